This is an optimization exercise on Yosys and OpenROAD, whose aim is small area and few clock cycles per item, not a production implementation.
Function was checked by simulation only, so behaviour that the tests miss may differ from the original.
Order is by start time. A run may have started before the one above it ended, and the first run may already hold edits.
The series may have gaps, and a smaller design here may also do less where the tests do not look.
No driver is modelled on the clock port, so clocking that relies on it looks cheaper here than on a real chip.
Power figures rest on the tool's default switching activity, not on a simulated workload.

File: flow/constraint.sdc
create_clock -name core_clock -period 8.0 [get_ports {aclk}]
set_input_delay 1.6000 -clock core_clock [delete_from_list [all_inputs] [get_ports {aclk}]]
set_output_delay 1.6000 -clock core_clock [all_outputs]
set_load 0.01 [all_outputs]
File: flow/config.mk
export PLATFORM = sky130hd
export DESIGN_NAME = layer_loader_top
export DESIGN_NICKNAME = layer_loader_top
export VERILOG_FILES = /design/flow/design.v
export SDC_FILE = /design/flow/constraint.sdc
export NUM_CORES = 4
export LEC_CHECK = 0
export CAP_MARGIN = 20
export CORE_MARGIN = 2
export CORE_UTILIZATION = 40
export SLEW_MARGIN = 20
File: flow/design.v
package load_pkg;
	localparam int unsigned BEAT_BYTES  = 8;
	localparam int unsigned BURST_BEATS = 16;
	localparam int unsigned BURST_BYTES = BEAT_BYTES * BURST_BEATS;
	localparam int unsigned UNIT_BURSTS = 4;
	localparam int unsigned N_CONV_UNIT = 8;
	typedef logic [31:0]                      addr_t;
	typedef logic [24:0]                      nburst_t;
	typedef logic [7:0]                       last_bytes_t;
	typedef logic [31:0]                      byte_cnt_t;
	typedef logic [BEAT_BYTES*8-1:0]          beat_t;
	typedef logic [$clog2(N_CONV_UNIT)-1:0]   cu_sel_t;
	typedef logic [N_CONV_UNIT-1:0]           cu_mask_t;
	typedef struct packed {
		addr_t       addr;
		nburst_t     nburst;
		last_bytes_t last_bytes;
	} stream_desc_t;
	typedef struct packed {
		stream_desc_t wei;
		stream_desc_t ftm;
	} layer_desc_t;
	typedef struct packed {
		addr_t   addr;
		nburst_t nburst;
	} rd_req_t;
	typedef enum logic [2:0] {
		ST_IDLE,
		ST_WEI_HOLD,
		ST_WEI_WAIT,
		ST_FTM_HOLD,
		ST_FTM_WAIT
	} load_state_t;
endpackage
`timescale 1ns/1ps
module stream_chunker
(
	input  logic         aclk,
	input  logic         aresetn,
	input  logic         init_i,
	input  logic         advance_i,
	input  load_pkg::stream_desc_t desc_i,
	output load_pkg::rd_req_t      chunk_o,
	output logic         last_o,
	output logic         exhausted_o,
	output load_pkg::byte_cnt_t    expect_o
);
	load_pkg::nburst_t     rema_r;
	load_pkg::nburst_t     nburst_r;
	load_pkg::addr_t       addr_r;
	load_pkg::last_bytes_t last_bytes_r;
	load_pkg::byte_cnt_t   expect_r;
	logic        last_r;
	logic        exhausted_r;
	load_pkg::nburst_t     src_rema;
	load_pkg::last_bytes_t src_last_bytes;
	logic        take_last;
	load_pkg::nburst_t     take_bursts;
	load_pkg::byte_cnt_t   take_bytes;
	always_comb begin
		src_rema       = init_i ? desc_i.nburst : rema_r;
		src_last_bytes = init_i ? desc_i.last_bytes : last_bytes_r;
		take_last      = (src_rema <= load_pkg::nburst_t'(load_pkg::UNIT_BURSTS));
		if (take_last) begin
			take_bursts = src_rema;
			take_bytes  = load_pkg::byte_cnt_t'(src_rema - load_pkg::nburst_t'(1)) * load_pkg::BURST_BYTES
				+ load_pkg::byte_cnt_t'(src_last_bytes);
		end else begin
			take_bursts = load_pkg::nburst_t'(load_pkg::UNIT_BURSTS);
			take_bytes  = load_pkg::byte_cnt_t'(load_pkg::UNIT_BURSTS * load_pkg::BURST_BYTES);
		end
	end
	always_ff @(posedge aclk) begin
		if (!aresetn) begin
			rema_r      <= '0;
			expect_r    <= '0;
			last_r      <= 1'b0;
			exhausted_r <= 1'b1;
		end else if (init_i) begin
			rema_r      <= src_rema - take_bursts;
			expect_r    <= take_bytes;
			last_r      <= take_last;
			exhausted_r <= 1'b0;
		end else if (advance_i) begin
			if (last_r) begin
				exhausted_r <= 1'b1;
			end else begin
				rema_r   <= src_rema - take_bursts;
				expect_r <= expect_r + take_bytes;
				last_r   <= take_last;
			end
		end
	end
	always_ff @(posedge aclk) begin
		if (init_i) begin
			addr_r       <= desc_i.addr;
			nburst_r     <= take_bursts;
			last_bytes_r <= desc_i.last_bytes;
		end else if (advance_i && !last_r) begin
			addr_r   <= addr_r + load_pkg::addr_t'(nburst_r) * load_pkg::addr_t'(load_pkg::BURST_BYTES);
			nburst_r <= take_bursts;
		end
	end
	assign chunk_o.addr   = addr_r;
	assign chunk_o.nburst = nburst_r;
	assign last_o         = last_r;
	assign exhausted_o    = exhausted_r;
	assign expect_o       = expect_r;
endmodule
`timescale 1ns/1ps
module beat_counter
(
	input  logic      aclk,
	input  logic      aresetn,
	input  logic      init_i,
	input  logic      beat_i,
	input  load_pkg::byte_cnt_t expect_i,
	output logic      pending_o,
	output load_pkg::cu_sel_t   cu_sel_o
);
	load_pkg::byte_cnt_t count_r;
	load_pkg::cu_sel_t   sel_r;
	always_ff @(posedge aclk) begin
		if (!aresetn) begin
			count_r <= '0;
			sel_r   <= '0;
		end else if (init_i) begin
			count_r <= '0;
			sel_r   <= '0;
		end else if (beat_i) begin
			count_r <= count_r + load_pkg::byte_cnt_t'(load_pkg::BEAT_BYTES);
			if (sel_r == load_pkg::cu_sel_t'(load_pkg::N_CONV_UNIT - 1)) begin
				sel_r <= '0;
			end else begin
				sel_r <= sel_r + load_pkg::cu_sel_t'(1);
			end
		end
	end
	assign pending_o = (count_r != expect_i);
	assign cu_sel_o  = sel_r;
endmodule
`timescale 1ns/1ps
module load_scheduler
(
	input  logic     aclk,
	input  logic     aresetn,
	input  logic     desc_we_i,
	output logic     desc_ready_o,
	input  logic     wb_full_i,
	input  logic     fb_full_i,
	input  logic     wb_sufficient_i,
	input  logic     rd_beat_i,
	input  load_pkg::beat_t    rd_data_i,
	output logic     rd_start_o,
	output load_pkg::rd_req_t  rd_req_o,
	input  load_pkg::rd_req_t  wei_chunk_i,
	input  logic     wei_last_i,
	input  logic     wei_exhausted_i,
	input  logic     wei_pending_i,
	input  load_pkg::cu_sel_t  wei_cu_sel_i,
	input  load_pkg::rd_req_t  ftm_chunk_i,
	input  logic     ftm_last_i,
	input  logic     ftm_exhausted_i,
	input  logic     ftm_pending_i,
	input  load_pkg::cu_sel_t  ftm_cu_sel_i,
	output logic     wei_init_o,
	output logic     wei_advance_o,
	output logic     wei_beat_o,
	output logic     ftm_init_o,
	output logic     ftm_advance_o,
	output logic     ftm_beat_o,
	output load_pkg::cu_mask_t wb_we_o,
	output load_pkg::cu_mask_t fb_we_o,
	output load_pkg::beat_t    buf_data_o,
	output logic     layer_done_o
);
	load_pkg::load_state_t state_r;
	load_pkg::load_state_t state_nxt;
	logic        accept;
	logic        ftm_active;
	assign desc_ready_o = (state_r == load_pkg::ST_IDLE);
	assign accept       = desc_we_i && desc_ready_o;
	always_comb begin
		state_nxt    = state_r;
		layer_done_o = 1'b0;
		case (state_r)
			load_pkg::ST_IDLE: begin
				if (accept) begin
					state_nxt = load_pkg::ST_WEI_HOLD;
				end
			end
			load_pkg::ST_WEI_HOLD: begin
				if (!wb_full_i) begin
					state_nxt = load_pkg::ST_WEI_WAIT;
				end
			end
			load_pkg::ST_WEI_WAIT: begin
				if (!wei_pending_i) begin
					if (wei_last_i && ftm_exhausted_i) begin
						state_nxt    = load_pkg::ST_IDLE;
						layer_done_o = 1'b1;
					end else if (!ftm_exhausted_i && (wb_sufficient_i || wei_last_i)) begin
						state_nxt = load_pkg::ST_FTM_HOLD;
					end else begin
						state_nxt = load_pkg::ST_WEI_HOLD;
					end
				end
			end
			load_pkg::ST_FTM_HOLD: begin
				if (!fb_full_i) begin
					state_nxt = load_pkg::ST_FTM_WAIT;
				end
			end
			load_pkg::ST_FTM_WAIT: begin
				if (!ftm_pending_i) begin
					if (ftm_last_i && wei_exhausted_i) begin
						state_nxt    = load_pkg::ST_IDLE;
						layer_done_o = 1'b1;
					end else if (ftm_last_i) begin
						state_nxt = load_pkg::ST_WEI_HOLD;
					end else begin
						state_nxt = load_pkg::ST_FTM_HOLD;
					end
				end
			end
			default: state_nxt = load_pkg::ST_IDLE;
		endcase
	end
	always_ff @(posedge aclk) begin
		if (!aresetn) begin
			state_r <= load_pkg::ST_IDLE;
		end else begin
			state_r <= state_nxt;
		end
	end
	assign wei_init_o = accept;
	assign ftm_init_o = accept;
	assign wei_advance_o = (state_r == load_pkg::ST_WEI_WAIT) && !wei_pending_i;
	assign ftm_advance_o = (state_r == load_pkg::ST_FTM_WAIT) && !ftm_pending_i;
	assign ftm_active = (state_r == load_pkg::ST_FTM_HOLD) || (state_r == load_pkg::ST_FTM_WAIT);
	assign rd_start_o = ((state_r == load_pkg::ST_WEI_HOLD) && !wb_full_i)
		|| ((state_r == load_pkg::ST_FTM_HOLD) && !fb_full_i);
	assign rd_req_o   = ftm_active ? ftm_chunk_i : wei_chunk_i;
	assign wei_beat_o = rd_beat_i && (state_r == load_pkg::ST_WEI_WAIT);
	assign ftm_beat_o = rd_beat_i && (state_r == load_pkg::ST_FTM_WAIT);
	assign wb_we_o    = wei_beat_o ? (load_pkg::cu_mask_t'(1) << wei_cu_sel_i) : '0;
	assign fb_we_o    = ftm_beat_o ? (load_pkg::cu_mask_t'(1) << ftm_cu_sel_i) : '0;
	assign buf_data_o = rd_data_i;
endmodule
`timescale 1ns/1ps
module layer_loader
(
	input  logic        aclk,
	input  logic        aresetn,
	input  logic        desc_we_i,
	input  load_pkg::layer_desc_t desc_i,
	output logic        desc_ready_o,
	input  logic        wb_full_i,
	input  logic        fb_full_i,
	input  logic        wb_sufficient_i,
	output logic        rd_start_o,
	output load_pkg::rd_req_t     rd_req_o,
	input  logic        rd_beat_i,
	input  load_pkg::beat_t       rd_data_i,
	output load_pkg::cu_mask_t    wb_we_o,
	output load_pkg::cu_mask_t    fb_we_o,
	output load_pkg::beat_t       buf_data_o,
	output logic        layer_done_o
);
	load_pkg::rd_req_t   wei_chunk;
	logic      wei_last;
	logic      wei_exhausted;
	load_pkg::byte_cnt_t wei_expect;
	logic      wei_pending;
	load_pkg::cu_sel_t   wei_cu_sel;
	logic      wei_init;
	logic      wei_advance;
	logic      wei_beat;
	load_pkg::rd_req_t   ftm_chunk;
	logic      ftm_last;
	logic      ftm_exhausted;
	load_pkg::byte_cnt_t ftm_expect;
	logic      ftm_pending;
	load_pkg::cu_sel_t   ftm_cu_sel;
	logic      ftm_init;
	logic      ftm_advance;
	logic      ftm_beat;
	stream_chunker u_wei_chunker (
		.aclk        (aclk),
		.aresetn     (aresetn),
		.init_i      (wei_init),
		.advance_i   (wei_advance),
		.desc_i      (desc_i.wei),
		.chunk_o     (wei_chunk),
		.last_o      (wei_last),
		.exhausted_o (wei_exhausted),
		.expect_o    (wei_expect)
	);
	stream_chunker u_ftm_chunker (
		.aclk        (aclk),
		.aresetn     (aresetn),
		.init_i      (ftm_init),
		.advance_i   (ftm_advance),
		.desc_i      (desc_i.ftm),
		.chunk_o     (ftm_chunk),
		.last_o      (ftm_last),
		.exhausted_o (ftm_exhausted),
		.expect_o    (ftm_expect)
	);
	beat_counter u_wei_beats (
		.aclk      (aclk),
		.aresetn   (aresetn),
		.init_i    (wei_init),
		.beat_i    (wei_beat),
		.expect_i  (wei_expect),
		.pending_o (wei_pending),
		.cu_sel_o  (wei_cu_sel)
	);
	beat_counter u_ftm_beats (
		.aclk      (aclk),
		.aresetn   (aresetn),
		.init_i    (ftm_init),
		.beat_i    (ftm_beat),
		.expect_i  (ftm_expect),
		.pending_o (ftm_pending),
		.cu_sel_o  (ftm_cu_sel)
	);
	load_scheduler u_sched (
		.aclk            (aclk),
		.aresetn         (aresetn),
		.desc_we_i       (desc_we_i),
		.desc_ready_o    (desc_ready_o),
		.wb_full_i       (wb_full_i),
		.fb_full_i       (fb_full_i),
		.wb_sufficient_i (wb_sufficient_i),
		.rd_beat_i       (rd_beat_i),
		.rd_data_i       (rd_data_i),
		.rd_start_o      (rd_start_o),
		.rd_req_o        (rd_req_o),
		.wei_chunk_i     (wei_chunk),
		.wei_last_i      (wei_last),
		.wei_exhausted_i (wei_exhausted),
		.wei_pending_i   (wei_pending),
		.wei_cu_sel_i    (wei_cu_sel),
		.ftm_chunk_i     (ftm_chunk),
		.ftm_last_i      (ftm_last),
		.ftm_exhausted_i (ftm_exhausted),
		.ftm_pending_i   (ftm_pending),
		.ftm_cu_sel_i    (ftm_cu_sel),
		.wei_init_o      (wei_init),
		.wei_advance_o   (wei_advance),
		.wei_beat_o      (wei_beat),
		.ftm_init_o      (ftm_init),
		.ftm_advance_o   (ftm_advance),
		.ftm_beat_o      (ftm_beat),
		.wb_we_o         (wb_we_o),
		.fb_we_o         (fb_we_o),
		.buf_data_o      (buf_data_o),
		.layer_done_o    (layer_done_o)
	);
endmodule
`timescale 1ns/1ps
module layer_loader_top (
	input  logic        aclk,
	input  logic        aresetn,
	input  logic        desc_we_i,
	input  logic [31:0] desc_wei_addr_i,
	input  logic [24:0] desc_wei_nburst_i,
	input  logic [7:0]  desc_wei_last_bytes_i,
	input  logic [31:0] desc_ftm_addr_i,
	input  logic [24:0] desc_ftm_nburst_i,
	input  logic [7:0]  desc_ftm_last_bytes_i,
	output logic        desc_ready_o,
	input  logic        wb_full_i,
	input  logic        fb_full_i,
	input  logic        wb_sufficient_i,
	output logic        rd_start_o,
	output logic [31:0] rd_addr_o,
	output logic [24:0] rd_nburst_o,
	input  logic        rd_beat_i,
	input  logic [63:0] rd_data_i,
	output logic [7:0]  wb_we_o,
	output logic [7:0]  fb_we_o,
	output logic [63:0] buf_data_o,
	output logic        layer_done_o
);
	load_pkg::layer_desc_t desc;
	load_pkg::rd_req_t     rd_req;
	assign desc.wei.addr       = desc_wei_addr_i;
	assign desc.wei.nburst     = desc_wei_nburst_i;
	assign desc.wei.last_bytes = desc_wei_last_bytes_i;
	assign desc.ftm.addr       = desc_ftm_addr_i;
	assign desc.ftm.nburst     = desc_ftm_nburst_i;
	assign desc.ftm.last_bytes = desc_ftm_last_bytes_i;
	layer_loader u_loader (
		.aclk            (aclk),
		.aresetn         (aresetn),
		.desc_we_i       (desc_we_i),
		.desc_i          (desc),
		.desc_ready_o    (desc_ready_o),
		.wb_full_i       (wb_full_i),
		.fb_full_i       (fb_full_i),
		.wb_sufficient_i (wb_sufficient_i),
		.rd_start_o      (rd_start_o),
		.rd_req_o        (rd_req),
		.rd_beat_i       (rd_beat_i),
		.rd_data_i       (rd_data_i),
		.wb_we_o         (wb_we_o),
		.fb_we_o         (fb_we_o),
		.buf_data_o      (buf_data_o),
		.layer_done_o    (layer_done_o)
	);
	assign rd_addr_o   = rd_req.addr;
	assign rd_nburst_o = rd_req.nburst;
endmodule
File: flow/run.sh
#!/bin/bash
# synth_recipe.tcl (not shown) runs the flow's synth.tcl, then flattens the netlist and writes it again
# the make line also repeats each setting of config.mk as NAME=value (left out here)
make -C /OpenROAD-flow-scripts/flow DESIGN_CONFIG=/design/flow/config.mk WORK_HOME=/design/flow/orfs CLKGATE_MAP_FILE= SYNTH_SCRIPT=/design/flow/synth_recipe.tcl finish
==> reports/qor.yml, run 1 <==
drcViolationCount: 0
cts-root-buf: "clkbuf_16"
rows: 89
criticalPathCategory: "in2reg"
synth_xor_area_share_pct: 9.64
critPathMaxFanout: 5
synth_cells: 2848
min_period_ns: 7.54
startpoint_type: "input pin"
syn_area_per_cell_um2: 8.29
syn_area_mm2: 0.0236
drt_iter0_drc: 1560
dp_slack_ns: -0.0684
synth_comb_area_leader: "simple AND/OR/NAND/NOR gates"
final.setup.tns_ns: 0
drtAntennaViolNets: 0
nets: 3405
finalCritPeriodShare_pct: 94.3
cts_tree: "built"
cts_resized: 0
hold_path_class: "reg2reg"
clock_sinks: 315
die_y_um: 247
grt_use_total_pct: 24.6
synthDistinctLibCells: 96
whs_ns: 0.442
vdd_ir_drop_max_mv: 0.155
slew_headroom_pct: 35.7
die_area_mm2: 0.0610
rsz0062_at_grt: "no"
area_growth_pct: 19.4
synthAdderAreaFrac_pct: 7.33
report.final.hold_viol_count: 0
yosys.area_share.simple_pct: 22.3
first_global_vias: 21636
synth_compound_gate_area_share_pct: 17.9
ys_seq_area_share_pct: 31.5
critPathRequiredTime_ns: 8.47
portBuffers: 212
dp_hpwl_mm: 56.1
ctsHoldBuffers: 0
final_util_pct: 48.0
io_pins: 341
drv_slew: 0
place_congestion: 0.924
grt_max_degree: 115
vias: 22021
die_w_um: 247
r2r_slack_ns: 1.44
grt_pass1_wl_mm: 120
numCtsBuffers: 39
synthMuxAreaShare_pct: 5.73
synthArstFlopShare_pct: 0
maxCapViolCount: 0
end_kind: "flip-flop"
ys.flop_type: "dfxtp_1"
cts_setup_buffers: 0
grt_overflow: 0
synth-warning-count: 3
fin_ws_ns: 0.457
critical_path_arrival_ns: 8.01
synth_edf_count: 114
clkTransAtPathRegs_ns: 0.05
ys_ff_latch: 315
fin_area_mm2: 0.0282
antenna_found_initial: 6
setup_viol: 0
initial_core_util_pct: 40.2
tightest_slew_ns: 0.962
wl_mm: 76.3
p_per_area_mw_per_mm2: 244
cts_buffer_depth: 3
fin_skew_ns: 0.0209
drive_above_1_share_pct: 10.4
dpl-instance-area_mm2: 0.0268
drtPass1Iterations: 6
status: "complete, no violations"
core_mm2: 0.0587
max_freq_ghz: 0.133
h-tree-depth: 2
wire_per_inst_um: 19.7
clk_latency_ns: 0.56
p_leak_nw: 10.9
via_per_inst: 5.69
[final cells by class]
cell class / instances / area [um^2]
clock inverters: 18 / 185
flip-flops and latches: 315 / 7450
well taps: 773 / 967
multi-input cells: 2321 / 15100
diodes: 1 / 2.50
inverters: 56 / 218
fillers: 5698 / 30500
repair buffers: 335 / 3100
clock buffers: 52 / 1150
[cell usage after synthesis, drive strengths merged (66+ instances only)]
library cell	n	share of area [%]
edfxtp	114	14
nor3	71	1.5
nand2	307	4.9
o21ai	141	3.0
xor2	106	3.9
xnor2	154	5.7
nand3	89	1.9
clkbuf	91	1.5
nor2	297	4.7
dfxtp	201	17
ha	132	7.0
a21oi	215	4.6
buf	109	3.1
mux2	66	3.1
[state kept, by name (all words and copies together) (netlist names), 25 cells and up]
name and flops:
u_loader.u_ftm_chunker.nburst_r 25, u_loader.u_wei_beats.count_r 29, u_loader.u_ftm_chunker.rema_r 25, u_loader.u_wei_chunker.nburst_r 25, u_loader.u_ftm_chunker.addr_r 32, u_loader.u_ftm_chunker.expect_r 32
u_loader.u_ftm_beats.count_r 29, u_loader.u_wei_chunker.addr_r 32, u_loader.u_wei_chunker.rema_r 25, u_loader.u_wei_chunker.expect_r 32
[per-layer routing]
layer	GRT usage (%)	part of all wire, %	up-vias
met1	32.4	45	10561
met4	6.48	2.0	12
met2	41.7	47	665
met3	4.09	6.1	117
met5	0	0.094	-
li1	-	-	10666
[where the power goes]
group	internal (mW)	switching, mW	total [mW]	leakage [nW]
clock	1.11	0.751	1.86	0.660
combinational	1.22	1.62	2.83	7.51
sequential	1.97	0.213	2.18	2.73
[metrics by stage]
step	total power, mW	std cells
2_1_floorplan	4.09	2892
3_5_place_dp	5.01	3800
6_report	6.88	3871
3_3_place_gp	4.96	3799
4_1_cts	6.90	3870
5_1_grt	7.30	3870
[cell usage in the layout (no fill, tap or decap), drive strengths merged, types with 89 or more instances in the layout]
| master | instances |
|---|---|
| nand2 | 307 |
| dfxtp | 201 |
| edfxtp | 114 |
| buf | 123 |
| nor2 | 297 |
| clkdlybuf4s50 | 212 |
| a21oi | 215 |
| xor2 | 106 |
| nand3 | 89 |
| o21ai | 141 |
| ha | 132 |
| xnor2 | 154 |
[worst max-delay path: stages]
cell and delay, ns:
clkdlybuf4s50_1 0.48, or4b_4 0.56, inv_8 0.09, mux2i_4 0.24
ha_4 0.18, nor4b_1 0.26, mux2i_1 0.17, a2111oi_1 0.38
buf_4 0.18, xor2_1 0.06, nor4_1 0.28, nand4_1 0.18
nor4b_2 0.40, xnor2_2 0.22, nor2_1 0.08, ha_1 0.32
and4_1 0.22, nand3_1 0.10, a211oi_2 0.30, o21ai_1 0.16
a2111oi_2 0.38, buf_4 0.19, o31ai_2 0.06, or3b_2 0.48
a21oi_2 0.14, xnor2_1 0.08, a211oi_2 0.20
[cell families after synthesis]
family                     after synthesis
AOI/OAI and AO/OA                      660
muxes                                  124
buffers and inverters                  256
adders and majority gates              136
DFF                                    315
and+or+nand+nor                       1095
other                                    2
xor gates and xnor gates               260
[path summary, 6_finish.rpt]
path	cells after the start	startpoint	end
max	27	desc_we_i	u_loader.u_wei_chunker.expect_r[30]
min reg2reg	2	u_loader.u_wei_chunker.last_bytes_r[0]	u_loader.u_wei_chunker.last_bytes_r[0]
min	2	u_loader.u_wei_chunker.last_bytes_r[0]	u_loader.u_wei_chunker.last_bytes_r[0]
max reg2reg	26	u_loader.u_sched.state_r[0]	u_loader.u_wei_chunker.expect_r[30]
Testbench counts, summed over its fixed seeds: cycles 88,107, beats 73,010.
==> run 2: changes to the inputs <==
==> flow/design.v (replaced) <==
`timescale 1ns/1ps
module layer_loader_top (
	input  logic        aclk,
	input  logic        aresetn,
	input  logic        desc_we_i,
	input  logic [31:0] desc_wei_addr_i,
	input  logic [24:0] desc_wei_nburst_i,
	input  logic [7:0]  desc_wei_last_bytes_i,
	input  logic [31:0] desc_ftm_addr_i,
	input  logic [24:0] desc_ftm_nburst_i,
	input  logic [7:0]  desc_ftm_last_bytes_i,
	output logic        desc_ready_o,
	input  logic        wb_full_i,
	input  logic        fb_full_i,
	input  logic        wb_sufficient_i,
	output logic        rd_start_o,
	output logic [31:0] rd_addr_o,
	output logic [24:0] rd_nburst_o,
	input  logic        rd_beat_i,
	input  logic [63:0] rd_data_i,
	output logic [7:0]  wb_we_o,
	output logic [7:0]  fb_we_o,
	output logic [63:0] buf_data_o,
	output logic        layer_done_o
);
	logic        active;    
	logic        open;      
	logic        sel;       
	logic        w_done;    
	logic        f_done;    
	logic [31:0] w_addr, f_addr;
	logic [24:0] w_rem, f_rem;
	logic [3:0]  w_lbi, f_lbi;
	logic [5:0]  k;         
	logic [24:0] c_rem;
	logic        c_final;
	logic        c_full;
	assign c_rem   = sel ? f_rem : w_rem;
	assign c_final = (c_rem[24:3] == '0) && !(c_rem[2] && (c_rem[1:0] != 2'b00));
	assign c_full  = sel ? fb_full_i : wb_full_i;
	assign desc_ready_o = !active;
	assign rd_start_o   = active && !open && !c_full;
	assign rd_addr_o    = sel ? f_addr : w_addr;
	assign rd_nburst_o  = {22'd0, !c_final || c_rem[2], c_final ? c_rem[1:0] : 2'b00};
	logic       beat;
	logic       s_done;
	logic [1:0] hi_t;
	logic [3:0] lo_t;
	logic       last_beat;
	assign beat      = rd_beat_i && open;
	assign s_done    = sel ? f_done : w_done;
	assign hi_t      = s_done ? ((sel ? f_rem[1:0] : w_rem[1:0]) - 2'd1) : 2'b11;
	assign lo_t      = s_done ? (sel ? f_lbi : w_lbi) : 4'hf;
	assign last_beat = beat && (k == {hi_t, lo_t});
	assign layer_done_o = last_beat && w_done && f_done;
	assign wb_we_o      = (beat && !sel) ? (8'd1 << k[2:0]) : 8'd0;
	assign fb_we_o      = (beat &&  sel) ? (8'd1 << k[2:0]) : 8'd0;
	assign buf_data_o   = rd_data_i;
	logic sel_nxt;
	assign sel_nxt = !f_done && (sel || w_done || wb_sufficient_i);
	always_ff @(posedge aclk) begin
		if (!aresetn) begin
			active <= 1'b0;
			open   <= 1'b0;
		end else begin
			if (!active) active <= desc_we_i;
			else if (layer_done_o) active <= 1'b0;
			if (rd_start_o) open <= 1'b1;
			else if (last_beat) open <= 1'b0;
		end
	end
	always_ff @(posedge aclk) begin
		k <= open ? (k + {5'd0, beat}) : 6'd0;
	end
	always_ff @(posedge aclk) begin
		if (!active) begin
			sel    <= 1'b0;
			w_done <= 1'b0;
			f_done <= 1'b0;
		end else begin
			if (last_beat) sel <= sel_nxt;
			if (rd_start_o && !sel && c_final) w_done <= 1'b1;
			if (rd_start_o &&  sel && c_final) f_done <= 1'b1;
		end
	end
	always_ff @(posedge aclk) begin
		if (!active) begin
			w_addr <= desc_wei_addr_i;
			w_rem  <= desc_wei_nburst_i;
			w_lbi  <= desc_wei_last_bytes_i[6:3] - 4'd1;
		end else if (rd_start_o && !sel) begin
			w_addr[31:9] <= w_addr[31:9] + 23'd1;
			w_rem[24:2]  <= w_rem[24:2] - 23'd1;
		end
	end
	always_ff @(posedge aclk) begin
		if (!active) begin
			f_addr <= desc_ftm_addr_i;
			f_rem  <= desc_ftm_nburst_i;
			f_lbi  <= desc_ftm_last_bytes_i[6:3] - 4'd1;
		end else if (rd_start_o && sel) begin
			f_addr[31:9] <= f_addr[31:9] + 23'd1;
			f_rem[24:2]  <= f_rem[24:2] - 23'd1;
		end
	end
endmodule
==> run 2 against run 1 <==
First-iteration DRC count fell by 84%. Hold slack improved by 0.13 ns. Non-clock buffer count fell by 148. Clock skew fell by 0.0071 ns. Setup slack improved by 2.2 ns. Global-route usage fell by 7.0 points. Sequential share of layout area rose by 11 points. Still clean on timing, DRC and antenna. Highest routed layer is now met4. Power fell by 71%.
==> reports/qor.yml, run 2 <==
grtUsageMet1_pct: 23.8
report.final.hold_viol_count: 0
antenna_found_initial: 1
cts_tree: "built"
finalCritPeriodShare_pct: 67.0
tightest_slew_ns: 0.934
power_mw: 2.02
dpl-instance-area_mm2: 0.00967
synth_top_area_share_pct: 44.8
slew_headroom_pct: 37.6
hold_depth: 2
crit_path_max_incr_delay_ns: 0.85
syn_area_per_cell_um2: 10.1
drcViolationCount: 0
grt_overflow: 0
synthArstFlopShare_pct: 0
use_met2_pct: 27.2
drt_iter0_drc: 242
synth_compound_gate_area_share_pct: 7.00
h-tree-depth: 4
ys_ff_latch: 133
p_per_area_mw_per_mm2: 196
die_area_mm2: 0.0216
core_mm2: 0.0202
grtUsageMet3_pct: 5.87
clk_latency_ns: 0.42
busiest_layer: "met2"
cts_setup_buffers: 0
rsz0062_at_grt: "no"
fin_area_mm2: 0.0103
final.setup.tns_ns: 0
cts-root-buf: "clkbuf_16"
io_pins: 341
drive_above_1_share_pct: 9.39
layout_commonest_cell: "clkdlybuf4s50_1"
vias: 5943
yosys-top-cells-area: "edfxtp_1 (45%), buf_4 (7.9%), nor2_1 (5.6%)"
wire_per_inst_um: 15.8
initial_core_util_pct: 40.6
largestRegisters: "f_addr x32, w_addr x32"
grt_use_total_pct: 17.7
ctsHoldBuffers: 0
crit_path_start: "wb_full_i"
synth_edf_count: 122
drtPass1Iterations: 4
startpoint_type: "input pin"
place_congestion: 0.791
worstPathCellList: "clkdlybuf4s50_1 > nor2b_1 > a2111oi_1 > clkdlybuf4s50_1"
ys_top_cells_by_count: "edfxtp_1 (122), nor2_1 (121), buf_4 (86), a21oi_1 (81), xor2_1 (45)"
whs_endpoint: "k[5]"
final_cell_mix: "clkdlybuf4s50_1 (182), edfxtp_1 (122), nor2_1 (121)"
vdd_ir_drop_max_mv: 0.179
multi_input_area_mm2: 0.00353
grt_pass1_wl_mm: 29.9
clock_sinks: 133
synth_xor_area_share_pct: 9.53
via_per_inst: 4.96
setup_viol: 0
syn_area_mm2: 0.00818
ys.flop_type: "edfxtp_1"
r2r_slack_ns: 4.95
synthDistinctLibCells: 50
portBuffers: 182
critPathMaxFanout: 4
crit_slowest_cell: "a2111oi_1"
synth_comb_area_leader: "simple AND/OR/NAND/NOR gates"
status: "complete, no violations"
cts_resized: 0
dp_hpwl_mm: 13.5
wl_mm: 18.9
hold_path_class: "reg2reg"
p_leak_nw: 3.52
synth_most_common_cell: "edfxtp_1"
nets: 1125
drv_slew: 0
first_global_vias: 5797
cp_common_cell: "clkdlybuf4s50_1"
yosys.area_share.simple_pct: 18.6
synthAdderAreaFrac_pct: 1.38
holdCritStartpoint: "k[5]"
critPathRequiredTime_ns: 6.40
drtAntennaViolNets: 0
regArea_mm2: 0.00389
grt_max_degree: 111
criticalPathCategory: "in2out"
min_period_ns: 5.36
r2r_cells: 5
r2r_end: "f_addr[28]"
ys_seq_area_share_pct: 47.5
synth_top_cell_by_area: "edfxtp_1"
area_growth_pct: 25.7
synth_cells: 808
whs_ns: 0.572
rows: 52
critical_path_arrival_ns: 3.76
cts_buffer_depth: 2
fillers: 1895
clkTransAtPathRegs_ns: 0.05
die_y_um: 147
maxCapViolCount: 0
reg2reg_from: "active"
max_freq_ghz: 0.187
fin_skew_ns: 0.0137
end_kind: "output pin"
die_w_um: 147
synthMuxAreaShare_pct: 5.46
numCtsBuffers: 17
synth-warning-count: 1
==> run 2: stage by stage <==
| step | setup WS [ns] | utilization [%] | std cells |
|---|---|---|---|
| finish | 2.64 | 51.0 | 1198 |
| global route | 2.54 | 51.0 | 1198 |
| CTS | 2.64 | 50.9 | 1197 |
| detailed placement | 2.64 | 48.0 | 1166 |
| global placement | 2.63 | 48.0 | 1166 |
| floorplan | 2.45 | - | 829 |
==> run 2: per-layer routing <==
layer / wire [um] / vias up
met5: 0 / -
met4: 289 / 0
met3: 1190 / 21
met2: 8730 / 170
met1: 8730 / 2779
li1: - / 2973
==> run 2: critical path, delay by kind of cell <==
family	cells	cell delay [ns]
buf+inv	2	1.15
simple gates	1	0.16
compound gates	1	0.85
==> run 2: cell families after synthesis <==
| kind of cell | count (synthesis) |
|---|---|
| other cells | 1 |
| compound gates | 107 |
| buf+inv | 136 |
| flops | 133 |
| fa+ha+maj | 9 |
| xor+xnor | 89 |
| mux | 40 |
| simple gates | 293 |
==> run 2: worst max path at each step <==
stage | to | slack, ns | depth (start not counted)
after floorplan | w_addr[10] | 2.45 | 1
after global placement | rd_start_o | 2.63 | 4
after detailed placement | rd_start_o | 2.64 | 4
after CTS | rd_start_o | 2.64 | 4
after global routing | layer_done_o | 2.54 | 8
final | rd_start_o | 2.64 | 4
==> run 2: layout make-up <==
type                            instances  area share, %
Sequential cell                       133           37.8
Multi-Input combinational cell        560           34.3
Timing Repair Buffer                  187           18.1
Clock buffer                           17           4.14
Tap cell                              270           3.29
Clock inverter                         14           1.72
Inverter                               16          0.584
Antenna cell                            1         0.0243
==> run 2: where the power goes <==
group	total [mW]	internal [mW]	leakage [nW]	switching, mW
Clock	0.800	0.492	0.280	0.308
Sequential	0.922	0.848	1.31	0.0739
Combinational	0.293	0.165	1.93	0.129
Testbench counts for the RTL of run 2, summed over its fixed seeds: cycles 86,800, beats 73,010.
==> run 3: changes to the inputs <==
--- a/flow/design.v
+++ b/flow/design.v
@@ -85,2 +85,5 @@
 	end
+	logic w_step, f_step;
+	assign w_step = rd_start_o && !sel;
+	assign f_step = rd_start_o &&  sel;
 	always_ff @(posedge aclk) begin
@@ -89,6 +92,9 @@
 			w_rem  <= desc_wei_nburst_i;
-			w_lbi  <= desc_wei_last_bytes_i[6:3] - 4'd1;
-		end else if (rd_start_o && !sel) begin
-			w_addr[31:9] <= w_addr[31:9] + 23'd1;
-			w_rem[24:2]  <= w_rem[24:2] - 23'd1;
+			f_addr <= desc_ftm_addr_i;
+			f_rem  <= desc_ftm_nburst_i;
+		end else begin
+			w_addr[31:9] <= w_addr[31:9] + {22'd0, w_step};
+			w_rem[24:2]  <= w_rem[24:2]  - {22'd0, w_step};
+			f_addr[31:9] <= f_addr[31:9] + {22'd0, f_step};
+			f_rem[24:2]  <= f_rem[24:2]  - {22'd0, f_step};
 		end
@@ -97,8 +103,4 @@
 		if (!active) begin
-			f_addr <= desc_ftm_addr_i;
-			f_rem  <= desc_ftm_nburst_i;
-			f_lbi  <= desc_ftm_last_bytes_i[6:3] - 4'd1;
-		end else if (rd_start_o && sel) begin
-			f_addr[31:9] <= f_addr[31:9] + 23'd1;
-			f_rem[24:2]  <= f_rem[24:2] - 23'd1;
+			w_lbi <= desc_wei_last_bytes_i[6:3] - 4'd1;
+			f_lbi <= desc_ftm_last_bytes_i[6:3] - 4'd1;
 		end
==> run 3 against run 2 <==
Die area is 12% lower. Design area down 10%. Clock power decreased by 5.8%. Largest power group unchanged.
==> reports/qor.yml, run 3 <==
status: "complete, no violations"
diodes: 0
slew_headroom_pct: 37.0
min_period_ns: 5.40
r2r_end: "f_addr[31]"
h-tree-depth: 4
final_cell_mix: "clkdlybuf4s50_1 (182), nor2_1 (115), dfxtp_1 (101)"
synth_top_cell_by_area: "dfxtp_1"
clock_sinks: 133
synth_edf_count: 30
io_pins: 341
core_mm2: 0.0178
rsz0062_at_grt: "no"
ctsHoldBuffers: 0
drcViolationCount: 0
die_area_mm2: 0.0191
ys_seq_area_share_pct: 41.2
switching_share_pct: 26.4
via_per_inst: 4.91
synthArstFlopShare_pct: 0
critical_path.endpoint: "layer_done_o"
power_frac_clock_pct: 41.5
drv_slew: 0
syn_area_mm2: 0.00719
r2r_slack_ns: 3.75
area_growth_pct: 28.1
synth_cells: 805
die_w_um: 138
vdd_ir_drop_max_mv: 0.152
initial_core_util_pct: 40.5
crit_path_start: "sel"
clk_latency_ns: 0.42
grt_use_total_pct: 17.6
switching_power_uw: 481
vias: 5660
maxCapViolCount: 0
final.setup.tns_ns: 0
nets: 1125
r2r_cells: 11
layout_commonest_cell: "clkdlybuf4s50_1"
largestRegisters: "f_addr x32, w_addr x32"
end_kind: "output pin"
fin_skew_ns: 0.0114
grt_max_degree: 103
tightest_slew_ns: 0.945
synthDistinctLibCells: 49
cts_resized: 0
yosys-top-cells-area: "dfxtp_1 (29%), edfxtp_1 (13%), buf_4 (9.0%)"
cts_tree: "built"
clkTransAtPathRegs_ns: 0.06
wire_per_inst_um: 14.7
wl_mm: 17.0
syn_area_per_cell_um2: 8.94
reg2reg_from: "active"
drt_iter0_drc: 188
drtAntennaViolNets: 0
hold_path_class: "reg2reg"
ys_top_cells_by_count: "nor2_1 (115), dfxtp_1 (103), buf_4 (86), a21oi_1 (80), xor2_1 (49)"
ys.flop_type: "dfxtp_1"
setup_viol: 0
drive_above_1_share_pct: 8.66
critical_path_arrival_ns: 3.80
die_y_um: 138
p_per_area_mw_per_mm2: 197
antenna_found_initial: 0
dp_hpwl_mm: 12.3
max_freq_ghz: 0.185
ys_ff_latch: 133
drtPass1Iterations: 6
p_int_mw: 1.34
final_util_pct: 51.8
first_global_vias: 5394
p_comb_share_pct: 13.7
critPathMaxFanout: 42
startpoint_type: "flip-flop"
grt_overflow: 0
cts_setup_buffers: 0
report.final.hold_viol_count: 0
cts_buffer_depth: 2
portBuffers: 182
criticalPathCategory: "reg2out"
grt_pass1_wl_mm: 27.1
cts-root-buf: "clkbuf_16"
synth_top_area_share_pct: 28.7
critPathRequiredTime_ns: 6.40
p_leak_nw: 3.35
synth-warning-count: 1
dp_slack_ns: 2.74
rows: 49
synth_most_common_cell: "nor2_1"
finalCritPeriodShare_pct: 67.5
place_congestion: 0.785
p_seq_share_pct: 44.8
fin_ws_ns: 2.60
numCtsBuffers: 17
## run 3: worst min-delay path by stage
stage / depth (start not counted) / end / slack [ns] / startpoint
CTS: 2 / w_rem[10] / 0.50 / w_rem[10]
detailed placement: 2 / w_rem[10] / 0.48 / w_rem[10]
finish: 2 / w_rem[10] / 0.50 / w_rem[10]
floorplan: 2 / w_rem[10] / 0.46 / w_rem[10]
global placement: 2 / w_rem[10] / 0.48 / w_rem[10]
global route: 2 / w_rem[10] / 0.53 / w_rem[10]
## run 3: cell type report
cell class,count,area [um^2]
timing repair buffer,185,1840
clock inverter,15,149
tap,229,287
multi-input combinational,556,3470
fill,1652,8570
inverter,18,67.6
sequential,133,2970
clock buffer,17,425
## run 3: cells by family (layout without fill, tap and decap cells)
kind of cell | count (synthesis) | in the layout | share of synthesized area (%)
simple gates | 279 | 279 | 18.7
buf+inv | 137 | 235 | 11.7
flops | 133 | 133 | 41.2
compound gates | 107 | 107 | 8.28
xor+xnor | 93 | 93 | 11.3
mux | 42 | 42 | 6.50
fa+ha+maj | 13 | 13 | 2.26
other cells | 1 | 22 | 0.0521
## run 3: per-stage QoR
step           instances  area, um^2  hold slack (ns)  total power [mW]
2_1_floorplan        826        7270            0.457             0.986
3_3_place_gp        1121        8640            0.482              1.07
3_5_place_dp        1121        8640            0.481              1.08
4_1_cts             1153        9210            0.499              1.84
5_1_grt             1153        9210            0.526              1.91
6_report            1153        9210            0.498              1.82
## run 3: worst max-delay path, cell delays in order, from the launching register on
cell	delay, ns
dfxtp_2	0.47
buf_4	0.50
inv_1	0.19
a21boi_0	0.51
a21oi_1	0.10
o22a_1	0.24
nor4_1	0.54
and3_1	0.26
clkdlybuf4s50_1	0.54
## run 3: power groups by stage
stage	Sequential [mW]	Combinational (mW)	Clock (mW)
2_1_floorplan	0.806	0.180	0
3_3_place_gp	0.825	0.248	0
3_5_place_dp	0.827	0.249	0
4_1_cts	0.813	0.252	0.776
5_1_grt	0.823	0.276	0.807
6_report	0.813	0.249	0.754
## run 3: layer usage
layer / vias to the layer above / part of all wire (%) / GRT usage [%]
met2: 194 / 46 / 28.2
li1: 2873 / - / -
met4: 0 / 2.4 / 7.41
met1: 2557 / 44 / 21.4
met3: 36 / 7.5 / 6.41
met5: - / 0 / 0
Testbench counts for the RTL of run 3, summed over its fixed seeds: cycles 86,800, beats 73,010.
==> run 4: changes to the inputs <==
--- a/flow/config.mk
+++ b/flow/config.mk
@@ -7,2 +7,3 @@
 export LEC_CHECK = 0
+export ABC_AREA = 1
 export CAP_MARGIN = 20
==> run 4 against run 3 <==
Setup slack better by 0.56 ns. Critical path type is now in2out. Largest cell class unchanged. Largest power group unchanged. Flip-flop and latch count did not move. Power grew 0.48%. Maximum frequency grew 12%. Routed wire length is 14% higher. Clock power shrank 1%.
==> reports/qor.yml, run 4 <==
clock_sinks: 133
status: "complete, no violations"
core_mm2: 0.0194
via_per_inst: 4.58
largestRegisters: "f_addr x32, w_addr x32"
synth_top_area_share_pct: 26.2
worstPathCellList: "clkdlybuf4s50_1 > nand2_1 > inv_1 > nand2_1 > nor3_1 > clkdlybuf4s50_1"
criticalPathCategory: "in2out"
grtUsageMet1_pct: 24.4
busiest_layer: "met2"
critPathMaxFanout: 8
r2r_end: "w_addr[31]"
use_met2_pct: 31.6
synthArstFlopShare_pct: 0
die_area_mm2: 0.0208
synth_cells: 1121
area_growth_pct: 25.7
crit_path_max_incr_delay_ns: 0.57
cts_buffer_depth: 2
report.final.hold_viol_count: 0
drt_iter0_drc: 332
drtPass1Iterations: 6
r2r_cells: 14
switching_share_pct: 28.6
ctsHoldBuffers: 0
crit_path_start: "rd_beat_i"
cts_tree: "built"
numCtsBuffers: 17
reg2reg_from: "sel"
grt_max_degree: 89
p_int_mw: 1.30
startpoint_type: "input pin"
p_per_area_mw_per_mm2: 185
synthDistinctLibCells: 35
slew_headroom_pct: 43.9
fillers: 1961
p_leak_nw: 4.17
h-tree-depth: 4
vdd_ir_drop_max_mv: 0.121
maxCapViolCount: 0
antenna_found_initial: 0
first_global_vias: 6341
cts_resized: 0
drv_slew: 0
synth_top_cell_by_area: "dfxtp_1"
finalCritPeriodShare_pct: 60.4
ys.flop_type: "dfxtp_1"
synth-warning-count: 1
final_cell_mix: "nand2_1 (340), clkdlybuf4s50_1 (182), nor2_1 (137)"
ys_top_cells_by_count: "nand2_1 (340), nor2_1 (137), dfxtp_1 (103), buf_4 (87), inv_1 (86)"
critical_path.endpoint: "wb_we_o[7]"
setup_viol: 0
crit_slowest_cell: "clkdlybuf4s50_1"
cp.depth: 6
io_pins: 341
die_w_um: 144
fin_skew_ns: 0.0170
diodes: 0
grtUsageMet3_pct: 4.04
die_y_um: 144
ys_seq_area_share_pct: 37.7
wl_mm: 19.4
drtAntennaViolNets: 0
p_comb_share_pct: 15.4
multi_input_area_mm2: 0.00385
drcViolationCount: 0
switching_power_uw: 523
grt_pass1_wl_mm: 30.7
final.setup.tns_ns: 0
ys_ff_latch: 133
syn_area_per_cell_um2: 7.01
stdcell_count: 1505
dp.cells: 1473
hold_path_class: "reg2reg"
cp_num_buf_inv: 3
syn_area_mm2: 0.00786
layout_commonest_cell: "nand2_1"
nets: 1441
rows: 51
rsz0062_at_grt: "no"
dp_hpwl_mm: 14.2
r2r_slack_ns: 5.03
vias: 6892
initial_core_util_pct: 40.5
max_freq_ghz: 0.207
wire_per_inst_um: 12.9
cts-root-buf: "clkbuf_16"
synth_most_common_cell: "nand2_1"
critical_path_arrival_ns: 3.24
cts_setup_buffers: 0
clkTransAtPathRegs_ns: 0.06
p_seq_share_pct: 43.9
tightest_slew_ns: 0.842
cp_top_family: "buffers and inverters"
clk_latency_ns: 0.42
grt_use_total_pct: 18.8
end_kind: "output pin"
synth_edf_count: 30
critPathRequiredTime_ns: 6.40
place_congestion: 0.830
yosys-top-cells-area: "dfxtp_1 (26%), nand2_1 (16%), edfxtp_1 (11%)"
drive_above_1_share_pct: 5.56
portBuffers: 182
min_period_ns: 4.84
regArea_mm2: 0.00297
grt_overflow: 0
power_frac_clock_pct: 40.7
==> run 4: metal layers <==
layer,part of all wire [%],vias to the layer above
li1,-,3665
met1,46,3039
met2,48,163
met3,5.0,25
met4,1.1,0
met5,0,-
==> run 4: how the worst min path moves through the flow <==
stage                          from   endpoint  slack [ns]  depth (start not counted)
after CTS                 f_rem[10]  f_rem[10]        0.50                          2
after detailed placement  f_rem[10]  f_rem[10]        0.49                          2
after global routing      w_rem[12]  w_rem[12]        0.52                          2
final                      f_rem[4]   f_rem[4]        0.50                          2
after floorplan           f_rem[10]  f_rem[10]        0.46                          2
after global placement    f_rem[10]  f_rem[10]        0.48                          2
==> run 4: cell type report <==
class | instances | area share (%)
clock buffers | 17 | 4.30
clock inverters | 15 | 1.39
inverters | 88 | 3.37
multi-input cells | 802 | 38.9
flip-flops and latches | 133 | 30.0
well taps | 265 | 3.35
repair buffers | 185 | 18.7
==> run 4: logic make-up (layout without fill, tap and decap cells) <==
family                   count (synthesis)  in the layout  share of synthesized area, %
AND/OR/NAND/NOR                        601            601                          32.0
flip-flops                             133            133                          37.7
other                                    1             22                        0.0477
AO/OA/AOI/OAI                          107            107                          7.18
adder cells (fa/ha/maj)                 13             13                          2.07
multiplexers                             1              1                         0.127
XOR/XNOR                                58             58                          6.46
buffers and inverters                  207            305                          14.4
==> run 4: power by group through the flow <==
stage          logic, mW  clock network (mW)  registers [mW]
2_1_floorplan      0.196                   0           0.803
6_report           0.281               0.743           0.802
5_1_grt            0.320               0.794           0.810
3_5_place_dp       0.283                   0           0.815
3_3_place_gp       0.280                   0           0.815
4_1_cts            0.285               0.764           0.801
==> run 4: stage by stage <==
step                      total power, mW  instance area (um^2)  setup slack (ns)  utilization (%)  hold slack, ns
after floorplan                     0.998                  7940              4.22                -           0.461
final                                1.83                  9880              3.16             50.9           0.497
after CTS                            1.85                  9880              3.18             50.9           0.497
after detailed placement             1.10                  9320              3.17             48.0           0.487
after global placement               1.09                  9320              3.17             48.0           0.484
after global routing                 1.92                  9880              3.05             50.9           0.515
==> run 4: worst reg2reg max path: cells and delay by family, from the launching register on <==
family | cells | cell delay (ns)
adders and majority gates | 2 | 0.41
and+or+nand+nor | 9 | 1.56
buffers and inverters | 1 | 0.31
AOI/OAI and AO/OA | 1 | 0.07
DFF | 1 | 0.32
xor gates and xnor gates | 1 | 0.19
==> run 5: changes to the inputs <==
==> flow/flow/run.sh (new file) <==
#!/bin/bash
# Standard layout, with the ports buffered by the smallest buffer and a clock tree of small
# clock buffers without dummy loads.
set -euo pipefail
export BUFFER_PORTS_ARGS="-buffer_cell sky130_fd_sc_hd__buf_1"
export CTS_ARGS="-sink_clustering_enable -repair_clock_nets -dont_use_dummy_load -buf_list {sky130_fd_sc_hd__clkbuf_8}"
bash standard.sh finish > standard.log 2>&1
==> flow/standard.sh (new file) <==
#!/bin/bash
# synth_recipe.tcl (not shown) runs the flow's synth.tcl, then flattens the netlist and writes it again
# the make line also repeats each setting of config.mk as NAME=value (left out here)
make -C /OpenROAD-flow-scripts/flow DESIGN_CONFIG=/design/flow/config.mk WORK_HOME=/design/flow/orfs CLKGATE_MAP_FILE= SYNTH_SCRIPT=/design/flow/synth_recipe.tcl "${@:-finish}"
--- a/flow/config.mk
+++ b/flow/config.mk
@@ -7,6 +7,5 @@
 export LEC_CHECK = 0
-export ABC_AREA = 1
 export CAP_MARGIN = 20
 export CORE_MARGIN = 2
-export CORE_UTILIZATION = 40
+export CORE_UTILIZATION = 65
 export SLEW_MARGIN = 20
removed: flow/run.sh
==> run 5 against run 4 <==
Still clean on timing, DRC and antenna. Register-to-register slack worse by 1.2 ns. Clock power down 45%. Critical path depth up 2. Synthesized cell count down 28%. Synthesized area down 8.5%. Cell count down 30%. Design area down 23%. Sequential share of layout area up 9.0 points. Clock-buffer cell count unchanged. Critical endpoint is now layer_done_o. Largest cell class unchanged. Largest power group unchanged.
==> reports/qor.yml, run 5 <==
status: "complete, no violations"
clock_sinks: 133
grt_use_total_pct: 29.6
drcViolationCount: 0
syn_area_mm2: 0.00719
ys_top_cells_by_count: "nor2_1 (115), dfxtp_1 (103), buf_4 (86), a21oi_1 (80), xor2_1 (49)"
portBuffers: 182
min_period_ns: 5.17
hold_path_class: "reg2reg"
wire_per_inst_um: 17.4
largestRegisters: "f_addr x32, w_addr x32"
io_pins: 341
synthDistinctLibCells: 49
synth-warning-count: 1
wl_mm: 18.2
cts_resized: 0
drtPass1Iterations: 5
layout_commonest_cell: "buf_1"
die_y_um: 109
grt_max_degree: 98
ctsHoldBuffers: 0
rows: 38
nets: 1124
vdd_ir_drop_max_mv: 0.151
tightest_slew_ns: 0.884
cts_tree: "built"
busiest_layer: "met2"
final_util_pct: 70.3
fin_skew_ns: 0.0160
finalCritPeriodShare_pct: 64.6
synth_top_area_share_pct: 28.7
area_growth_pct: 5.88
final.setup.tns_ns: 0
slew_headroom_pct: 41.1
clk_latency_ns: 0.45
place_congestion: 0.896
via_per_inst: 5.50
core_mm2: 0.0108
yosys-top-cells-area: "dfxtp_1 (29%), edfxtp_1 (13%), buf_4 (9.0%)"
critPathMaxFanout: 50
startpoint_type: "flip-flop"
synth_edf_count: 30
cts_buffer_depth: 2
grt_pass1_wl_mm: 26.4
die_w_um: 109
drtAntennaViolNets: 0
dp_hpwl_mm: 14.2
numCtsBuffers: 17
synth_most_common_cell: "nor2_1"
drive_above_1_share_pct: 7.05
ys_seq_area_share_pct: 41.2
critical_path_arrival_ns: 3.57
cp_top_family: "simple AND/OR/NAND/NOR gates"
synth_top_cell_by_area: "dfxtp_1"
ys_ff_latch: 133
drt_iter0_drc: 345
rsz0062_at_grt: "no"
h-tree-depth: 4
final_cell_mix: "buf_1 (182), nor2_1 (115), dfxtp_1 (101)"
max_freq_ghz: 0.194
first_global_vias: 5187
cp_num_buf_inv: 1
use_met2_pct: 45.5
report.final.hold_viol_count: 0
synth_cells: 805
crit_slowest_cell: "dfxtp_4"
grt_overflow: 0
criticalPathCategory: "reg2out"
cts-root-buf: "clkbuf_8"
critPathRequiredTime_ns: 6.40
ys.flop_type: "dfxtp_1"
syn_area_per_cell_um2: 8.94
die_area_mm2: 0.0119
setup_viol: 0
diodes: 0
p_leak_nw: 2.71
drv_slew: 0
grtUsageMet1_pct: 30.8
crit_path_max_incr_delay_ns: 0.76
synthArstFlopShare_pct: 0
antenna_found_initial: 1
maxCapViolCount: 0
clkTransAtPathRegs_ns: 0.06
p_per_area_mw_per_mm2: 185
vias: 5759
cp_common_cell: "nor4_1"
cts_setup_buffers: 0
grtUsageMet3_pct: 22.0
initial_core_util_pct: 66.4
end_kind: "output pin"
worstPathCellList: "mux2i_1 > ha_1 > nor4_1 > a31oi_1 > o22a_1 > nor4_1 > and3_1 > buf_1"
## run 5: cell count changes in the layout (fill, tap and decap cells not counted), sizes merged, moves of 7 or more
cell           change
a21oi             +63
and2               +7
and3              +12
buf              +181
clkdlybuf4s50    -182
inv               -78
mux2              +38
nand2            -312
nand3             -33
nor2              -32
nor4              +13
o21ai             -69
xnor2             +26
xor2               +9
## run 5: final timing paths
| check | from | to | slack (ns) | cells after the start |
|---|---|---|---|---|
| setup / recovery | sel | layer_done_o | 2.83 | 8 |
| hold / removal | w_rem[10] | w_rem[10] | 0.49 | 2 |
| setup reg to reg | active | w_rem[23] | 3.87 | 10 |
| hold reg to reg | w_rem[10] | w_rem[10] | 0.49 | 2 |
## run 5: area by class of cell
class,count,area [um^2]
well taps,140,175
inverters,18,67.6
clock buffers,17,234
flip-flops and latches,133,2970
repair buffers,184,698
multi-input cells,556,3470
fillers,908,3220
## run 5: where the power goes
| part | total [mW] | internal (mW) | switching (mW) |
|---|---|---|---|
| Clock | 0.407 | 0.186 | 0.220 |
| Sequential | 0.815 | 0.751 | 0.0640 |
| Combinational | 0.189 | 0.0898 | 0.0991 |
| Total | 1.41 | 1.03 | 0.383 |
## run 5: per-layer routing
metal / wire, um / part of all wire (%)
met5: 16 / 0.088
met4: 554 / 3.0
met3: 2840 / 16
met2: 8250 / 45
met1: 6560 / 36
## run 5: stage by stage
| step | setup WS, ns | instances | hold slack [ns] | cell area [um^2] | power [mW] |
|---|---|---|---|---|---|
| 6_report | 2.83 | 1048 | 0.487 | 7620 | 1.41 |
| 5_1_grt | 2.52 | 1048 | 0.564 | 7620 | 1.47 |
| 4_1_cts | 2.49 | 1048 | 0.489 | 7610 | 1.42 |
| 3_5_place_dp | 3.00 | 1031 | 0.478 | 7380 | 1.02 |
| 3_3_place_gp | 3.09 | 1031 | 0.471 | 7380 | 1.01 |
| 2_1_floorplan | 3.66 | 826 | 0.457 | 7270 | 0.986 |
## run 5: worst reg2reg max path, stage by stage (launching register included)
cell and delay, ns:
dfxtp_4 0.82, inv_1 0.15, buf_4 0.30, nor4_1 0.67
ha_1 0.30, nor3b_1 0.50, nand3_1 0.29, or4_4 0.57
nor4_4 0.15, xnor2_1 0.14, a21oi_1 0.08
## run 5: logic make-up after synthesis
logic type               after synthesis  synth area share (%)
buffers and inverters                137                  11.7
AO/OA/AOI/OAI                        107                  8.28
other                                  1                0.0521
adder cells (fa/ha/maj)               13                  2.26
multiplexers                          42                  6.50
XOR/XNOR                              93                  11.3
flip-flops                           133                  41.2
AND/OR/NAND/NOR                      279                  18.7
==> run 6: changes to the inputs <==
==> flow/flow/run.sh (replaced) <==
#!/bin/bash
# Standard layout, with the ports buffered by the smallest buffer and a clock tree of small
# clock buffers without dummy loads.
set -euo pipefail
export BUFFER_PORTS_ARGS="-buffer_cell sky130_fd_sc_hd__buf_1"
export CTS_ARGS="-sink_clustering_enable -repair_clock_nets -dont_use_dummy_load -root_buf sky130_fd_sc_hd__clkbuf_8 -buf_list {sky130_fd_sc_hd__clkbuf_4}"
bash standard.sh finish > standard.log 2>&1
==> run 6 against run 5 <==
Still clean. Sequential share of layout area increased by 0.52 points. Routed wire length decreased by 0.42%. Hold slack improved by 0.0042 ns. Flip-flop and latch count unchanged. Clock power down 24%. Register-to-register slack about the same. Die area unchanged. First-iteration DRC count increased by 17%. Critical path type unchanged. Critical endpoint unchanged. Largest power group unchanged.
==> reports/qor.yml, run 6 <==
diodes: 0
crit_path_max_incr_delay_ns: 0.77
p_seq_share_pct: 62.0
core_mm2: 0.0108
fin_skew_ns: 0.0252
crit_slowest_cell: "dfxtp_4"
hold_path_class: "reg2reg"
synthArstFlopShare_pct: 0
critPathRequiredTime_ns: 6.40
die_area_mm2: 0.0119
cts_buffer_depth: 2
cts_tree: "built"
r2r_slack_ns: 3.86
final.setup.tns_ns: 0
ys_seq_area_share_pct: 41.2
first_global_vias: 5170
worstPathCellList: "mux2i_1 > ha_1 > nor4_1 > a31oi_1 > o22a_1 > nor4_1 > and3_1 > buf_1"
drcViolationCount: 0
portBuffers: 182
critical_path_arrival_ns: 3.57
synthDistinctLibCells: 49
drive_above_1_share_pct: 7.05
cts-root-buf: "clkbuf_8"
clk_latency_ns: 0.44
drt_iter0_drc: 405
ys_ff_latch: 133
numCtsBuffers: 17
drtPass1Iterations: 7
nets: 1124
final_cell_mix: "buf_1 (182), nor2_1 (115), dfxtp_1 (101)"
clkTransAtPathRegs_ns: 0.09
slew_headroom_pct: 40.9
cp_top_family: "simple AND/OR/NAND/NOR gates"
syn_area_per_cell_um2: 8.94
criticalPathCategory: "reg2out"
place_congestion: 0.896
grt_max_degree: 98
cp_common_cell: "nor4_1"
syn_area_mm2: 0.00719
switching_power_uw: 369
clock_sinks: 133
min_period_ns: 5.17
rows: 38
synth_top_cell_by_area: "dfxtp_1"
io_pins: 341
p_comb_share_pct: 14.4
dp_hpwl_mm: 14.2
max_freq_ghz: 0.194
cp_num_buf_inv: 1
final_util_pct: 69.3
ys_top_cells_by_count: "nor2_1 (115), dfxtp_1 (103), buf_4 (86), a21oi_1 (80), xor2_1 (49)"
cts_resized: 0
synth_most_common_cell: "nor2_1"
wire_per_inst_um: 17.3
synth_edf_count: 30
synth_top_area_share_pct: 28.7
setup_viol: 0
initial_core_util_pct: 66.4
drv_slew: 0
p_int_uw: 944
layout_commonest_cell: "buf_1"
finalCritPeriodShare_pct: 64.6
die_w_um: 109
vias: 5765
startpoint_type: "flip-flop"
switching_share_pct: 28.1
cts_setup_buffers: 0
ctsHoldBuffers: 0
ys.flop_type: "dfxtp_1"
grt_use_total_pct: 29.6
die_y_um: 109
report.final.hold_viol_count: 0
tightest_slew_ns: 0.887
antenna_found_initial: 1
maxCapViolCount: 0
status: "complete, no violations"
grt_overflow: 0
synth_cells: 805
synth-warning-count: 1
largestRegisters: "f_addr x32, w_addr x32"
yosys-top-cells-area: "dfxtp_1 (29%), edfxtp_1 (13%), buf_4 (9.0%)"
drtAntennaViolNets: 0
vdd_ir_drop_max_mv: 0.125
critPathMaxFanout: 50
p_per_area_mw_per_mm2: 175
h-tree-depth: 4
area_growth_pct: 4.49
grt_pass1_wl_mm: 26.2
via_per_inst: 5.50
p_leak_nw: 2.67
rsz0062_at_grt: "no"
wl_mm: 18.1
end_kind: "output pin"
power_frac_clock_pct: 23.7
run 6: cells by family (layout without fill, tap and decap cells):
logic type	after synthesis	count (layout)	share of synthesized area (%)
compound gates	107	107	8.28
other cells	1	22	0.0521
buf+inv	137	219	11.7
mux	42	42	6.50
flops	133	133	41.2
simple gates	279	279	18.7
fa+ha+maj	13	13	2.26
xor+xnor	93	93	11.3
run 6: through the flow:
step           total power [mW]  cells  worst slack (ns)  hold slack, ns  instance area, um^2
3_3_place_gp               1.01   1031              3.09           0.471                 7380
5_1_grt                    1.38   1048              2.53           0.570                 7520
2_1_floorplan             0.986    826              3.66           0.457                 7270
3_5_place_dp               1.02   1031              3.00           0.478                 7380
4_1_cts                    1.32   1048              2.51           0.493                 7510
6_report                   1.31   1048              2.83           0.491                 7520
run 6: layout make-up:
type / instances / area, um^2
Clock buffer: 17 / 134
Fill cell: 925 / 3320
Inverter: 18 / 67.6
Multi-Input combinational cell: 556 / 3470
Sequential cell: 133 / 2970
Tap cell: 140 / 175
Timing Repair Buffer: 184 / 698
run 6: worst paths after layout:
path / from / endpoint / depth (start not counted)
worst max-delay path: sel / layer_done_o / 8
worst min-delay path: w_rem[10] / w_rem[10] / 2
worst max register to register: active / w_rem[23] / 10
worst min register to register: w_rem[10] / w_rem[10] / 2
run 6: tightest hold or removal path, stage by stage (launching register included):
cell	delay (ns)
dfxtp_1	0.32
o41ai_1	0.06
a31oi_1	0.07
run 6: per-layer routing:
layer  up-vias  track usage [%]  wire length, um
li1       2861                -                -
met1      2606             30.5             6540
met2       260             45.8             8290
met3        36             21.1             2870
met4         2             13.2              426
met5         -                0               12
run 6: power by group through the flow:
stage / logic [mW] / registers, mW / clock network [mW]
6_report: 0.189 / 0.814 / 0.311
5_1_grt: 0.211 / 0.824 / 0.342
4_1_cts: 0.189 / 0.813 / 0.317
3_5_place_dp: 0.188 / 0.828 / 0
3_3_place_gp: 0.182 / 0.824 / 0
2_1_floorplan: 0.180 / 0.806 / 0
==> run 7: changes to the inputs <==
==> flow/flow/run.sh (replaced) <==
#!/bin/bash
# Standard layout, with the ports buffered by the smallest buffer and a clock tree of small
# clock buffers without dummy loads.
set -euo pipefail
export BUFFER_PORTS_ARGS="-buffer_cell sky130_fd_sc_hd__buf_1"
export CTS_ARGS="-sink_clustering_enable -repair_clock_nets -dont_use_dummy_load -buf_list {sky130_fd_sc_hd__clkbuf_8} -sink_clustering_size 30 -sink_clustering_max_diameter 100"
bash standard.sh finish > standard.log 2>&1
==> run 7 against run 6 <==
Still clean. Largest power group unchanged. Clock-buffer cell count is the same. Register-to-register slack hardly changed. Design area up 1.3%. Routed wire length rose by 0.42%. Clock skew fell by 0.0092 ns. Synthesized area is the same. Power is 7.4% higher. Synthesized cell count is the same.
==> reports/qor.yml, run 7 <==
status: "complete, no violations"
report.final.hold_viol_count: 0
die_area_mm2: 0.0119
p_leak_nw: 2.71
drv_slew: 0
tightest_slew_ns: 0.884
drt_iter0_drc: 345
syn_area_mm2: 0.00719
p_per_area_mw_per_mm2: 185
final.setup.tns_ns: 0
cp_num_buf_inv: 1
maxCapViolCount: 0
rsz0062_at_grt: "no"
critPathMaxFanout: 50
cts_setup_buffers: 0
first_global_vias: 5187
synthDistinctLibCells: 49
ys_seq_area_share_pct: 41.2
initial_core_util_pct: 66.4
synthMuxAreaShare_pct: 6.50
cts_tree: "built"
drive_above_1_share_pct: 7.05
die_y_um: 109
synth_cells: 805
ctsHoldBuffers: 0
syn_area_per_cell_um2: 8.94
ys_ff_latch: 133
max_freq_ghz: 0.194
via_per_inst: 5.50
clk_latency_ns: 0.45
portBuffers: 182
synth_edf_count: 30
critical_path_arrival_ns: 3.57
diodes: 0
synthArstFlopShare_pct: 0
grt_pass1_wl_mm: 26.4
slew_headroom_pct: 41.1
final_cell_mix: "buf_1 (182), nor2_1 (115), dfxtp_1 (101)"
area_growth_pct: 5.88
largestRegisters: "f_addr x32, w_addr x32"
ys_top_cells_by_count: "nor2_1 (115), dfxtp_1 (103), buf_4 (86), a21oi_1 (80), xor2_1 (49)"
synth_most_common_cell: "nor2_1"
numCtsBuffers: 17
synth_compound_gate_area_share_pct: 8.28
grt_max_degree: 98
whs_ns: 0.487
fin_skew_ns: 0.0160
crit_path_max_incr_delay_ns: 0.76
setup_viol: 0
criticalPathCategory: "reg2out"
clkTransAtPathRegs_ns: 0.06
clock_sinks: 133
cts_resized: 0
dp_hpwl_mm: 14.2
synth-warning-count: 1
layout_commonest_cell: "buf_1"
synth_xor_area_share_pct: 11.3
synth_top_area_share_pct: 28.7
die_w_um: 109
drtPass1Iterations: 5
h-tree-depth: 4
end_kind: "output pin"
min_period_ns: 5.17
yosys-top-cells-area: "dfxtp_1 (29%), edfxtp_1 (13%), buf_4 (9.0%)"
cts_buffer_depth: 2
cp_common_cell: "nor4_1"
hold_path_class: "reg2reg"
io_pins: 341
worstPathCellList: "mux2i_1 > ha_1 > nor4_1 > a31oi_1 > o22a_1 > nor4_1 > and3_1 > buf_1"
finalCritPeriodShare_pct: 64.6
grt_overflow: 0
cp_top_family: "simple AND/OR/NAND/NOR gates"
wire_per_inst_um: 17.4
vdd_ir_drop_max_mv: 0.151
drtAntennaViolNets: 0
rows: 38
crit_slowest_cell: "dfxtp_4"
nets: 1124
place_congestion: 0.896
wl_mm: 18.2
ys.flop_type: "dfxtp_1"
grt_use_total_pct: 29.6
yosys.area_share.simple_pct: 18.7
core_mm2: 0.0108
synthAdderAreaFrac_pct: 2.26
synth_top_cell_by_area: "dfxtp_1"
critPathRequiredTime_ns: 6.40
drcViolationCount: 0
antenna_found_initial: 1
cts-root-buf: "clkbuf_8"
vias: 5759
synth_comb_area_leader: "simple AND/OR/NAND/NOR gates"
startpoint_type: "flip-flop"
run 7: cell counts after synthesis:
No cell type changed its count.
run 7: worst paths after layout:
kind / start / to / slack [ns] / cells after the start
max: sel / layer_done_o / 2.83 / 8
min reg2reg: w_rem[10] / w_rem[10] / 0.49 / 2
max reg2reg: active / w_rem[23] / 3.87 / 10
min: w_rem[10] / w_rem[10] / 0.49 / 2
run 7: worst min-delay path, delay by kind of cell, from the launching register on:
family | cells | cell delay, ns
flops | 1 | 0.31
compound gates | 2 | 0.13
run 7: cells by family (layout without fill, tap and decap cells):
group | after synthesis | after routing
buf+inv | 137 | 219
simple gates | 279 | 279
other cells | 1 | 22
mux | 42 | 42
flops | 133 | 133
xor+xnor | 93 | 93
compound gates | 107 | 107
fa+ha+maj | 13 | 13
run 7: power breakdown:
part           switching (mW)  leakage, nW  internal [mW]
Clock                   0.220        0.122          0.186
Sequential             0.0640         1.17          0.751
Combinational          0.0991         1.42         0.0898
run 7: final cells by class:
type | count | area, um^2
flip-flops and latches | 133 | 2970
inverters | 18 | 67.6
clock buffers | 17 | 234
multi-input cells | 556 | 3470
well taps | 140 | 175
fillers | 908 | 3220
repair buffers | 184 | 698
run 7: metrics by stage:
stage,power [mW],instances,cell area (um^2),utilization [%],setup WS [ns]
after detailed placement,1.02,1031,7380,68.1,3.00
after floorplan,0.986,826,7270,-,3.66
final,1.41,1048,7620,70.3,2.83
after CTS,1.42,1048,7610,70.2,2.49
after global routing,1.47,1048,7620,70.3,2.52
after global placement,1.01,1031,7380,68.1,3.09
run 7: metal layers:
layer | track usage, % | vias up | routed length (um)
met5 | 0 | - | 16
met4 | 12.1 | 2 | 554
met3 | 22.0 | 38 | 2840
met2 | 45.5 | 259 | 8250
met1 | 30.8 | 2611 | 6560
li1 | - | 2849 | -
==> run 8: changes to the inputs <==
==> flow/flow/run.sh (replaced) <==
#!/bin/bash
# Standard layout, with the ports buffered by the smallest buffer and a clock tree of small
# clock buffers without dummy loads.
set -euo pipefail
export BUFFER_PORTS_ARGS="-buffer_cell sky130_fd_sc_hd__buf_1"
export CTS_ARGS="-sink_clustering_enable -repair_clock_nets -dont_use_dummy_load -buf_list {sky130_fd_sc_hd__clkbuf_16} -sink_clustering_size 50 -sink_clustering_max_diameter 200"
bash standard.sh finish > standard.log 2>&1
==> run 8 against run 7 <==
Cell count is the same. Synthesized area stayed put. Sequential share of layout area decreased by 0.96 points. Clock power grew about 50%. Largest cell class unchanged. Largest power group unchanged. Highest routed layer unchanged.
==> reports/qor.yml, run 8 <==
status: "complete, no violations"
cts_setup_buffers: 0
cts-root-buf: "clkbuf_16"
vdd_ir_drop_max_mv: 0.260
synth_most_common_cell: "nor2_1"
criticalPathCategory: "reg2out"
r2r_slack_ns: 3.85
max_freq_ghz: 0.196
drcViolationCount: 0
finalCritPeriodShare_pct: 63.8
switching_share_pct: 25.1
die_y_um: 109
diodes: 0
ys_seq_area_share_pct: 41.2
rows: 38
grt_max_degree: 98
wire_per_inst_um: 17.4
h-tree-depth: 4
first_global_vias: 5195
setup_viol: 0
wl_mm: 18.3
synthDistinctLibCells: 49
critPathMaxFanout: 50
largestRegisters: "f_addr x32, w_addr x32"
nets: 1124
cts_resized: 0
fin_skew_ns: 0.0121
die_w_um: 109
dp.cells: 1031
initial_core_util_pct: 66.4
hold_path_class: "reg2reg"
synth_top_cell_by_area: "dfxtp_1"
clk_latency_ns: 0.41
io_pins: 341
syn_area_per_cell_um2: 8.94
critical_path_arrival_ns: 3.50
p_int_mw: 1.21
drv_slew: 0
synth_cells: 805
p_seq_share_pct: 50.6
p_comb_share_pct: 11.7
crit_slowest_cell: "dfxtp_4"
maxCapViolCount: 0
yosys-top-cells-area: "dfxtp_1 (29%), edfxtp_1 (13%), buf_4 (9.0%)"
cts_buffer_depth: 2
drtAntennaViolNets: 0
syn_area_mm2: 0.00719
via_per_inst: 5.50
switching_power_uw: 406
synth-warning-count: 1
drtPass1Iterations: 5
hold_depth: 2
final.setup.tns_ns: 0
final_util_pct: 72.0
cp_common_cell: "nor4_1"
ctsHoldBuffers: 0
portBuffers: 182
ys_ff_latch: 133
worstPathCellList: "mux2i_1 > ha_1 > nor4_1 > a31oi_1 > o22a_1 > nor4_1 > and3_1 > buf_1"
final_cell_mix: "buf_1 (182), nor2_1 (115), dfxtp_1 (101)"
power_frac_clock_pct: 37.7
fillers: 880
min_period_ns: 5.10
drive_above_1_share_pct: 7.05
ys_top_cells_by_count: "nor2_1 (115), dfxtp_1 (103), buf_4 (86), a21oi_1 (80), xor2_1 (49)"
cts_tree: "built"
grt_use_total_pct: 29.6
p_leak_nw: 2.80
dp_hpwl_mm: 14.2
startpoint_type: "flip-flop"
synth_top_area_share_pct: 28.7
grt_overflow: 0
vias: 5760
p_per_area_mw_per_mm2: 207
synthArstFlopShare_pct: 0
clkTransAtPathRegs_ns: 0.05
slew_headroom_pct: 42.2
report.final.hold_viol_count: 0
end_kind: "output pin"
ys.flop_type: "dfxtp_1"
crit_path_max_incr_delay_ns: 0.76
place_congestion: 0.896
rsz0062_at_grt: "no"
fin_area_mm2: 0.00781
r2r_cells: 10
die_area_mm2: 0.0119
numCtsBuffers: 17
synth_edf_count: 30
clock_sinks: 133
layout_commonest_cell: "buf_1"
tightest_slew_ns: 0.866
drt_iter0_drc: 430
stdcell_count: 1048
dpl-instance-area_mm2: 0.00738
critPathRequiredTime_ns: 6.40
area_growth_pct: 8.54
core_mm2: 0.0108
antenna_found_initial: 1
grt_pass1_wl_mm: 26.5
==> run 8: cell counts after synthesis <==
Identical to the previous run, type by type.
==> run 8: metal layers <==
layer	part of all wire, %	global-route usage [%]	vias to the layer above	wire [um]
li1	-	-	2854	-
met4	1.8	9.13	4	322
met5	0.34	2.68	-	62
met2	47	47.2	276	8510
met3	15	20.8	32	2790
met1	36	31.0	2594	6590
==> run 8: cells by family after synthesis <==
logic type / Yosys count / synth area share [%]
flip-flops: 133 / 41.2
adder cells (fa/ha/maj): 13 / 2.26
XOR/XNOR: 93 / 11.3
multiplexers: 42 / 6.50
AND/OR/NAND/NOR: 279 / 18.7
other: 1 / 0.0521
buffers and inverters: 137 / 11.7
AO/OA/AOI/OAI: 107 / 8.28
==> run 8: critical path, delay by kind of cell (launching register included) <==
family          cells  cell delay, ns
mux                 1            0.48
flops               1            0.76
fa+ha+maj           1            0.34
compound gates      2            0.27
buf+inv             1            0.15
simple gates        3            1.06
==> run 8: per-stage QoR <==
step,hold slack (ns),power (mW),setup slack (ns)
2_1_floorplan,0.457,0.986,3.66
3_3_place_gp,0.471,1.01,3.09
3_5_place_dp,0.478,1.02,3.00
4_1_cts,0.487,1.62,2.54
5_1_grt,0.562,1.68,2.57
6_report,0.485,1.61,2.90
==> run 8: worst paths after layout <==
kind,from,endpoint
min,w_rem[10],w_rem[10]
max,sel,layer_done_o
min reg2reg,w_rem[10],w_rem[10]
max reg2reg,active,w_rem[23]
==> run 8: cell type report <==
type	count	area [um^2]	area share, %
Clock buffer	17	425	5.45
Sequential cell	133	2970	38.0
Tap cell	140	175	2.24
Timing Repair Buffer	184	698	8.94
Multi-Input combinational cell	556	3470	44.5
Inverter	18	67.6	0.865
==> run 8: power by group through the flow <==
stage               sequential, mW  combinational, mW  clock, mW
floorplan                    0.806              0.180          0
global placement             0.824              0.182          0
detailed placement           0.828              0.188          0
CTS                          0.815              0.189      0.618
global route                 0.825              0.211      0.644
finish                       0.817              0.189      0.609
==> run 9: changes to the inputs <==
--- a/flow/design.v
+++ b/flow/design.v
@@ -88,2 +88,15 @@
 	assign f_step = rd_start_o &&  sel;
+	logic [22:0] w_addr_t, w_rem_t, f_addr_t, f_rem_t;
+	always_comb begin
+		w_addr_t[0] = w_step;
+		w_rem_t[0]  = w_step;
+		f_addr_t[0] = f_step;
+		f_rem_t[0]  = f_step;
+		for (int i = 1; i < 23; i++) begin
+			w_addr_t[i] = w_addr_t[i-1] &  w_addr[8+i];
+			w_rem_t[i]  = w_rem_t[i-1]  & !w_rem[1+i];
+			f_addr_t[i] = f_addr_t[i-1] &  f_addr[8+i];
+			f_rem_t[i]  = f_rem_t[i-1]  & !f_rem[1+i];
+		end
+	end
 	always_ff @(posedge aclk) begin
@@ -95,6 +108,6 @@
 		end else begin
-			w_addr[31:9] <= w_addr[31:9] + {22'd0, w_step};
-			w_rem[24:2]  <= w_rem[24:2]  - {22'd0, w_step};
-			f_addr[31:9] <= f_addr[31:9] + {22'd0, f_step};
-			f_rem[24:2]  <= f_rem[24:2]  - {22'd0, f_step};
+			w_addr[31:9] <= w_addr[31:9] ^ w_addr_t;
+			w_rem[24:2]  <= w_rem[24:2]  ^ w_rem_t;
+			f_addr[31:9] <= f_addr[31:9] ^ f_addr_t;
+			f_rem[24:2]  <= f_rem[24:2]  ^ f_rem_t;
 		end
==> flow/flow/run.sh (replaced) <==
#!/bin/bash
# Standard layout, with the ports buffered by the smallest buffer and a clock tree of small
# clock buffers without dummy loads.
set -euo pipefail
export BUFFER_PORTS_ARGS="-buffer_cell sky130_fd_sc_hd__buf_1"
export CTS_ARGS="-sink_clustering_enable -repair_clock_nets -dont_use_dummy_load -buf_list {sky130_fd_sc_hd__clkbuf_8}"
bash standard.sh finish > standard.log 2>&1
==> run 9 against run 8 <==
Still clean. Synthesized cell count decreased by 16%. Clock-buffer cell count unchanged. First-iteration DRC count decreased by 57%. Largest cell class unchanged. Highest routed layer unchanged.
==> reports/qor.yml, run 9 <==
clkTransAtPathRegs_ns: 0.06
fin_area_mm2: 0.00752
rsz0062_at_grt: "no"
synth_compound_gate_area_share_pct: 5.13
h-tree-depth: 4
crit_path_max_incr_delay_ns: 0.27
first_global_vias: 4843
synth_xor_area_share_pct: 2.11
r2r_cells: 26
final_util_pct: 70.3
yosys.area_share.simple_pct: 7.98
tightest_slew_ns: 0.859
cp.depth: 28
fin_skew_ns: 0.0108
synth_top_cell_by_area: "dfxtp_1"
grt_max_degree: 101
diodes: 0
core_mm2: 0.0107
drt_iter0_drc: 184
io_pins: 341
synthArstFlopShare_pct: 0
fillers: 884
grt_overflow: 0
ys_top_cells_by_count: "dfxtp_1 (103), ha_1 (93), buf_4 (86), mux2_2 (76), inv_1 (57)"
wl_mm: 14.6
cts_resized: 0
syn_area_per_cell_um2: 10.4
grt_use_total_pct: 25.3
rows: 38
place_congestion: 0.823
grt_pass1_wl_mm: 22.3
cts-root-buf: "clkbuf_8"
antenna_found_initial: 0
synthAdderAreaFrac_pct: 16.5
whs_ns: 0.554
ctsHoldBuffers: 0
status: "complete, no violations"
nets: 1084
area_growth_pct: 6.67
maxCapViolCount: 0
cp_top_family: "adder cells"
p_leak_nw: 3.37
synth_top_area_share_pct: 29.2
initial_core_util_pct: 65.9
cts_setup_buffers: 0
startpoint_type: "input pin"
wire_per_inst_um: 15.7
ys_ff_latch: 133
final.setup.tns_ns: 0
clock_sinks: 133
hold_depth: 2
cts_buffer_depth: 2
dpl-instance-area_mm2: 0.00727
critPathMaxFanout: 3
numCtsBuffers: 17
synthMuxAreaShare_pct: 12.6
slew_headroom_pct: 42.2
largestRegisters: "f_addr x32, w_addr x32"
cts_tree: "built"
synth_comb_area_leader: "adder cells"
drcViolationCount: 0
dp_hpwl_mm: 11.2
final_cell_mix: "buf_1 (182), dfxtp_1 (101), ha_1 (93)"
critPathRequiredTime_ns: 8.33
report.final.hold_viol_count: 0
drtPass1Iterations: 4
layout_commonest_cell: "buf_1"
yosys-top-cells-area: "dfxtp_1 (29%), ha_1 (17%), edfxtp_1 (13%)"
die_w_um: 108
vias: 4908
die_area_mm2: 0.0117
portBuffers: 182
die_y_um: 108
vdd_ir_drop_max_mv: 0.124
syn_area_mm2: 0.00705
synth_edf_count: 30
setup_viol: 0
cp_num_buf_inv: 2
crit_slowest_cell: "ha_1"
min_period_ns: 6.27
ys.flop_type: "dfxtp_1"
clk_latency_ns: 0.44
ys_seq_area_share_pct: 42.0
criticalPathCategory: "in2reg"
synth_most_common_cell: "dfxtp_1"
max_freq_ghz: 0.159
synthDistinctLibCells: 41
drtAntennaViolNets: 0
p_per_area_mw_per_mm2: 181
synth_cells: 675
critical_path_arrival_ns: 6.60
drive_above_1_share_pct: 13.1
end_kind: "flip-flop"
via_per_inst: 5.29
synth-warning-count: 1
drv_slew: 0
finalCritPeriodShare_pct: 78.4
hold_path_class: "reg2reg"
cp_common_cell: "ha_1"
## run 9: changes by cell type in the layout (fill, tap and decap cells not counted), moves of 38 or more
cell | previous run | this run
ha_1 | 13 | 93
nor2_1 | 115 | 39
inv_1 | 18 | 56
mux2_2 | 38 | 76
a21oi_1 | 80 | 26
xor2_1 | 49 | 7
## run 9: area by class of cell
type                       count  area, um^2  share of cell area, %
multi-input combinational    395        3210                   42.6
tap                          140         175                   2.33
inverter                      57         214                   2.84
timing repair buffer         186         726                   9.65
sequential                   133        2970                   39.5
clock buffer                  17         234                   3.11
## run 9: report_power, final
part,internal [mW],leakage (nW),switching [mW]
clock,0.186,0.122,0.212
combinational,0.0852,2.08,0.0961
sequential,0.752,1.17,0.0313
total,1.02,3.37,0.339
## run 9: path summary, 6_finish.rpt
path,slack [ns],start,to
setup / recovery,1.73,wb_full_i,f_addr[30]
hold / removal,0.55,f_addr[31],f_addr[31]
setup reg to reg,2.13,active,w_addr[30]
hold reg to reg,0.55,f_addr[31],f_addr[31]
## run 9: stage by stage
stage	setup slack, ns	total power, mW	std cells
floorplan	1.76	0.949	696
finish	1.73	1.36	928
CTS	1.73	1.37	927
global placement	1.35	0.963	910
global route	1.41	1.43	928
detailed placement	1.27	0.978	910
## run 9: kinds of logic after synthesis
family | Yosys count
other | 1
buffers and inverters | 168
AOI/OAI and AO/OA | 64
xor gates and xnor gates | 17
DFF | 133
and+or+nand+nor | 120
adders and majority gates | 93
muxes | 79
## run 9: metal layers
metal / wire length (um) / global-route usage [%] / vias to the layer above
met1: 5890 / 27.0 / 2238
met3: 1450 / 11.8 / 35
li1: - / - / 2414
met4: 404 / 11.5 / 2
met2: 6810 / 42.2 / 219
met5: 54 / 3.57 / -
## run 9: worst min-delay path: cells and delay by family, from the launching register on
| kind | cells | cell delay, ns |
|---|---|---|
| DFF | 1 | 0.32 |
| xor gates and xnor gates | 1 | 0.13 |
| AOI/OAI and AO/OA | 1 | 0.06 |
Testbench counts for the RTL of run 9, summed over its fixed seeds: cycles 86,800, beats 73,010.
==> run 10: changes to the inputs <==
--- a/flow/config.mk
+++ b/flow/config.mk
@@ -9,3 +9,3 @@
 export CORE_MARGIN = 2
-export CORE_UTILIZATION = 65
+export CORE_UTILIZATION = 80
 export SLEW_MARGIN = 20
==> run 10 against run 9 <==
Still clean. Hold slack improved by 0.012 ns. Clock power about the same. Sequential share of layout area increased by 0.38 points. Synthesized area unchanged. Maximum frequency decreased by 0.42%. Die area decreased by 18%. Design area decreased by 0.86%. Critical path depth increased by 1. Setup slack got worse by 0.027 ns. Cell count decreased by 3.7%. Synthesized cell count unchanged. Sequential power about the same. Critical path type unchanged. Largest cell class unchanged.
==> reports/qor.yml, run 10 <==
crit_slowest_cell: "ha_1"
ctsHoldBuffers: 0
min_period_ns: 6.30
fin_skew_ns: 0.0334
cts_resized: 0
critPathRequiredTime_ns: 8.24
synthAdderAreaFrac_pct: 16.5
layout_commonest_cell: "buf_1"
setup_viol: 0
maxCapViolCount: 0
largestRegisters: "f_addr x32, w_addr x32"
initial_core_util_pct: 81.7
ys_top_cells_by_count: "dfxtp_1 (103), ha_1 (93), buf_4 (86), mux2_2 (76), inv_1 (57)"
core_mm2: 0.00864
drive_above_1_share_pct: 12.8
numCtsBuffers: 17
diodes: 0
rsz0062_at_grt: "no"
synth_comb_area_leader: "adder cells"
synth_compound_gate_area_share_pct: 5.13
grt_max_degree: 101
multi_input_area_mm2: 0.00321
drcViolationCount: 0
synthMuxAreaShare_pct: 12.6
synth_top_area_share_pct: 29.2
tightest_slew_ns: 1.08
clkTransAtPathRegs_ns: 0.06
final_cell_mix: "buf_1 (182), dfxtp_1 (101), ha_1 (93)"
h-tree-depth: 4
synthDistinctLibCells: 41
die_y_um: 97.9
stdcell_count: 894
finalCritPeriodShare_pct: 78.7
area_growth_pct: 5.75
ys_seq_area_share_pct: 42.0
criticalPathCategory: "in2reg"
via_per_inst: 5.54
synth_top_cell_by_area: "dfxtp_1"
final.setup.tns_ns: 0
io_pins: 341
ys_ff_latch: 133
rows: 34
syn_area_per_cell_um2: 10.4
crit_path_max_incr_delay_ns: 0.21
cts_tree: "built"
hold_path_class: "reg2reg"
power_mw: 1.36
synthArstFlopShare_pct: 0
synth_most_common_cell: "dfxtp_1"
slew_headroom_pct: 28.1
die_area_mm2: 0.00958
dp.cells: 877
fillers: 480
cp_common_cell: "ha_1"
cts_buffer_depth: 2
wl_mm: 15.1
critical_path_arrival_ns: 6.54
drtPass1Iterations: 4
nets: 1082
startpoint_type: "input pin"
place_congestion: 0.859
ys.flop_type: "dfxtp_1"
dp_hpwl_mm: 11.7
synth-warning-count: 1
first_global_vias: 5072
cts_setup_buffers: 0
drv_slew: 0
antenna_found_initial: 0
synth_cells: 675
p_leak_nw: 3.36
drtAntennaViolNets: 0
cts-root-buf: "clkbuf_8"
clk_latency_ns: 0.43
clock_sinks: 133
yosys.area_share.simple_pct: 7.98
portBuffers: 182
regArea_mm2: 0.00297
syn_area_mm2: 0.00705
status: "complete, no violations"
end_kind: "flip-flop"
synth_edf_count: 30
yosys-top-cells-area: "dfxtp_1 (29%), ha_1 (17%), edfxtp_1 (13%)"
wire_per_inst_um: 16.9
grt_overflow: 0
max_freq_ghz: 0.159
grt_pass1_wl_mm: 23.8
critPathMaxFanout: 3
vias: 4955
grt_use_total_pct: 31.8
report.final.hold_viol_count: 0
p_per_area_mw_per_mm2: 183
synth_xor_area_share_pct: 2.11
vdd_ir_drop_max_mv: 0.194
drt_iter0_drc: 163
die_w_um: 97.9
==> run 10: cell counts after synthesis <==
Identical to the previous run, type by type.
==> run 10: cells by family after synthesis <==
| family | count (synthesis) |
|---|---|
| flops | 133 |
| mux | 79 |
| xor+xnor | 17 |
| compound gates | 64 |
| other cells | 1 |
| buf+inv | 168 |
| fa+ha+maj | 93 |
| simple gates | 120 |
==> run 10: routing by layer <==
layer	GRT usage [%]	part of all wire, %	vias to the layer above
li1	-	-	2411
met1	34.5	38	2273
met2	54.3	50	225
met4	12.0	2.8	0
met3	15.0	9.3	46
met5	0	0	-
==> run 10: worst max-delay path, delay by kind of cell <==
family                     cells  cell delay (ns)
and+or+nand+nor                2             0.29
xor gates and xnor gates       1             0.18
AOI/OAI and AO/OA              2             0.22
buffers and inverters          2             0.18
adders and majority gates     22             4.10
==> run 10: per-stage QoR <==
step / hold WS (ns) / utilization, % / worst slack, ns / instance area (um^2)
CTS: 0.562 / 86.3 / 1.67 / 7450
detailed placement: 0.549 / 83.6 / 1.26 / 7220
global route: 0.585 / 86.4 / 1.43 / 7460
finish: 0.566 / 86.4 / 1.70 / 7460
floorplan: 0.507 / - / 1.76 / 7130
global placement: 0.530 / 83.6 / 1.32 / 7220
==> run 10: worst paths after layout <==
path	start	to	slack, ns	cells past startpoint
worst max-delay path	wb_full_i	f_addr[31]	1.70	29
worst max register to register	sel	f_addr[31]	2.08	27
worst min-delay path	f_done	active	0.57	1
worst min register to register	f_done	active	0.57	1
==> run 10: report_power, final <==
| part | total, mW | internal [mW] | switching (mW) | leakage [nW] |
|---|---|---|---|---|
| clock network | 0.395 | 0.187 | 0.209 | 0.122 |
| registers | 0.784 | 0.751 | 0.0325 | 1.17 |
| logic | 0.182 | 0.0847 | 0.0973 | 2.07 |
| total | 1.36 | 1.02 | 0.338 | 3.36 |
==> run 10: final cells by class <==
type / count / area share, %
Sequential cell: 133 / 39.8
Clock buffer: 17 / 3.14
Inverter: 57 / 2.87
Timing Repair Buffer: 184 / 9.36
Tap cell: 108 / 1.81
Multi-Input combinational cell: 395 / 43.0
==> run 11: changes to the inputs <==
==> flow/flow/run.sh (replaced) <==
#!/bin/bash
# Standard synthesis, then its combinational logic re-mapped by ABC for area (registers kept
# as they are); then the standard layout, with the ports buffered by the smallest buffer and a
# clock tree of clkbuf_8 without dummy loads. Each tool's output goes to a log here.
set -euo pipefail
W=$(pwd)
export BUFFER_PORTS_ARGS="-buffer_cell sky130_fd_sc_hd__buf_1"
export CTS_ARGS="-sink_clustering_enable -repair_clock_nets -dont_use_dummy_load -buf_list {sky130_fd_sc_hd__clkbuf_8}"
bash standard.sh synth > standard_synth.log 2>&1
R=$W/orfs/results/${FLOW_PLATFORM:-sky130hd}/layer_loader_top/base
LIB=$FLOW_HOME/platforms/sky130hd/lib/sky130_fd_sc_hd__tt_025C_1v80.lib
cp $R/1_2_yosys.v $W/standard_1_2_yosys.v
sed -e "s#LIBFILE#$LIB#g" -e "s#INFILE#$W/standard_1_2_yosys.v#" -e "s#OUTFILE#$W/remapped.v#" \
    -e "s#SCRIPTFILE#$W/flow/abc_area.script#" -e "s#TOPNAME#${FLOW_TOP:-layer_loader_top}#" \
    $W/flow/remap.ys > $W/remap_run.ys
yosys -s $W/remap_run.ys > remap.log 2>&1
cp $W/remapped.v $R/1_2_yosys.v
rm -f $R/1_synth.odb $R/1_synth.sdc
bash standard.sh finish > standard.log 2>&1
==> flow/flow/abc_area.script (new file) <==
strash
dch -f
amap -m
==> flow/flow/remap.ys (new file) <==
# Re-map the combinational logic of the standard synthesis for area. The registers are kept
# as they are (black boxes here), with their names and cell types.
read_liberty -ignore_miss_func LIBFILE
blackbox sky130_fd_sc_hd__*df* sky130_fd_sc_hd__*dl*
read_verilog INFILE
hierarchy -top TOPNAME
flatten
delete t:$scopeinfo
opt -purge
abc -liberty LIBFILE -dont_use sky130_fd_sc_hd__lpflow_bleeder_1 -dont_use sky130_fd_sc_hd__lpflow_clkbufkapwr_1 -dont_use sky130_fd_sc_hd__lpflow_clkbufkapwr_16 -dont_use sky130_fd_sc_hd__lpflow_clkbufkapwr_2 -dont_use sky130_fd_sc_hd__lpflow_clkbufkapwr_4 -dont_use sky130_fd_sc_hd__lpflow_clkbufkapwr_8 -dont_use sky130_fd_sc_hd__lpflow_clkinvkapwr_1 -dont_use sky130_fd_sc_hd__lpflow_clkinvkapwr_16 -dont_use sky130_fd_sc_hd__lpflow_clkinvkapwr_2 -dont_use sky130_fd_sc_hd__lpflow_clkinvkapwr_4 -dont_use sky130_fd_sc_hd__lpflow_clkinvkapwr_8 -dont_use sky130_fd_sc_hd__lpflow_decapkapwr_12 -dont_use sky130_fd_sc_hd__lpflow_decapkapwr_3 -dont_use sky130_fd_sc_hd__lpflow_decapkapwr_4 -dont_use sky130_fd_sc_hd__lpflow_decapkapwr_6 -dont_use sky130_fd_sc_hd__lpflow_decapkapwr_8 -dont_use sky130_fd_sc_hd__lpflow_inputiso0n_1 -dont_use sky130_fd_sc_hd__lpflow_inputiso0p_1 -dont_use sky130_fd_sc_hd__lpflow_inputiso1n_1 -dont_use sky130_fd_sc_hd__lpflow_inputiso1p_1 -dont_use sky130_fd_sc_hd__lpflow_inputisolatch_1 -dont_use sky130_fd_sc_hd__lpflow_isobufsrc_1 -dont_use sky130_fd_sc_hd__lpflow_isobufsrc_16 -dont_use sky130_fd_sc_hd__lpflow_isobufsrc_2 -dont_use sky130_fd_sc_hd__lpflow_isobufsrc_4 -dont_use sky130_fd_sc_hd__lpflow_isobufsrc_8 -dont_use sky130_fd_sc_hd__lpflow_isobufsrckapwr_16 -dont_use sky130_fd_sc_hd__lpflow_lsbuf_lh_hl_isowell_tap_1 -dont_use sky130_fd_sc_hd__lpflow_lsbuf_lh_hl_isowell_tap_2 -dont_use sky130_fd_sc_hd__lpflow_lsbuf_lh_hl_isowell_tap_4 -dont_use sky130_fd_sc_hd__lpflow_lsbuf_lh_isowell_4 -dont_use sky130_fd_sc_hd__lpflow_lsbuf_lh_isowell_tap_1 -dont_use sky130_fd_sc_hd__lpflow_lsbuf_lh_isowell_tap_2 -dont_use sky130_fd_sc_hd__lpflow_lsbuf_lh_isowell_tap_4 -dont_use sky130_fd_sc_hd__probe_p_8 -dont_use sky130_fd_sc_hd__probec_p_8  -script SCRIPTFILE
read_liberty -lib -overwrite LIBFILE
opt_clean -purge
hilomap -singleton -hicell sky130_fd_sc_hd__conb_1 HI -locell sky130_fd_sc_hd__conb_1 LO
insbuf -buf sky130_fd_sc_hd__buf_4 A X
splitnets
opt_clean -purge
check -assert -mapped
stat -liberty LIBFILE
write_verilog -noattr -nohex -nodec OUTFILE
--- a/flow/config.mk
+++ b/flow/config.mk
@@ -9,3 +9,3 @@
 export CORE_MARGIN = 2
-export CORE_UTILIZATION = 80
+export CORE_UTILIZATION = 65
 export SLEW_MARGIN = 20
==> run 11 against run 10 <==
Sequential power barely moved. Design area fell by 6.0%. Synthesized cell count rose by 26%. Synthesized area fell by 3.0%. Sequential share of layout area rose by 2.4 points. Via count rose by 16%. Critical path depth rose by 4. Clock power rose by 1%. Setup slack got worse by 0.19 ns. Routed wire length rose by 14%. Maximum frequency fell by 3.0%. Critical endpoint is now w_rem[24]. Largest cell class is now registers. Highest routed layer unchanged.
==> reports/qor.yml, run 11 <==
syn_area_mm2: 0.00684
area_growth_pct: 2.51
via_per_inst: 5.35
cts_resized: 0
core_mm2: 0.0103
critPathRequiredTime_ns: 8.30
fillers: 928
dp_hpwl_mm: 13.4
slew_headroom_pct: 36.3
vias: 5758
antenna_found_initial: 0
nets: 1143
final_util_pct: 68.2
rows: 37
switching_power_uw: 347
portBuffers: 182
tightest_slew_ns: 0.955
critPathMaxFanout: 6
finalCritPeriodShare_pct: 81.1
power_frac_clock_pct: 29.3
final.setup.tns_ns: 0
cp_common_cell: "nor2_1"
numCtsBuffers: 17
report.final.hold_viol_count: 0
fin_area_mm2: 0.00701
rsz0062_at_grt: "no"
largestRegisters: "f_addr x32, w_addr x32"
grt_pass1_wl_mm: 26.4
clkTransAtPathRegs_ns: 0.07
setup_viol: 0
syn_area_per_cell_um2: 8.02
wire_per_inst_um: 16.0
final_cell_mix: "buf_1 (182), nand2_1 (131), o21ai_0 (105)"
crit_path_max_incr_delay_ns: 0.40
fin_skew_ns: 0.0228
p_comb_share_pct: 12.7
initial_core_util_pct: 66.6
hold_path_class: "reg2reg"
crit_slowest_cell: "or3_1"
switching_share_pct: 25.5
maxCapViolCount: 0
cts_tree: "built"
grt_max_degree: 99
p_leak_nw: 2.60
grt_overflow: 0
min_period_ns: 6.49
grt_use_total_pct: 30.4
drtAntennaViolNets: 0
wl_mm: 17.2
cts_buffer_depth: 2
vdd_ir_drop_max_mv: 0.159
clock_sinks: 133
diodes: 0
clk_latency_ns: 0.44
cts_setup_buffers: 0
fin_ws_ns: 1.51
p_int_mw: 1.01
drv_slew: 0
drt_iter0_drc: 344
dpl-instance-area_mm2: 0.00678
io_pins: 341
die_area_mm2: 0.0114
dp_slack_ns: 1.01
die_w_um: 107
ctsHoldBuffers: 0
die_y_um: 107
startpoint_type: "input pin"
h-tree-depth: 4
p_per_area_mw_per_mm2: 194
drcViolationCount: 0
critical_path_arrival_ns: 6.79
first_global_vias: 5331
place_congestion: 0.941
cts-root-buf: "clkbuf_8"
synth_cells: 853
drive_above_1_share_pct: 2.45
end_kind: "flip-flop"
layout_commonest_cell: "buf_1"
max_freq_ghz: 0.154
status: "complete, no violations"
synth-warning-count: 1
p_seq_share_pct: 57.9
criticalPathCategory: "in2reg"
drtPass1Iterations: 5
[run 11: cell types whose count changed in the layout (fill, tap and decap cells not counted), moves of 52 or more]
cell	previous run	this run
inv_1	56	0
clkinv_1	0	84
ha_1	93	0
nor2_1	39	91
o21ai_0	26	105
nand2_1	31	131
mux2_2	76	0
[run 11: power groups by stage]
stage                     clock network [mW]  logic [mW]  registers (mW)
final                                  0.399       0.173           0.787
after global routing                   0.436       0.198           0.795
after CTS                              0.408       0.174           0.787
after detailed placement                   0       0.173           0.801
after global placement                     0       0.167           0.798
after floorplan                            0       0.177           0.793
[run 11: metal layers]
| layer | up-vias | global-route usage [%] | share of wire (%) |
|---|---|---|---|
| met5 | - | 0 | 0 |
| met4 | 0 | 15.5 | 4.3 |
| met3 | 57 | 19.2 | 15 |
| met2 | 247 | 48.5 | 46 |
| met1 | 2520 | 30.8 | 36 |
| li1 | 2934 | - | - |
[run 11: cell type report]
cell class / count / area (um^2) / area share [%]
flip-flops and latches: 133 / 2960 / 42.3
multi-input cells: 519 / 2610 / 37.2
repair buffers: 186 / 713 / 10.2
inverters: 85 / 322 / 4.59
clock buffers: 17 / 234 / 3.34
well taps: 136 / 170 / 2.43
[run 11: path summary, 6_finish.rpt]
check | startpoint | end | slack, ns | cells past startpoint
worst min register to register | f_done | f_done | 0.47 | 2
worst max register to register | sel | w_rem[24] | 1.93 | 32
worst max-delay path | wb_full_i | w_rem[24] | 1.51 | 33
worst min-delay path | f_done | f_done | 0.47 | 2
[run 11: worst max-delay path, delay by kind of cell]
kind / cells / cell delay (ns)
and+or+nand+nor: 21 / 3.88
AOI/OAI and AO/OA: 2 / 0.14
buffers and inverters: 10 / 1.15
[run 11: stage by stage]
stage	hold slack [ns]	total power, mW	cells
after floorplan	0.438	0.970	874
after global placement	0.449	0.964	1059
after detailed placement	0.456	0.974	1059
after CTS	0.466	1.37	1076
after global routing	0.491	1.43	1076
final	0.468	1.36	1076
==> run 12: changes to the inputs <==
--- a/flow/flow/run.sh
+++ b/flow/flow/run.sh
@@ -7,3 +7,3 @@
 export BUFFER_PORTS_ARGS="-buffer_cell sky130_fd_sc_hd__buf_1"
-export CTS_ARGS="-sink_clustering_enable -repair_clock_nets -dont_use_dummy_load -buf_list {sky130_fd_sc_hd__clkbuf_8}"
+export CTS_ARGS="-sink_clustering_enable -repair_clock_nets -dont_use_dummy_load -root_buf sky130_fd_sc_hd__clkbuf_8 -buf_list {sky130_fd_sc_hd__clkbuf_4}"
 bash standard.sh synth > standard_synth.log 2>&1
==> run 12 against run 11 <==
Critical path type unchanged. Still clean on timing, DRC and antenna. Critical path depth unchanged. Cell count unchanged. Highest routed layer unchanged. Core utilization is 0.97 points lower. Clock power is 24% lower. Sequential share of layout area is 0.61 points higher. Critical endpoint unchanged. Combinational power barely moved. Register-to-register slack is essentially flat. Clock skew up 0.013 ns. Design area shrank 1.4%. Routed wire length down 0.82%.
==> reports/qor.yml, run 12 <==
die_area_mm2: 0.0114
fin_ws_ns: 1.49
portBuffers: 182
fin_area_mm2: 0.00691
cts_resized: 0
ctsHoldBuffers: 0
dp.cells: 1059
drtPass1Iterations: 5
whs_ns: 0.469
grt_max_degree: 99
cts_tree: "built"
end_kind: "flip-flop"
area_growth_pct: 1.04
nets: 1143
clock_sinks: 133
clkTransAtPathRegs_ns: 0.11
numCtsBuffers: 17
via_per_inst: 5.33
finalCritPeriodShare_pct: 81.3
cts_buffer_depth: 2
stdcell_count: 1076
final_util_pct: 67.3
first_global_vias: 5312
grt_overflow: 0
final_cell_mix: "buf_1 (182), nand2_1 (131), o21ai_0 (105)"
p_per_area_mw_per_mm2: 183
synth_cells: 853
antenna_found_initial: 0
die_y_um: 107
diodes: 0
report.final.hold_viol_count: 0
fillers: 941
reg2reg_from: "sel"
tightest_slew_ns: 0.936
wire_per_inst_um: 15.9
synth-warning-count: 1
holdCritStartpoint: "f_done"
final.setup.tns_ns: 0
cts-root-buf: "clkbuf_8"
dp_hpwl_mm: 13.4
vias: 5738
syn_area_mm2: 0.00684
dpl-instance-area_mm2: 0.00678
crit_path_max_incr_delay_ns: 0.40
crit_path_start: "wb_full_i"
wl_mm: 17.1
clk_latency_ns: 0.42
startpoint_type: "input pin"
initial_core_util_pct: 66.6
hold_depth: 2
syn_area_per_cell_um2: 8.02
drt_iter0_drc: 341
die_w_um: 107
criticalPathCategory: "in2reg"
min_period_ns: 6.51
crit_slowest_cell: "or3_1"
maxCapViolCount: 0
slew_headroom_pct: 37.6
layout_commonest_cell: "buf_1"
critPathRequiredTime_ns: 8.29
dp_slack_ns: 1.01
grt_pass1_wl_mm: 26.2
cp_common_cell: "nor2_1"
fin_skew_ns: 0.0358
critical_path_arrival_ns: 6.79
r2r_cells: 32
largestRegisters: "f_addr x32, w_addr x32"
hold_path_class: "reg2reg"
place_congestion: 0.941
drive_above_1_share_pct: 2.45
setup_viol: 0
drtAntennaViolNets: 0
critPathMaxFanout: 6
drcViolationCount: 0
rsz0062_at_grt: "no"
cts_setup_buffers: 0
core_mm2: 0.0103
max_freq_ghz: 0.154
rows: 37
vdd_ir_drop_max_mv: 0.149
drv_slew: 0
status: "complete, no violations"
power_mw: 1.26
p_leak_nw: 2.56
io_pins: 341
grt_use_total_pct: 30.2
h-tree-depth: 4
## run 12: per-layer routing
metal | track usage (%) | up-vias | share of wire [%] | routed length [um]
met5 | 0 | - | 0 | 0
met4 | 13.6 | 0 | 3.9 | 674
met3 | 20.5 | 56 | 15 | 2540
met2 | 48.1 | 235 | 46 | 7820
met1 | 30.6 | 2514 | 35 | 6050
li1 | - | 2933 | - | -
## run 12: worst paths after layout
kind | to | slack (ns)
worst max-delay path | w_rem[24] | 1.49
worst min-delay path | f_done | 0.47
worst max register to register | w_rem[24] | 1.94
worst min register to register | f_done | 0.47
## run 12: layout make-up
| cell class | count | area (um^2) | share of cell area [%] |
|---|---|---|---|
| Sequential cell | 133 | 2960 | 42.9 |
| Multi-Input combinational cell | 519 | 2610 | 37.7 |
| Timing Repair Buffer | 186 | 713 | 10.3 |
| Inverter | 85 | 322 | 4.65 |
| Tap cell | 136 | 170 | 2.46 |
| Clock buffer | 17 | 134 | 1.94 |
## run 12: worst max-delay path, delay by kind of cell
kind	cells	cell delay, ns
AOI/OAI and AO/OA	2	0.14
buffers and inverters	10	1.15
and+or+nand+nor	21	3.87
## run 12: power by group
group	switching [mW]	internal [mW]	total (mW)
clock	0.200	0.104	0.304
combinational	0.0978	0.0753	0.173
sequential	0.0366	0.749	0.786
==> run 13: changes to the inputs <==
--- a/flow/design.v
+++ b/flow/design.v
@@ -85,16 +85,15 @@
 	end
-	logic w_step, f_step;
-	assign w_step = rd_start_o && !sel;
-	assign f_step = rd_start_o &&  sel;
-	logic [22:0] w_addr_t, w_rem_t, f_addr_t, f_rem_t;
-	always_comb begin
-		w_addr_t[0] = w_step;
-		w_rem_t[0]  = w_step;
-		f_addr_t[0] = f_step;
-		f_rem_t[0]  = f_step;
-		for (int i = 1; i < 23; i++) begin
-			w_addr_t[i] = w_addr_t[i-1] &  w_addr[8+i];
-			w_rem_t[i]  = w_rem_t[i-1]  & !w_rem[1+i];
-			f_addr_t[i] = f_addr_t[i-1] &  f_addr[8+i];
-			f_rem_t[i]  = f_rem_t[i-1]  & !f_rem[1+i];
+	logic       rot;
+	logic       c_inc, c_dec;      
+	logic       a_lsb, r_lsb;
+	assign rot   = beat && !s_done && (k < 6'd23);
+	assign a_lsb = sel ? f_addr[9] : w_addr[9];
+	assign r_lsb = sel ? f_rem[2]  : w_rem[2];
+	always_ff @(posedge aclk) begin
+		if (rd_start_o) begin
+			c_inc <= 1'b1;
+			c_dec <= 1'b1;
+		end else if (rot) begin
+			c_inc <= c_inc &&  a_lsb;
+			c_dec <= c_dec && !r_lsb;
 		end
@@ -107,7 +106,7 @@
 			f_rem  <= desc_ftm_nburst_i;
-		end else begin
-			w_addr[31:9] <= w_addr[31:9] ^ w_addr_t;
-			w_rem[24:2]  <= w_rem[24:2]  ^ w_rem_t;
-			f_addr[31:9] <= f_addr[31:9] ^ f_addr_t;
-			f_rem[24:2]  <= f_rem[24:2]  ^ f_rem_t;
+		end else if (rot) begin
+			w_addr[31:9] <= {w_addr[9] ^ (c_inc && !sel), w_addr[31:10]};
+			w_rem[24:2]  <= {w_rem[2]  ^ (c_dec && !sel), w_rem[24:3]};
+			f_addr[31:9] <= {f_addr[9] ^ (c_inc &&  sel), f_addr[31:10]};
+			f_rem[24:2]  <= {f_rem[2]  ^ (c_dec &&  sel), f_rem[24:3]};
 		end
--- a/flow/flow/run.sh
+++ b/flow/flow/run.sh
@@ -7,3 +7,3 @@
 export BUFFER_PORTS_ARGS="-buffer_cell sky130_fd_sc_hd__buf_1"
-export CTS_ARGS="-sink_clustering_enable -repair_clock_nets -dont_use_dummy_load -root_buf sky130_fd_sc_hd__clkbuf_8 -buf_list {sky130_fd_sc_hd__clkbuf_4}"
+export CTS_ARGS="-sink_clustering_enable -repair_clock_nets -dont_use_dummy_load -root_buf sky130_fd_sc_hd__clkbuf_16 -buf_list {sky130_fd_sc_hd__clkbuf_4}"
 bash standard.sh synth > standard_synth.log 2>&1
==> run 13 against run 12 <==
Setup slack better by 1.1 ns. Highest routed layer is now met5. Routed wire length rose by 8.7%. Design area decreased by 0.65%. Maximum frequency increased by 19%. Critical endpoint is now layer_done_o.
==> reports/qor.yml, run 13 <==
grt_pass1_wl_mm: 26.7
startpoint_type: "flip-flop"
maxCapViolCount: 0
die_area_mm2: 0.0113
portBuffers: 182
status: "complete, no violations"
area_growth_pct: 1.33
grt_use_total_pct: 32.9
hold_path_class: "reg2reg"
numCtsBuffers: 17
stdcell_count: 769
dp_hpwl_mm: 13.8
drtAntennaViolNets: 0
finalCritPeriodShare_pct: 68.1
slew_headroom_pct: 29.1
whs_ns: 0.469
critPathMaxFanout: 46
min_period_ns: 5.45
vias: 4658
cts_setup_buffers: 0
h-tree-depth: 4
clkTransAtPathRegs_ns: 0.11
cts-root-buf: "clkbuf_16"
syn_area_per_cell_um2: 12.4
cts_buffer_depth: 2
wire_per_inst_um: 24.1
die_w_um: 106
final.setup.tns_ns: 0
fin_ws_ns: 2.55
fillers: 825
dp.cells: 752
synth_cells: 547
tightest_slew_ns: 1.06
syn_area_mm2: 0.00678
cts_resized: 0
drive_above_1_share_pct: 3.79
final_cell_mix: "buf_1 (182), o22a_1 (124), edfxtp_1 (122)"
setup_viol: 0
initial_core_util_pct: 66.2
vdd_ir_drop_max_mv: 0.105
core_mm2: 0.0102
antenna_found_initial: 0
clock_sinks: 135
fin_skew_ns: 0.0405
io_pins: 341
synth-warning-count: 1
nets: 836
regArea_mm2: 0.00393
p_leak_nw: 2.22
rsz0062_at_grt: "no"
grt_max_degree: 98
place_congestion: 0.889
dp_slack_ns: 3.01
wl_mm: 18.6
via_per_inst: 6.06
report.final.hold_viol_count: 0
critPathRequiredTime_ns: 6.40
critical_path_arrival_ns: 3.85
rows: 37
diodes: 0
p_per_area_mw_per_mm2: 202
drt_iter0_drc: 385
clk_latency_ns: 0.36
max_freq_ghz: 0.183
grt_overflow: 0
drcViolationCount: 0
die_y_um: 106
drv_slew: 0
multi_input_area_mm2: 0.00184
first_global_vias: 4487
ctsHoldBuffers: 0
end_kind: "output pin"
layout_commonest_cell: "buf_1"
cts_tree: "built"
drtPass1Iterations: 5
largestRegisters: "f_addr x32, w_addr x32"
criticalPathCategory: "reg2out"
==> run 13: layout make-up <==
| cell class | count | area share [%] |
|---|---|---|
| flip-flops and latches | 135 | 57.2 |
| multi-input cells | 278 | 26.8 |
| repair buffers | 185 | 10.3 |
| well taps | 136 | 2.48 |
| clock buffers | 17 | 2.11 |
| inverters | 18 | 1.02 |
==> run 13: worst paths after layout <==
check / from / endpoint / slack [ns] / depth (start not counted)
max: sel / layer_done_o / 2.55 / 10
min: open / k[1] / 0.47 / 2
max reg2reg: sel / active / 4.44 / 10
min reg2reg: open / k[1] / 0.47 / 2
==> run 13: per-layer routing <==
metal	track usage, %	wire length [um]	up-vias
li1	-	-	2128
met1	38.9	6710	2219
met2	45.0	8050	271
met3	24.5	3190	38
met4	13.1	522	2
met5	5.24	77	-
==> run 13: per-stage QoR <==
| step | total power, mW | area, um^2 | util [%] |
|---|---|---|---|
| 6_report | 1.38 | 6870 | 67.1 |
| 4_1_cts | 1.39 | 6860 | 67.1 |
| 5_1_grt | 1.44 | 6870 | 67.1 |
| 2_1_floorplan | 1.07 | 6860 | - |
| 3_5_place_dp | 1.08 | 6720 | 65.7 |
| 3_3_place_gp | 1.07 | 6720 | 65.7 |
==> run 13: power by group <==
group          internal (mW)  switching, mW  total (mW)  leakage, nW
clock network          0.116          0.204       0.320       0.0859
registers              0.854         0.0454       0.899         1.32
logic                 0.0786         0.0868       0.165        0.812
total                   1.05          0.336        1.38         2.22
==> run 13: worst max-delay path: stages (launching register included) <==
cell and delay, ns:
dfxtp_2 0.96, clkinv_1 0.59, nor2_1 0.40, clkinv_1 0.20, o22ai_1 0.23, nor2_1 0.06
a211oi_1 0.22, o2111ai_1 0.18, nor2_1 0.19, and3_1 0.25, buf_1 0.17
Testbench counts for the RTL of run 13, summed over its fixed seeds: cycles 86,800, beats 73,010.
==> run 14: changes to the inputs <==
--- a/flow/flow/run.sh
+++ b/flow/flow/run.sh
@@ -7,3 +7,3 @@
 export BUFFER_PORTS_ARGS="-buffer_cell sky130_fd_sc_hd__buf_1"
-export CTS_ARGS="-sink_clustering_enable -repair_clock_nets -dont_use_dummy_load -root_buf sky130_fd_sc_hd__clkbuf_16 -buf_list {sky130_fd_sc_hd__clkbuf_4}"
+export CTS_ARGS="-sink_clustering_enable -repair_clock_nets -dont_use_dummy_load -buf_list {sky130_fd_sc_hd__clkbuf_8}"
 bash standard.sh synth > standard_synth.log 2>&1
==> run 14 against run 13 <==
Still clean. Design area grew 1.3%. Sequential share of layout area shrank 0.73 points. Global-route usage grew 0.12 points. Critical endpoint unchanged.
==> reports/qor.yml, run 14 <==
status: "complete, no violations"
maxCapViolCount: 0
drcViolationCount: 0
clkTransAtPathRegs_ns: 0.07
cts_resized: 0
numCtsBuffers: 17
critPathMaxFanout: 46
crit_slowest_cell: "dfxtp_2"
critical_path_arrival_ns: 3.89
hold_path_class: "reg2reg"
clock_sinks: 135
clk_latency_ns: 0.43
nets: 836
layout_commonest_cell: "buf_1"
finalCritPeriodShare_pct: 68.6
h-tree-depth: 4
synth_cells: 547
final.setup.tns_ns: 0
io_pins: 341
portBuffers: 182
tightest_slew_ns: 1.07
cp_common_cell: "nor2_1"
die_w_um: 106
area_growth_pct: 2.64
via_per_inst: 6.04
grt_pass1_wl_mm: 26.6
first_global_vias: 4479
drt_iter0_drc: 407
vdd_ir_drop_max_mv: 0.109
report.final.hold_viol_count: 0
drtAntennaViolNets: 0
power_mw: 1.47
syn_area_per_cell_um2: 12.4
drv_slew: 0
die_y_um: 106
cts_buffer_depth: 2
ctsHoldBuffers: 0
regArea_mm2: 0.00393
vias: 4647
synth-warning-count: 1
diodes: 0
grt_use_total_pct: 33.0
wire_per_inst_um: 24.2
min_period_ns: 5.49
crit_path_max_incr_delay_ns: 0.95
multi_input_area_mm2: 0.00184
initial_core_util_pct: 66.2
drive_above_1_share_pct: 3.79
setup_viol: 0
core_mm2: 0.0102
fillers: 816
antenna_found_initial: 0
final_cell_mix: "buf_1 (182), o22a_1 (124), edfxtp_1 (122)"
largestRegisters: "f_addr x32, w_addr x32"
drtPass1Iterations: 6
fin_skew_ns: 0.0247
dp_hpwl_mm: 13.8
cts_setup_buffers: 0
slew_headroom_pct: 28.7
end_kind: "output pin"
startpoint_type: "flip-flop"
rsz0062_at_grt: "no"
criticalPathCategory: "reg2out"
cts_tree: "built"
p_leak_nw: 2.25
critPathRequiredTime_ns: 6.40
die_area_mm2: 0.0113
max_freq_ghz: 0.182
p_per_area_mw_per_mm2: 211
grt_overflow: 0
whs_ns: 0.480
wl_mm: 18.6
cts-root-buf: "clkbuf_8"
rows: 37
worstPathCellList: "clkinv_1 > nor2_1 > clkinv_1 > o22ai_1 > nor2_1 > a211oi_1 > o2111ai_1 > nor2_1 > and3_1 > buf_1"
syn_area_mm2: 0.00678
place_congestion: 0.889
grt_max_degree: 98
[run 14: final timing paths]
| check | startpoint | to | slack [ns] | depth (start not counted) |
|---|---|---|---|---|
| max | sel | layer_done_o | 2.51 | 10 |
| min | open | k[1] | 0.48 | 2 |
| max reg2reg | sel | active | 4.46 | 10 |
| min reg2reg | open | k[1] | 0.48 | 2 |
[run 14: through the flow]
step / cells / instance area (um^2) / util [%] / worst slack [ns]
6_report: 769 / 6960 / 68.0 / 2.51
5_1_grt: 769 / 6960 / 68.0 / 2.20
4_1_cts: 769 / 6950 / 67.9 / 2.53
3_5_place_dp: 752 / 6720 / 65.7 / 3.01
3_3_place_gp: 752 / 6720 / 65.7 / 3.06
2_1_floorplan: 568 / 6860 / - / 0.612
[run 14: layout make-up]
| class | count | area share (%) |
|---|---|---|
| multi-input cells | 278 | 26.5 |
| repair buffers | 185 | 10.2 |
| well taps | 136 | 2.45 |
| clock buffers | 17 | 3.36 |
| flip-flops and latches | 135 | 56.5 |
| inverters | 18 | 1.01 |
[run 14: per-layer routing]
metal | share of wire [%] | global-route usage, % | routed length, um
met5 | 0.41 | 5.24 | 77
met2 | 43 | 44.8 | 8020
met3 | 17 | 24.4 | 3170
met1 | 36 | 39.0 | 6790
met4 | 3.1 | 14.2 | 581
[run 14: worst max-delay path, delay by kind of cell (launching register included)]
family          cells  cell delay [ns]
simple gates        4             0.90
flops               1             0.95
compound gates      3             0.63
buf+inv             3             0.96
[run 14: report_power, final]
group          switching (mW)  leakage [nW]  internal (mW)
registers              0.0454          1.32          0.855
logic                  0.0871         0.812         0.0786
clock network           0.218         0.122          0.187
total                   0.350          2.25           1.12
==> run 15: changes to the inputs <==
--- a/flow/flow/run.sh
+++ b/flow/flow/run.sh
@@ -7,3 +7,3 @@
 export BUFFER_PORTS_ARGS="-buffer_cell sky130_fd_sc_hd__buf_1"
-export CTS_ARGS="-sink_clustering_enable -repair_clock_nets -dont_use_dummy_load -buf_list {sky130_fd_sc_hd__clkbuf_8}"
+export CTS_ARGS="-sink_clustering_enable -repair_clock_nets -dont_use_dummy_load -root_buf sky130_fd_sc_hd__clkbuf_8 -buf_list {sky130_fd_sc_hd__clkbuf_4}"
 bash standard.sh synth > standard_synth.log 2>&1
--- a/flow/config.mk
+++ b/flow/config.mk
@@ -9,3 +9,3 @@
 export CORE_MARGIN = 2
-export CORE_UTILIZATION = 65
+export CORE_UTILIZATION = 50
 export SLEW_MARGIN = 20
==> run 15 against run 14 <==
Non-clock buffer count unchanged. Still clean on timing, DRC and antenna. Global-route usage decreased by 8.7 points. Clock power shrank 24%. Via count decreased by 2.4%. Flip-flop and latch count unchanged. Core utilization decreased by 16 points. Routed wire length shrank 3.9%. Combinational power hardly changed. Critical path depth is 1 higher. Sequential power barely moved. Synthesized area stayed put. Cell count grew 5.2%.
==> reports/qor.yml, run 15 <==
report.final.hold_viol_count: 0
diodes: 0
crit_path_max_incr_delay_ns: 0.99
vias: 4536
wire_per_inst_um: 22.1
rows: 42
portBuffers: 182
maxCapViolCount: 0
max_freq_ghz: 0.160
drt_iter0_drc: 356
initial_core_util_pct: 51.2
fin_skew_ns: 0.0259
cp_common_cell: "nor2_1"
drtAntennaViolNets: 0
critPathMaxFanout: 46
end_kind: "output pin"
stdcell_count: 809
numCtsBuffers: 17
cp_top_family: "buffers and inverters"
clock_sinks: 135
clk_latency_ns: 0.41
drive_above_1_share_pct: 3.79
layout_commonest_cell: "buf_1"
cts_setup_buffers: 0
core_mm2: 0.0132
cts_buffer_depth: 2
largestRegisters: "f_addr x32, w_addr x32"
drv_slew: 0
io_pins: 341
dp.cells: 792
vdd_ir_drop_max_mv: 0.116
ctsHoldBuffers: 0
final.setup.tns_ns: 0
worstPathCellList: "clkinv_1 > buf_4 > nor2_1 > clkinv_1 > o22ai_1 > nor2_1 > a211oi_1 > o2111ai_1 > nor2_1 > and3_1 > buf_1"
die_w_um: 120
drtPass1Iterations: 5
final_cell_mix: "buf_1 (182), o22a_1 (124), edfxtp_1 (122)"
critical_path_arrival_ns: 4.66
cp_num_buf_inv: 4
p_per_area_mw_per_mm2: 199
whs_ns: 0.485
syn_area_mm2: 0.00678
wl_mm: 17.9
grt_pass1_wl_mm: 25.8
min_period_ns: 6.26
final_util_pct: 52.1
fin_ws_ns: 1.74
critPathRequiredTime_ns: 6.40
synth_cells: 547
setup_viol: 0
synth-warning-count: 1
startpoint_type: "flip-flop"
cts_tree: "built"
h-tree-depth: 4
grt_overflow: 0
area_growth_pct: 1.90
place_congestion: 0.858
via_per_inst: 5.61
status: "complete, no violations"
die_y_um: 120
drcViolationCount: 0
rsz0062_at_grt: "no"
slew_headroom_pct: 29.4
crit_slowest_cell: "dfxtp_2"
dp_hpwl_mm: 13.2
p_leak_nw: 2.21
criticalPathCategory: "reg2out"
first_global_vias: 4447
grt_use_total_pct: 24.3
finalCritPeriodShare_pct: 78.2
dp_slack_ns: 2.21
hold_path_class: "reg2reg"
tightest_slew_ns: 1.06
syn_area_per_cell_um2: 12.4
fillers: 1256
cts_resized: 0
clkTransAtPathRegs_ns: 0.09
nets: 836
antenna_found_initial: 0
die_area_mm2: 0.0145
grt_max_degree: 98
cts-root-buf: "clkbuf_8"
## run 15: cell types whose count changed in the layout (fill, tap and decap cells not counted)
cell,before,now
clkbuf_4,0,16
clkbuf_8,17,1
## run 15: area by class of cell
class | count | area [um^2] | share of cell area (%)
clock buffers | 17 | 134 | 1.94
inverters | 18 | 70.1 | 1.01
multi-input cells | 278 | 1840 | 26.7
well taps | 176 | 220 | 3.19
flip-flops and latches | 135 | 3930 | 56.9
repair buffers | 185 | 709 | 10.3
## run 15: report_power, final
part	switching (mW)	internal, mW
sequential	0.0450	0.853
clock	0.205	0.104
combinational	0.0858	0.0785
total	0.335	1.04
## run 15: worst paths after layout
check	from	endpoint	slack [ns]	cells after the start
worst min register to register	c_inc	c_inc	0.49	2
worst max-delay path	sel	layer_done_o	1.74	11
worst min-delay path	c_inc	c_inc	0.49	2
worst max register to register	sel	active	3.70	11
## run 15: worst register-to-register path, cell delays in order, from the launching register on
cell and delay (ns):
dfxtp_2 0.99, clkinv_1 0.94, buf_4 0.51, nor2_1 0.27, clkinv_1 0.20, o22ai_1 0.22, nor2_1 0.06, a211oi_1 0.29
o2111ai_1 0.19, nor2_1 0.20, and3_1 0.22, a21oi_1 0.07
## run 15: per-layer routing
layer | up-vias | part of all wire (%) | global-route usage [%]
li1 | 2131 | - | -
met1 | 2147 | 35 | 26.7
met2 | 227 | 46 | 36.0
met3 | 31 | 16 | 17.4
met4 | 0 | 2.8 | 10.0
met5 | - | 0 | 0.368
## run 15: per-stage QoR
stage,cell area [um^2],power [mW]
after floorplan,6860,1.07
after global placement,6770,1.07
after detailed placement,6770,1.08
after CTS,6900,1.39
after global routing,6910,1.43
final,6910,1.37
==> run 16: changes to the inputs <==
--- a/flow/flow/run.sh
+++ b/flow/flow/run.sh
@@ -6,4 +6,6 @@
 W=$(pwd)
+
 export BUFFER_PORTS_ARGS="-buffer_cell sky130_fd_sc_hd__buf_1"
 export CTS_ARGS="-sink_clustering_enable -repair_clock_nets -dont_use_dummy_load -root_buf sky130_fd_sc_hd__clkbuf_8 -buf_list {sky130_fd_sc_hd__clkbuf_4}"
+export POST_CTS_TCL="$W/flow/post_cts.tcl"
 bash standard.sh synth > standard_synth.log 2>&1
==> flow/flow/post_cts.tcl (new file) <==
# After clock tree synthesis: a leaf clock buffer whose flip-flop clock pins would see a slow
# slew (estimated from the placement) is upsized from clkbuf_4 to clkbuf_8, then placement is
# legalized again.
estimate_parasitics -placement
set upsized 0
foreach inst [get_cells -filter "ref_name == sky130_fd_sc_hd__clkbuf_4"] {
  set out [get_pins -of_objects $inst -filter "direction == output"]
  set worst 0.0
  foreach p [get_pins -of_objects [get_nets -of_objects $out] -filter "direction == input"] {
    foreach a {slew_max_rise slew_max_fall} {
      set s [get_property $p $a]
      if {$s > $worst} { set worst $s }
    }
  }
  if {$worst > 0.095} {
    puts "post_cts: upsizing [get_full_name $inst] (worst sink slew $worst ns)"
    replace_cell $inst sky130_fd_sc_hd__clkbuf_8
    incr upsized
  }
}
puts "post_cts: upsized $upsized leaf clock buffers"
if {$upsized > 0} {
  detailed_placement
  check_placement -verbose
  estimate_parasitics -placement
}
--- a/flow/config.mk
+++ b/flow/config.mk
@@ -9,3 +9,3 @@
 export CORE_MARGIN = 2
-export CORE_UTILIZATION = 50
+export CORE_UTILIZATION = 65
 export SLEW_MARGIN = 20
==> run 16 against run 15 <==
Still clean on timing, DRC and antenna. Flip-flop and latch count unchanged. Clock skew about the same. Register-to-register slack improved by 0.77 ns. Global-route usage increased by 8.6 points. Via count increased by 2.3%. Clock-buffer cell count unchanged. Routed wire length increased by 3.8%. Maximum frequency increased by 15%. Hold slack about the same. Clock power increased by 13%. Combinational power about the same. Largest cell class unchanged.
==> reports/qor.yml, run 16 <==
p_per_area_mw_per_mm2: 205
vdd_ir_drop_max_mv: 0.106
first_global_vias: 4495
maxCapViolCount: 0
r2r_cells: 10
grt_pass1_wl_mm: 26.6
reg2reg_from: "sel"
setup_viol: 0
drcViolationCount: 0
area_growth_pct: 1.81
portBuffers: 182
drv_slew: 0
grt_max_degree: 98
die_area_mm2: 0.0113
critPathMaxFanout: 46
critical_path.endpoint: "layer_done_o"
via_per_inst: 6.03
layout_commonest_cell: "buf_1"
diodes: 0
crit_path_start: "sel"
clock_sinks: 135
regArea_mm2: 0.00393
grt_use_total_pct: 32.9
drive_above_1_share_pct: 3.79
wire_per_inst_um: 24.2
rsz0062_at_grt: "no"
tightest_slew_ns: 1.06
grt_overflow: 0
max_freq_ghz: 0.183
io_pins: 341
wl_mm: 18.6
drtAntennaViolNets: 0
status: "complete, no violations"
finalCritPeriodShare_pct: 68.1
hold_path_class: "reg2reg"
final_cell_mix: "buf_1 (182), o22a_1 (124), edfxtp_1 (122)"
fin_skew_ns: 0.0260
rows: 37
final.setup.tns_ns: 0
power_mw: 1.41
synth_cells: 547
dp_slack_ns: 3.01
whs_ns: 0.485
slew_headroom_pct: 29.2
drt_iter0_drc: 371
clk_latency_ns: 0.42
startpoint_type: "flip-flop"
largestRegisters: "f_addr x32, w_addr x32"
dp.cells: 752
criticalPathCategory: "reg2out"
end_kind: "output pin"
fin_area_mm2: 0.00690
cts_tree: "built"
report.final.hold_viol_count: 0
fin_ws_ns: 2.55
min_period_ns: 5.45
core_mm2: 0.0102
synth-warning-count: 1
dp_hpwl_mm: 13.8
die_w_um: 106
clkTransAtPathRegs_ns: 0.09
initial_core_util_pct: 66.2
multi_input_area_mm2: 0.00184
final_util_pct: 67.4
vias: 4640
stdcell_count: 769
critPathRequiredTime_ns: 6.40
p_leak_nw: 2.23
antenna_found_initial: 0
critical_path_arrival_ns: 3.85
r2r_end: "active"
drtPass1Iterations: 5
syn_area_mm2: 0.00678
place_congestion: 0.889
fillers: 822
syn_area_per_cell_um2: 12.4
r2r_slack_ns: 4.47
die_y_um: 106
nets: 836
dpl-instance-area_mm2: 0.00672
-- run 16: final cells by class --
| cell class | instances | share of cell area, % |
|---|---|---|
| clock buffers | 17 | 2.58 |
| inverters | 18 | 1.02 |
| multi-input cells | 278 | 26.7 |
| flip-flops and latches | 135 | 56.9 |
| well taps | 136 | 2.47 |
| repair buffers | 185 | 10.3 |
-- run 16: worst max-delay path: stages (launching register included) --
cell       delay (ns)
dfxtp_2          0.94
clkinv_1         0.58
nor2_1           0.40
clkinv_1         0.20
o22ai_1          0.23
nor2_1           0.06
a211oi_1         0.22
o2111ai_1        0.18
nor2_1           0.19
and3_1           0.25
buf_1            0.17
-- run 16: power breakdown --
part	leakage [nW]	switching, mW	internal, mW	total [mW]
logic	0.812	0.0869	0.0786	0.165
clock network	0.0989	0.208	0.141	0.349
registers	1.32	0.0455	0.854	0.899
-- run 16: how the worst min path moves through the flow --
stage,startpoint,depth (start not counted),slack (ns),end
6_report,c_dec,2,0.49,c_dec
5_1_grt,c_dec,2,0.51,c_dec
3_5_place_dp,c_dec,2,0.47,c_dec
3_3_place_gp,c_inc,2,0.47,c_inc
2_1_floorplan,c_inc,2,0.45,c_inc
-- run 16: routing by layer --
layer | up-vias | routed length [um] | GRT usage (%)
li1 | 2126 | - | -
met1 | 2201 | 6680 | 38.6
met2 | 268 | 7980 | 44.9
met3 | 43 | 3240 | 24.5
met4 | 2 | 611 | 13.4
met5 | - | 77 | 5.24
==> run 17: changes to the inputs <==
--- a/flow/flow/run.sh
+++ b/flow/flow/run.sh
@@ -2,4 +2,6 @@
 # Standard synthesis, then its combinational logic re-mapped by ABC for area (registers kept
-# as they are); then the standard layout, with the ports buffered by the smallest buffer and a
-# clock tree of clkbuf_8 without dummy loads. Each tool's output goes to a log here.
+# as they are); then the standard layout, with the ports buffered by the smallest buffer, a
+# clock tree of clkbuf_4 leaves (upsized where their flip-flops would see a slow clock slew,
+# flow/post_cts.tcl) under a clkbuf_8 root, without dummy loads. Each tool's output goes to
+# a log here.
 set -euo pipefail
--- a/flow/flow/post_cts.tcl
+++ b/flow/flow/post_cts.tcl
@@ -14,3 +14,3 @@
   }
-  if {$worst > 0.095} {
+  if {$worst > 0.105} {
     puts "post_cts: upsizing [get_full_name $inst] (worst sink slew $worst ns)"
==> run 17 against run 16 <==
First-iteration DRC count increased by 2.2%. Setup slack improved by 0.0018 ns. Maximum frequency about the same. Synthesized cell count unchanged. Design area decreased by 0.18%. Critical path depth unchanged. Register-to-register slack about the same. Sequential share of layout area increased by 0.10 points. Via count decreased by 0.28%. Synthesized area unchanged. Hold slack about the same. Power decreased by 0.96%.
==> reports/qor.yml, run 17 <==
reg2reg_from: "sel"
crit_path_max_incr_delay_ns: 0.93
critical_path_arrival_ns: 3.85
cts_tree: "built"
grt_max_degree: 98
vias: 4627
r2r_slack_ns: 4.46
fin_ws_ns: 2.55
multi_input_area_mm2: 0.00184
cp_top_family: "buffers and inverters"
grt_use_total_pct: 32.9
via_per_inst: 6.02
clk_latency_ns: 0.41
critPathMaxFanout: 46
regArea_mm2: 0.00393
clkTransAtPathRegs_ns: 0.09
final.setup.tns_ns: 0
nets: 836
core_mm2: 0.0102
vdd_ir_drop_max_mv: 0.105
die_area_mm2: 0.0113
r2r_cells: 10
rows: 37
slew_headroom_pct: 28.6
rsz0062_at_grt: "no"
hold_depth: 2
io_pins: 341
synth-warning-count: 1
synth_cells: 547
drv_slew: 0
drive_above_1_share_pct: 3.79
critPathRequiredTime_ns: 6.40
wire_per_inst_um: 24.2
wl_mm: 18.6
min_period_ns: 5.45
hold_path_class: "reg2reg"
first_global_vias: 4496
syn_area_mm2: 0.00678
fin_skew_ns: 0.0308
grt_overflow: 0
p_leak_nw: 2.22
status: "complete, no violations"
dp_slack_ns: 3.01
portBuffers: 182
grt_pass1_wl_mm: 26.6
setup_viol: 0
initial_core_util_pct: 66.2
end_kind: "output pin"
cp.depth: 10
holdCritStartpoint: "c_inc"
fillers: 822
whs_endpoint: "c_inc"
report.final.hold_viol_count: 0
cp_common_cell: "nor2_1"
dpl-instance-area_mm2: 0.00672
max_freq_ghz: 0.184
cp_num_buf_inv: 3
die_y_um: 106
maxCapViolCount: 0
r2r_end: "active"
drtPass1Iterations: 5
largestRegisters: "f_addr x32, w_addr x32"
die_w_um: 106
worstPathCellList: "clkinv_1 > nor2_1 > clkinv_1 > o22ai_1 > nor2_1 > a211oi_1 > o2111ai_1 > nor2_1 > and3_1 > buf_1"
crit_slowest_cell: "dfxtp_2"
criticalPathCategory: "reg2out"
finalCritPeriodShare_pct: 68.1
p_per_area_mw_per_mm2: 203
final_cell_mix: "buf_1 (182), o22a_1 (124), edfxtp_1 (122)"
fin_area_mm2: 0.00689
startpoint_type: "flip-flop"
layout_commonest_cell: "buf_1"
antenna_found_initial: 0
syn_area_per_cell_um2: 12.4
place_congestion: 0.889
drtAntennaViolNets: 0
diodes: 0
tightest_slew_ns: 1.07
drt_iter0_drc: 379
area_growth_pct: 1.62
dp_hpwl_mm: 13.8
drcViolationCount: 0
clock_sinks: 135
## run 17: cell types whose count changed in the layout (fill, tap and decap cells not counted)
| cell | previous run | this run |
|---|---|---|
| clkbuf_4 | 9 | 11 |
| clkbuf_8 | 8 | 6 |
## run 17: layout make-up
class / count / share of cell area [%]
clock buffer: 17 / 2.40
inverter: 18 / 1.02
multi-input combinational: 278 / 26.8
sequential: 135 / 57.0
tap: 136 / 2.47
timing repair buffer: 185 / 10.3
## run 17: where the power goes
part	internal (mW)	total, mW	leakage, nW	switching, mW
Clock	0.131	0.336	0.0937	0.205
Combinational	0.0786	0.165	0.812	0.0868
Sequential	0.854	0.899	1.32	0.0454
## run 17: worst min-delay path, stage by stage, from the launching register on
cell      delay (ns)
dfxtp_1         0.31
clkinv_1        0.06
o21ai_0         0.07
## run 17: worst max-delay path by stage
stage	from	end	slack [ns]
floorplan	active	rd_start_o	0.61
global placement	sel	layer_done_o	3.06
detailed placement	sel	layer_done_o	3.01
global route	sel	layer_done_o	2.26
finish	sel	layer_done_o	2.55
## run 17: through the flow
step | std cells | total power [mW] | hold WS [ns] | utilization (%)
floorplan | 568 | 1.07 | 0.452 | -
global placement | 752 | 1.07 | 0.466 | 65.7
detailed placement | 752 | 1.08 | 0.472 | 65.7
global route | 769 | 1.46 | 0.513 | 67.3
finish | 769 | 1.40 | 0.485 | 67.3
## run 17: routing by layer
layer	track usage [%]	vias up	part of all wire (%)
met5	5.24	-	0.41
li1	-	2126	-
met3	24.5	39	17
met1	38.6	2200	36
met2	44.9	260	43
met4	13.4	2	3.2
==> run 18: changes to the inputs <==
--- a/flow/config.mk
+++ b/flow/config.mk
@@ -7,5 +7,5 @@
 export LEC_CHECK = 0
-export CAP_MARGIN = 20
+export CAP_MARGIN = 0
 export CORE_MARGIN = 2
 export CORE_UTILIZATION = 65
-export SLEW_MARGIN = 20
+export SLEW_MARGIN = 0
==> run 18 against run 17 <==
Clock skew rose by 0.0018 ns. Clock power about the same. Hold slack barely moved. Cell count unchanged. Die area is the same. Core utilization about the same. Routed wire length shrank 0.26%. Largest power group unchanged. Maximum frequency is essentially flat. Still clean. Synthesized cell count stayed put. Highest routed layer unchanged. Sequential share of layout area about the same. Design area barely moved. Combinational power barely moved.
==> reports/qor.yml, run 18 <==
critPathRequiredTime_ns: 6.40
fin_area_mm2: 0.00688
io_pins: 341
critPathMaxFanout: 46
place_congestion: 0.889
grt_overflow: 0
r2r_cells: 10
p_int_mw: 1.06
dpl-instance-area_mm2: 0.00672
max_freq_ghz: 0.183
r2r_slack_ns: 4.45
portBuffers: 182
wire_per_inst_um: 24.1
finalCritPeriodShare_pct: 68.1
p_seq_share_pct: 64.2
drtPass1Iterations: 5
syn_area_per_cell_um2: 12.4
reg2reg_from: "sel"
min_period_ns: 5.45
grt_max_degree: 98
rows: 37
setup_viol: 0
vias: 4660
startpoint_type: "flip-flop"
r2r_end: "active"
synth_cells: 547
worstPathCellList: "clkinv_1 > nor2_1 > clkinv_1 > o22ai_1 > nor2_1 > a211oi_1 > o2111ai_1 > nor2_1 > and3_1 > buf_1"
clock_sinks: 135
synth-warning-count: 1
critical_path.endpoint: "layer_done_o"
cp_common_cell: "nor2_1"
drive_above_1_share_pct: 3.79
p_per_area_mw_per_mm2: 203
crit_path_max_incr_delay_ns: 0.94
crit_slowest_cell: "dfxtp_2"
drcViolationCount: 0
switching_share_pct: 24.1
dp.cells: 752
via_per_inst: 6.06
end_kind: "output pin"
antenna_found_initial: 0
diodes: 0
drtAntennaViolNets: 0
switching_power_uw: 337
report.final.hold_viol_count: 0
crit_path_start: "sel"
dp_hpwl_mm: 13.8
initial_core_util_pct: 66.2
die_y_um: 106
grt_use_total_pct: 32.9
core_mm2: 0.0102
nets: 836
final_cell_mix: "buf_1 (182), o22a_1 (124), edfxtp_1 (122)"
hold_path_class: "reg2reg"
vdd_ir_drop_max_mv: 0.105
criticalPathCategory: "reg2out"
slew_headroom_pct: 21.3
drv_slew: 0
critical_path_arrival_ns: 3.85
largestRegisters: "f_addr x32, w_addr x32"
syn_area_mm2: 0.00678
fin_skew_ns: 0.0326
stdcell_count: 769
grt_pass1_wl_mm: 26.6
die_w_um: 106
final.setup.tns_ns: 0
drt_iter0_drc: 362
power_frac_clock_pct: 24.0
tightest_slew_ns: 1.18
clkTransAtPathRegs_ns: 0.09
wl_mm: 18.6
maxCapViolCount: 0
power_mw: 1.40
cts_tree: "built"
area_growth_pct: 1.57
p_leak_nw: 2.22
clk_latency_ns: 0.41
layout_commonest_cell: "buf_1"
die_area_mm2: 0.0113
first_global_vias: 4496
rsz0062_at_grt: "no"
status: "complete, no violations"
p_comb_share_pct: 11.8
-- run 18: power by group through the flow --
stage                     Clock [mW]  Sequential (mW)  Combinational, mW
after detailed placement           0            0.914              0.165
after floorplan                    0            0.900              0.171
final                          0.336            0.899              0.165
after global placement             0            0.912              0.160
after global routing           0.368            0.908              0.181
-- run 18: how the worst min path moves through the flow --
stage,to,cells after the start,from
floorplan,c_inc,2,c_inc
global placement,c_inc,2,c_inc
global route,c_dec,2,c_dec
finish,c_inc,2,c_inc
detailed placement,c_dec,2,c_dec
-- run 18: area by class of cell --
cell class / instances / area [um^2]
inverter: 18 / 70.1
tap: 136 / 170
multi-input combinational: 278 / 1840
timing repair buffer: 185 / 706
sequential: 135 / 3930
fill: 821 / 3350
clock buffer: 17 / 165
-- run 18: critical path, delay by kind of cell (launching register included) --
family	cells	cell delay, ns
AO/OA/AOI/OAI	3	0.63
buffers and inverters	3	0.96
flip-flops	1	0.94
AND/OR/NAND/NOR	4	0.90
-- run 18: per-layer routing --
| metal | up-vias | global-route usage, % | wire, um |
|---|---|---|---|
| met5 | - | 5.24 | 77 |
| met4 | 2 | 13.4 | 613 |
| met3 | 39 | 24.5 | 3120 |
| met2 | 272 | 44.9 | 8040 |
| met1 | 2223 | 38.6 | 6700 |
| li1 | 2124 | - | - |
-- run 18: through the flow --
step | setup WS, ns | utilization [%] | hold slack (ns)
6_report | 2.55 | 67.3 | 0.485
5_1_grt | 2.26 | 67.3 | 0.513
3_5_place_dp | 3.01 | 65.7 | 0.472
3_3_place_gp | 3.06 | 65.7 | 0.466
2_1_floorplan | 0.612 | - | 0.452
==> run 19: changes to the inputs <==
--- a/flow/design.v
+++ b/flow/design.v
@@ -32,3 +32,3 @@
 	logic [24:0] w_rem, f_rem;
-	logic [3:0]  w_lbi, f_lbi;
+	logic [3:0]  w_lbn, f_lbn;
 	logic [5:0]  k;         
@@ -48,2 +48,3 @@
 	logic [3:0] lo_t;
+	logic [5:0] k_inc;
 	logic       last_beat;
@@ -51,5 +52,6 @@
 	assign s_done    = sel ? f_done : w_done;
-	assign hi_t      = s_done ? ((sel ? f_rem[1:0] : w_rem[1:0]) - 2'd1) : 2'b11;
-	assign lo_t      = s_done ? (sel ? f_lbi : w_lbi) : 4'hf;
-	assign last_beat = beat && (k == {hi_t, lo_t});
+	assign k_inc     = k + 6'd1;
+	assign hi_t      = s_done ? (sel ? f_rem[1:0] : w_rem[1:0]) : 2'b00;
+	assign lo_t      = s_done ? (sel ? f_lbn : w_lbn) : 4'h0;
+	assign last_beat = beat && ({k[5] ^ k[4], !k[4]} == hi_t) && (k_inc[3:0] == lo_t);
 	assign layer_done_o = last_beat && w_done && f_done;
@@ -72,3 +74,3 @@
 	always_ff @(posedge aclk) begin
-		k <= open ? (k + {5'd0, beat}) : 6'd0;
+		k <= open ? (beat ? k_inc : k) : 6'd0;
 	end
@@ -115,4 +117,4 @@
 		if (!active) begin
-			w_lbi <= desc_wei_last_bytes_i[6:3] - 4'd1;
-			f_lbi <= desc_ftm_last_bytes_i[6:3] - 4'd1;
+			w_lbn <= desc_wei_last_bytes_i[6:3];
+			f_lbn <= desc_ftm_last_bytes_i[6:3];
 		end
--- a/flow/config.mk
+++ b/flow/config.mk
@@ -7,5 +7,5 @@
 export LEC_CHECK = 0
-export CAP_MARGIN = 0
+export CAP_MARGIN = 20
 export CORE_MARGIN = 2
 export CORE_UTILIZATION = 65
-export SLEW_MARGIN = 0
+export SLEW_MARGIN = 20
==> run 19 against run 18 <==
Still clean. Setup slack improved by 0.40 ns. Hold slack barely moved. Register-to-register slack improved by 0.59 ns. Largest cell class unchanged. Highest routed layer unchanged.
==> reports/qor.yml, run 19 <==
die_y_um: 106
r2r_slack_ns: 5.04
maxCapViolCount: 0
worstPathCellList: "buf_1 > clkinv_1 > nor2_1 > clkinv_1 > nor2_1 > o211ai_1 > or3_1 > nor3_1 > buf_1"
busiest_layer: "met2"
report.final.hold_viol_count: 0
end_kind: "output pin"
fin_skew_ns: 0.0308
grt_max_degree: 99
die_area_mm2: 0.0112
startpoint_type: "input pin"
criticalPathCategory: "in2out"
synth_cells: 544
clock_sinks: 135
final_cell_mix: "buf_1 (182), o22a_1 (124), edfxtp_1 (122)"
clkTransAtPathRegs_ns: 0.08
grt_use_total_pct: 33.5
area_growth_pct: 1.55
use_met2_pct: 45.8
grtUsageMet1_pct: 39.4
syn_area_per_cell_um2: 12.4
rows: 37
p_leak_nw: 2.20
whs_endpoint: "c_inc"
cp_num_buf_inv: 4
drt_iter0_drc: 506
drv_slew: 0
nets: 834
slew_headroom_pct: 28.8
syn_area_mm2: 0.00677
tightest_slew_ns: 1.05
wl_mm: 18.8
antenna_found_initial: 1
first_global_vias: 4600
clk_latency_ns: 0.42
dp_slack_ns: 3.01
io_pins: 341
fillers: 862
p_per_area_mw_per_mm2: 201
vias: 4710
via_per_inst: 6.10
fin_ws_ns: 2.95
r2r_cells: 6
crit_path_max_incr_delay_ns: 0.42
grt_pass1_wl_mm: 26.9
critical_path_arrival_ns: 3.45
initial_core_util_pct: 66.1
die_w_um: 106
setup_viol: 0
layout_commonest_cell: "buf_1"
drive_above_1_share_pct: 3.96
min_period_ns: 5.05
portBuffers: 182
dpl-instance-area_mm2: 0.00672
final.setup.tns_ns: 0
wire_per_inst_um: 24.3
vdd_ir_drop_max_mv: 0.102
drcViolationCount: 0
fin_area_mm2: 0.00687
holdCritStartpoint: "c_inc"
cp_top_family: "simple AND/OR/NAND/NOR gates"
hold_path_class: "reg2reg"
r2r_end: "f_rem[5]"
finalCritPeriodShare_pct: 63.1
place_congestion: 0.886
status: "complete, no violations"
crit_slowest_cell: "or3_1"
drtAntennaViolNets: 0
max_freq_ghz: 0.198
rsz0062_at_grt: "no"
reg2reg_from: "sel"
grt_overflow: 0
synth-warning-count: 1
cts_tree: "built"
power_mw: 1.38
drtPass1Iterations: 5
hold_depth: 2
largestRegisters: "f_addr x32, w_addr x32"
core_mm2: 0.0102
critPathRequiredTime_ns: 6.40
critPathMaxFanout: 4
dp_hpwl_mm: 13.9
grtUsageMet3_pct: 26.1
==> run 19: stage by stage <==
stage	instances	util [%]	hold WS (ns)
after global routing	767	67.1	0.503
after global placement	750	65.6	0.442
after floorplan	565	-	0.435
after detailed placement	750	65.6	0.477
final	772	67.2	0.485
==> run 19: layout make-up <==
cell class	instances	area [um^2]	area share, %
clock buffers	17	140	2.04
multi-input cells	277	1840	26.8
inverters	16	62.6	0.910
repair buffers	186	717	10.4
well taps	136	170	2.48
flip-flops and latches	135	3930	57.2
diodes	5	12.5	0.182
==> run 19: worst max path at each step <==
stage | startpoint | end | slack (ns) | cells after the start
after floorplan | active | desc_ready_o | 1.81 | 1
after global placement | rd_beat_i | layer_done_o | 3.10 | 9
after detailed placement | rd_beat_i | layer_done_o | 3.01 | 9
after global routing | rd_beat_i | layer_done_o | 2.76 | 9
final | rd_beat_i | layer_done_o | 2.95 | 9
==> run 19: power breakdown <==
group | leakage, nW | switching, mW | internal (mW) | total [mW]
Clock | 0.0834 | 0.205 | 0.109 | 0.315
Combinational | 0.801 | 0.0861 | 0.0782 | 0.164
Sequential | 1.32 | 0.0465 | 0.853 | 0.900
==> run 19: metal layers <==
metal,vias to the layer above,wire length [um],share of wire [%]
met5,-,69,0.37
met4,2,518,2.8
met3,34,3460,18
met2,296,8000,43
met1,2247,6700,36
li1,2131,-,-
==> run 19: worst min-delay path, cell delays in order (launching register included) <==
cell      delay [ns]
dfxtp_1         0.31
clkinv_1        0.06
o21ai_0         0.07
Testbench counts for the RTL of run 19, summed over its fixed seeds: cycles 86,800, beats 73,010.

[static timing again, ports no longer ideal]
The results above use ideal ports. As a check the final layouts listed here were re-extracted and re-timed, cells and wires unchanged. Step 1 assumes that a clkbuf_16 drives the clock port and a buf_2 every other input. Step 2 moves the port delays by t, midway between the first and last clock arrival at a register: inputs arrive t later, outputs are due t later. That takes back most of the time a late clock gives input paths. Three values: ideal ports, drivers, drivers and shift; two values: the first two.
| run | t (ns) | setup slack, ns | worst setup path at the end | clock arrival spread, ns | cell pins on the clock port's net |
|---|---|---|---|---|---|
| run 1 | 0.611 | 0.457 / 0.484 / -0.128 | input to register | 0.021 / 0.021 | 1 |
| run 2 | 0.453 | 2.641 / 2.614 / 2.614 | input to output | 0.015 / 0.015 | 1 |
| run 3 | 0.457 | 2.603 / 2.560 / 2.727 | input to output | 0.012 / 0.011 | 1 |
| run 4 | 0.452 | 3.164 / 3.127 / 3.127 | input to output | 0.018 / 0.018 | 1 |
| run 5 | 0.482 | 2.834 / 2.798 / 3.280 | register to output | 0.018 / 0.018 | 1 |
| run 6 | 0.461 | 2.834 / 2.798 / 3.259 | register to output | 0.028 / 0.028 | 1 |
| run 7 | 0.482 | 2.834 / 2.798 / 3.280 | register to output | 0.018 / 0.018 | 1 |
| run 8 | 0.447 | 2.897 / 2.857 / 3.304 | register to output | 0.014 / 0.014 | 1 |
| run 9 | 0.472 | 1.727 / 1.741 / 1.270 | input to register | 0.015 / 0.015 | 1 |
| run 10 | 0.451 | 1.700 / 1.702 / 1.251 | input to register | 0.034 / 0.033 | 1 |
| run 11 | 0.463 | 1.508 / 1.501 / 1.038 | input to register | 0.027 / 0.026 | 1 |
| run 12 | 0.435 | 1.495 / 1.487 / 1.052 | input to register | 0.042 / 0.041 | 1 |
| run 13 | 0.383 | 2.549 / 2.508 / 2.891 | register to output | 0.043 / 0.043 | 1 |
| run 14 | 0.459 | 2.510 / 2.474 / 2.933 | register to output | 0.028 / 0.028 | 1 |
| run 15 | 0.441 | 1.744 / 1.707 / 2.148 | register to output | 0.032 / 0.032 | 1 |
| run 16 | 0.440 | 2.549 / 2.513 / 2.953 | register to output | 0.027 / 0.028 | 1 |
| run 17 | 0.432 | 2.551 / 2.514 / 2.946 | register to output | 0.032 / 0.032 | 1 |
| run 18 | 0.434 | 2.548 / 2.512 / 2.946 | register to output | 0.034 / 0.034 | 1 |
| run 19 | 0.435 | 2.952 / 2.879 / 2.879 | input to output | 0.031 / 0.031 | 1 |
With both steps, setup timing fails in run 1, where it was met with ideal ports. The setup slack of run 1, which loses most, moves by +0.027 ns with the drivers and by -0.585 ns with both steps.
